Context: an optimization exercise on an open-source flow, tuned for a short achievable clock period and few clock cycles per item. The choices shown serve that exercise and are no tape-out recipe. RTL that was checked went through simulation tests only; none was proved equivalent to the original. The runs stand in the order in which they began. Some may have run side by side, so a run need not build on the results above it, and the first need not be the original design. The series may have gaps, and a smaller design here may also do less where the tests do not look. For run 2, only the layout was checked, not whether the RTL still works.

--- design/flow/run.sh ---
#!/bin/bash
# synth_recipe.tcl (not shown) runs the flow's synth.tcl, then flattens the netlist and writes it again
# the make line also repeats each setting of config.mk as NAME=value (left out here)
make -C /OpenROAD-flow-scripts/flow DESIGN_CONFIG=/design/flow/config.mk WORK_HOME=/design/flow/orfs CLKGATE_MAP_FILE= SYNTH_SCRIPT=/design/flow/synth_recipe.tcl finish
--- design/flow/config.mk ---
export PLATFORM = sky130hd
export DESIGN_NAME = core_issue_top
export DESIGN_NICKNAME = core_issue_top
export VERILOG_FILES = /design/flow/design.v
export SDC_FILE = /design/flow/constraint.sdc
export NUM_CORES = 4
export LEC_CHECK = 0
export CAP_MARGIN = 20
export CORE_MARGIN = 2
export CORE_UTILIZATION = 40
export SLEW_MARGIN = 20
--- design/flow/design.v ---
package core_pkg;
    typedef enum logic [1:0] {
        EXE_NONE,
        EXE_ALU,
        EXE_MUL,
        EXE_DIV
    } exe_unit_e;
    typedef enum logic [2:0] {
        ALU_ADD,
        ALU_SUB,
        ALU_AND,
        ALU_OR,
        ALU_XOR
    } alu_op_e;
    typedef enum logic [1:0] {
        MD_MUL,
        MD_DIVU,
        MD_REMU
    } md_op_e;
    typedef enum logic [1:0] {
        DIV_IDLE,
        DIV_BUSY,
        DIV_DONE
    } div_state_e;
    typedef struct packed {
        exe_unit_e              unit;
        alu_op_e                alu_op;
        md_op_e                 md_op;
        logic [5-1:0] rd;
        logic [5-1:0] rs1;
        logic [5-1:0] rs2;
        logic [32-1:0]       imm;
        logic                   use_imm;
        logic                   reg_write;
    } decoded_instr_t;
    localparam int DEC_INSTR_W = 2 + 3 + 2 + 3 * 5 + 32 + 2;
endpackage
`timescale 1ns/10ps
import core_pkg::*;
module instr_decoder (
    input  logic                    clk,
    input  logic                    rst,
    input  logic                    instr_valid,
    input  logic [31:0]             instr_word,
    input  logic                    flush,
    output logic                    dec_valid,
    output core_pkg::decoded_instr_t dec_instr
);
    typedef enum logic [6:0] {
        OPC_OP     = 7'b0110011,
        OPC_OP_IMM = 7'b0010011
    } rv_opcode_e;
    logic [6:0]     funct7;
    logic [2:0]     funct3;
    core_pkg::decoded_instr_t dec;
    assign funct7 = instr_word[31:25];
    assign funct3 = instr_word[14:12];
    always_comb begin
        dec.unit    = EXE_NONE;
        dec.alu_op  = ALU_ADD;
        dec.md_op   = MD_MUL;
        dec.rd      = instr_word[11:7];
        dec.rs1     = instr_word[19:15];
        dec.rs2     = instr_word[24:20];
        dec.imm     = {{(32-12){instr_word[31]}}, instr_word[31:20]};
        dec.use_imm = 1'b0;
        case (instr_word[6:0])
            OPC_OP: begin
                if (funct7 == 7'b0000000) begin
                    dec.unit = EXE_ALU;
                    case (funct3)
                        3'b000:  dec.alu_op = ALU_ADD;
                        3'b100:  dec.alu_op = ALU_XOR;
                        3'b110:  dec.alu_op = ALU_OR;
                        3'b111:  dec.alu_op = ALU_AND;
                        default: dec.unit = EXE_NONE;
                    endcase
                end else if (funct7 == 7'b0100000 && funct3 == 3'b000) begin
                    dec.unit   = EXE_ALU;
                    dec.alu_op = ALU_SUB;
                end else if (funct7 == 7'b0000001) begin
                    case (funct3)
                        3'b000: dec.unit = EXE_MUL;
                        3'b101: begin
                            dec.unit  = EXE_DIV;
                            dec.md_op = MD_DIVU;
                        end
                        3'b111: begin
                            dec.unit  = EXE_DIV;
                            dec.md_op = MD_REMU;
                        end
                        default: dec.unit = EXE_NONE;
                    endcase
                end
            end
            OPC_OP_IMM: begin
                dec.rs2     = '0;
                dec.use_imm = 1'b1;
                dec.unit    = EXE_ALU;
                case (funct3)
                    3'b000:  dec.alu_op = ALU_ADD;
                    3'b100:  dec.alu_op = ALU_XOR;
                    3'b110:  dec.alu_op = ALU_OR;
                    3'b111:  dec.alu_op = ALU_AND;
                    default: dec.unit = EXE_NONE;
                endcase
            end
            default: dec.unit = EXE_NONE;
        endcase
        dec.reg_write = (dec.unit != EXE_NONE) && (dec.rd != '0);
    end
    always_ff @(posedge clk) begin
        if (rst)
            dec_valid <= 1'b0;
        else
            dec_valid <= instr_valid && !flush;
    end
    always_ff @(posedge clk) begin
        dec_instr <= dec;
    end
endmodule
`timescale 1ns/10ps
import core_pkg::*;
module instr_queue (
    input  logic                     clk,
    input  logic                     rst,
    input  logic                     clear,
    input  logic                     push,
    input  core_pkg::decoded_instr_t wr_data,
    input  logic                     pop,
    output core_pkg::decoded_instr_t rd_data,
    output logic                     empty,
    output logic                     almost_full
);
    localparam int PTR_W = $clog2(8);
    logic [core_pkg::DEC_INSTR_W-1:0] mem [8];
    logic [PTR_W-1:0] rd_ptr;
    logic [PTR_W-1:0] wr_ptr;
    logic [PTR_W:0]   count;
    logic [PTR_W:0]   count_next;
    logic             do_push;
    logic             do_pop;
    assign do_push = push && !clear && (count != 8);
    assign do_pop  = pop && !clear && !empty;
    assign empty   = (count == '0);
    assign rd_data = mem[rd_ptr];
    always_comb begin
        count_next = count;
        if (clear)
            count_next = '0;
        else if (do_push && !do_pop)
            count_next = count + 1'b1;
        else if (!do_push && do_pop)
            count_next = count - 1'b1;
    end
    always_ff @(posedge clk) begin
        if (rst || clear) begin
            rd_ptr <= '0;
            wr_ptr <= '0;
        end else begin
            if (do_push)
                wr_ptr <= wr_ptr + 1'b1;
            if (do_pop)
                rd_ptr <= rd_ptr + 1'b1;
        end
    end
    always_ff @(posedge clk) begin
        if (rst) begin
            count       <= '0;
            almost_full <= 1'b0;
        end else begin
            count       <= count_next;
            almost_full <= (count_next >= 4);
        end
    end
    always_ff @(posedge clk) begin
        if (do_push)
            mem[wr_ptr] <= wr_data;
    end
endmodule
`timescale 1ns/10ps
import core_pkg::*;
module instruction_issue (
    input  logic                     clk,
    input  logic                     rst,
    input  logic                     flush,
    input  logic                     iq_empty,
    input  core_pkg::decoded_instr_t iq_head,
    output logic                     iq_pop,
    output logic                     alu_bus_valid,
    output core_pkg::alu_op_e        alu_bus_alu_op,
    output core_pkg::md_op_e         alu_bus_md_op,
    output logic [5-1:0]   alu_bus_rd,
    output logic [32-1:0]         alu_bus_op_a,
    output logic [32-1:0]         alu_bus_op_b,
    output logic                     mul_bus_valid,
    output core_pkg::alu_op_e        mul_bus_alu_op,
    output core_pkg::md_op_e         mul_bus_md_op,
    output logic [5-1:0]   mul_bus_rd,
    output logic [32-1:0]         mul_bus_op_a,
    output logic [32-1:0]         mul_bus_op_b,
    output logic                     div_bus_valid,
    output core_pkg::alu_op_e        div_bus_alu_op,
    output core_pkg::md_op_e         div_bus_md_op,
    output logic [5-1:0]   div_bus_rd,
    output logic [32-1:0]         div_bus_op_a,
    output logic [32-1:0]         div_bus_op_b,
    input  logic                     div_done,
    input  logic                     wb_valid,
    input  logic [5-1:0]   wb_rd,
    input  logic [32-1:0]         wb_data
);
    localparam int MUL_SR_W = 3 - 1;
    logic [32-1:0]       reg_file [32];
    logic [32-1:0]   pending;
    logic [32-1:0]   pending_next;
    logic [MUL_SR_W-1:0]    mul_inflight;
    logic                   div_pending;
    logic [5-1:0] div_rd;
    logic                   nop_instr;
    logic                   sb_conflict;
    logic                   wb_conflict;
    logic                   fire;
    logic                   issue_alu;
    logic                   issue_mul;
    logic                   issue_div;
    logic [32-1:0]       op_a;
    logic [32-1:0]       rs2_data;
    logic [32-1:0]       op_b;
    assign nop_instr = (iq_head.unit == EXE_NONE);
    assign sb_conflict = pending[iq_head.rs1] || pending[iq_head.rs2] || pending[iq_head.rd];
    assign wb_conflict = (iq_head.unit == EXE_ALU) && mul_inflight[MUL_SR_W-1];
    assign fire = !iq_empty && !flush &&
                  (nop_instr || (!sb_conflict && !wb_conflict && !div_pending));
    assign iq_pop    = fire;
    assign issue_alu = fire && (iq_head.unit == EXE_ALU);
    assign issue_mul = fire && (iq_head.unit == EXE_MUL);
    assign issue_div = fire && (iq_head.unit == EXE_DIV);
    assign op_a     = (iq_head.rs1 == '0) ? '0 : reg_file[iq_head.rs1];
    assign rs2_data = (iq_head.rs2 == '0) ? '0 : reg_file[iq_head.rs2];
    assign op_b     = iq_head.use_imm ? iq_head.imm : rs2_data;
    always_ff @(posedge clk) begin
        if (wb_valid)
            reg_file[wb_rd] <= wb_data;
    end
    always_comb begin
        pending_next = pending;
        if (wb_valid)
            pending_next[wb_rd] = 1'b0;
        if (flush && div_pending)
            pending_next[div_rd] = 1'b0;
        if (fire && iq_head.reg_write)
            pending_next[iq_head.rd] = 1'b1;
    end
    always_ff @(posedge clk) begin
        if (rst) begin
            pending      <= '0;
            mul_inflight <= '0;
            div_pending  <= 1'b0;
        end else begin
            pending      <= pending_next;
            mul_inflight <= {mul_inflight[MUL_SR_W-2:0], issue_mul};
            if (flush || div_done)
                div_pending <= 1'b0;
            else if (issue_div)
                div_pending <= 1'b1;
        end
    end
    always_ff @(posedge clk) begin
        if (issue_div)
            div_rd <= iq_head.rd;
    end
    always_ff @(posedge clk) begin
        if (rst) begin
            alu_bus_valid <= 1'b0;
            mul_bus_valid <= 1'b0;
            div_bus_valid <= 1'b0;
        end else begin
            alu_bus_valid <= issue_alu;
            mul_bus_valid <= issue_mul;
            div_bus_valid <= issue_div;
        end
    end
    always_ff @(posedge clk) begin
        alu_bus_alu_op <= iq_head.alu_op;
        alu_bus_md_op  <= iq_head.md_op;
        alu_bus_rd     <= iq_head.rd;
        alu_bus_op_a   <= op_a;
        alu_bus_op_b   <= op_b;
        mul_bus_alu_op <= iq_head.alu_op;
        mul_bus_md_op  <= iq_head.md_op;
        mul_bus_rd     <= iq_head.rd;
        mul_bus_op_a   <= op_a;
        mul_bus_op_b   <= op_b;
        div_bus_alu_op <= iq_head.alu_op;
        div_bus_md_op  <= iq_head.md_op;
        div_bus_rd     <= iq_head.rd;
        div_bus_op_a   <= op_a;
        div_bus_op_b   <= op_b;
    end
endmodule
`timescale 1ns/10ps
import core_pkg::*;
module execute_cluster (
    input  logic                   clk,
    input  logic                   rst,
    input  logic                   flush,
    input  logic                   alu_bus_valid,
    input  core_pkg::alu_op_e      alu_bus_alu_op,
    input  core_pkg::md_op_e       alu_bus_md_op,
    input  logic [5-1:0] alu_bus_rd,
    input  logic [32-1:0]       alu_bus_op_a,
    input  logic [32-1:0]       alu_bus_op_b,
    input  logic                   mul_bus_valid,
    input  core_pkg::alu_op_e      mul_bus_alu_op,
    input  core_pkg::md_op_e       mul_bus_md_op,
    input  logic [5-1:0] mul_bus_rd,
    input  logic [32-1:0]       mul_bus_op_a,
    input  logic [32-1:0]       mul_bus_op_b,
    input  logic                   div_bus_valid,
    input  core_pkg::alu_op_e      div_bus_alu_op,
    input  core_pkg::md_op_e       div_bus_md_op,
    input  logic [5-1:0] div_bus_rd,
    input  logic [32-1:0]       div_bus_op_a,
    input  logic [32-1:0]       div_bus_op_b,
    output logic                   div_done,
    output logic                   wb_valid,
    output logic [5-1:0] wb_rd,
    output logic [32-1:0]       wb_data
);
    localparam int CNT_W = $clog2(32);
    logic                   alu_valid;
    logic [5-1:0] alu_rd;
    logic [32-1:0]       alu_comb;
    logic [32-1:0]       alu_result;
    logic [2:0]             mul_valid;
    logic [5-1:0] mul_rd [3];
    logic [32-1:0]       mul_part_lo;
    logic [32-1:0]       mul_part_hi;
    logic [32-1:0]       mul_sum;
    logic [32-1:0]       mul_result;
    core_pkg::div_state_e             div_state;
    logic [CNT_W-1:0]       div_count;
    core_pkg::md_op_e                 div_op;
    logic [5-1:0] div_rd;
    logic [32-1:0]       div_quot;
    logic [32-1:0]       div_rem;
    logic [32-1:0]       div_divisor;
    logic [32:0]         div_shift;
    logic [32+1:0]       div_diff;
    always_comb begin
        case (alu_bus_alu_op)
            ALU_SUB: alu_comb = alu_bus_op_a - alu_bus_op_b;
            ALU_AND: alu_comb = alu_bus_op_a & alu_bus_op_b;
            ALU_OR:  alu_comb = alu_bus_op_a | alu_bus_op_b;
            ALU_XOR: alu_comb = alu_bus_op_a ^ alu_bus_op_b;
            default: alu_comb = alu_bus_op_a + alu_bus_op_b;
        endcase
    end
    always_ff @(posedge clk) begin
        alu_rd     <= alu_bus_rd;
        alu_result <= alu_comb;
    end
    always_ff @(posedge clk) begin
        mul_part_lo <= mul_bus_op_a * mul_bus_op_b[15:0];
        mul_part_hi <= mul_bus_op_a * mul_bus_op_b[31:16];
        mul_sum     <= mul_part_lo + {mul_part_hi[15:0], 16'b0};
        mul_result  <= mul_sum;
        mul_rd[0]   <= mul_bus_rd;
        mul_rd[1]   <= mul_rd[0];
        mul_rd[2]   <= mul_rd[1];
    end
    always_ff @(posedge clk) begin
        if (rst) begin
            alu_valid <= 1'b0;
            mul_valid <= '0;
        end else begin
            alu_valid <= alu_bus_valid;
            mul_valid <= {mul_valid[1:0], mul_bus_valid};
        end
    end
    assign div_shift = {div_rem, div_quot[32-1]};
    assign div_diff  = {1'b0, div_shift} - {2'b00, div_divisor};
    always_ff @(posedge clk) begin
        if (rst || flush) begin
            div_state <= DIV_IDLE;
            div_count <= '0;
        end else begin
            case (div_state)
                DIV_IDLE: begin
                    div_count <= '0;
                    if (div_bus_valid)
                        div_state <= DIV_BUSY;
                end
                DIV_BUSY: begin
                    div_count <= div_count + 1'b1;
                    if (div_count == CNT_W'(32 - 1))
                        div_state <= DIV_DONE;
                end
                default: div_state <= DIV_IDLE;
            endcase
        end
    end
    always_ff @(posedge clk) begin
        if (div_state == DIV_IDLE && div_bus_valid) begin
            div_op      <= div_bus_md_op;
            div_rd      <= div_bus_rd;
            div_quot    <= div_bus_op_a;
            div_divisor <= div_bus_op_b;
            div_rem     <= '0;
        end else if (div_state == DIV_BUSY) begin
            if (!div_diff[32+1]) begin
                div_rem  <= div_diff[32-1:0];
                div_quot <= {div_quot[32-2:0], 1'b1};
            end else begin
                div_rem  <= div_shift[32-1:0];
                div_quot <= {div_quot[32-2:0], 1'b0};
            end
        end
    end
    assign div_done = (div_state == DIV_DONE);
    assign wb_valid = alu_valid || mul_valid[2] || div_done;
    always_comb begin
        if (mul_valid[2]) begin
            wb_rd   = mul_rd[2];
            wb_data = mul_result;
        end else if (div_done) begin
            wb_rd   = div_rd;
            wb_data = (div_op == MD_REMU) ? div_rem : div_quot;
        end else begin
            wb_rd   = alu_rd;
            wb_data = alu_result;
        end
    end
endmodule
`timescale 1ns/10ps
import core_pkg::*;
module core_issue_top (
    input  logic                   clk,
    input  logic                   rst,
    input  logic                   instr_valid,
    input  logic [31:0]            instr_word,
    input  logic                   flush,
    output logic                   stall,
    output logic                   wb_valid,
    output logic [5-1:0] wb_rd,
    output logic [32-1:0]       wb_data
);
    logic           dec_valid;
    core_pkg::decoded_instr_t dec_instr;
    core_pkg::decoded_instr_t iq_head;
    logic           iq_empty;
    logic           iq_pop;
    logic           div_done;
    logic                   alu_bus_valid, mul_bus_valid, div_bus_valid;
    core_pkg::alu_op_e                alu_bus_alu_op, mul_bus_alu_op, div_bus_alu_op;
    core_pkg::md_op_e                 alu_bus_md_op, mul_bus_md_op, div_bus_md_op;
    logic [5-1:0] alu_bus_rd, mul_bus_rd, div_bus_rd;
    logic [32-1:0]       alu_bus_op_a, mul_bus_op_a, div_bus_op_a;
    logic [32-1:0]       alu_bus_op_b, mul_bus_op_b, div_bus_op_b;
    instr_decoder u_decoder (
        .clk         (clk),
        .rst         (rst),
        .instr_valid (instr_valid),
        .instr_word  (instr_word),
        .flush       (flush),
        .dec_valid   (dec_valid),
        .dec_instr   (dec_instr)
    );
    instr_queue u_queue (
        .clk         (clk),
        .rst         (rst),
        .clear       (flush),
        .push        (dec_valid),
        .wr_data     (dec_instr),
        .pop         (iq_pop),
        .rd_data     (iq_head),
        .empty       (iq_empty),
        .almost_full (stall)
    );
    instruction_issue u_issue (
        .clk      (clk),
        .rst      (rst),
        .flush    (flush),
        .iq_empty (iq_empty),
        .iq_head  (iq_head),
        .iq_pop   (iq_pop),
        .alu_bus_valid   (alu_bus_valid),
        .alu_bus_alu_op  (alu_bus_alu_op),
        .alu_bus_md_op   (alu_bus_md_op),
        .alu_bus_rd      (alu_bus_rd),
        .alu_bus_op_a    (alu_bus_op_a),
        .alu_bus_op_b    (alu_bus_op_b),
        .mul_bus_valid   (mul_bus_valid),
        .mul_bus_alu_op  (mul_bus_alu_op),
        .mul_bus_md_op   (mul_bus_md_op),
        .mul_bus_rd      (mul_bus_rd),
        .mul_bus_op_a    (mul_bus_op_a),
        .mul_bus_op_b    (mul_bus_op_b),
        .div_bus_valid   (div_bus_valid),
        .div_bus_alu_op  (div_bus_alu_op),
        .div_bus_md_op   (div_bus_md_op),
        .div_bus_rd      (div_bus_rd),
        .div_bus_op_a    (div_bus_op_a),
        .div_bus_op_b    (div_bus_op_b),
        .div_done (div_done),
        .wb_valid (wb_valid),
        .wb_rd    (wb_rd),
        .wb_data  (wb_data)
    );
    execute_cluster u_execute (
        .clk      (clk),
        .rst      (rst),
        .flush    (flush),
        .alu_bus_valid   (alu_bus_valid),
        .alu_bus_alu_op  (alu_bus_alu_op),
        .alu_bus_md_op   (alu_bus_md_op),
        .alu_bus_rd      (alu_bus_rd),
        .alu_bus_op_a    (alu_bus_op_a),
        .alu_bus_op_b    (alu_bus_op_b),
        .mul_bus_valid   (mul_bus_valid),
        .mul_bus_alu_op  (mul_bus_alu_op),
        .mul_bus_md_op   (mul_bus_md_op),
        .mul_bus_rd      (mul_bus_rd),
        .mul_bus_op_a    (mul_bus_op_a),
        .mul_bus_op_b    (mul_bus_op_b),
        .div_bus_valid   (div_bus_valid),
        .div_bus_alu_op  (div_bus_alu_op),
        .div_bus_md_op   (div_bus_md_op),
        .div_bus_rd      (div_bus_rd),
        .div_bus_op_a    (div_bus_op_a),
        .div_bus_op_b    (div_bus_op_b),
        .div_done (div_done),
        .wb_valid (wb_valid),
        .wb_rd    (wb_rd),
        .wb_data  (wb_data)
    );
endmodule
--- design/flow/constraint.sdc ---
create_clock -name core_clock -period 7.0 [get_ports {clk}]
set_input_delay 1.4000 -clock core_clock [delete_from_list [all_inputs] [get_ports {clk}]]
set_output_delay 1.4000 -clock core_clock [all_outputs]
set_load 0.01 [all_outputs]
==> results of run 1 <==
## cell families (layout without fill, tap and decap cells)
logic type	after synthesis	in the layout	synth area share (%)
fa+ha+maj	662	662	11.5
mux	408	408	5.61
xor+xnor	200	200	1.81
other cells	0	4	0
simple gates	3598	3598	16.1
flops	1751	1751	50.5
buf+inv	1236	1366	4.90
compound gates	1305	1305	9.52
## how the worst max path moves through the flow
stage | from | to | slack, ns | cells after the start
final | u_issue.alu_bus_op_a[5]$_SDFF_PN0_ | u_execute.mul_part_lo[30]$_DFF_P_ | 0.28 | 24
after global routing | u_issue.alu_bus_op_b[4]$_DFF_P_ | u_execute.mul_part_lo[30]$_DFF_P_ | -0.02 | 24
after CTS | u_issue.alu_bus_op_a[7]$_SDFF_PN0_ | u_execute.mul_part_lo[30]$_DFF_P_ | 0.03 | 24
after detailed placement | u_issue.alu_bus_op_a[6]$_SDFF_PN0_ | u_execute.mul_part_lo[30]$_DFF_P_ | -0.06 | 23
after global placement | u_issue.alu_bus_op_a[6]$_SDFF_PN0_ | u_execute.mul_part_lo[30]$_DFF_P_ | 0.07 | 23
after floorplan | u_issue.alu_bus_op_b[6]$_DFF_P_ | u_execute.mul_part_lo[30]$_DFF_P_ | 0.43 | 24
## flip-flops by register name (all words and copies together), names as in the netlist, 15 cells and up, named ones only
register / count
u_execute.mul_part_hi: 16
u_issue.alu_bus_op_b: 32
u_execute.div_rem: 32
u_execute.mul_sum: 32
u_execute.mul_part_lo: 32
u_decoder.dec_instr: 36
u_execute.div_quot: 32
u_execute.mul_rd: 15
u_execute.mul_result: 32
u_queue.mem: 288
u_execute.alu_result: 32
u_issue.reg_file: 1024
u_issue.pending: 32
u_execute.div_divisor: 32
u_issue.alu_bus_op_a: 32
## what timing repair did
item	CTS	global route
setup endpoints to repair	1	4
gates resized for setup	5	37
setup buffers	0	15
pin swaps	0	3
gates cloned	0	1
## metrics by stage
stage                     std cells  area [um2]  hold slack [ns]  TNS, ns
after CTS                     12500      109000            0.326        0
final                         12500      109000            0.323        0
after global routing          12500      109000            0.330  -0.0178
after detailed placement      12100      103000            0.312  -0.0580
after floorplan                9160       96900            0.310        0
after global placement        12100      102000            0.311        0
## metal layers
| layer | up-vias | part of all wire (%) |
|---|---|---|
| met5 | - | 0.014 |
| met4 | 8 | 5.4 |
| met3 | 773 | 10 |
| met2 | 4074 | 45 |
| met1 | 36900 | 40 |
| li1 | 32200 | - |
## worst max-delay path: cells and delay by family (launching register included)
kind	cells	cell delay [ns]
AO/OA/AOI/OAI	9	2.09
adder cells (fa/ha/maj)	7	3.41
buffers and inverters	7	0.69
flip-flops	1	0.34
AND/OR/NAND/NOR	1	0.06
## area by class of cell
class / instances / area [um2] / area share, %
tap: 3185 / 3990 / 3.65
antenna: 4 / 10.0 / 0.00917
clock inverter: 97 / 1080 / 0.991
multi-input combinational: 6173 / 43900 / 40.2
sequential: 1751 / 49000 / 44.9
clock buffer: 254 / 5250 / 4.81
inverter: 625 / 2360 / 2.17
timing repair buffer: 390 / 3620 / 3.31
## cells in the final DEF (no fill, tap or decap), types with 26 or more instances in the layout
master and count:
nand2_1 1941, edfxtp_1 1388, inv_1 603, nand3_1 566
nor2_1 429, fa_1 387, a311oi_1 355, dfxtp_1 346
buf_4 276, ha_1 272, a21oi_1 262, mux2i_1 245
and2_1 211, a211oi_1 203, clkbuf_16 197, nor3_1 170
xnor2_1 143, o21ai_0 133, mux4_2 96, and3_1 81
clkdlybuf4s50_1 74, a21o_1 59, xor2_1 57, mux2_2 49
a31oi_1 47, clkbuf_1 45, nor2_4 41, nor2b_1 38
nand2b_1 37, clkinv_2 34, buf_12 33, o21ai_2 32
clkinv_1 27, o22ai_1 26
==> results.cfg, run 1 <==
[timing]
slew_viol_final = 0
max_slew.worst_pin.slew_ns = 1.24
relSlewSlack_pct = 17.3
fin_ws_ns = 0.277
min_period_ns = 6.72
finalSetupViolCount = 0
post-route-period-util_pct = 96.0
skew_ns = 0.0525
final_hold_viol_count = 0
fmax_mhz = 149

[cells_and_area]
final_util_pct = 45.3
nets = 9827
n_fill_cell = 21900
syn2layout_area_growth_pct = 12.7
drive_gt1_share_pct = 9.73

[global_route]
grtUsageMet3_pct = 5.40
use_met2_pct = 41.3
grt_pass1_wl_mm = 487
met1_usage_pct = 35.6
antenna_found_initial = 9
grt_max_degree = 176
grt_pass1_vias = 73300
overflow = 0
grt-busiest-layer = met2
grt_use_total_pct = 26.6

[setup_path]
critical_path.endpoint_type = register
cp_slowest_cell = fa_1
r2r_cells = 24
required_ns = 7.73
crit_path_cell_trace = clkinvlp_4, buf_12, nor2_1, fa_1, inv_1, fa_1, inv_1, fa_1, fa_1, fa_1, inv_1, fa_1, inv_1, ha_1, a21oi_2, o21a_1, a311oi_2, buf_4, a221o_2, a21oi_4, o21ai_1, a2111o_1, a2111o_1, o311ai_0
critPathKind = register to register
reg2reg_from = u_issue.alu_bus_op_a[5]$_SDFF_PN0_
worstReg2RegEnd = u_execute.mul_part_lo[30]$_DFF_P_
slowest_delay_ns = 0.55
crit_top_cell = fa_1
start_kind = register
crit_fanout = 5
reg2reg_slack_ns = 0.28
cp.arrival_ns = 7.45

[routing]
antenna_left = 0
via_per_inst = 5.93
wl_per_cell_um = 26.7
first_pass_iters = 6
routed_wl_mm = 333
vias = 74000
drc = 0
drt_iter0_drc = 8835

[synthesis]
synthArstFlopShare_pct = 0
synthCells = 9160
syn_avg_cell_area_um2 = 10.6
yosysSeqAreaShare_pct = 50.5
synth_cell_type_count = 84
synth_most_common_cell = nand2_1
synth_top_area_share_pct = 43.0
synth_area_leaders = edfxtp_1 (43%), fa_1 (8.0%), nand2_1 (7.5%)
synth_warnings = 5
synth_edf_count = 1388
netlist_top_cells_count = nand2_1 (1941), edfxtp_1 (1388), inv_1 (608)
synth_fp_nets = 9856
syn_area_um2 = 96900
synth_area_leader_cell = edfxtp_1
yosys_register_bits = 1751
ys.flop_type = edfxtp_1

[min_path]
hp-start = u_execute.mul_sum[28]$_DFF_P_
hold_class = register to register
hold_end = u_execute.mul_result[28]$_DFF_P_
holdPathStages = 0

[job]
maxCapViolations = 0

[floorplan]
num_rows = 180
io_pins = 75
die_area_um2 = 246000
core_area_um2 = 241000
die_y_um = 496
fp.dieW_um = 496
start_util_pct = 40.2

[place]
hpwl_mm = 212
port_buffers = 74
dp_slack_ns = -0.0580
gp_congestion = 0.952

[run_status]
status = no timing/DRC/antenna violations

[cts]
clock_path_buffers = 3
numCtsBuffers = 190
clk_pin_slew_ns = 0.06
cts_tree = done
cts-root-buf = clkbuf_16
clkSinkCount = 1751
h-tree-depth = 4
cts_hold_buf = 0
clk_latency_ns = 0.87
Testbench counts, summed over its fixed seeds: cycles 48,537, instrs 16,000.
Power of run 1 is not shown: the default activity estimate is doubtful for this run.
==> inputs of run 2 (changes only) <==
==> design/flow/design.v (replaced) <==
package core_pkg;
    typedef struct packed {
        logic                   is_alu;
        logic                   is_mul;
        logic                   is_div;
        logic                   is_rem;    
        logic                   op_sub;    
        logic                   op_add;
        logic                   op_and;
        logic                   op_or;
        logic                   op_xor;
        logic                   use_imm;
        logic [5-1:0] rd;
        logic [5-1:0] rs1;
        logic [5-1:0] rs2;       
        logic [11:0]            imm;
    } decoded_instr_t;
    localparam int DEC_INSTR_W = 10 + 3 * 5 + 12;
endpackage
`timescale 1ns/10ps
import core_pkg::*;
module instr_decoder (
    input  logic                     rst,
    input  logic                     instr_valid,
    input  logic [31:0]              instr_word,
    input  logic                     flush,
    output logic                     dec_push,
    output core_pkg::decoded_instr_t dec_instr
);
    logic [6:0] opc, f7;
    logic [2:0] f3;
    logic       is_op, is_imm, f3_logic, alu_r, alu_i, sub_r, m_ext;
    assign opc = instr_word[6:0];
    assign f7  = instr_word[31:25];
    assign f3  = instr_word[14:12];
    assign is_op    = (opc == 7'b0110011);
    assign is_imm   = (opc == 7'b0010011);
    assign f3_logic = (f3 == 3'b000) || (f3 == 3'b100) || (f3 == 3'b110) || (f3 == 3'b111);
    assign alu_r    = is_op && (f7 == 7'b0000000) && f3_logic;
    assign sub_r    = is_op && (f7 == 7'b0100000) && (f3 == 3'b000);
    assign alu_i    = is_imm && f3_logic;
    assign m_ext    = is_op && (f7 == 7'b0000001);
    always_comb begin
        dec_instr.is_alu  = alu_r || sub_r || alu_i;
        dec_instr.is_mul  = m_ext && (f3 == 3'b000);
        dec_instr.is_div  = m_ext && ((f3 == 3'b101) || (f3 == 3'b111));
        dec_instr.is_rem  = f3[1];
        dec_instr.op_sub  = sub_r;
        dec_instr.op_add  = !sub_r && (f3 == 3'b000);
        dec_instr.op_and  = (f3 == 3'b111);
        dec_instr.op_or   = (f3 == 3'b110);
        dec_instr.op_xor  = (f3 == 3'b100);
        dec_instr.use_imm = is_imm;
        dec_instr.rd      = instr_word[11:7];
        dec_instr.rs1     = instr_word[19:15];
        dec_instr.rs2     = is_imm ? '0 : instr_word[24:20];
        dec_instr.imm     = instr_word[31:20];
    end
    assign dec_push = instr_valid && !flush && !rst && (instr_word[11:7] != '0) &&
                      (dec_instr.is_alu || dec_instr.is_mul || dec_instr.is_div);
endmodule
`timescale 1ns/10ps
import core_pkg::*;
module instr_queue (
    input  logic                     clk,
    input  logic                     rst,
    input  logic                     clear,
    input  logic                     push,
    input  core_pkg::decoded_instr_t wr_data,
    input  logic                     pop,
    output core_pkg::decoded_instr_t rd_data,
    output logic                     head_valid,
    output logic                     stall
);
    localparam int D = 4;
    localparam int CW = $clog2(D + 1);
    logic [D-1:0][core_pkg::DEC_INSTR_W-1:0] mem;
    logic [D-1:0] tail_here;
    logic [D-1:0]  vld;       
    logic [D-1:0]  vld_next;
    logic          do_push;
    logic          do_pop;
    assign do_push    = push && !vld[D-1];
    assign do_pop     = pop && vld[0];
    assign rd_data    = mem[0];
    assign head_valid = vld[0];
    always_comb begin
        if (do_pop && !do_push)
            vld_next = {1'b0, vld[D-1:1]};
        else if (do_push && !do_pop)
            vld_next = {vld[D-2:0], 1'b1};
        else
            vld_next = vld;
    end
    always_ff @(posedge clk) begin
        if (rst || clear) begin
            vld   <= '0;
            stall <= 1'b0;
        end else begin
            vld   <= vld_next;
            stall <= vld_next[D-1];
        end
    end
    always_comb begin
        for (int i = 0; i < D; i++) begin
            if (i == 0)
                tail_here[i] = do_pop ? !vld[1] : !vld[0];
            else if (i == D - 1)
                tail_here[i] = do_pop ? 1'b0 : (vld[i-1] && !vld[i]);
            else
                tail_here[i] = do_pop ? (vld[i] && !vld[i+1]) : (vld[i-1] && !vld[i]);
        end
    end
    always_ff @(posedge clk) begin
        for (int i = 0; i < D; i++) begin
            if (do_push && tail_here[i])
                mem[i] <= wr_data;
            else if (do_pop && i < D - 1)
                mem[i] <= mem[(i < D - 1) ? i + 1 : i];
        end
    end
endmodule
`timescale 1ns/10ps
import core_pkg::*;
module instruction_issue (
    input  logic                     clk,
    input  logic                     rst,
    input  logic                     head_valid,
    input  core_pkg::decoded_instr_t h,
    output logic                     iq_pop,
    output logic                     wb_valid,
    output logic [5-1:0]   wb_rd,
    output logic [32-1:0]         wb_data
);
    logic [32-1:0] rf [1:32-1];
    logic                   e1_v, p2_v, p3_v;
    logic                   e1_mul, p2_mul, p3_mul;
    logic [5-1:0] e1_rd, p2_rd, p3_rd;
    logic [32-1:0]       p2_res, p3_res;
    logic [32-1:0]       a_q, b_q, ma_q, mb_q;
    logic                   o_add, o_sub, o_and, o_or, o_xor;
    logic [32-1:0]       alu_out, mul_out, p3_fwd;
    logic                   div_pend, div_ready, div_take;
    logic [5-1:0] div_rd;
    logic [32-1:0]       div_res;
    logic s1_e1, s1_p2, s1_p3, s2_e1, s2_p2, s2_p3;
    logic [32-1:0] rf1, rf2, oth1, oth2, val1, val2, opb;
    logic rdy1, rdy2, waw, fire, div_block;
    logic [32-1:0] imm_x;
    assign s1_e1 = e1_v && (e1_rd == h.rs1);
    assign s1_p2 = p2_v && (p2_rd == h.rs1);
    assign s1_p3 = p3_v && (p3_rd == h.rs1);
    assign s2_e1 = e1_v && (e1_rd == h.rs2);
    assign s2_p2 = p2_v && (p2_rd == h.rs2);
    assign s2_p3 = p3_v && (p3_rd == h.rs2);
    assign rf1 = (h.rs1 == '0) ? '0 : rf[h.rs1];
    assign rf2 = (h.rs2 == '0) ? '0 : rf[h.rs2];
    assign imm_x = {{(32-12){h.imm[11]}}, h.imm};
    assign p3_fwd = p3_mul ? mul_out : p3_res;
    assign oth1 = s1_p2 ? p2_res : s1_p3 ? p3_fwd : rf1;
    assign oth2 = h.use_imm ? imm_x : s2_p2 ? p2_res : s2_p3 ? p3_fwd : rf2;
    assign val1 = s1_e1 ? alu_out : oth1;
    assign opb  = s2_e1 ? alu_out : oth2;
    assign rdy1 = !(div_pend && (div_rd == h.rs1)) && !(s1_e1 ? e1_mul : (s1_p2 && p2_mul));
    assign rdy2 = !(div_pend && (div_rd == h.rs2)) && !(s2_e1 ? e1_mul : (s2_p2 && p2_mul));
    assign waw  = div_pend && (div_rd == h.rd);
    assign div_block = div_ready && e1_v && p2_v && p3_v;
    assign fire = head_valid && rdy1 && rdy2 && !waw && !(h.is_div && div_pend) && !div_block;
    assign iq_pop = fire;
    always_ff @(posedge clk) begin
        if (rst) begin
            e1_v <= 1'b0;
            p2_v <= 1'b0;
            p3_v <= 1'b0;
        end else begin
            e1_v <= fire && !h.is_div;
            p2_v <= e1_v;
            p3_v <= p2_v;
        end
    end
    always_ff @(posedge clk) begin
        e1_mul <= h.is_mul;
        e1_rd  <= h.rd;
        o_add  <= h.op_add;
        o_sub  <= h.op_sub;
        o_and  <= h.op_and;
        o_or   <= h.op_or;
        o_xor  <= h.op_xor;
        a_q    <= val1;
        b_q    <= opb;
        ma_q   <= val1;
        mb_q   <= opb;
        p2_mul <= e1_mul;
        p2_rd  <= e1_rd;
        p2_res <= alu_out;
        p3_mul <= p2_mul;
        p3_rd  <= p2_rd;
        p3_res <= p2_res;
    end
    logic [32-1:0] sum, dif;
    assign sum = a_q + b_q;
    assign dif = a_q - b_q;
    assign alu_out = ({32{o_add}} & sum) | ({32{o_sub}} & dif) |
                     ({32{o_and}} & (a_q & b_q)) | ({32{o_or}} & (a_q | b_q)) |
                     ({32{o_xor}} & (a_q ^ b_q));
    mul_booth u_mul (
        .clk (clk),
        .a   (ma_q),
        .b   (mb_q),
        .y   (mul_out)
    );
    div_unit u_div (
        .clk    (clk),
        .rst    (rst),
        .start  (fire && h.is_div),
        .a      (val1),
        .b      (opb),
        .rd     (h.rd),
        .is_rem (h.is_rem),
        .take   (div_take),
        .pend   (div_pend),
        .ready  (div_ready),
        .rd_q   (div_rd),
        .res    (div_res)
    );
    logic                   wn_v;
    logic [5-1:0] wn_rd;
    logic [32-1:0]       wn_data;
    assign div_take = div_ready && !p3_v;
    assign wn_v     = p3_v || div_ready;
    assign wn_rd    = p3_v ? p3_rd : div_rd;
    assign wn_data  = p3_v ? p3_fwd : div_res;
    always_ff @(posedge clk) begin
        if (rst)
            wb_valid <= 1'b0;
        else
            wb_valid <= wn_v;
        wb_rd   <= wn_rd;
        wb_data <= wn_data;
    end
    always_ff @(posedge clk) begin
        if (wn_v && !rst)
            rf[wn_rd] <= wn_data;
    end
endmodule
`timescale 1ns/10ps
import core_pkg::*;
module div_unit (
    input  logic                   clk,
    input  logic                   rst,
    input  logic                   start,
    input  logic [32-1:0]       a,
    input  logic [32-1:0]       b,
    input  logic [5-1:0] rd,
    input  logic                   is_rem,
    input  logic                   take,
    output logic                   pend,
    output logic                   ready,
    output logic [5-1:0] rd_q,
    output logic [32-1:0]       res
);
    logic          s_setup, s_iter;
    logic [31:0]   da, db;
    logic          drem;
    logic [3:0]    cnt;
    logic [31:0]   r;
    logic [32:0]   qsh;
    logic [31:0]   qacc;
    logic [7:1][34:0] mb;
    logic [11:0]   lt, sel;
    logic          bz;
    logic [31:0]   r0;
    logic [32:0]   q0;
    logic [3:0]    m0;
    assign bz = (db == '0);
    always_comb begin
        for (int m = 0; m < 11; m++)
            lt[m] = (da >> (3 * m)) < db;
        lt[11] = 1'b1;
        for (int m = 0; m < 12; m++) begin
            sel[m] = lt[m];
            for (int k = 0; k < m; k++)
                if (lt[k]) sel[m] = 1'b0;
        end
        r0 = '0;
        q0 = '0;
        m0 = '0;
        for (int m = 1; m < 12; m++) begin
            if (sel[m]) begin
                r0 = r0 | (da >> (3 * m));
                q0 = q0 | ({1'b0, da} << (33 - 3 * m));
                m0 = m0 | 4'(m);
            end
        end
    end
    logic [34:0] rp;
    logic [7:1]  ge;
    logic [31:0] rnew;
    logic [2:0]  q;
    logic [7:1][35:0] df;
    assign rp = {r, qsh[32:30]};
    always_comb begin
        for (int k = 1; k < 8; k++) begin
            df[k] = {1'b0, rp} - {1'b0, mb[k]};
            ge[k] = !df[k][35];
        end
        rnew = rp[31:0];
        for (int k = 1; k < 8; k++)
            if (ge[k])
                rnew = df[k][31:0];
        q[2] = ge[4];
        q[1] = (ge[2] && !ge[4]) || ge[6];
        q[0] = (ge[1] && !ge[2]) || (ge[3] && !ge[4]) || (ge[5] && !ge[6]) || ge[7];
    end
    assign pend = s_setup || s_iter || ready;
    always_ff @(posedge clk) begin
        if (rst) begin
            s_setup <= 1'b0;
            s_iter  <= 1'b0;
            ready   <= 1'b0;
        end else begin
            if (start)
                s_setup <= 1'b1;
            if (s_setup) begin
                s_setup <= 1'b0;
                if (bz || lt[0])
                    ready <= 1'b1;
                else
                    s_iter <= 1'b1;
            end
            if (s_iter && cnt == 4'd1) begin
                s_iter <= 1'b0;
                ready  <= 1'b1;
            end
            if (take)
                ready <= 1'b0;
        end
    end
    always_ff @(posedge clk) begin
        if (start) begin
            da   <= a;
            db   <= b;
            drem <= is_rem;
            rd_q <= rd;
        end
        if (s_setup) begin
            r    <= r0;
            qsh  <= q0;
            cnt  <= m0;
            qacc <= '0;
            res  <= drem ? da : (bz ? '1 : '0);
            mb[1] <= {3'b0, db};
            mb[2] <= {2'b0, db, 1'b0};
            mb[3] <= {3'b0, db} + {2'b0, db, 1'b0};
            mb[4] <= {1'b0, db, 2'b0};
            mb[5] <= {3'b0, db} + {1'b0, db, 2'b0};
            mb[6] <= {2'b0, db, 1'b0} + {1'b0, db, 2'b0};
            mb[7] <= {db, 3'b0} - {3'b0, db};
        end
        if (s_iter) begin
            r    <= rnew;
            qsh  <= {qsh[29:0], 3'b0};
            cnt  <= cnt - 1'b1;
            qacc <= {qacc[28:0], q};
            res  <= drem ? rnew : {qacc[28:0], q};
        end
    end
endmodule
module mul_booth (
    input  logic        clk,
    input  logic [31:0] a,
    input  logic [31:0] b,
    output logic [31:0] y
);
    logic one0, two0, neg0;
    logic one1, two1, neg1;
    logic one2, two2, neg2;
    logic one3, two3, neg3;
    logic one4, two4, neg4;
    logic one5, two5, neg5;
    logic one6, two6, neg6;
    logic one7, two7, neg7;
    logic one8, two8, neg8;
    logic one9, two9, neg9;
    logic one10, two10, neg10;
    logic one11, two11, neg11;
    logic one12, two12, neg12;
    logic one13, two13, neg13;
    logic one14, two14, neg14;
    logic one15, two15, neg15;
    logic pp1;
    logic pp2;
    logic pp3;
    logic pp4;
    logic pp5;
    logic pp6;
    logic pp7;
    logic pp8;
    logic pp9;
    logic pp10;
    logic pp11;
    logic pp12;
    logic pp13;
    logic pp14;
    logic pp15;
    logic pp16;
    logic pp17;
    logic pp18;
    logic pp19;
    logic pp20;
    logic pp21;
    logic pp22;
    logic pp23;
    logic pp24;
    logic pp25;
    logic pp26;
    logic pp27;
    logic pp28;
    logic pp29;
    logic pp30;
    logic pp31;
    logic pp32;
    logic pp33;
    logic pp34;
    logic pp35;
    logic pp36;
    logic pp37;
    logic pp38;
    logic pp39;
    logic pp40;
    logic pp41;
    logic pp42;
    logic pp43;
    logic pp44;
    logic pp45;
    logic pp46;
    logic pp47;
    logic pp48;
    logic pp49;
    logic pp50;
    logic pp51;
    logic pp52;
    logic pp53;
    logic pp54;
    logic pp55;
    logic pp56;
    logic pp57;
    logic pp58;
    logic pp59;
    logic pp60;
    logic pp61;
    logic pp62;
    logic pp63;
    logic pp64;
    logic pp65;
    logic pp66;
    logic pp67;
    logic pp68;
    logic pp69;
    logic pp70;
    logic pp71;
    logic pp72;
    logic pp73;
    logic pp74;
    logic pp75;
    logic pp76;
    logic pp77;
    logic pp78;
    logic pp79;
    logic pp80;
    logic pp81;
    logic pp82;
    logic pp83;
    logic pp84;
    logic pp85;
    logic pp86;
    logic pp87;
    logic pp88;
    logic pp89;
    logic pp90;
    logic pp91;
    logic pp92;
    logic pp93;
    logic pp94;
    logic pp95;
    logic pp96;
    logic pp97;
    logic pp98;
    logic pp99;
    logic pp100;
    logic pp101;
    logic pp102;
    logic pp103;
    logic pp104;
    logic pp105;
    logic pp106;
    logic pp107;
    logic pp108;
    logic pp109;
    logic pp110;
    logic pp111;
    logic pp112;
    logic pp113;
    logic pp114;
    logic pp115;
    logic pp116;
    logic pp117;
    logic pp118;
    logic pp119;
    logic pp120;
    logic pp121;
    logic pp122;
    logic pp123;
    logic pp124;
    logic pp125;
    logic pp126;
    logic pp127;
    logic pp128;
    logic pp129;
    logic pp130;
    logic pp131;
    logic pp132;
    logic pp133;
    logic pp134;
    logic pp135;
    logic pp136;
    logic pp137;
    logic pp138;
    logic pp139;
    logic pp140;
    logic pp141;
    logic pp142;
    logic pp143;
    logic pp144;
    logic pp145;
    logic pp146;
    logic pp147;
    logic pp148;
    logic pp149;
    logic pp150;
    logic pp151;
    logic pp152;
    logic pp153;
    logic pp154;
    logic pp155;
    logic pp156;
    logic pp157;
    logic pp158;
    logic pp159;
    logic pp160;
    logic pp161;
    logic pp162;
    logic pp163;
    logic pp164;
    logic pp165;
    logic pp166;
    logic pp167;
    logic pp168;
    logic pp169;
    logic pp170;
    logic pp171;
    logic pp172;
    logic pp173;
    logic pp174;
    logic pp175;
    logic pp176;
    logic pp177;
    logic pp178;
    logic pp179;
    logic pp180;
    logic pp181;
    logic pp182;
    logic pp183;
    logic pp184;
    logic pp185;
    logic pp186;
    logic pp187;
    logic pp188;
    logic pp189;
    logic pp190;
    logic pp191;
    logic pp192;
    logic pp193;
    logic pp194;
    logic pp195;
    logic pp196;
    logic pp197;
    logic pp198;
    logic pp199;
    logic pp200;
    logic pp201;
    logic pp202;
    logic pp203;
    logic pp204;
    logic pp205;
    logic pp206;
    logic pp207;
    logic pp208;
    logic pp209;
    logic pp210;
    logic pp211;
    logic pp212;
    logic pp213;
    logic pp214;
    logic pp215;
    logic pp216;
    logic pp217;
    logic pp218;
    logic pp219;
    logic pp220;
    logic pp221;
    logic pp222;
    logic pp223;
    logic pp224;
    logic pp225;
    logic pp226;
    logic pp227;
    logic pp228;
    logic pp229;
    logic pp230;
    logic pp231;
    logic pp232;
    logic pp233;
    logic pp234;
    logic pp235;
    logic pp236;
    logic pp237;
    logic pp238;
    logic pp239;
    logic pp240;
    logic pp241;
    logic pp242;
    logic pp243;
    logic pp244;
    logic pp245;
    logic pp246;
    logic pp247;
    logic pp248;
    logic pp249;
    logic pp250;
    logic pp251;
    logic pp252;
    logic pp253;
    logic pp254;
    logic pp255;
    logic pp256;
    logic pp257;
    logic pp258;
    logic pp259;
    logic pp260;
    logic pp261;
    logic pp262;
    logic pp263;
    logic pp264;
    logic pp265;
    logic pp266;
    logic pp267;
    logic pp268;
    logic pp269;
    logic pp270;
    logic pp271;
    logic pp272;
    logic fs273;
    logic fc274;
    logic fs275;
    logic fc276;
    logic fs277;
    logic fc278;
    logic fs279;
    logic fc280;
    logic hs281;
    logic hc282;
    logic fs283;
    logic fc284;
    logic fs285;
    logic fc286;
    logic fs287;
    logic fc288;
    logic fs289;
    logic fc290;
    logic hs291;
    logic hc292;
    logic fs293;
    logic fc294;
    logic fs295;
    logic fc296;
    logic fs297;
    logic fc298;
    logic fs299;
    logic fc300;
    logic fs301;
    logic fc302;
    logic fs303;
    logic fc304;
    logic hs305;
    logic hc306;
    logic fs307;
    logic fc308;
    logic fs309;
    logic fc310;
    logic fs311;
    logic fc312;
    logic fs313;
    logic fc314;
    logic fs315;
    logic fc316;
    logic fs317;
    logic fc318;
    logic fs319;
    logic fc320;
    logic hs321;
    logic hc322;
    logic fs323;
    logic fc324;
    logic fs325;
    logic fc326;
    logic fs327;
    logic fc328;
    logic fs329;
    logic fc330;
    logic fs331;
    logic fc332;
    logic fs333;
    logic fc334;
    logic fs335;
    logic fc336;
    logic fs337;
    logic fc338;
    logic fs339;
    logic fc340;
    logic hs341;
    logic hc342;
    logic fs343;
    logic fc344;
    logic fs345;
    logic fc346;
    logic fs347;
    logic fc348;
    logic fs349;
    logic fc350;
    logic fs351;
    logic fc352;
    logic fs353;
    logic fc354;
    logic fs355;
    logic fc356;
    logic fs357;
    logic fc358;
    logic fs359;
    logic fc360;
    logic fs361;
    logic fc362;
    logic hs363;
    logic hc364;
    logic fs365;
    logic fc366;
    logic fs367;
    logic fc368;
    logic fs369;
    logic fc370;
    logic fs371;
    logic fc372;
    logic fs373;
    logic fc374;
    logic fs375;
    logic fc376;
    logic fs377;
    logic fc378;
    logic fs379;
    logic fc380;
    logic fs381;
    logic fc382;
    logic fs383;
    logic fc384;
    logic fs385;
    logic fc386;
    logic fs387;
    logic fc388;
    logic hs389;
    logic hc390;
    logic fs391;
    logic fc392;
    logic fs393;
    logic fc394;
    logic fs395;
    logic fc396;
    logic fs397;
    logic fc398;
    logic fs399;
    logic fc400;
    logic fs401;
    logic fc402;
    logic fs403;
    logic fc404;
    logic fs405;
    logic fc406;
    logic fs407;
    logic fc408;
    logic fs409;
    logic fc410;
    logic fs411;
    logic fc412;
    logic fs413;
    logic fc414;
    logic fs415;
    logic fc416;
    logic hs417;
    logic hc418;
    logic fs419;
    logic fc420;
    logic fs421;
    logic fc422;
    logic fs423;
    logic fc424;
    logic fs425;
    logic fc426;
    logic fs427;
    logic fc428;
    logic fs429;
    logic fc430;
    logic fs431;
    logic fc432;
    logic fs433;
    logic fc434;
    logic fs435;
    logic fc436;
    logic fs437;
    logic fc438;
    logic fs439;
    logic fc440;
    logic fs441;
    logic fc442;
    logic fs443;
    logic fc444;
    logic fs445;
    logic fc446;
    logic fs447;
    logic fc448;
    logic hs449;
    logic hc450;
    logic fs451;
    logic fs452;
    logic fs453;
    logic fs454;
    logic fs455;
    logic fs456;
    logic fc457;
    logic fs458;
    logic fc459;
    logic fs460;
    logic fc461;
    logic fs462;
    logic fc463;
    logic fs464;
    logic fc465;
    logic fs466;
    logic fc467;
    logic hs468;
    logic hc469;
    logic fs470;
    logic fc471;
    logic fs472;
    logic fc473;
    logic hs474;
    logic hc475;
    logic fs476;
    logic fc477;
    logic fs478;
    logic fc479;
    logic fs480;
    logic fc481;
    logic hs482;
    logic hc483;
    logic fs484;
    logic fc485;
    logic fs486;
    logic fc487;
    logic fs488;
    logic fc489;
    logic fs490;
    logic fc491;
    logic fs492;
    logic fc493;
    logic fs494;
    logic fc495;
    logic fs496;
    logic fc497;
    logic fs498;
    logic fc499;
    logic fs500;
    logic fc501;
    logic fs502;
    logic fc503;
    logic hs504;
    logic hc505;
    logic fs506;
    logic fc507;
    logic fs508;
    logic fc509;
    logic fs510;
    logic fc511;
    logic fs512;
    logic fc513;
    logic hs514;
    logic hc515;
    logic fs516;
    logic fc517;
    logic fs518;
    logic fc519;
    logic fs520;
    logic fc521;
    logic fs522;
    logic fc523;
    logic fs524;
    logic fc525;
    logic hs526;
    logic hc527;
    logic fs528;
    logic fc529;
    logic fs530;
    logic fc531;
    logic fs532;
    logic fc533;
    logic fs534;
    logic fc535;
    logic fs536;
    logic fc537;
    logic fs538;
    logic fc539;
    logic fs540;
    logic fc541;
    logic fs542;
    logic fc543;
    logic fs544;
    logic fc545;
    logic fs546;
    logic fc547;
    logic fs548;
    logic fc549;
    logic fs550;
    logic fc551;
    logic fs552;
    logic fc553;
    logic fs554;
    logic fc555;
    logic fs556;
    logic fc557;
    logic hs558;
    logic hc559;
    logic fs560;
    logic fc561;
    logic fs562;
    logic fc563;
    logic fs564;
    logic fc565;
    logic fs566;
    logic fc567;
    logic fs568;
    logic fc569;
    logic fs570;
    logic fc571;
    logic hs572;
    logic hc573;
    logic fs574;
    logic fs575;
    logic fs576;
    logic fs577;
    logic fs578;
    logic fc579;
    logic fs580;
    logic fc581;
    logic fs582;
    logic fc583;
    logic fs584;
    logic fc585;
    logic fs586;
    logic fc587;
    logic fs588;
    logic fc589;
    logic fs590;
    logic fc591;
    logic fs592;
    logic fc593;
    logic fs594;
    logic fc595;
    logic fs596;
    logic fc597;
    logic hs598;
    logic hc599;
    logic fs600;
    logic fc601;
    logic fs602;
    logic fc603;
    logic hs604;
    logic hc605;
    logic fs606;
    logic fc607;
    logic hs608;
    logic hc609;
    logic fs610;
    logic fc611;
    logic fs612;
    logic fc613;
    logic fs614;
    logic fc615;
    logic hs616;
    logic hc617;
    logic fs618;
    logic fc619;
    logic fs620;
    logic fc621;
    logic fs622;
    logic fc623;
    logic fs624;
    logic fc625;
    logic fs626;
    logic fc627;
    logic fs628;
    logic fc629;
    logic fs630;
    logic fc631;
    logic fs632;
    logic fc633;
    logic fs634;
    logic fc635;
    logic fs636;
    logic fc637;
    logic fs638;
    logic fc639;
    logic fs640;
    logic fc641;
    logic fs642;
    logic fc643;
    logic fs644;
    logic fc645;
    logic fs646;
    logic fc647;
    logic fs648;
    logic fc649;
    logic hs650;
    logic hc651;
    logic fs652;
    logic fc653;
    logic fs654;
    logic fc655;
    logic fs656;
    logic fs657;
    logic s1_0_0;
    logic s1_0_1;
    logic s1_1_0;
    logic s1_2_0;
    logic s1_3_0;
    logic s1_4_0;
    logic s1_5_0;
    logic s1_5_1;
    logic s1_5_2;
    logic s1_6_0;
    logic s1_7_0;
    logic s1_8_0;
    logic s1_8_1;
    logic s1_8_2;
    logic s1_9_0;
    logic s1_10_0;
    logic s1_10_1;
    logic s1_11_0;
    logic s1_11_1;
    logic s1_11_2;
    logic s1_12_0;
    logic s1_12_1;
    logic s1_13_0;
    logic s1_13_1;
    logic s1_13_2;
    logic s1_14_0;
    logic s1_14_1;
    logic s1_14_2;
    logic s1_15_0;
    logic s1_15_1;
    logic s1_15_2;
    logic s1_16_0;
    logic s1_16_1;
    logic s1_16_2;
    logic s1_17_0;
    logic s1_17_1;
    logic s1_17_2;
    logic s1_17_3;
    logic s1_18_0;
    logic s1_18_1;
    logic s1_18_2;
    logic s1_19_0;
    logic s1_19_1;
    logic s1_19_2;
    logic s1_19_3;
    logic s1_20_0;
    logic s1_20_1;
    logic s1_20_2;
    logic s1_20_3;
    logic s1_21_0;
    logic s1_21_1;
    logic s1_21_2;
    logic s1_21_3;
    logic s1_22_0;
    logic s1_22_1;
    logic s1_22_2;
    logic s1_22_3;
    logic s1_23_0;
    logic s1_23_1;
    logic s1_23_2;
    logic s1_23_3;
    logic s1_24_0;
    logic s1_24_1;
    logic s1_24_2;
    logic s1_24_3;
    logic s1_25_0;
    logic s1_25_1;
    logic s1_25_2;
    logic s1_25_3;
    logic s1_25_4;
    logic s1_26_0;
    logic s1_26_1;
    logic s1_26_2;
    logic s1_26_3;
    logic s1_27_0;
    logic s1_27_1;
    logic s1_27_2;
    logic s1_27_3;
    logic s1_27_4;
    logic s1_28_0;
    logic s1_28_1;
    logic s1_28_2;
    logic s1_28_3;
    logic s1_28_4;
    logic s1_29_0;
    logic s1_29_1;
    logic s1_29_2;
    logic s1_29_3;
    logic s1_29_4;
    logic s1_30_0;
    logic s1_30_1;
    logic s1_30_2;
    logic s1_30_3;
    logic s1_30_4;
    logic s1_30_5;
    logic s1_31_0;
    logic s1_31_1;
    logic s1_31_2;
    logic s1_31_3;
    logic s1_31_4;
    logic s1_31_5;
    logic fs658;
    logic fc659;
    logic fs660;
    logic fc661;
    logic fs662;
    logic fc663;
    logic fs664;
    logic fc665;
    logic fs666;
    logic fc667;
    logic fs668;
    logic fc669;
    logic fs670;
    logic fc671;
    logic fs672;
    logic fc673;
    logic fs674;
    logic fc675;
    logic fs676;
    logic fc677;
    logic fs678;
    logic fc679;
    logic fs680;
    logic fc681;
    logic fs682;
    logic fc683;
    logic fs684;
    logic fc685;
    logic fs686;
    logic fc687;
    logic fs688;
    logic fc689;
    logic hs690;
    logic hc691;
    logic fs692;
    logic fc693;
    logic fs694;
    logic fc695;
    logic hs696;
    logic hc697;
    logic fs698;
    logic fc699;
    logic hs700;
    logic hc701;
    logic fs702;
    logic fc703;
    logic hs704;
    logic hc705;
    logic fs706;
    logic fc707;
    logic fs708;
    logic fc709;
    logic fs710;
    logic fs711;
    logic fs712;
    logic fc713;
    logic fs714;
    logic fc715;
    logic fs716;
    logic fc717;
    logic fs718;
    logic fc719;
    logic fs720;
    logic fc721;
    logic fs722;
    logic fc723;
    logic fs724;
    logic fc725;
    logic fs726;
    logic fc727;
    logic fs728;
    logic fc729;
    logic fs730;
    logic fc731;
    logic fs732;
    logic fc733;
    logic fs734;
    logic fc735;
    logic fs736;
    logic fc737;
    logic fs738;
    logic fc739;
    logic fs740;
    logic fs741;
    logic fc742;
    logic fs743;
    logic fc744;
    logic fs745;
    logic fc746;
    logic fs747;
    logic fc748;
    logic fs749;
    logic fc750;
    logic fs751;
    logic fs752;
    logic fc753;
    logic s2_0_0;
    logic s2_0_1;
    logic s2_1_0;
    logic s2_2_0;
    logic s2_3_0;
    logic s2_4_0;
    logic s2_5_0;
    logic s2_6_0;
    logic s2_6_1;
    logic s2_7_0;
    logic s2_8_0;
    logic s2_9_0;
    logic s2_9_1;
    logic s2_10_0;
    logic s2_10_1;
    logic s2_11_0;
    logic s2_12_0;
    logic s2_13_0;
    logic s2_13_1;
    logic s2_14_0;
    logic s2_14_1;
    logic s2_15_0;
    logic s2_15_1;
    logic s2_16_0;
    logic s2_16_1;
    logic s2_17_0;
    logic s2_18_0;
    logic s2_19_0;
    logic s2_19_1;
    logic s2_20_0;
    logic s2_20_1;
    logic s2_21_0;
    logic s2_21_1;
    logic s2_22_0;
    logic s2_22_1;
    logic s2_23_0;
    logic s2_23_1;
    logic s2_24_0;
    logic s2_24_1;
    logic s2_25_0;
    logic s2_25_1;
    logic s2_26_0;
    logic s2_27_0;
    logic s2_28_0;
    logic s2_28_1;
    logic s2_29_0;
    logic s2_29_1;
    logic s2_30_0;
    logic s2_30_1;
    logic s2_31_0;
    logic s2_31_1;
    logic [31:0] row0, row1;
    assign one0 = b[0] ^ 1'b0;
    assign two0 = (b[1] & ~b[0] & ~1'b0) | (~b[1] & b[0] & 1'b0);
    assign neg0 = b[1] & ~(b[0] & 1'b0);
    assign one1 = b[2] ^ b[1];
    assign two1 = (b[3] & ~b[2] & ~b[1]) | (~b[3] & b[2] & b[1]);
    assign neg1 = b[3] & ~(b[2] & b[1]);
    assign one2 = b[4] ^ b[3];
    assign two2 = (b[5] & ~b[4] & ~b[3]) | (~b[5] & b[4] & b[3]);
    assign neg2 = b[5] & ~(b[4] & b[3]);
    assign one3 = b[6] ^ b[5];
    assign two3 = (b[7] & ~b[6] & ~b[5]) | (~b[7] & b[6] & b[5]);
    assign neg3 = b[7] & ~(b[6] & b[5]);
    assign one4 = b[8] ^ b[7];
    assign two4 = (b[9] & ~b[8] & ~b[7]) | (~b[9] & b[8] & b[7]);
    assign neg4 = b[9] & ~(b[8] & b[7]);
    assign one5 = b[10] ^ b[9];
    assign two5 = (b[11] & ~b[10] & ~b[9]) | (~b[11] & b[10] & b[9]);
    assign neg5 = b[11] & ~(b[10] & b[9]);
    assign one6 = b[12] ^ b[11];
    assign two6 = (b[13] & ~b[12] & ~b[11]) | (~b[13] & b[12] & b[11]);
    assign neg6 = b[13] & ~(b[12] & b[11]);
    assign one7 = b[14] ^ b[13];
    assign two7 = (b[15] & ~b[14] & ~b[13]) | (~b[15] & b[14] & b[13]);
    assign neg7 = b[15] & ~(b[14] & b[13]);
    assign one8 = b[16] ^ b[15];
    assign two8 = (b[17] & ~b[16] & ~b[15]) | (~b[17] & b[16] & b[15]);
    assign neg8 = b[17] & ~(b[16] & b[15]);
    assign one9 = b[18] ^ b[17];
    assign two9 = (b[19] & ~b[18] & ~b[17]) | (~b[19] & b[18] & b[17]);
    assign neg9 = b[19] & ~(b[18] & b[17]);
    assign one10 = b[20] ^ b[19];
    assign two10 = (b[21] & ~b[20] & ~b[19]) | (~b[21] & b[20] & b[19]);
    assign neg10 = b[21] & ~(b[20] & b[19]);
    assign one11 = b[22] ^ b[21];
    assign two11 = (b[23] & ~b[22] & ~b[21]) | (~b[23] & b[22] & b[21]);
    assign neg11 = b[23] & ~(b[22] & b[21]);
    assign one12 = b[24] ^ b[23];
    assign two12 = (b[25] & ~b[24] & ~b[23]) | (~b[25] & b[24] & b[23]);
    assign neg12 = b[25] & ~(b[24] & b[23]);
    assign one13 = b[26] ^ b[25];
    assign two13 = (b[27] & ~b[26] & ~b[25]) | (~b[27] & b[26] & b[25]);
    assign neg13 = b[27] & ~(b[26] & b[25]);
    assign one14 = b[28] ^ b[27];
    assign two14 = (b[29] & ~b[28] & ~b[27]) | (~b[29] & b[28] & b[27]);
    assign neg14 = b[29] & ~(b[28] & b[27]);
    assign one15 = b[30] ^ b[29];
    assign two15 = (b[31] & ~b[30] & ~b[29]) | (~b[31] & b[30] & b[29]);
    assign neg15 = b[31] & ~(b[30] & b[29]);
    assign pp1 = ((one0 & a[0]) | (two0 & 1'b0)) ^ neg0;
    assign pp2 = ((one0 & a[1]) | (two0 & a[0])) ^ neg0;
    assign pp3 = ((one0 & a[2]) | (two0 & a[1])) ^ neg0;
    assign pp4 = ((one0 & a[3]) | (two0 & a[2])) ^ neg0;
    assign pp5 = ((one0 & a[4]) | (two0 & a[3])) ^ neg0;
    assign pp6 = ((one0 & a[5]) | (two0 & a[4])) ^ neg0;
    assign pp7 = ((one0 & a[6]) | (two0 & a[5])) ^ neg0;
    assign pp8 = ((one0 & a[7]) | (two0 & a[6])) ^ neg0;
    assign pp9 = ((one0 & a[8]) | (two0 & a[7])) ^ neg0;
    assign pp10 = ((one0 & a[9]) | (two0 & a[8])) ^ neg0;
    assign pp11 = ((one0 & a[10]) | (two0 & a[9])) ^ neg0;
    assign pp12 = ((one0 & a[11]) | (two0 & a[10])) ^ neg0;
    assign pp13 = ((one0 & a[12]) | (two0 & a[11])) ^ neg0;
    assign pp14 = ((one0 & a[13]) | (two0 & a[12])) ^ neg0;
    assign pp15 = ((one0 & a[14]) | (two0 & a[13])) ^ neg0;
    assign pp16 = ((one0 & a[15]) | (two0 & a[14])) ^ neg0;
    assign pp17 = ((one0 & a[16]) | (two0 & a[15])) ^ neg0;
    assign pp18 = ((one0 & a[17]) | (two0 & a[16])) ^ neg0;
    assign pp19 = ((one0 & a[18]) | (two0 & a[17])) ^ neg0;
    assign pp20 = ((one0 & a[19]) | (two0 & a[18])) ^ neg0;
    assign pp21 = ((one0 & a[20]) | (two0 & a[19])) ^ neg0;
    assign pp22 = ((one0 & a[21]) | (two0 & a[20])) ^ neg0;
    assign pp23 = ((one0 & a[22]) | (two0 & a[21])) ^ neg0;
    assign pp24 = ((one0 & a[23]) | (two0 & a[22])) ^ neg0;
    assign pp25 = ((one0 & a[24]) | (two0 & a[23])) ^ neg0;
    assign pp26 = ((one0 & a[25]) | (two0 & a[24])) ^ neg0;
    assign pp27 = ((one0 & a[26]) | (two0 & a[25])) ^ neg0;
    assign pp28 = ((one0 & a[27]) | (two0 & a[26])) ^ neg0;
    assign pp29 = ((one0 & a[28]) | (two0 & a[27])) ^ neg0;
    assign pp30 = ((one0 & a[29]) | (two0 & a[28])) ^ neg0;
    assign pp31 = ((one0 & a[30]) | (two0 & a[29])) ^ neg0;
    assign pp32 = ((one0 & a[31]) | (two0 & a[30])) ^ neg0;
    assign pp33 = ((one1 & a[0]) | (two1 & 1'b0)) ^ neg1;
    assign pp34 = ((one1 & a[1]) | (two1 & a[0])) ^ neg1;
    assign pp35 = ((one1 & a[2]) | (two1 & a[1])) ^ neg1;
    assign pp36 = ((one1 & a[3]) | (two1 & a[2])) ^ neg1;
    assign pp37 = ((one1 & a[4]) | (two1 & a[3])) ^ neg1;
    assign pp38 = ((one1 & a[5]) | (two1 & a[4])) ^ neg1;
    assign pp39 = ((one1 & a[6]) | (two1 & a[5])) ^ neg1;
    assign pp40 = ((one1 & a[7]) | (two1 & a[6])) ^ neg1;
    assign pp41 = ((one1 & a[8]) | (two1 & a[7])) ^ neg1;
    assign pp42 = ((one1 & a[9]) | (two1 & a[8])) ^ neg1;
    assign pp43 = ((one1 & a[10]) | (two1 & a[9])) ^ neg1;
    assign pp44 = ((one1 & a[11]) | (two1 & a[10])) ^ neg1;
    assign pp45 = ((one1 & a[12]) | (two1 & a[11])) ^ neg1;
    assign pp46 = ((one1 & a[13]) | (two1 & a[12])) ^ neg1;
    assign pp47 = ((one1 & a[14]) | (two1 & a[13])) ^ neg1;
    assign pp48 = ((one1 & a[15]) | (two1 & a[14])) ^ neg1;
    assign pp49 = ((one1 & a[16]) | (two1 & a[15])) ^ neg1;
    assign pp50 = ((one1 & a[17]) | (two1 & a[16])) ^ neg1;
    assign pp51 = ((one1 & a[18]) | (two1 & a[17])) ^ neg1;
    assign pp52 = ((one1 & a[19]) | (two1 & a[18])) ^ neg1;
    assign pp53 = ((one1 & a[20]) | (two1 & a[19])) ^ neg1;
    assign pp54 = ((one1 & a[21]) | (two1 & a[20])) ^ neg1;
    assign pp55 = ((one1 & a[22]) | (two1 & a[21])) ^ neg1;
    assign pp56 = ((one1 & a[23]) | (two1 & a[22])) ^ neg1;
    assign pp57 = ((one1 & a[24]) | (two1 & a[23])) ^ neg1;
    assign pp58 = ((one1 & a[25]) | (two1 & a[24])) ^ neg1;
    assign pp59 = ((one1 & a[26]) | (two1 & a[25])) ^ neg1;
    assign pp60 = ((one1 & a[27]) | (two1 & a[26])) ^ neg1;
    assign pp61 = ((one1 & a[28]) | (two1 & a[27])) ^ neg1;
    assign pp62 = ((one1 & a[29]) | (two1 & a[28])) ^ neg1;
    assign pp63 = ((one2 & a[0]) | (two2 & 1'b0)) ^ neg2;
    assign pp64 = ((one2 & a[1]) | (two2 & a[0])) ^ neg2;
    assign pp65 = ((one2 & a[2]) | (two2 & a[1])) ^ neg2;
    assign pp66 = ((one2 & a[3]) | (two2 & a[2])) ^ neg2;
    assign pp67 = ((one2 & a[4]) | (two2 & a[3])) ^ neg2;
    assign pp68 = ((one2 & a[5]) | (two2 & a[4])) ^ neg2;
    assign pp69 = ((one2 & a[6]) | (two2 & a[5])) ^ neg2;
    assign pp70 = ((one2 & a[7]) | (two2 & a[6])) ^ neg2;
    assign pp71 = ((one2 & a[8]) | (two2 & a[7])) ^ neg2;
    assign pp72 = ((one2 & a[9]) | (two2 & a[8])) ^ neg2;
    assign pp73 = ((one2 & a[10]) | (two2 & a[9])) ^ neg2;
    assign pp74 = ((one2 & a[11]) | (two2 & a[10])) ^ neg2;
    assign pp75 = ((one2 & a[12]) | (two2 & a[11])) ^ neg2;
    assign pp76 = ((one2 & a[13]) | (two2 & a[12])) ^ neg2;
    assign pp77 = ((one2 & a[14]) | (two2 & a[13])) ^ neg2;
    assign pp78 = ((one2 & a[15]) | (two2 & a[14])) ^ neg2;
    assign pp79 = ((one2 & a[16]) | (two2 & a[15])) ^ neg2;
    assign pp80 = ((one2 & a[17]) | (two2 & a[16])) ^ neg2;
    assign pp81 = ((one2 & a[18]) | (two2 & a[17])) ^ neg2;
    assign pp82 = ((one2 & a[19]) | (two2 & a[18])) ^ neg2;
    assign pp83 = ((one2 & a[20]) | (two2 & a[19])) ^ neg2;
    assign pp84 = ((one2 & a[21]) | (two2 & a[20])) ^ neg2;
    assign pp85 = ((one2 & a[22]) | (two2 & a[21])) ^ neg2;
    assign pp86 = ((one2 & a[23]) | (two2 & a[22])) ^ neg2;
    assign pp87 = ((one2 & a[24]) | (two2 & a[23])) ^ neg2;
    assign pp88 = ((one2 & a[25]) | (two2 & a[24])) ^ neg2;
    assign pp89 = ((one2 & a[26]) | (two2 & a[25])) ^ neg2;
    assign pp90 = ((one2 & a[27]) | (two2 & a[26])) ^ neg2;
    assign pp91 = ((one3 & a[0]) | (two3 & 1'b0)) ^ neg3;
    assign pp92 = ((one3 & a[1]) | (two3 & a[0])) ^ neg3;
    assign pp93 = ((one3 & a[2]) | (two3 & a[1])) ^ neg3;
    assign pp94 = ((one3 & a[3]) | (two3 & a[2])) ^ neg3;
    assign pp95 = ((one3 & a[4]) | (two3 & a[3])) ^ neg3;
    assign pp96 = ((one3 & a[5]) | (two3 & a[4])) ^ neg3;
    assign pp97 = ((one3 & a[6]) | (two3 & a[5])) ^ neg3;
    assign pp98 = ((one3 & a[7]) | (two3 & a[6])) ^ neg3;
    assign pp99 = ((one3 & a[8]) | (two3 & a[7])) ^ neg3;
    assign pp100 = ((one3 & a[9]) | (two3 & a[8])) ^ neg3;
    assign pp101 = ((one3 & a[10]) | (two3 & a[9])) ^ neg3;
    assign pp102 = ((one3 & a[11]) | (two3 & a[10])) ^ neg3;
    assign pp103 = ((one3 & a[12]) | (two3 & a[11])) ^ neg3;
    assign pp104 = ((one3 & a[13]) | (two3 & a[12])) ^ neg3;
    assign pp105 = ((one3 & a[14]) | (two3 & a[13])) ^ neg3;
    assign pp106 = ((one3 & a[15]) | (two3 & a[14])) ^ neg3;
    assign pp107 = ((one3 & a[16]) | (two3 & a[15])) ^ neg3;
    assign pp108 = ((one3 & a[17]) | (two3 & a[16])) ^ neg3;
    assign pp109 = ((one3 & a[18]) | (two3 & a[17])) ^ neg3;
    assign pp110 = ((one3 & a[19]) | (two3 & a[18])) ^ neg3;
    assign pp111 = ((one3 & a[20]) | (two3 & a[19])) ^ neg3;
    assign pp112 = ((one3 & a[21]) | (two3 & a[20])) ^ neg3;
    assign pp113 = ((one3 & a[22]) | (two3 & a[21])) ^ neg3;
    assign pp114 = ((one3 & a[23]) | (two3 & a[22])) ^ neg3;
    assign pp115 = ((one3 & a[24]) | (two3 & a[23])) ^ neg3;
    assign pp116 = ((one3 & a[25]) | (two3 & a[24])) ^ neg3;
    assign pp117 = ((one4 & a[0]) | (two4 & 1'b0)) ^ neg4;
    assign pp118 = ((one4 & a[1]) | (two4 & a[0])) ^ neg4;
    assign pp119 = ((one4 & a[2]) | (two4 & a[1])) ^ neg4;
    assign pp120 = ((one4 & a[3]) | (two4 & a[2])) ^ neg4;
    assign pp121 = ((one4 & a[4]) | (two4 & a[3])) ^ neg4;
    assign pp122 = ((one4 & a[5]) | (two4 & a[4])) ^ neg4;
    assign pp123 = ((one4 & a[6]) | (two4 & a[5])) ^ neg4;
    assign pp124 = ((one4 & a[7]) | (two4 & a[6])) ^ neg4;
    assign pp125 = ((one4 & a[8]) | (two4 & a[7])) ^ neg4;
    assign pp126 = ((one4 & a[9]) | (two4 & a[8])) ^ neg4;
    assign pp127 = ((one4 & a[10]) | (two4 & a[9])) ^ neg4;
    assign pp128 = ((one4 & a[11]) | (two4 & a[10])) ^ neg4;
    assign pp129 = ((one4 & a[12]) | (two4 & a[11])) ^ neg4;
    assign pp130 = ((one4 & a[13]) | (two4 & a[12])) ^ neg4;
    assign pp131 = ((one4 & a[14]) | (two4 & a[13])) ^ neg4;
    assign pp132 = ((one4 & a[15]) | (two4 & a[14])) ^ neg4;
    assign pp133 = ((one4 & a[16]) | (two4 & a[15])) ^ neg4;
    assign pp134 = ((one4 & a[17]) | (two4 & a[16])) ^ neg4;
    assign pp135 = ((one4 & a[18]) | (two4 & a[17])) ^ neg4;
    assign pp136 = ((one4 & a[19]) | (two4 & a[18])) ^ neg4;
    assign pp137 = ((one4 & a[20]) | (two4 & a[19])) ^ neg4;
    assign pp138 = ((one4 & a[21]) | (two4 & a[20])) ^ neg4;
    assign pp139 = ((one4 & a[22]) | (two4 & a[21])) ^ neg4;
    assign pp140 = ((one4 & a[23]) | (two4 & a[22])) ^ neg4;
    assign pp141 = ((one5 & a[0]) | (two5 & 1'b0)) ^ neg5;
    assign pp142 = ((one5 & a[1]) | (two5 & a[0])) ^ neg5;
    assign pp143 = ((one5 & a[2]) | (two5 & a[1])) ^ neg5;
    assign pp144 = ((one5 & a[3]) | (two5 & a[2])) ^ neg5;
    assign pp145 = ((one5 & a[4]) | (two5 & a[3])) ^ neg5;
    assign pp146 = ((one5 & a[5]) | (two5 & a[4])) ^ neg5;
    assign pp147 = ((one5 & a[6]) | (two5 & a[5])) ^ neg5;
    assign pp148 = ((one5 & a[7]) | (two5 & a[6])) ^ neg5;
    assign pp149 = ((one5 & a[8]) | (two5 & a[7])) ^ neg5;
    assign pp150 = ((one5 & a[9]) | (two5 & a[8])) ^ neg5;
    assign pp151 = ((one5 & a[10]) | (two5 & a[9])) ^ neg5;
    assign pp152 = ((one5 & a[11]) | (two5 & a[10])) ^ neg5;
    assign pp153 = ((one5 & a[12]) | (two5 & a[11])) ^ neg5;
    assign pp154 = ((one5 & a[13]) | (two5 & a[12])) ^ neg5;
    assign pp155 = ((one5 & a[14]) | (two5 & a[13])) ^ neg5;
    assign pp156 = ((one5 & a[15]) | (two5 & a[14])) ^ neg5;
    assign pp157 = ((one5 & a[16]) | (two5 & a[15])) ^ neg5;
    assign pp158 = ((one5 & a[17]) | (two5 & a[16])) ^ neg5;
    assign pp159 = ((one5 & a[18]) | (two5 & a[17])) ^ neg5;
    assign pp160 = ((one5 & a[19]) | (two5 & a[18])) ^ neg5;
    assign pp161 = ((one5 & a[20]) | (two5 & a[19])) ^ neg5;
    assign pp162 = ((one5 & a[21]) | (two5 & a[20])) ^ neg5;
    assign pp163 = ((one6 & a[0]) | (two6 & 1'b0)) ^ neg6;
    assign pp164 = ((one6 & a[1]) | (two6 & a[0])) ^ neg6;
    assign pp165 = ((one6 & a[2]) | (two6 & a[1])) ^ neg6;
    assign pp166 = ((one6 & a[3]) | (two6 & a[2])) ^ neg6;
    assign pp167 = ((one6 & a[4]) | (two6 & a[3])) ^ neg6;
    assign pp168 = ((one6 & a[5]) | (two6 & a[4])) ^ neg6;
    assign pp169 = ((one6 & a[6]) | (two6 & a[5])) ^ neg6;
    assign pp170 = ((one6 & a[7]) | (two6 & a[6])) ^ neg6;
    assign pp171 = ((one6 & a[8]) | (two6 & a[7])) ^ neg6;
    assign pp172 = ((one6 & a[9]) | (two6 & a[8])) ^ neg6;
    assign pp173 = ((one6 & a[10]) | (two6 & a[9])) ^ neg6;
    assign pp174 = ((one6 & a[11]) | (two6 & a[10])) ^ neg6;
    assign pp175 = ((one6 & a[12]) | (two6 & a[11])) ^ neg6;
    assign pp176 = ((one6 & a[13]) | (two6 & a[12])) ^ neg6;
    assign pp177 = ((one6 & a[14]) | (two6 & a[13])) ^ neg6;
    assign pp178 = ((one6 & a[15]) | (two6 & a[14])) ^ neg6;
    assign pp179 = ((one6 & a[16]) | (two6 & a[15])) ^ neg6;
    assign pp180 = ((one6 & a[17]) | (two6 & a[16])) ^ neg6;
    assign pp181 = ((one6 & a[18]) | (two6 & a[17])) ^ neg6;
    assign pp182 = ((one6 & a[19]) | (two6 & a[18])) ^ neg6;
    assign pp183 = ((one7 & a[0]) | (two7 & 1'b0)) ^ neg7;
    assign pp184 = ((one7 & a[1]) | (two7 & a[0])) ^ neg7;
    assign pp185 = ((one7 & a[2]) | (two7 & a[1])) ^ neg7;
    assign pp186 = ((one7 & a[3]) | (two7 & a[2])) ^ neg7;
    assign pp187 = ((one7 & a[4]) | (two7 & a[3])) ^ neg7;
    assign pp188 = ((one7 & a[5]) | (two7 & a[4])) ^ neg7;
    assign pp189 = ((one7 & a[6]) | (two7 & a[5])) ^ neg7;
    assign pp190 = ((one7 & a[7]) | (two7 & a[6])) ^ neg7;
    assign pp191 = ((one7 & a[8]) | (two7 & a[7])) ^ neg7;
    assign pp192 = ((one7 & a[9]) | (two7 & a[8])) ^ neg7;
    assign pp193 = ((one7 & a[10]) | (two7 & a[9])) ^ neg7;
    assign pp194 = ((one7 & a[11]) | (two7 & a[10])) ^ neg7;
    assign pp195 = ((one7 & a[12]) | (two7 & a[11])) ^ neg7;
    assign pp196 = ((one7 & a[13]) | (two7 & a[12])) ^ neg7;
    assign pp197 = ((one7 & a[14]) | (two7 & a[13])) ^ neg7;
    assign pp198 = ((one7 & a[15]) | (two7 & a[14])) ^ neg7;
    assign pp199 = ((one7 & a[16]) | (two7 & a[15])) ^ neg7;
    assign pp200 = ((one7 & a[17]) | (two7 & a[16])) ^ neg7;
    assign pp201 = ((one8 & a[0]) | (two8 & 1'b0)) ^ neg8;
    assign pp202 = ((one8 & a[1]) | (two8 & a[0])) ^ neg8;
    assign pp203 = ((one8 & a[2]) | (two8 & a[1])) ^ neg8;
    assign pp204 = ((one8 & a[3]) | (two8 & a[2])) ^ neg8;
    assign pp205 = ((one8 & a[4]) | (two8 & a[3])) ^ neg8;
    assign pp206 = ((one8 & a[5]) | (two8 & a[4])) ^ neg8;
    assign pp207 = ((one8 & a[6]) | (two8 & a[5])) ^ neg8;
    assign pp208 = ((one8 & a[7]) | (two8 & a[6])) ^ neg8;
    assign pp209 = ((one8 & a[8]) | (two8 & a[7])) ^ neg8;
    assign pp210 = ((one8 & a[9]) | (two8 & a[8])) ^ neg8;
    assign pp211 = ((one8 & a[10]) | (two8 & a[9])) ^ neg8;
    assign pp212 = ((one8 & a[11]) | (two8 & a[10])) ^ neg8;
    assign pp213 = ((one8 & a[12]) | (two8 & a[11])) ^ neg8;
    assign pp214 = ((one8 & a[13]) | (two8 & a[12])) ^ neg8;
    assign pp215 = ((one8 & a[14]) | (two8 & a[13])) ^ neg8;
    assign pp216 = ((one8 & a[15]) | (two8 & a[14])) ^ neg8;
    assign pp217 = ((one9 & a[0]) | (two9 & 1'b0)) ^ neg9;
    assign pp218 = ((one9 & a[1]) | (two9 & a[0])) ^ neg9;
    assign pp219 = ((one9 & a[2]) | (two9 & a[1])) ^ neg9;
    assign pp220 = ((one9 & a[3]) | (two9 & a[2])) ^ neg9;
    assign pp221 = ((one9 & a[4]) | (two9 & a[3])) ^ neg9;
    assign pp222 = ((one9 & a[5]) | (two9 & a[4])) ^ neg9;
    assign pp223 = ((one9 & a[6]) | (two9 & a[5])) ^ neg9;
    assign pp224 = ((one9 & a[7]) | (two9 & a[6])) ^ neg9;
    assign pp225 = ((one9 & a[8]) | (two9 & a[7])) ^ neg9;
    assign pp226 = ((one9 & a[9]) | (two9 & a[8])) ^ neg9;
    assign pp227 = ((one9 & a[10]) | (two9 & a[9])) ^ neg9;
    assign pp228 = ((one9 & a[11]) | (two9 & a[10])) ^ neg9;
    assign pp229 = ((one9 & a[12]) | (two9 & a[11])) ^ neg9;
    assign pp230 = ((one9 & a[13]) | (two9 & a[12])) ^ neg9;
    assign pp231 = ((one10 & a[0]) | (two10 & 1'b0)) ^ neg10;
    assign pp232 = ((one10 & a[1]) | (two10 & a[0])) ^ neg10;
    assign pp233 = ((one10 & a[2]) | (two10 & a[1])) ^ neg10;
    assign pp234 = ((one10 & a[3]) | (two10 & a[2])) ^ neg10;
    assign pp235 = ((one10 & a[4]) | (two10 & a[3])) ^ neg10;
    assign pp236 = ((one10 & a[5]) | (two10 & a[4])) ^ neg10;
    assign pp237 = ((one10 & a[6]) | (two10 & a[5])) ^ neg10;
    assign pp238 = ((one10 & a[7]) | (two10 & a[6])) ^ neg10;
    assign pp239 = ((one10 & a[8]) | (two10 & a[7])) ^ neg10;
    assign pp240 = ((one10 & a[9]) | (two10 & a[8])) ^ neg10;
    assign pp241 = ((one10 & a[10]) | (two10 & a[9])) ^ neg10;
    assign pp242 = ((one10 & a[11]) | (two10 & a[10])) ^ neg10;
    assign pp243 = ((one11 & a[0]) | (two11 & 1'b0)) ^ neg11;
    assign pp244 = ((one11 & a[1]) | (two11 & a[0])) ^ neg11;
    assign pp245 = ((one11 & a[2]) | (two11 & a[1])) ^ neg11;
    assign pp246 = ((one11 & a[3]) | (two11 & a[2])) ^ neg11;
    assign pp247 = ((one11 & a[4]) | (two11 & a[3])) ^ neg11;
    assign pp248 = ((one11 & a[5]) | (two11 & a[4])) ^ neg11;
    assign pp249 = ((one11 & a[6]) | (two11 & a[5])) ^ neg11;
    assign pp250 = ((one11 & a[7]) | (two11 & a[6])) ^ neg11;
    assign pp251 = ((one11 & a[8]) | (two11 & a[7])) ^ neg11;
    assign pp252 = ((one11 & a[9]) | (two11 & a[8])) ^ neg11;
    assign pp253 = ((one12 & a[0]) | (two12 & 1'b0)) ^ neg12;
    assign pp254 = ((one12 & a[1]) | (two12 & a[0])) ^ neg12;
    assign pp255 = ((one12 & a[2]) | (two12 & a[1])) ^ neg12;
    assign pp256 = ((one12 & a[3]) | (two12 & a[2])) ^ neg12;
    assign pp257 = ((one12 & a[4]) | (two12 & a[3])) ^ neg12;
    assign pp258 = ((one12 & a[5]) | (two12 & a[4])) ^ neg12;
    assign pp259 = ((one12 & a[6]) | (two12 & a[5])) ^ neg12;
    assign pp260 = ((one12 & a[7]) | (two12 & a[6])) ^ neg12;
    assign pp261 = ((one13 & a[0]) | (two13 & 1'b0)) ^ neg13;
    assign pp262 = ((one13 & a[1]) | (two13 & a[0])) ^ neg13;
    assign pp263 = ((one13 & a[2]) | (two13 & a[1])) ^ neg13;
    assign pp264 = ((one13 & a[3]) | (two13 & a[2])) ^ neg13;
    assign pp265 = ((one13 & a[4]) | (two13 & a[3])) ^ neg13;
    assign pp266 = ((one13 & a[5]) | (two13 & a[4])) ^ neg13;
    assign pp267 = ((one14 & a[0]) | (two14 & 1'b0)) ^ neg14;
    assign pp268 = ((one14 & a[1]) | (two14 & a[0])) ^ neg14;
    assign pp269 = ((one14 & a[2]) | (two14 & a[1])) ^ neg14;
    assign pp270 = ((one14 & a[3]) | (two14 & a[2])) ^ neg14;
    assign pp271 = ((one15 & a[0]) | (two15 & 1'b0)) ^ neg15;
    assign pp272 = ((one15 & a[1]) | (two15 & a[0])) ^ neg15;
    assign fs273 = pp3 ^ pp33 ^ neg1;
    assign fc274 = (pp3 & pp33) | (pp3 & neg1) | (pp33 & neg1);
    assign fs275 = pp5 ^ pp35 ^ pp63;
    assign fc276 = (pp5 & pp35) | (pp5 & pp63) | (pp35 & pp63);
    assign fs277 = pp6 ^ pp36 ^ pp64;
    assign fc278 = (pp6 & pp36) | (pp6 & pp64) | (pp36 & pp64);
    assign fs279 = pp7 ^ pp37 ^ pp65;
    assign fc280 = (pp7 & pp37) | (pp7 & pp65) | (pp37 & pp65);
    assign hs281 = pp91 ^ neg3;
    assign hc282 = pp91 & neg3;
    assign fs283 = pp8 ^ pp38 ^ pp66;
    assign fc284 = (pp8 & pp38) | (pp8 & pp66) | (pp38 & pp66);
    assign fs285 = pp9 ^ pp39 ^ pp67;
    assign fc286 = (pp9 & pp39) | (pp9 & pp67) | (pp39 & pp67);
    assign fs287 = pp93 ^ pp117 ^ neg4;
    assign fc288 = (pp93 & pp117) | (pp93 & neg4) | (pp117 & neg4);
    assign fs289 = pp10 ^ pp40 ^ pp68;
    assign fc290 = (pp10 & pp40) | (pp10 & pp68) | (pp40 & pp68);
    assign hs291 = pp94 ^ pp118;
    assign hc292 = pp94 & pp118;
    assign fs293 = pp11 ^ pp41 ^ pp69;
    assign fc294 = (pp11 & pp41) | (pp11 & pp69) | (pp41 & pp69);
    assign fs295 = pp95 ^ pp119 ^ pp141;
    assign fc296 = (pp95 & pp119) | (pp95 & pp141) | (pp119 & pp141);
    assign fs297 = pp12 ^ pp42 ^ pp70;
    assign fc298 = (pp12 & pp42) | (pp12 & pp70) | (pp42 & pp70);
    assign fs299 = pp96 ^ pp120 ^ pp142;
    assign fc300 = (pp96 & pp120) | (pp96 & pp142) | (pp120 & pp142);
    assign fs301 = pp13 ^ pp43 ^ pp71;
    assign fc302 = (pp13 & pp43) | (pp13 & pp71) | (pp43 & pp71);
    assign fs303 = pp97 ^ pp121 ^ pp143;
    assign fc304 = (pp97 & pp121) | (pp97 & pp143) | (pp121 & pp143);
    assign hs305 = pp163 ^ neg6;
    assign hc306 = pp163 & neg6;
    assign fs307 = pp14 ^ pp44 ^ pp72;
    assign fc308 = (pp14 & pp44) | (pp14 & pp72) | (pp44 & pp72);
    assign fs309 = pp98 ^ pp122 ^ pp144;
    assign fc310 = (pp98 & pp122) | (pp98 & pp144) | (pp122 & pp144);
    assign fs311 = pp15 ^ pp45 ^ pp73;
    assign fc312 = (pp15 & pp45) | (pp15 & pp73) | (pp45 & pp73);
    assign fs313 = pp99 ^ pp123 ^ pp145;
    assign fc314 = (pp99 & pp123) | (pp99 & pp145) | (pp123 & pp145);
    assign fs315 = pp165 ^ pp183 ^ neg7;
    assign fc316 = (pp165 & pp183) | (pp165 & neg7) | (pp183 & neg7);
    assign fs317 = pp16 ^ pp46 ^ pp74;
    assign fc318 = (pp16 & pp46) | (pp16 & pp74) | (pp46 & pp74);
    assign fs319 = pp100 ^ pp124 ^ pp146;
    assign fc320 = (pp100 & pp124) | (pp100 & pp146) | (pp124 & pp146);
    assign hs321 = pp166 ^ pp184;
    assign hc322 = pp166 & pp184;
    assign fs323 = pp17 ^ pp47 ^ pp75;
    assign fc324 = (pp17 & pp47) | (pp17 & pp75) | (pp47 & pp75);
    assign fs325 = pp101 ^ pp125 ^ pp147;
    assign fc326 = (pp101 & pp125) | (pp101 & pp147) | (pp125 & pp147);
    assign fs327 = pp167 ^ pp185 ^ pp201;
    assign fc328 = (pp167 & pp185) | (pp167 & pp201) | (pp185 & pp201);
    assign fs329 = pp18 ^ pp48 ^ pp76;
    assign fc330 = (pp18 & pp48) | (pp18 & pp76) | (pp48 & pp76);
    assign fs331 = pp102 ^ pp126 ^ pp148;
    assign fc332 = (pp102 & pp126) | (pp102 & pp148) | (pp126 & pp148);
    assign fs333 = pp168 ^ pp186 ^ pp202;
    assign fc334 = (pp168 & pp186) | (pp168 & pp202) | (pp186 & pp202);
    assign fs335 = pp19 ^ pp49 ^ pp77;
    assign fc336 = (pp19 & pp49) | (pp19 & pp77) | (pp49 & pp77);
    assign fs337 = pp103 ^ pp127 ^ pp149;
    assign fc338 = (pp103 & pp127) | (pp103 & pp149) | (pp127 & pp149);
    assign fs339 = pp169 ^ pp187 ^ pp203;
    assign fc340 = (pp169 & pp187) | (pp169 & pp203) | (pp187 & pp203);
    assign hs341 = pp217 ^ neg9;
    assign hc342 = pp217 & neg9;
    assign fs343 = pp20 ^ pp50 ^ pp78;
    assign fc344 = (pp20 & pp50) | (pp20 & pp78) | (pp50 & pp78);
    assign fs345 = pp104 ^ pp128 ^ pp150;
    assign fc346 = (pp104 & pp128) | (pp104 & pp150) | (pp128 & pp150);
    assign fs347 = pp170 ^ pp188 ^ pp204;
    assign fc348 = (pp170 & pp188) | (pp170 & pp204) | (pp188 & pp204);
    assign fs349 = pp21 ^ pp51 ^ pp79;
    assign fc350 = (pp21 & pp51) | (pp21 & pp79) | (pp51 & pp79);
    assign fs351 = pp105 ^ pp129 ^ pp151;
    assign fc352 = (pp105 & pp129) | (pp105 & pp151) | (pp129 & pp151);
    assign fs353 = pp171 ^ pp189 ^ pp205;
    assign fc354 = (pp171 & pp189) | (pp171 & pp205) | (pp189 & pp205);
    assign fs355 = pp219 ^ pp231 ^ neg10;
    assign fc356 = (pp219 & pp231) | (pp219 & neg10) | (pp231 & neg10);
    assign fs357 = pp22 ^ pp52 ^ pp80;
    assign fc358 = (pp22 & pp52) | (pp22 & pp80) | (pp52 & pp80);
    assign fs359 = pp106 ^ pp130 ^ pp152;
    assign fc360 = (pp106 & pp130) | (pp106 & pp152) | (pp130 & pp152);
    assign fs361 = pp172 ^ pp190 ^ pp206;
    assign fc362 = (pp172 & pp190) | (pp172 & pp206) | (pp190 & pp206);
    assign hs363 = pp220 ^ pp232;
    assign hc364 = pp220 & pp232;
    assign fs365 = pp23 ^ pp53 ^ pp81;
    assign fc366 = (pp23 & pp53) | (pp23 & pp81) | (pp53 & pp81);
    assign fs367 = pp107 ^ pp131 ^ pp153;
    assign fc368 = (pp107 & pp131) | (pp107 & pp153) | (pp131 & pp153);
    assign fs369 = pp173 ^ pp191 ^ pp207;
    assign fc370 = (pp173 & pp191) | (pp173 & pp207) | (pp191 & pp207);
    assign fs371 = pp221 ^ pp233 ^ pp243;
    assign fc372 = (pp221 & pp233) | (pp221 & pp243) | (pp233 & pp243);
    assign fs373 = pp24 ^ pp54 ^ pp82;
    assign fc374 = (pp24 & pp54) | (pp24 & pp82) | (pp54 & pp82);
    assign fs375 = pp108 ^ pp132 ^ pp154;
    assign fc376 = (pp108 & pp132) | (pp108 & pp154) | (pp132 & pp154);
    assign fs377 = pp174 ^ pp192 ^ pp208;
    assign fc378 = (pp174 & pp192) | (pp174 & pp208) | (pp192 & pp208);
    assign fs379 = pp222 ^ pp234 ^ pp244;
    assign fc380 = (pp222 & pp234) | (pp222 & pp244) | (pp234 & pp244);
    assign fs381 = pp25 ^ pp55 ^ pp83;
    assign fc382 = (pp25 & pp55) | (pp25 & pp83) | (pp55 & pp83);
    assign fs383 = pp109 ^ pp133 ^ pp155;
    assign fc384 = (pp109 & pp133) | (pp109 & pp155) | (pp133 & pp155);
    assign fs385 = pp175 ^ pp193 ^ pp209;
    assign fc386 = (pp175 & pp193) | (pp175 & pp209) | (pp193 & pp209);
    assign fs387 = pp223 ^ pp235 ^ pp245;
    assign fc388 = (pp223 & pp235) | (pp223 & pp245) | (pp235 & pp245);
    assign hs389 = pp253 ^ neg12;
    assign hc390 = pp253 & neg12;
    assign fs391 = pp26 ^ pp56 ^ pp84;
    assign fc392 = (pp26 & pp56) | (pp26 & pp84) | (pp56 & pp84);
    assign fs393 = pp110 ^ pp134 ^ pp156;
    assign fc394 = (pp110 & pp134) | (pp110 & pp156) | (pp134 & pp156);
    assign fs395 = pp176 ^ pp194 ^ pp210;
    assign fc396 = (pp176 & pp194) | (pp176 & pp210) | (pp194 & pp210);
    assign fs397 = pp224 ^ pp236 ^ pp246;
    assign fc398 = (pp224 & pp236) | (pp224 & pp246) | (pp236 & pp246);
    assign fs399 = pp27 ^ pp57 ^ pp85;
    assign fc400 = (pp27 & pp57) | (pp27 & pp85) | (pp57 & pp85);
    assign fs401 = pp111 ^ pp135 ^ pp157;
    assign fc402 = (pp111 & pp135) | (pp111 & pp157) | (pp135 & pp157);
    assign fs403 = pp177 ^ pp195 ^ pp211;
    assign fc404 = (pp177 & pp195) | (pp177 & pp211) | (pp195 & pp211);
    assign fs405 = pp225 ^ pp237 ^ pp247;
    assign fc406 = (pp225 & pp237) | (pp225 & pp247) | (pp237 & pp247);
    assign fs407 = pp255 ^ pp261 ^ neg13;
    assign fc408 = (pp255 & pp261) | (pp255 & neg13) | (pp261 & neg13);
    assign fs409 = pp28 ^ pp58 ^ pp86;
    assign fc410 = (pp28 & pp58) | (pp28 & pp86) | (pp58 & pp86);
    assign fs411 = pp112 ^ pp136 ^ pp158;
    assign fc412 = (pp112 & pp136) | (pp112 & pp158) | (pp136 & pp158);
    assign fs413 = pp178 ^ pp196 ^ pp212;
    assign fc414 = (pp178 & pp196) | (pp178 & pp212) | (pp196 & pp212);
    assign fs415 = pp226 ^ pp238 ^ pp248;
    assign fc416 = (pp226 & pp238) | (pp226 & pp248) | (pp238 & pp248);
    assign hs417 = pp256 ^ pp262;
    assign hc418 = pp256 & pp262;
    assign fs419 = pp29 ^ pp59 ^ pp87;
    assign fc420 = (pp29 & pp59) | (pp29 & pp87) | (pp59 & pp87);
    assign fs421 = pp113 ^ pp137 ^ pp159;
    assign fc422 = (pp113 & pp137) | (pp113 & pp159) | (pp137 & pp159);
    assign fs423 = pp179 ^ pp197 ^ pp213;
    assign fc424 = (pp179 & pp197) | (pp179 & pp213) | (pp197 & pp213);
    assign fs425 = pp227 ^ pp239 ^ pp249;
    assign fc426 = (pp227 & pp239) | (pp227 & pp249) | (pp239 & pp249);
    assign fs427 = pp257 ^ pp263 ^ pp267;
    assign fc428 = (pp257 & pp263) | (pp257 & pp267) | (pp263 & pp267);
    assign fs429 = pp30 ^ pp60 ^ pp88;
    assign fc430 = (pp30 & pp60) | (pp30 & pp88) | (pp60 & pp88);
    assign fs431 = pp114 ^ pp138 ^ pp160;
    assign fc432 = (pp114 & pp138) | (pp114 & pp160) | (pp138 & pp160);
    assign fs433 = pp180 ^ pp198 ^ pp214;
    assign fc434 = (pp180 & pp198) | (pp180 & pp214) | (pp198 & pp214);
    assign fs435 = pp228 ^ pp240 ^ pp250;
    assign fc436 = (pp228 & pp240) | (pp228 & pp250) | (pp240 & pp250);
    assign fs437 = pp258 ^ pp264 ^ pp268;
    assign fc438 = (pp258 & pp264) | (pp258 & pp268) | (pp264 & pp268);
    assign fs439 = pp31 ^ pp61 ^ pp89;
    assign fc440 = (pp31 & pp61) | (pp31 & pp89) | (pp61 & pp89);
    assign fs441 = pp115 ^ pp139 ^ pp161;
    assign fc442 = (pp115 & pp139) | (pp115 & pp161) | (pp139 & pp161);
    assign fs443 = pp181 ^ pp199 ^ pp215;
    assign fc444 = (pp181 & pp199) | (pp181 & pp215) | (pp199 & pp215);
    assign fs445 = pp229 ^ pp241 ^ pp251;
    assign fc446 = (pp229 & pp241) | (pp229 & pp251) | (pp241 & pp251);
    assign fs447 = pp259 ^ pp265 ^ pp269;
    assign fc448 = (pp259 & pp265) | (pp259 & pp269) | (pp265 & pp269);
    assign hs449 = pp271 ^ neg15;
    assign hc450 = pp271 & neg15;
    assign fs451 = pp32 ^ pp62 ^ pp90;
    assign fs452 = pp116 ^ pp140 ^ pp162;
    assign fs453 = pp182 ^ pp200 ^ pp216;
    assign fs454 = pp230 ^ pp242 ^ pp252;
    assign fs455 = pp260 ^ pp266 ^ pp270;
    assign fs456 = fc274 ^ pp4 ^ pp34;
    assign fc457 = (fc274 & pp4) | (fc274 & pp34) | (pp4 & pp34);
    assign fs458 = fc278 ^ fs279 ^ hs281;
    assign fc459 = (fc278 & fs279) | (fc278 & hs281) | (fs279 & hs281);
    assign fs460 = fc280 ^ hc282 ^ fs283;
    assign fc461 = (fc280 & hc282) | (fc280 & fs283) | (hc282 & fs283);
    assign fs462 = fc284 ^ fs285 ^ fs287;
    assign fc463 = (fc284 & fs285) | (fc284 & fs287) | (fs285 & fs287);
    assign fs464 = fc286 ^ fc288 ^ fs289;
    assign fc465 = (fc286 & fc288) | (fc286 & fs289) | (fc288 & fs289);
    assign fs466 = fc290 ^ hc292 ^ fs293;
    assign fc467 = (fc290 & hc292) | (fc290 & fs293) | (hc292 & fs293);
    assign hs468 = fs295 ^ neg5;
    assign hc469 = fs295 & neg5;
    assign fs470 = fc294 ^ fc296 ^ fs297;
    assign fc471 = (fc294 & fc296) | (fc294 & fs297) | (fc296 & fs297);
    assign fs472 = fc298 ^ fc300 ^ fs301;
    assign fc473 = (fc298 & fc300) | (fc298 & fs301) | (fc300 & fs301);
    assign hs474 = fs303 ^ hs305;
    assign hc475 = fs303 & hs305;
    assign fs476 = fc302 ^ fc304 ^ hc306;
    assign fc477 = (fc302 & fc304) | (fc302 & hc306) | (fc304 & hc306);
    assign fs478 = fs307 ^ fs309 ^ pp164;
    assign fc479 = (fs307 & fs309) | (fs307 & pp164) | (fs309 & pp164);
    assign fs480 = fc308 ^ fc310 ^ fs311;
    assign fc481 = (fc308 & fc310) | (fc308 & fs311) | (fc310 & fs311);
    assign hs482 = fs313 ^ fs315;
    assign hc483 = fs313 & fs315;
    assign fs484 = fc312 ^ fc314 ^ fc316;
    assign fc485 = (fc312 & fc314) | (fc312 & fc316) | (fc314 & fc316);
    assign fs486 = fs317 ^ fs319 ^ hs321;
    assign fc487 = (fs317 & fs319) | (fs317 & hs321) | (fs319 & hs321);
    assign fs488 = fc318 ^ fc320 ^ hc322;
    assign fc489 = (fc318 & fc320) | (fc318 & hc322) | (fc320 & hc322);
    assign fs490 = fs323 ^ fs325 ^ fs327;
    assign fc491 = (fs323 & fs325) | (fs323 & fs327) | (fs325 & fs327);
    assign fs492 = fc324 ^ fc326 ^ fc328;
    assign fc493 = (fc324 & fc326) | (fc324 & fc328) | (fc326 & fc328);
    assign fs494 = fs329 ^ fs331 ^ fs333;
    assign fc495 = (fs329 & fs331) | (fs329 & fs333) | (fs331 & fs333);
    assign fs496 = fc330 ^ fc332 ^ fc334;
    assign fc497 = (fc330 & fc332) | (fc330 & fc334) | (fc332 & fc334);
    assign fs498 = fs335 ^ fs337 ^ fs339;
    assign fc499 = (fs335 & fs337) | (fs335 & fs339) | (fs337 & fs339);
    assign fs500 = fc336 ^ fc338 ^ fc340;
    assign fc501 = (fc336 & fc338) | (fc336 & fc340) | (fc338 & fc340);
    assign fs502 = hc342 ^ fs343 ^ fs345;
    assign fc503 = (hc342 & fs343) | (hc342 & fs345) | (fs343 & fs345);
    assign hs504 = fs347 ^ pp218;
    assign hc505 = fs347 & pp218;
    assign fs506 = fc344 ^ fc346 ^ fc348;
    assign fc507 = (fc344 & fc346) | (fc344 & fc348) | (fc346 & fc348);
    assign fs508 = fs349 ^ fs351 ^ fs353;
    assign fc509 = (fs349 & fs351) | (fs349 & fs353) | (fs351 & fs353);
    assign fs510 = fc350 ^ fc352 ^ fc354;
    assign fc511 = (fc350 & fc352) | (fc350 & fc354) | (fc352 & fc354);
    assign fs512 = fc356 ^ fs357 ^ fs359;
    assign fc513 = (fc356 & fs357) | (fc356 & fs359) | (fs357 & fs359);
    assign hs514 = fs361 ^ hs363;
    assign hc515 = fs361 & hs363;
    assign fs516 = fc358 ^ fc360 ^ fc362;
    assign fc517 = (fc358 & fc360) | (fc358 & fc362) | (fc360 & fc362);
    assign fs518 = hc364 ^ fs365 ^ fs367;
    assign fc519 = (hc364 & fs365) | (hc364 & fs367) | (fs365 & fs367);
    assign fs520 = fs369 ^ fs371 ^ neg11;
    assign fc521 = (fs369 & fs371) | (fs369 & neg11) | (fs371 & neg11);
    assign fs522 = fc366 ^ fc368 ^ fc370;
    assign fc523 = (fc366 & fc368) | (fc366 & fc370) | (fc368 & fc370);
    assign fs524 = fc372 ^ fs373 ^ fs375;
    assign fc525 = (fc372 & fs373) | (fc372 & fs375) | (fs373 & fs375);
    assign hs526 = fs377 ^ fs379;
    assign hc527 = fs377 & fs379;
    assign fs528 = fc374 ^ fc376 ^ fc378;
    assign fc529 = (fc374 & fc376) | (fc374 & fc378) | (fc376 & fc378);
    assign fs530 = fc380 ^ fs381 ^ fs383;
    assign fc531 = (fc380 & fs381) | (fc380 & fs383) | (fs381 & fs383);
    assign fs532 = fs385 ^ fs387 ^ hs389;
    assign fc533 = (fs385 & fs387) | (fs385 & hs389) | (fs387 & hs389);
    assign fs534 = fc382 ^ fc384 ^ fc386;
    assign fc535 = (fc382 & fc384) | (fc382 & fc386) | (fc384 & fc386);
    assign fs536 = fc388 ^ hc390 ^ fs391;
    assign fc537 = (fc388 & hc390) | (fc388 & fs391) | (hc390 & fs391);
    assign fs538 = fs393 ^ fs395 ^ fs397;
    assign fc539 = (fs393 & fs395) | (fs393 & fs397) | (fs395 & fs397);
    assign fs540 = fc392 ^ fc394 ^ fc396;
    assign fc541 = (fc392 & fc394) | (fc392 & fc396) | (fc394 & fc396);
    assign fs542 = fc398 ^ fs399 ^ fs401;
    assign fc543 = (fc398 & fs399) | (fc398 & fs401) | (fs399 & fs401);
    assign fs544 = fs403 ^ fs405 ^ fs407;
    assign fc545 = (fs403 & fs405) | (fs403 & fs407) | (fs405 & fs407);
    assign fs546 = fc400 ^ fc402 ^ fc404;
    assign fc547 = (fc400 & fc402) | (fc400 & fc404) | (fc402 & fc404);
    assign fs548 = fc406 ^ fc408 ^ fs409;
    assign fc549 = (fc406 & fc408) | (fc406 & fs409) | (fc408 & fs409);
    assign fs550 = fs411 ^ fs413 ^ fs415;
    assign fc551 = (fs411 & fs413) | (fs411 & fs415) | (fs413 & fs415);
    assign fs552 = fc410 ^ fc412 ^ fc414;
    assign fc553 = (fc410 & fc412) | (fc410 & fc414) | (fc412 & fc414);
    assign fs554 = fc416 ^ hc418 ^ fs419;
    assign fc555 = (fc416 & hc418) | (fc416 & fs419) | (hc418 & fs419);
    assign fs556 = fs421 ^ fs423 ^ fs425;
    assign fc557 = (fs421 & fs423) | (fs421 & fs425) | (fs423 & fs425);
    assign hs558 = fs427 ^ neg14;
    assign hc559 = fs427 & neg14;
    assign fs560 = fc420 ^ fc422 ^ fc424;
    assign fc561 = (fc420 & fc422) | (fc420 & fc424) | (fc422 & fc424);
    assign fs562 = fc426 ^ fc428 ^ fs429;
    assign fc563 = (fc426 & fc428) | (fc426 & fs429) | (fc428 & fs429);
    assign fs564 = fs431 ^ fs433 ^ fs435;
    assign fc565 = (fs431 & fs433) | (fs431 & fs435) | (fs433 & fs435);
    assign fs566 = fc430 ^ fc432 ^ fc434;
    assign fc567 = (fc430 & fc432) | (fc430 & fc434) | (fc432 & fc434);
    assign fs568 = fc436 ^ fc438 ^ fs439;
    assign fc569 = (fc436 & fc438) | (fc436 & fs439) | (fc438 & fs439);
    assign fs570 = fs441 ^ fs443 ^ fs445;
    assign fc571 = (fs441 & fs443) | (fs441 & fs445) | (fs443 & fs445);
    assign hs572 = fs447 ^ hs449;
    assign hc573 = fs447 & hs449;
    assign fs574 = fc440 ^ fc442 ^ fc444;
    assign fs575 = fc446 ^ fc448 ^ hc450;
    assign fs576 = fs451 ^ fs452 ^ fs453;
    assign fs577 = fs454 ^ fs455 ^ pp272;
    assign fs578 = fc457 ^ fs275 ^ neg2;
    assign fc579 = (fc457 & fs275) | (fc457 & neg2) | (fs275 & neg2);
    assign fs580 = fc459 ^ fs460 ^ pp92;
    assign fc581 = (fc459 & fs460) | (fc459 & pp92) | (fs460 & pp92);
    assign fs582 = fc463 ^ fs464 ^ hs291;
    assign fc583 = (fc463 & fs464) | (fc463 & hs291) | (fs464 & hs291);
    assign fs584 = fc465 ^ fs466 ^ hs468;
    assign fc585 = (fc465 & fs466) | (fc465 & hs468) | (fs466 & hs468);
    assign fs586 = fc467 ^ hc469 ^ fs470;
    assign fc587 = (fc467 & hc469) | (fc467 & fs470) | (hc469 & fs470);
    assign fs588 = fc471 ^ fs472 ^ hs474;
    assign fc589 = (fc471 & fs472) | (fc471 & hs474) | (fs472 & hs474);
    assign fs590 = fc473 ^ hc475 ^ fs476;
    assign fc591 = (fc473 & hc475) | (fc473 & fs476) | (hc475 & fs476);
    assign fs592 = fc477 ^ fc479 ^ fs480;
    assign fc593 = (fc477 & fc479) | (fc477 & fs480) | (fc479 & fs480);
    assign fs594 = fc481 ^ hc483 ^ fs484;
    assign fc595 = (fc481 & hc483) | (fc481 & fs484) | (hc483 & fs484);
    assign fs596 = fc485 ^ fc487 ^ fs488;
    assign fc597 = (fc485 & fc487) | (fc485 & fs488) | (fc487 & fs488);
    assign hs598 = fs490 ^ neg8;
    assign hc599 = fs490 & neg8;
    assign fs600 = fc489 ^ fc491 ^ fs492;
    assign fc601 = (fc489 & fc491) | (fc489 & fs492) | (fc491 & fs492);
    assign fs602 = fc493 ^ fc495 ^ fs496;
    assign fc603 = (fc493 & fc495) | (fc493 & fs496) | (fc495 & fs496);
    assign hs604 = fs498 ^ hs341;
    assign hc605 = fs498 & hs341;
    assign fs606 = fc497 ^ fc499 ^ fs500;
    assign fc607 = (fc497 & fc499) | (fc497 & fs500) | (fc499 & fs500);
    assign hs608 = fs502 ^ hs504;
    assign hc609 = fs502 & hs504;
    assign fs610 = fc501 ^ fc503 ^ hc505;
    assign fc611 = (fc501 & fc503) | (fc501 & hc505) | (fc503 & hc505);
    assign fs612 = fs506 ^ fs508 ^ fs355;
    assign fc613 = (fs506 & fs508) | (fs506 & fs355) | (fs508 & fs355);
    assign fs614 = fc507 ^ fc509 ^ fs510;
    assign fc615 = (fc507 & fc509) | (fc507 & fs510) | (fc509 & fs510);
    assign hs616 = fs512 ^ hs514;
    assign hc617 = fs512 & hs514;
    assign fs618 = fc511 ^ fc513 ^ hc515;
    assign fc619 = (fc511 & fc513) | (fc511 & hc515) | (fc513 & hc515);
    assign fs620 = fs516 ^ fs518 ^ fs520;
    assign fc621 = (fs516 & fs518) | (fs516 & fs520) | (fs518 & fs520);
    assign fs622 = fc517 ^ fc519 ^ fc521;
    assign fc623 = (fc517 & fc519) | (fc517 & fc521) | (fc519 & fc521);
    assign fs624 = fs522 ^ fs524 ^ hs526;
    assign fc625 = (fs522 & fs524) | (fs522 & hs526) | (fs524 & hs526);
    assign fs626 = fc523 ^ fc525 ^ hc527;
    assign fc627 = (fc523 & fc525) | (fc523 & hc527) | (fc525 & hc527);
    assign fs628 = fs528 ^ fs530 ^ fs532;
    assign fc629 = (fs528 & fs530) | (fs528 & fs532) | (fs530 & fs532);
    assign fs630 = fc529 ^ fc531 ^ fc533;
    assign fc631 = (fc529 & fc531) | (fc529 & fc533) | (fc531 & fc533);
    assign fs632 = fs534 ^ fs536 ^ fs538;
    assign fc633 = (fs534 & fs536) | (fs534 & fs538) | (fs536 & fs538);
    assign fs634 = fc535 ^ fc537 ^ fc539;
    assign fc635 = (fc535 & fc537) | (fc535 & fc539) | (fc537 & fc539);
    assign fs636 = fs540 ^ fs542 ^ fs544;
    assign fc637 = (fs540 & fs542) | (fs540 & fs544) | (fs542 & fs544);
    assign fs638 = fc541 ^ fc543 ^ fc545;
    assign fc639 = (fc541 & fc543) | (fc541 & fc545) | (fc543 & fc545);
    assign fs640 = fs546 ^ fs548 ^ fs550;
    assign fc641 = (fs546 & fs548) | (fs546 & fs550) | (fs548 & fs550);
    assign fs642 = fc547 ^ fc549 ^ fc551;
    assign fc643 = (fc547 & fc549) | (fc547 & fc551) | (fc549 & fc551);
    assign fs644 = fs552 ^ fs554 ^ fs556;
    assign fc645 = (fs552 & fs554) | (fs552 & fs556) | (fs554 & fs556);
    assign fs646 = fc553 ^ fc555 ^ fc557;
    assign fc647 = (fc553 & fc555) | (fc553 & fc557) | (fc555 & fc557);
    assign fs648 = hc559 ^ fs560 ^ fs562;
    assign fc649 = (hc559 & fs560) | (hc559 & fs562) | (fs560 & fs562);
    assign hs650 = fs564 ^ fs437;
    assign hc651 = fs564 & fs437;
    assign fs652 = fc561 ^ fc563 ^ fc565;
    assign fc653 = (fc561 & fc563) | (fc561 & fc565) | (fc563 & fc565);
    assign fs654 = fs566 ^ fs568 ^ fs570;
    assign fc655 = (fs566 & fs568) | (fs566 & fs570) | (fs568 & fs570);
    assign fs656 = fc567 ^ fc569 ^ fc571;
    assign fs657 = hc573 ^ fs574 ^ fs575;
    assign fs658 = s1_5_0 ^ s1_5_1 ^ s1_5_2;
    assign fc659 = (s1_5_0 & s1_5_1) | (s1_5_0 & s1_5_2) | (s1_5_1 & s1_5_2);
    assign fs660 = s1_8_0 ^ s1_8_1 ^ s1_8_2;
    assign fc661 = (s1_8_0 & s1_8_1) | (s1_8_0 & s1_8_2) | (s1_8_1 & s1_8_2);
    assign fs662 = s1_11_0 ^ s1_11_1 ^ s1_11_2;
    assign fc663 = (s1_11_0 & s1_11_1) | (s1_11_0 & s1_11_2) | (s1_11_1 & s1_11_2);
    assign fs664 = s1_13_0 ^ s1_13_1 ^ s1_13_2;
    assign fc665 = (s1_13_0 & s1_13_1) | (s1_13_0 & s1_13_2) | (s1_13_1 & s1_13_2);
    assign fs666 = s1_14_0 ^ s1_14_1 ^ s1_14_2;
    assign fc667 = (s1_14_0 & s1_14_1) | (s1_14_0 & s1_14_2) | (s1_14_1 & s1_14_2);
    assign fs668 = s1_15_0 ^ s1_15_1 ^ s1_15_2;
    assign fc669 = (s1_15_0 & s1_15_1) | (s1_15_0 & s1_15_2) | (s1_15_1 & s1_15_2);
    assign fs670 = s1_16_0 ^ s1_16_1 ^ s1_16_2;
    assign fc671 = (s1_16_0 & s1_16_1) | (s1_16_0 & s1_16_2) | (s1_16_1 & s1_16_2);
    assign fs672 = s1_17_0 ^ s1_17_1 ^ s1_17_2;
    assign fc673 = (s1_17_0 & s1_17_1) | (s1_17_0 & s1_17_2) | (s1_17_1 & s1_17_2);
    assign fs674 = s1_18_0 ^ s1_18_1 ^ s1_18_2;
    assign fc675 = (s1_18_0 & s1_18_1) | (s1_18_0 & s1_18_2) | (s1_18_1 & s1_18_2);
    assign fs676 = s1_19_0 ^ s1_19_1 ^ s1_19_2;
    assign fc677 = (s1_19_0 & s1_19_1) | (s1_19_0 & s1_19_2) | (s1_19_1 & s1_19_2);
    assign fs678 = s1_20_0 ^ s1_20_1 ^ s1_20_2;
    assign fc679 = (s1_20_0 & s1_20_1) | (s1_20_0 & s1_20_2) | (s1_20_1 & s1_20_2);
    assign fs680 = s1_21_0 ^ s1_21_1 ^ s1_21_2;
    assign fc681 = (s1_21_0 & s1_21_1) | (s1_21_0 & s1_21_2) | (s1_21_1 & s1_21_2);
    assign fs682 = s1_22_0 ^ s1_22_1 ^ s1_22_2;
    assign fc683 = (s1_22_0 & s1_22_1) | (s1_22_0 & s1_22_2) | (s1_22_1 & s1_22_2);
    assign fs684 = s1_23_0 ^ s1_23_1 ^ s1_23_2;
    assign fc685 = (s1_23_0 & s1_23_1) | (s1_23_0 & s1_23_2) | (s1_23_1 & s1_23_2);
    assign fs686 = s1_24_0 ^ s1_24_1 ^ s1_24_2;
    assign fc687 = (s1_24_0 & s1_24_1) | (s1_24_0 & s1_24_2) | (s1_24_1 & s1_24_2);
    assign fs688 = s1_25_0 ^ s1_25_1 ^ s1_25_2;
    assign fc689 = (s1_25_0 & s1_25_1) | (s1_25_0 & s1_25_2) | (s1_25_1 & s1_25_2);
    assign hs690 = s1_25_3 ^ s1_25_4;
    assign hc691 = s1_25_3 & s1_25_4;
    assign fs692 = s1_26_0 ^ s1_26_1 ^ s1_26_2;
    assign fc693 = (s1_26_0 & s1_26_1) | (s1_26_0 & s1_26_2) | (s1_26_1 & s1_26_2);
    assign fs694 = s1_27_0 ^ s1_27_1 ^ s1_27_2;
    assign fc695 = (s1_27_0 & s1_27_1) | (s1_27_0 & s1_27_2) | (s1_27_1 & s1_27_2);
    assign hs696 = s1_27_3 ^ s1_27_4;
    assign hc697 = s1_27_3 & s1_27_4;
    assign fs698 = s1_28_0 ^ s1_28_1 ^ s1_28_2;
    assign fc699 = (s1_28_0 & s1_28_1) | (s1_28_0 & s1_28_2) | (s1_28_1 & s1_28_2);
    assign hs700 = s1_28_3 ^ s1_28_4;
    assign hc701 = s1_28_3 & s1_28_4;
    assign fs702 = s1_29_0 ^ s1_29_1 ^ s1_29_2;
    assign fc703 = (s1_29_0 & s1_29_1) | (s1_29_0 & s1_29_2) | (s1_29_1 & s1_29_2);
    assign hs704 = s1_29_3 ^ s1_29_4;
    assign hc705 = s1_29_3 & s1_29_4;
    assign fs706 = s1_30_0 ^ s1_30_1 ^ s1_30_2;
    assign fc707 = (s1_30_0 & s1_30_1) | (s1_30_0 & s1_30_2) | (s1_30_1 & s1_30_2);
    assign fs708 = s1_30_3 ^ s1_30_4 ^ s1_30_5;
    assign fc709 = (s1_30_3 & s1_30_4) | (s1_30_3 & s1_30_5) | (s1_30_4 & s1_30_5);
    assign fs710 = s1_31_0 ^ s1_31_1 ^ s1_31_2;
    assign fs711 = s1_31_3 ^ s1_31_4 ^ s1_31_5;
    assign fs712 = fc663 ^ s1_12_0 ^ s1_12_1;
    assign fc713 = (fc663 & s1_12_0) | (fc663 & s1_12_1) | (s1_12_0 & s1_12_1);
    assign fs714 = fc671 ^ fs672 ^ s1_17_3;
    assign fc715 = (fc671 & fs672) | (fc671 & s1_17_3) | (fs672 & s1_17_3);
    assign fs716 = fc675 ^ fs676 ^ s1_19_3;
    assign fc717 = (fc675 & fs676) | (fc675 & s1_19_3) | (fs676 & s1_19_3);
    assign fs718 = fc677 ^ fs678 ^ s1_20_3;
    assign fc719 = (fc677 & fs678) | (fc677 & s1_20_3) | (fs678 & s1_20_3);
    assign fs720 = fc679 ^ fs680 ^ s1_21_3;
    assign fc721 = (fc679 & fs680) | (fc679 & s1_21_3) | (fs680 & s1_21_3);
    assign fs722 = fc681 ^ fs682 ^ s1_22_3;
    assign fc723 = (fc681 & fs682) | (fc681 & s1_22_3) | (fs682 & s1_22_3);
    assign fs724 = fc683 ^ fs684 ^ s1_23_3;
    assign fc725 = (fc683 & fs684) | (fc683 & s1_23_3) | (fs684 & s1_23_3);
    assign fs726 = fc685 ^ fs686 ^ s1_24_3;
    assign fc727 = (fc685 & fs686) | (fc685 & s1_24_3) | (fs686 & s1_24_3);
    assign fs728 = fc687 ^ fs688 ^ hs690;
    assign fc729 = (fc687 & fs688) | (fc687 & hs690) | (fs688 & hs690);
    assign fs730 = fc689 ^ hc691 ^ fs692;
    assign fc731 = (fc689 & hc691) | (fc689 & fs692) | (hc691 & fs692);
    assign fs732 = fc693 ^ fs694 ^ hs696;
    assign fc733 = (fc693 & fs694) | (fc693 & hs696) | (fs694 & hs696);
    assign fs734 = fc695 ^ hc697 ^ fs698;
    assign fc735 = (fc695 & hc697) | (fc695 & fs698) | (hc697 & fs698);
    assign fs736 = fc699 ^ hc701 ^ fs702;
    assign fc737 = (fc699 & hc701) | (fc699 & fs702) | (hc701 & fs702);
    assign fs738 = fc703 ^ hc705 ^ fs706;
    assign fc739 = (fc703 & hc705) | (fc703 & fs706) | (hc705 & fs706);
    assign fs740 = fc707 ^ fc709 ^ fs710;
    assign fs741 = fc715 ^ fc673 ^ fs674;
    assign fc742 = (fc715 & fc673) | (fc715 & fs674) | (fc673 & fs674);
    assign fs743 = fc729 ^ fs730 ^ s1_26_3;
    assign fc744 = (fc729 & fs730) | (fc729 & s1_26_3) | (fs730 & s1_26_3);
    assign fs745 = fc733 ^ fs734 ^ hs700;
    assign fc746 = (fc733 & fs734) | (fc733 & hs700) | (fs734 & hs700);
    assign fs747 = fc735 ^ fs736 ^ hs704;
    assign fc748 = (fc735 & fs736) | (fc735 & hs704) | (fs736 & hs704);
    assign fs749 = fc737 ^ fs738 ^ fs708;
    assign fc750 = (fc737 & fs738) | (fc737 & fs708) | (fs738 & fs708);
    assign fs751 = fc739 ^ fs740 ^ fs711;
    assign fs752 = fc744 ^ fc731 ^ fs732;
    assign fc753 = (fc744 & fc731) | (fc744 & fs732) | (fc731 & fs732);
    always_ff @(posedge clk) begin
        s1_0_0 <= pp1;
        s1_0_1 <= neg0;
        s1_1_0 <= pp2;
        s1_2_0 <= fs273;
        s1_3_0 <= fs456;
        s1_4_0 <= fs578;
        s1_5_0 <= fc579;
        s1_5_1 <= fc276;
        s1_5_2 <= fs277;
        s1_6_0 <= fs458;
        s1_7_0 <= fs580;
        s1_8_0 <= fc581;
        s1_8_1 <= fc461;
        s1_8_2 <= fs462;
        s1_9_0 <= fs582;
        s1_10_0 <= fc583;
        s1_10_1 <= fs584;
        s1_11_0 <= fc585;
        s1_11_1 <= fs586;
        s1_11_2 <= fs299;
        s1_12_0 <= fc587;
        s1_12_1 <= fs588;
        s1_13_0 <= fc589;
        s1_13_1 <= fs590;
        s1_13_2 <= fs478;
        s1_14_0 <= fc591;
        s1_14_1 <= fs592;
        s1_14_2 <= hs482;
        s1_15_0 <= fc593;
        s1_15_1 <= fs594;
        s1_15_2 <= fs486;
        s1_16_0 <= fc595;
        s1_16_1 <= fs596;
        s1_16_2 <= hs598;
        s1_17_0 <= fc597;
        s1_17_1 <= hc599;
        s1_17_2 <= fs600;
        s1_17_3 <= fs494;
        s1_18_0 <= fc601;
        s1_18_1 <= fs602;
        s1_18_2 <= hs604;
        s1_19_0 <= fc603;
        s1_19_1 <= hc605;
        s1_19_2 <= fs606;
        s1_19_3 <= hs608;
        s1_20_0 <= fc607;
        s1_20_1 <= hc609;
        s1_20_2 <= fs610;
        s1_20_3 <= fs612;
        s1_21_0 <= fc611;
        s1_21_1 <= fc613;
        s1_21_2 <= fs614;
        s1_21_3 <= hs616;
        s1_22_0 <= fc615;
        s1_22_1 <= hc617;
        s1_22_2 <= fs618;
        s1_22_3 <= fs620;
        s1_23_0 <= fc619;
        s1_23_1 <= fc621;
        s1_23_2 <= fs622;
        s1_23_3 <= fs624;
        s1_24_0 <= fc623;
        s1_24_1 <= fc625;
        s1_24_2 <= fs626;
        s1_24_3 <= fs628;
        s1_25_0 <= fc627;
        s1_25_1 <= fc629;
        s1_25_2 <= fs630;
        s1_25_3 <= fs632;
        s1_25_4 <= pp254;
        s1_26_0 <= fc631;
        s1_26_1 <= fc633;
        s1_26_2 <= fs634;
        s1_26_3 <= fs636;
        s1_27_0 <= fc635;
        s1_27_1 <= fc637;
        s1_27_2 <= fs638;
        s1_27_3 <= fs640;
        s1_27_4 <= hs417;
        s1_28_0 <= fc639;
        s1_28_1 <= fc641;
        s1_28_2 <= fs642;
        s1_28_3 <= fs644;
        s1_28_4 <= hs558;
        s1_29_0 <= fc643;
        s1_29_1 <= fc645;
        s1_29_2 <= fs646;
        s1_29_3 <= fs648;
        s1_29_4 <= hs650;
        s1_30_0 <= fc647;
        s1_30_1 <= fc649;
        s1_30_2 <= hc651;
        s1_30_3 <= fs652;
        s1_30_4 <= fs654;
        s1_30_5 <= hs572;
        s1_31_0 <= fc653;
        s1_31_1 <= fc655;
        s1_31_2 <= fs656;
        s1_31_3 <= fs657;
        s1_31_4 <= fs576;
        s1_31_5 <= fs577;
        s2_0_0 <= s1_0_0;
        s2_0_1 <= s1_0_1;
        s2_1_0 <= s1_1_0;
        s2_2_0 <= s1_2_0;
        s2_3_0 <= s1_3_0;
        s2_4_0 <= s1_4_0;
        s2_5_0 <= fs658;
        s2_6_0 <= fc659;
        s2_6_1 <= s1_6_0;
        s2_7_0 <= s1_7_0;
        s2_8_0 <= fs660;
        s2_9_0 <= fc661;
        s2_9_1 <= s1_9_0;
        s2_10_0 <= s1_10_0;
        s2_10_1 <= s1_10_1;
        s2_11_0 <= fs662;
        s2_12_0 <= fs712;
        s2_13_0 <= fc713;
        s2_13_1 <= fs664;
        s2_14_0 <= fc665;
        s2_14_1 <= fs666;
        s2_15_0 <= fc667;
        s2_15_1 <= fs668;
        s2_16_0 <= fc669;
        s2_16_1 <= fs670;
        s2_17_0 <= fs714;
        s2_18_0 <= fs741;
        s2_19_0 <= fc742;
        s2_19_1 <= fs716;
        s2_20_0 <= fc717;
        s2_20_1 <= fs718;
        s2_21_0 <= fc719;
        s2_21_1 <= fs720;
        s2_22_0 <= fc721;
        s2_22_1 <= fs722;
        s2_23_0 <= fc723;
        s2_23_1 <= fs724;
        s2_24_0 <= fc725;
        s2_24_1 <= fs726;
        s2_25_0 <= fc727;
        s2_25_1 <= fs728;
        s2_26_0 <= fs743;
        s2_27_0 <= fs752;
        s2_28_0 <= fc753;
        s2_28_1 <= fs745;
        s2_29_0 <= fc746;
        s2_29_1 <= fs747;
        s2_30_0 <= fc748;
        s2_30_1 <= fs749;
        s2_31_0 <= fc750;
        s2_31_1 <= fs751;
    end
    assign row0 = {s2_31_0, s2_30_0, s2_29_0, s2_28_0, s2_27_0, s2_26_0, s2_25_0, s2_24_0, s2_23_0, s2_22_0, s2_21_0, s2_20_0, s2_19_0, s2_18_0, s2_17_0, s2_16_0, s2_15_0, s2_14_0, s2_13_0, s2_12_0, s2_11_0, s2_10_0, s2_9_0, s2_8_0, s2_7_0, s2_6_0, s2_5_0, s2_4_0, s2_3_0, s2_2_0, s2_1_0, s2_0_0};
    assign row1 = {s2_31_1, s2_30_1, s2_29_1, s2_28_1, 1'b0, 1'b0, s2_25_1, s2_24_1, s2_23_1, s2_22_1, s2_21_1, s2_20_1, s2_19_1, 1'b0, 1'b0, s2_16_1, s2_15_1, s2_14_1, s2_13_1, 1'b0, 1'b0, s2_10_1, s2_9_1, 1'b0, 1'b0, s2_6_1, 1'b0, 1'b0, 1'b0, 1'b0, 1'b0, s2_0_1};
    assign y = row0 + row1;
endmodule
`timescale 1ns/10ps
import core_pkg::*;
module core_issue_top (
    input  logic                   clk,
    input  logic                   rst,
    input  logic                   instr_valid,
    input  logic [31:0]            instr_word,
    input  logic                   flush,
    output logic                   stall,
    output logic                   wb_valid,
    output logic [5-1:0] wb_rd,
    output logic [32-1:0]       wb_data
);
    logic                     dec_push;
    core_pkg::decoded_instr_t dec_instr;
    core_pkg::decoded_instr_t iq_head;
    logic                     iq_valid;
    logic                     iq_pop;
    instr_decoder u_decoder (
        .rst         (rst),
        .instr_valid (instr_valid),
        .instr_word  (instr_word),
        .flush       (flush),
        .dec_push    (dec_push),
        .dec_instr   (dec_instr)
    );
    instr_queue u_queue (
        .clk        (clk),
        .rst        (rst),
        .clear      (flush),
        .push       (dec_push),
        .wr_data    (dec_instr),
        .pop        (iq_pop),
        .rd_data    (iq_head),
        .head_valid (iq_valid),
        .stall      (stall)
    );
    instruction_issue u_issue (
        .clk        (clk),
        .rst        (rst),
        .head_valid (iq_valid),
        .h          (iq_head),
        .iq_pop     (iq_pop),
        .wb_valid   (wb_valid),
        .wb_rd      (wb_rd),
        .wb_data    (wb_data)
    );
endmodule
--- a/design/flow/config.mk
+++ b/design/flow/config.mk
@@ -6,6 +6,8 @@
 export NUM_CORES = 4
 export LEC_CHECK = 0
+export ABC_CLOCK_PERIOD_IN_PS = 2400
 export CAP_MARGIN = 20
 export CORE_MARGIN = 2
 export CORE_UTILIZATION = 40
+export SETUP_SLACK_MARGIN = 4.6
 export SLEW_MARGIN = 20
==> run 2 against run 1 <==
Effect of this change: still clean; area after synthesis up 18%; first-iteration DRC count rose by 47%; clock skew is 0.049 ns higher; via count rose by 30%; routed wire length rose by 49%; critical path depth is 7 lower; sequential cell count grew 77; die area rose by 17%.
==> results.cfg, run 2 <==
[global_route]
grt-busiest-layer = met2
grtUsageMet3_pct = 8.69
grt_max_degree = 97
grt_use_total_pct = 32.8
antenna_found_initial = 37
use_met2_pct = 49.3
met1_usage_pct = 40.7
grt_pass1_wl_mm = 680
grt_pass1_vias = 93100
overflow = 0

[setup_path]
cp_num_buf_inv = 3
crit_path_cell_trace = buf_6, inv_4, ha_4, fa_2, nand2b_4, a21o_4, a211oi_4, nor3_4, o31ai_4, a31oi_4, o21a_4, buf_12, o21ai_2, a31oi_1, o211ai_1, a31oi_2, mux4_2
cp.arrival_ns = 4.85
worst-path-stages = 17
critPathKind = register to register
reg2reg_from = u_issue.u_div.qsh[31]$_DFFE_PP_
required_ns = 7.61
crit_family = compound AO/OA/AOI/OAI gates
slowest_delay_ns = 0.49
crit_fanout = 3
crit_start = u_issue.u_div.qsh[31]$_DFFE_PP_
critical_path.endpoint_type = register
start_kind = register
r2r_cells = 17
cp_slowest_cell = mux4_2

[routing]
vias = 96400
drt_iter0_drc = 13000
antenna_left = 0
wl_per_cell_um = 34.0
via_per_inst = 6.59
drc = 0
routed_wl_mm = 497
first_pass_iters = 10

[synthesis]
synthCells = 9470
synth_edf_count = 1464
ys.flop_type = edfxtp_1
synthSimpleGateAreaFrac_pct = 6.54
synth_warnings = 5
syn_area_um2 = 114000
yosys_register_bits = 1828
synth_most_common_cell = edfxtp_1
synth_cell_type_count = 104
netlist_top_cells_count = edfxtp_1 (1464), a21oi_1 (677), ha_1 (670)
yosys.area_share.adder_pct = 11.1
synth_comb_area_leader = compound AO/OA/AOI/OAI gates
yosysSeqAreaShare_pct = 45.0
synth_top_area_share_pct = 38.6
synthXorXnorAreaFrac_pct = 5.23
synth_area_leader_cell = edfxtp_1
synthArstFlopShare_pct = 0
synth-compound-area-share_pct = 15.0
synth_fp_nets = 10400
synth_area_leaders = edfxtp_1 (39%), mux4_2 (11%), ha_1 (7.4%)
syn_avg_cell_area_um2 = 12.0
synth.mux.area_fraction_pct = 13.3

[cts]
clk_pin_slew_ns = 0.06
clock_path_buffers = 4
clk_latency_ns = 0.97
clkSinkCount = 1828
cts_tree = done
cts-root-buf = clkbuf_16
numCtsBuffers = 197
cts_hold_buf = 0
h-tree-depth = 4

[timing]
relSlewSlack_pct = 18.6
post-route-period-util_pct = 60.6
rsz0062_at_grt = yes
min_period_ns = 4.24
slew_viol_final = 0
setup_tns_ns = 0
final_hold_viol_count = 0
skew_ns = 0.101
max_slew.worst_pin.slew_ns = 1.22
finalSetupViolCount = 0
fmax_mhz = 236
fin_ws_ns = 2.76

[cells_and_area]
regArea_um2 = 51500
syn2layout_area_growth_pct = 34.6
multi_input_area_um2 = 68900
top_register = u_issue.rf
largest_reg_flops = 992
top_regs = u_issue.rf (992), u_queue.mem (144), u_issue.u_div.mb (131)
layout_common_cells = edfxtp_1 (1464), buf_4 (749), ha_1 (566), mux4_2 (546), a21oi_1 (462)
final_common_cell = edfxtp_1
n_fill_cell = 22400
drive_gt1_share_pct = 38.0
nets = 11600

[floorplan]
fp.dieW_um = 537
num_rows = 195
die_area_um2 = 289000
start_util_pct = 40.3
io_pins = 75
core_area_um2 = 283000
die_y_um = 537

[place]
port_buffers = 74
gp_congestion = 0.979
dp_slack_ns = 1.67
hpwl_mm = 287

[job]
maxCapViolations = 0

[min_path]
holdPathStages = 0
hp-start = u_issue.u_mul.s1_0_0$_DFF_P_
hold_class = register to register

[run_status]
status = no timing/DRC/antenna violations
==> run 2: cell count changes in the layout (fill, tap and decap cells not counted), sizes merged, moves of 312 or more <==
cell / before / now
buf: 315 / 1500
ha: 273 / 670
nand2: 1942 / 423
o21ai: 173 / 485
mux4: 101 / 546
a21oi: 264 / 682
a311oi: 356 / 12
nand3: 566 / 129
==> run 2: cell families after synthesis <==
| kind of cell | Yosys count |
|---|---|
| xor+xnor | 680 |
| mux | 818 |
| compound gates | 2582 |
| fa+ha+maj | 881 |
| simple gates | 1558 |
| flops | 1828 |
| buf+inv | 1123 |
==> run 2: path summary, 6_finish.rpt <==
| kind | to | slack [ns] |
|---|---|---|
| min | u_issue.u_mul.s2_0_0$_DFF_P_ | 0.32 |
| max reg2reg | u_issue.u_div.res[23]$_DFFE_PP_ | 2.76 |
| min reg2reg | u_issue.u_mul.s2_0_0$_DFF_P_ | 0.32 |
| max | u_issue.u_div.res[23]$_DFFE_PP_ | 2.76 |
==> run 2: routing by layer <==
layer,vias up,wire (um)
li1,39000,-
met1,48200,174000
met2,7246,216000
met3,1914,62100
met4,16,44600
met5,-,120
==> run 2: worst register-to-register path: stages, from the launching register on <==
cell      delay (ns)
edfxtp_1        0.42
buf_6           0.13
inv_4           0.03
ha_4            0.16
fa_2            0.35
nand2b_4        0.15
a21o_4          0.22
a211oi_4        0.29
nor3_4          0.08
o31ai_4         0.41
a31oi_4         0.17
o21a_4          0.25
buf_12          0.13
o21ai_2         0.11
a31oi_1         0.06
o211ai_1        0.31
a31oi_2         0.20
mux4_2          0.49
==> run 2: layout make-up <==
class,count,share of cell area (%)
antenna,16,0.0261
clock buffer,258,3.52
clock inverter,98,0.758
inverter,544,1.40
multi-input combinational,6574,44.9
sequential,1828,33.6
tap,3743,3.06
timing repair buffer,1570,12.7
timing repair inverter,1,0.00490
==> run 2: stage by stage <==
step,hold WS (ns),instance area (um2),util (%),std cells
final,0.325,153000,54.2,14600
after floorplan,0.310,114000,-,9470
after global routing,0.329,153000,54.2,14600
after detailed placement,0.312,120000,42.3,13000
after CTS,0.323,147000,52.0,14300
after global placement,0.311,120000,42.3,13000
==> run 2: what timing repair did <==
item / 4_1_cts / 5_1_grt
cloned: 150 / 29
resized for setup: 2559 / 746
hold endpoints to repair: 0 / 0
setup buffers: 868 / 258
setup endpoints to repair: 2874 / 2466
pin swaps: 758 / 478
Power of run 2 is not shown: the default activity estimate is doubtful for this run.
==> inputs of run 3 (changes only) <==
--- a/design/flow/design.v
+++ b/design/flow/design.v
@@ -67,4 +67,5 @@
     input  logic                     clear,
     input  logic                     push,
+    input  logic                     offer,
     input  core_pkg::decoded_instr_t wr_data,
     input  logic                     pop,
@@ -73,50 +74,55 @@
     output logic                     stall
 );
-    localparam int D = 4;
+    localparam int B  = 8;
+    localparam int PW = $clog2(B);
+    localparam int D  = B + 1;
     localparam int CW = $clog2(D + 1);
-    logic [D-1:0][core_pkg::DEC_INSTR_W-1:0] mem;
-    logic [D-1:0] tail_here;
-    logic [D-1:0]  vld;       
-    logic [D-1:0]  vld_next;
-    logic          do_push;
-    logic          do_pop;
-    assign do_push    = push && !vld[D-1];
-    assign do_pop     = pop && vld[0];
-    assign rd_data    = mem[0];
-    assign head_valid = vld[0];
+    logic [B-1:0][core_pkg::DEC_INSTR_W-1:0] mem;
+    logic [PW-1:0] rd_ptr, wr_ptr;
+    logic [PW:0]   bcnt;
+    logic [CW-1:0] cnt, cnt_next;
+    logic          hv;
+    logic [core_pkg::DEC_INSTR_W-1:0] head;
+    logic          take, b_empty, to_buf;
+    assign rd_data    = head;
+    assign head_valid = hv;
+    assign take    = pop || !hv;
+    assign b_empty = (bcnt == '0);
+    assign to_buf  = push && !(take && b_empty);
     always_comb begin
-        if (do_pop && !do_push)
-            vld_next = {1'b0, vld[D-1:1]};
-        else if (do_push && !do_pop)
-            vld_next = {vld[D-2:0], 1'b1};
-        else
-            vld_next = vld;
+        cnt_next = cnt;
+        if (push && !pop)
+            cnt_next = cnt + 1'b1;
+        else if (!push && pop)
+            cnt_next = cnt - 1'b1;
     end
     always_ff @(posedge clk) begin
         if (rst || clear) begin
-            vld   <= '0;
-            stall <= 1'b0;
+            hv     <= 1'b0;
+            bcnt   <= '0;
+            rd_ptr <= '0;
+            wr_ptr <= '0;
+            cnt    <= '0;
+            stall  <= 1'b0;
         end else begin
-            vld   <= vld_next;
-            stall <= vld_next[D-1];
-        end
-    end
-    always_comb begin
-        for (int i = 0; i < D; i++) begin
-            if (i == 0)
-                tail_here[i] = do_pop ? !vld[1] : !vld[0];
-            else if (i == D - 1)
-                tail_here[i] = do_pop ? 1'b0 : (vld[i-1] && !vld[i]);
-            else
-                tail_here[i] = do_pop ? (vld[i] && !vld[i+1]) : (vld[i-1] && !vld[i]);
+            cnt   <= cnt_next;
+            stall <= (cnt_next >= CW'(D)) || (offer && (cnt_next >= CW'(D - 1)));
+            if (take)
+                hv <= !b_empty || push;
+            if (take && !b_empty)
+                rd_ptr <= rd_ptr + 1'b1;
+            if (to_buf)
+                wr_ptr <= wr_ptr + 1'b1;
+            if (to_buf && !(take && !b_empty))
+                bcnt <= bcnt + 1'b1;
+            else if (!to_buf && take && !b_empty)
+                bcnt <= bcnt - 1'b1;
         end
     end
     always_ff @(posedge clk) begin
-        for (int i = 0; i < D; i++) begin
-            if (do_push && tail_here[i])
-                mem[i] <= wr_data;
-            else if (do_pop && i < D - 1)
-                mem[i] <= mem[(i < D - 1) ? i + 1 : i];
-        end
+        if (take)
+            head <= b_empty ? wr_data : mem[rd_ptr];
+        if (push)
+            mem[wr_ptr] <= wr_data;
     end
 endmodule
@@ -134,36 +140,39 @@
 );
     logic [32-1:0] rf [1:32-1];
-    logic                   e1_v, p2_v, p3_v;
-    logic                   e1_mul, p2_mul, p3_mul;
-    logic [5-1:0] e1_rd, p2_rd, p3_rd;
-    logic [32-1:0]       p2_res, p3_res;
+    logic                   e1_v, p2_v;
+    logic                   e1_mul, p2_mul;
+    logic [5-1:0] e1_rd, p2_rd;
+    logic [32-1:0]       p2_res;
+    logic                   wi_v;
+    logic [5-1:0] wi_rd;
+    logic [32-1:0]       wi_data;
     logic [32-1:0]       a_q, b_q, ma_q, mb_q;
     logic                   o_add, o_sub, o_and, o_or, o_xor;
-    logic [32-1:0]       alu_out, mul_out, p3_fwd;
+    logic [32-1:0]       alu_out, mul_out, p2_fwd;
     logic                   div_pend, div_ready, div_take;
     logic [5-1:0] div_rd;
     logic [32-1:0]       div_res;
-    logic s1_e1, s1_p2, s1_p3, s2_e1, s2_p2, s2_p3;
-    logic [32-1:0] rf1, rf2, oth1, oth2, val1, val2, opb;
+    logic s1_e1, s1_p2, s1_wb, s2_e1, s2_p2, s2_wb;
+    logic [32-1:0] rf1, rf2, oth1, oth2, val1, opb;
     logic rdy1, rdy2, waw, fire, div_block;
     logic [32-1:0] imm_x;
     assign s1_e1 = e1_v && (e1_rd == h.rs1);
     assign s1_p2 = p2_v && (p2_rd == h.rs1);
-    assign s1_p3 = p3_v && (p3_rd == h.rs1);
+    assign s1_wb = wi_v && (wi_rd == h.rs1);
     assign s2_e1 = e1_v && (e1_rd == h.rs2);
     assign s2_p2 = p2_v && (p2_rd == h.rs2);
-    assign s2_p3 = p3_v && (p3_rd == h.rs2);
+    assign s2_wb = wi_v && (wi_rd == h.rs2);
     assign rf1 = (h.rs1 == '0) ? '0 : rf[h.rs1];
     assign rf2 = (h.rs2 == '0) ? '0 : rf[h.rs2];
     assign imm_x = {{(32-12){h.imm[11]}}, h.imm};
-    assign p3_fwd = p3_mul ? mul_out : p3_res;
-    assign oth1 = s1_p2 ? p2_res : s1_p3 ? p3_fwd : rf1;
-    assign oth2 = h.use_imm ? imm_x : s2_p2 ? p2_res : s2_p3 ? p3_fwd : rf2;
+    assign p2_fwd = p2_mul ? mul_out : p2_res;
+    assign oth1 = s1_p2 ? p2_fwd : s1_wb ? wi_data : rf1;
+    assign oth2 = h.use_imm ? imm_x : s2_p2 ? p2_fwd : s2_wb ? wi_data : rf2;
     assign val1 = s1_e1 ? alu_out : oth1;
     assign opb  = s2_e1 ? alu_out : oth2;
-    assign rdy1 = !(div_pend && (div_rd == h.rs1)) && !(s1_e1 ? e1_mul : (s1_p2 && p2_mul));
-    assign rdy2 = !(div_pend && (div_rd == h.rs2)) && !(s2_e1 ? e1_mul : (s2_p2 && p2_mul));
+    assign rdy1 = !(div_pend && (div_rd == h.rs1)) && !(s1_e1 && e1_mul);
+    assign rdy2 = !(div_pend && (div_rd == h.rs2)) && !(s2_e1 && e1_mul);
     assign waw  = div_pend && (div_rd == h.rd);
-    assign div_block = div_ready && e1_v && p2_v && p3_v;
+    assign div_block = div_ready && e1_v && p2_v;
     assign fire = head_valid && rdy1 && rdy2 && !waw && !(h.is_div && div_pend) && !div_block;
     assign iq_pop = fire;
@@ -172,9 +181,7 @@
             e1_v <= 1'b0;
             p2_v <= 1'b0;
-            p3_v <= 1'b0;
         end else begin
             e1_v <= fire && !h.is_div;
             p2_v <= e1_v;
-            p3_v <= p2_v;
         end
     end
@@ -189,16 +196,14 @@
         a_q    <= val1;
         b_q    <= opb;
-        ma_q   <= val1;
-        mb_q   <= opb;
+        ma_q   <= val1 & {32{h.is_mul}};
+        mb_q   <= opb & {32{h.is_mul}};
         p2_mul <= e1_mul;
         p2_rd  <= e1_rd;
         p2_res <= alu_out;
-        p3_mul <= p2_mul;
-        p3_rd  <= p2_rd;
-        p3_res <= p2_res;
     end
     logic [32-1:0] sum, dif;
-    assign sum = a_q + b_q;
-    assign dif = a_q - b_q;
+    logic             sum_c, dif_c;
+    ks_add #(.W(32)) u_add (.a(a_q), .b(b_q), .cin(1'b0), .s(sum), .cout(sum_c));
+    ks_add #(.W(32)) u_sub (.a(a_q), .b(~b_q), .cin(1'b1), .s(dif), .cout(dif_c));
     assign alu_out = ({32{o_add}} & sum) | ({32{o_sub}} & dif) |
                      ({32{o_and}} & (a_q & b_q)) | ({32{o_or}} & (a_q | b_q)) |
@@ -227,8 +232,8 @@
     logic [5-1:0] wn_rd;
     logic [32-1:0]       wn_data;
-    assign div_take = div_ready && !p3_v;
-    assign wn_v     = p3_v || div_ready;
-    assign wn_rd    = p3_v ? p3_rd : div_rd;
-    assign wn_data  = p3_v ? p3_fwd : div_res;
+    assign div_take = div_ready && !p2_v;
+    assign wn_v     = p2_v || div_ready;
+    assign wn_rd    = p2_v ? p2_rd : div_rd;
+    assign wn_data  = p2_v ? p2_fwd : div_res;
     always_ff @(posedge clk) begin
         if (rst)
@@ -236,13 +241,51 @@
         else
             wb_valid <= wn_v;
-        wb_rd   <= wn_rd;
-        wb_data <= wn_data;
+        wb_rd   <= wn_v ? wn_rd : '0;
+        wb_data <= wn_v ? wn_data : '0;
+    end
+    always_ff @(posedge clk) begin
+        wi_v    <= wn_v;
+        wi_rd   <= wn_rd;
+        wi_data <= wn_data;
     end
     always_ff @(posedge clk) begin
-        if (wn_v && !rst)
-            rf[wn_rd] <= wn_data;
+        if (wi_v)
+            rf[wi_rd] <= wi_data;
     end
 endmodule
 `timescale 1ns/10ps
+module ks_add #(
+    parameter int W = 32
+) (
+    input  logic [W-1:0] a,
+    input  logic [W-1:0] b,
+    input  logic         cin,
+    output logic [W-1:0] s,
+    output logic         cout
+);
+    localparam int L = $clog2(W);
+    logic [L:0][W-1:0] g, p;
+    logic [W-1:0]      hp;
+    assign hp = a ^ b;
+    always_comb begin
+        g[0] = a & b;
+        p[0] = hp;
+        g[0][0] = (a[0] & b[0]) | (hp[0] & cin);
+        for (int l = 0; l < L; l++) begin
+            for (int i = 0; i < W; i++) begin
+                if (i >= (1 << l)) begin
+                    g[l+1][i] = g[l][i] | (p[l][i] & g[l][(i >= (1 << l)) ? i - (1 << l) : 0]);
+                    p[l+1][i] = p[l][i] & p[l][(i >= (1 << l)) ? i - (1 << l) : 0];
+                end else begin
+                    g[l+1][i] = g[l][i];
+                    p[l+1][i] = p[l][i];
+                end
+            end
+        end
+    end
+    assign s    = hp ^ {g[L][W-2:0], cin};
+    assign cout = g[L][W-1];
+endmodule
+`timescale 1ns/10ps
 import core_pkg::*;
 module div_unit (
@@ -260,74 +303,92 @@
     output logic [32-1:0]       res
 );
-    logic          s_setup, s_iter;
-    logic [31:0]   da, db;
+    logic          s_set1, s_set2, s_iter;
+    logic [31:0]   ga, gb;      
+    logic [31:0]   da, db;      
     logic          drem;
-    logic [3:0]    cnt;
+    logic [4:0]    cnt;
     logic [31:0]   r;
-    logic [32:0]   qsh;
+    logic [31:0]   qsh;
     logic [31:0]   qacc;
-    logic [7:1][34:0] mb;
-    logic [11:0]   lt, sel;
+    logic [33:0]   b1, b2, b3;
+    logic [16:0]   lt_q;
+    logic [15:0]   lt;
     logic          bz;
-    logic [31:0]   r0;
-    logic [32:0]   q0;
-    logic [3:0]    m0;
-    assign bz = (db == '0);
+    logic [33:0]   b3_s;
+    logic          b3_c;
+    assign bz = (gb == '0);
+    for (genvar m = 0; m < 16; m++) begin : g_lt
+        logic [31:0] x, nb, s;
+        logic        c;
+        assign x  = ga >> (2 * m);
+        assign nb = ~gb;
+        ks_add #(.W(32)) u_cmp (.a(x), .b(nb), .cin(1'b1), .s(s), .cout(c));
+        assign lt[m] = !c;
+    end
+    ks_add #(.W(34)) u_b3 (.a({2'b0, gb}), .b({1'b0, gb, 1'b0}), .cin(1'b0), .s(b3_s), .cout(b3_c));
+    logic [16:0]   sel;
+    logic [31:0]   r0, q0;
+    logic [4:0]    m0;
     always_comb begin
-        for (int m = 0; m < 11; m++)
-            lt[m] = (da >> (3 * m)) < db;
-        lt[11] = 1'b1;
-        for (int m = 0; m < 12; m++) begin
-            sel[m] = lt[m];
+        for (int m = 0; m < 17; m++) begin
+            sel[m] = lt_q[m];
             for (int k = 0; k < m; k++)
-                if (lt[k]) sel[m] = 1'b0;
+                if (lt_q[k]) sel[m] = 1'b0;
         end
         r0 = '0;
         q0 = '0;
         m0 = '0;
-        for (int m = 1; m < 12; m++) begin
+        for (int m = 1; m < 17; m++) begin
             if (sel[m]) begin
-                r0 = r0 | (da >> (3 * m));
-                q0 = q0 | ({1'b0, da} << (33 - 3 * m));
-                m0 = m0 | 4'(m);
+                r0 = r0 | (da >> (2 * m));
+                q0 = q0 | (da << (32 - 2 * m));
+                m0 = m0 | 5'(m);
             end
         end
     end
-    logic [34:0] rp;
-    logic [7:1]  ge;
+    logic [33:0] rp;
+    logic [3:1]  ge;
+    logic [33:0] d1, d2, d3;
     logic [31:0] rnew;
-    logic [2:0]  q;
-    logic [7:1][35:0] df;
-    assign rp = {r, qsh[32:30]};
+    logic [1:0]  q;
+    assign rp = {r, qsh[31:30]};
+    ks_add #(.W(34)) u_s1 (.a(rp), .b(~b1), .cin(1'b1), .s(d1), .cout(ge[1]));
+    ks_add #(.W(34)) u_s2 (.a(rp), .b(~b2), .cin(1'b1), .s(d2), .cout(ge[2]));
+    ks_add #(.W(34)) u_s3 (.a(rp), .b(~b3), .cin(1'b1), .s(d3), .cout(ge[3]));
     always_comb begin
-        for (int k = 1; k < 8; k++) begin
-            df[k] = {1'b0, rp} - {1'b0, mb[k]};
-            ge[k] = !df[k][35];
-        end
-        rnew = rp[31:0];
-        for (int k = 1; k < 8; k++)
-            if (ge[k])
-                rnew = df[k][31:0];
-        q[2] = ge[4];
-        q[1] = (ge[2] && !ge[4]) || ge[6];
-        q[0] = (ge[1] && !ge[2]) || (ge[3] && !ge[4]) || (ge[5] && !ge[6]) || ge[7];
+        if (ge[3])
+            rnew = d3[31:0];
+        else if (ge[2])
+            rnew = d2[31:0];
+        else if (ge[1])
+            rnew = d1[31:0];
+        else
+            rnew = rp[31:0];
+        q[1] = ge[2];
+        q[0] = (ge[1] && !ge[2]) || ge[3];
     end
-    assign pend = s_setup || s_iter || ready;
+    assign pend = s_set1 || s_set2 || s_iter || ready;
+    assign res  = drem ? r : qacc;
     always_ff @(posedge clk) begin
         if (rst) begin
-            s_setup <= 1'b0;
-            s_iter  <= 1'b0;
-            ready   <= 1'b0;
+            s_set1 <= 1'b0;
+            s_set2 <= 1'b0;
+            s_iter <= 1'b0;
+            ready  <= 1'b0;
         end else begin
             if (start)
-                s_setup <= 1'b1;
-            if (s_setup) begin
-                s_setup <= 1'b0;
+                s_set1 <= 1'b1;
+            if (s_set1) begin
+                s_set1 <= 1'b0;
                 if (bz || lt[0])
                     ready <= 1'b1;
                 else
-                    s_iter <= 1'b1;
+                    s_set2 <= 1'b1;
+            end
+            if (s_set2) begin
+                s_set2 <= 1'b0;
+                s_iter <= 1'b1;
             end
-            if (s_iter && cnt == 4'd1) begin
+            if (s_iter && cnt == 5'd1) begin
                 s_iter <= 1'b0;
                 ready  <= 1'b1;
@@ -338,30 +399,31 @@
     end
     always_ff @(posedge clk) begin
+        ga <= a & {32{start}};
+        gb <= b & {32{start}};
         if (start) begin
-            da   <= a;
-            db   <= b;
             drem <= is_rem;
             rd_q <= rd;
         end
-        if (s_setup) begin
+        if (s_set1) begin
+            da   <= ga;
+            db   <= gb;
+            lt_q <= {1'b1, lt};
+            b1   <= {2'b0, gb};
+            b2   <= {1'b0, gb, 1'b0};
+            b3   <= b3_s;
+            r    <= ga;
+            qacc <= bz ? '1 : '0;
+        end
+        if (s_set2) begin
             r    <= r0;
             qsh  <= q0;
             cnt  <= m0;
             qacc <= '0;
-            res  <= drem ? da : (bz ? '1 : '0);
-            mb[1] <= {3'b0, db};
-            mb[2] <= {2'b0, db, 1'b0};
-            mb[3] <= {3'b0, db} + {2'b0, db, 1'b0};
-            mb[4] <= {1'b0, db, 2'b0};
-            mb[5] <= {3'b0, db} + {1'b0, db, 2'b0};
-            mb[6] <= {2'b0, db, 1'b0} + {1'b0, db, 2'b0};
-            mb[7] <= {db, 3'b0} - {3'b0, db};
         end
         if (s_iter) begin
             r    <= rnew;
-            qsh  <= {qsh[29:0], 3'b0};
+            qsh  <= {qsh[29:0], 2'b0};
             cnt  <= cnt - 1'b1;
-            qacc <= {qacc[28:0], q};
-            res  <= drem ? rnew : {qacc[28:0], q};
+            qacc <= {qacc[29:0], q};
         end
     end
@@ -1046,4 +1108,58 @@
     logic fs656;
     logic fs657;
+    logic fs658;
+    logic fc659;
+    logic fs660;
+    logic fc661;
+    logic fs662;
+    logic fc663;
+    logic fs664;
+    logic fc665;
+    logic fs666;
+    logic fc667;
+    logic fs668;
+    logic fc669;
+    logic fs670;
+    logic fc671;
+    logic fs672;
+    logic fc673;
+    logic fs674;
+    logic fc675;
+    logic fs676;
+    logic fc677;
+    logic fs678;
+    logic fc679;
+    logic fs680;
+    logic fc681;
+    logic fs682;
+    logic fc683;
+    logic fs684;
+    logic fc685;
+    logic fs686;
+    logic fc687;
+    logic fs688;
+    logic fc689;
+    logic hs690;
+    logic hc691;
+    logic fs692;
+    logic fc693;
+    logic fs694;
+    logic fc695;
+    logic hs696;
+    logic hc697;
+    logic fs698;
+    logic fc699;
+    logic hs700;
+    logic hc701;
+    logic fs702;
+    logic fc703;
+    logic hs704;
+    logic hc705;
+    logic fs706;
+    logic fc707;
+    logic fs708;
+    logic fc709;
+    logic fs710;
+    logic fs711;
     logic s1_0_0;
     logic s1_0_1;
@@ -1053,67 +1169,49 @@
     logic s1_4_0;
     logic s1_5_0;
-    logic s1_5_1;
-    logic s1_5_2;
     logic s1_6_0;
+    logic s1_6_1;
     logic s1_7_0;
     logic s1_8_0;
-    logic s1_8_1;
-    logic s1_8_2;
     logic s1_9_0;
+    logic s1_9_1;
     logic s1_10_0;
     logic s1_10_1;
     logic s1_11_0;
-    logic s1_11_1;
-    logic s1_11_2;
     logic s1_12_0;
     logic s1_12_1;
+    logic s1_12_2;
     logic s1_13_0;
-    logic s1_13_1;
-    logic s1_13_2;
     logic s1_14_0;
     logic s1_14_1;
-    logic s1_14_2;
     logic s1_15_0;
     logic s1_15_1;
-    logic s1_15_2;
     logic s1_16_0;
     logic s1_16_1;
-    logic s1_16_2;
     logic s1_17_0;
     logic s1_17_1;
     logic s1_17_2;
-    logic s1_17_3;
     logic s1_18_0;
     logic s1_18_1;
-    logic s1_18_2;
     logic s1_19_0;
     logic s1_19_1;
     logic s1_19_2;
-    logic s1_19_3;
     logic s1_20_0;
     logic s1_20_1;
     logic s1_20_2;
-    logic s1_20_3;
     logic s1_21_0;
     logic s1_21_1;
     logic s1_21_2;
-    logic s1_21_3;
     logic s1_22_0;
     logic s1_22_1;
     logic s1_22_2;
-    logic s1_22_3;
     logic s1_23_0;
     logic s1_23_1;
     logic s1_23_2;
-    logic s1_23_3;
     logic s1_24_0;
     logic s1_24_1;
     logic s1_24_2;
-    logic s1_24_3;
     logic s1_25_0;
     logic s1_25_1;
     logic s1_25_2;
-    logic s1_25_3;
-    logic s1_25_4;
     logic s1_26_0;
     logic s1_26_1;
@@ -1123,82 +1221,20 @@
     logic s1_27_1;
     logic s1_27_2;
-    logic s1_27_3;
-    logic s1_27_4;
     logic s1_28_0;
     logic s1_28_1;
     logic s1_28_2;
     logic s1_28_3;
-    logic s1_28_4;
     logic s1_29_0;
     logic s1_29_1;
     logic s1_29_2;
     logic s1_29_3;
-    logic s1_29_4;
     logic s1_30_0;
     logic s1_30_1;
     logic s1_30_2;
     logic s1_30_3;
-    logic s1_30_4;
-    logic s1_30_5;
     logic s1_31_0;
     logic s1_31_1;
     logic s1_31_2;
     logic s1_31_3;
-    logic s1_31_4;
-    logic s1_31_5;
-    logic fs658;
-    logic fc659;
-    logic fs660;
-    logic fc661;
-    logic fs662;
-    logic fc663;
-    logic fs664;
-    logic fc665;
-    logic fs666;
-    logic fc667;
-    logic fs668;
-    logic fc669;
-    logic fs670;
-    logic fc671;
-    logic fs672;
-    logic fc673;
-    logic fs674;
-    logic fc675;
-    logic fs676;
-    logic fc677;
-    logic fs678;
-    logic fc679;
-    logic fs680;
-    logic fc681;
-    logic fs682;
-    logic fc683;
-    logic fs684;
-    logic fc685;
-    logic fs686;
-    logic fc687;
-    logic fs688;
-    logic fc689;
-    logic hs690;
-    logic hc691;
-    logic fs692;
-    logic fc693;
-    logic fs694;
-    logic fc695;
-    logic hs696;
-    logic hc697;
-    logic fs698;
-    logic fc699;
-    logic hs700;
-    logic hc701;
-    logic fs702;
-    logic fc703;
-    logic hs704;
-    logic hc705;
-    logic fs706;
-    logic fc707;
-    logic fs708;
-    logic fc709;
-    logic fs710;
-    logic fs711;
     logic fs712;
     logic fc713;
@@ -1243,55 +1279,4 @@
     logic fs752;
     logic fc753;
-    logic s2_0_0;
-    logic s2_0_1;
-    logic s2_1_0;
-    logic s2_2_0;
-    logic s2_3_0;
-    logic s2_4_0;
-    logic s2_5_0;
-    logic s2_6_0;
-    logic s2_6_1;
-    logic s2_7_0;
-    logic s2_8_0;
-    logic s2_9_0;
-    logic s2_9_1;
-    logic s2_10_0;
-    logic s2_10_1;
-    logic s2_11_0;
-    logic s2_12_0;
-    logic s2_13_0;
-    logic s2_13_1;
-    logic s2_14_0;
-    logic s2_14_1;
-    logic s2_15_0;
-    logic s2_15_1;
-    logic s2_16_0;
-    logic s2_16_1;
-    logic s2_17_0;
-    logic s2_18_0;
-    logic s2_19_0;
-    logic s2_19_1;
-    logic s2_20_0;
-    logic s2_20_1;
-    logic s2_21_0;
-    logic s2_21_1;
-    logic s2_22_0;
-    logic s2_22_1;
-    logic s2_23_0;
-    logic s2_23_1;
-    logic s2_24_0;
-    logic s2_24_1;
-    logic s2_25_0;
-    logic s2_25_1;
-    logic s2_26_0;
-    logic s2_27_0;
-    logic s2_28_0;
-    logic s2_28_1;
-    logic s2_29_0;
-    logic s2_29_1;
-    logic s2_30_0;
-    logic s2_30_1;
-    logic s2_31_0;
-    logic s2_31_1;
     logic [31:0] row0, row1;
     assign one0 = b[0] ^ 1'b0;
@@ -2000,98 +1985,98 @@
     assign fs656 = fc567 ^ fc569 ^ fc571;
     assign fs657 = hc573 ^ fs574 ^ fs575;
-    assign fs658 = s1_5_0 ^ s1_5_1 ^ s1_5_2;
-    assign fc659 = (s1_5_0 & s1_5_1) | (s1_5_0 & s1_5_2) | (s1_5_1 & s1_5_2);
-    assign fs660 = s1_8_0 ^ s1_8_1 ^ s1_8_2;
-    assign fc661 = (s1_8_0 & s1_8_1) | (s1_8_0 & s1_8_2) | (s1_8_1 & s1_8_2);
-    assign fs662 = s1_11_0 ^ s1_11_1 ^ s1_11_2;
-    assign fc663 = (s1_11_0 & s1_11_1) | (s1_11_0 & s1_11_2) | (s1_11_1 & s1_11_2);
-    assign fs664 = s1_13_0 ^ s1_13_1 ^ s1_13_2;
-    assign fc665 = (s1_13_0 & s1_13_1) | (s1_13_0 & s1_13_2) | (s1_13_1 & s1_13_2);
-    assign fs666 = s1_14_0 ^ s1_14_1 ^ s1_14_2;
-    assign fc667 = (s1_14_0 & s1_14_1) | (s1_14_0 & s1_14_2) | (s1_14_1 & s1_14_2);
-    assign fs668 = s1_15_0 ^ s1_15_1 ^ s1_15_2;
-    assign fc669 = (s1_15_0 & s1_15_1) | (s1_15_0 & s1_15_2) | (s1_15_1 & s1_15_2);
-    assign fs670 = s1_16_0 ^ s1_16_1 ^ s1_16_2;
-    assign fc671 = (s1_16_0 & s1_16_1) | (s1_16_0 & s1_16_2) | (s1_16_1 & s1_16_2);
-    assign fs672 = s1_17_0 ^ s1_17_1 ^ s1_17_2;
-    assign fc673 = (s1_17_0 & s1_17_1) | (s1_17_0 & s1_17_2) | (s1_17_1 & s1_17_2);
-    assign fs674 = s1_18_0 ^ s1_18_1 ^ s1_18_2;
-    assign fc675 = (s1_18_0 & s1_18_1) | (s1_18_0 & s1_18_2) | (s1_18_1 & s1_18_2);
-    assign fs676 = s1_19_0 ^ s1_19_1 ^ s1_19_2;
-    assign fc677 = (s1_19_0 & s1_19_1) | (s1_19_0 & s1_19_2) | (s1_19_1 & s1_19_2);
-    assign fs678 = s1_20_0 ^ s1_20_1 ^ s1_20_2;
-    assign fc679 = (s1_20_0 & s1_20_1) | (s1_20_0 & s1_20_2) | (s1_20_1 & s1_20_2);
-    assign fs680 = s1_21_0 ^ s1_21_1 ^ s1_21_2;
-    assign fc681 = (s1_21_0 & s1_21_1) | (s1_21_0 & s1_21_2) | (s1_21_1 & s1_21_2);
-    assign fs682 = s1_22_0 ^ s1_22_1 ^ s1_22_2;
-    assign fc683 = (s1_22_0 & s1_22_1) | (s1_22_0 & s1_22_2) | (s1_22_1 & s1_22_2);
-    assign fs684 = s1_23_0 ^ s1_23_1 ^ s1_23_2;
-    assign fc685 = (s1_23_0 & s1_23_1) | (s1_23_0 & s1_23_2) | (s1_23_1 & s1_23_2);
-    assign fs686 = s1_24_0 ^ s1_24_1 ^ s1_24_2;
-    assign fc687 = (s1_24_0 & s1_24_1) | (s1_24_0 & s1_24_2) | (s1_24_1 & s1_24_2);
-    assign fs688 = s1_25_0 ^ s1_25_1 ^ s1_25_2;
-    assign fc689 = (s1_25_0 & s1_25_1) | (s1_25_0 & s1_25_2) | (s1_25_1 & s1_25_2);
-    assign hs690 = s1_25_3 ^ s1_25_4;
-    assign hc691 = s1_25_3 & s1_25_4;
-    assign fs692 = s1_26_0 ^ s1_26_1 ^ s1_26_2;
-    assign fc693 = (s1_26_0 & s1_26_1) | (s1_26_0 & s1_26_2) | (s1_26_1 & s1_26_2);
-    assign fs694 = s1_27_0 ^ s1_27_1 ^ s1_27_2;
-    assign fc695 = (s1_27_0 & s1_27_1) | (s1_27_0 & s1_27_2) | (s1_27_1 & s1_27_2);
-    assign hs696 = s1_27_3 ^ s1_27_4;
-    assign hc697 = s1_27_3 & s1_27_4;
-    assign fs698 = s1_28_0 ^ s1_28_1 ^ s1_28_2;
-    assign fc699 = (s1_28_0 & s1_28_1) | (s1_28_0 & s1_28_2) | (s1_28_1 & s1_28_2);
-    assign hs700 = s1_28_3 ^ s1_28_4;
-    assign hc701 = s1_28_3 & s1_28_4;
-    assign fs702 = s1_29_0 ^ s1_29_1 ^ s1_29_2;
-    assign fc703 = (s1_29_0 & s1_29_1) | (s1_29_0 & s1_29_2) | (s1_29_1 & s1_29_2);
-    assign hs704 = s1_29_3 ^ s1_29_4;
-    assign hc705 = s1_29_3 & s1_29_4;
-    assign fs706 = s1_30_0 ^ s1_30_1 ^ s1_30_2;
-    assign fc707 = (s1_30_0 & s1_30_1) | (s1_30_0 & s1_30_2) | (s1_30_1 & s1_30_2);
-    assign fs708 = s1_30_3 ^ s1_30_4 ^ s1_30_5;
-    assign fc709 = (s1_30_3 & s1_30_4) | (s1_30_3 & s1_30_5) | (s1_30_4 & s1_30_5);
-    assign fs710 = s1_31_0 ^ s1_31_1 ^ s1_31_2;
-    assign fs711 = s1_31_3 ^ s1_31_4 ^ s1_31_5;
-    assign fs712 = fc663 ^ s1_12_0 ^ s1_12_1;
-    assign fc713 = (fc663 & s1_12_0) | (fc663 & s1_12_1) | (s1_12_0 & s1_12_1);
-    assign fs714 = fc671 ^ fs672 ^ s1_17_3;
-    assign fc715 = (fc671 & fs672) | (fc671 & s1_17_3) | (fs672 & s1_17_3);
-    assign fs716 = fc675 ^ fs676 ^ s1_19_3;
-    assign fc717 = (fc675 & fs676) | (fc675 & s1_19_3) | (fs676 & s1_19_3);
-    assign fs718 = fc677 ^ fs678 ^ s1_20_3;
-    assign fc719 = (fc677 & fs678) | (fc677 & s1_20_3) | (fs678 & s1_20_3);
-    assign fs720 = fc679 ^ fs680 ^ s1_21_3;
-    assign fc721 = (fc679 & fs680) | (fc679 & s1_21_3) | (fs680 & s1_21_3);
-    assign fs722 = fc681 ^ fs682 ^ s1_22_3;
-    assign fc723 = (fc681 & fs682) | (fc681 & s1_22_3) | (fs682 & s1_22_3);
-    assign fs724 = fc683 ^ fs684 ^ s1_23_3;
-    assign fc725 = (fc683 & fs684) | (fc683 & s1_23_3) | (fs684 & s1_23_3);
-    assign fs726 = fc685 ^ fs686 ^ s1_24_3;
-    assign fc727 = (fc685 & fs686) | (fc685 & s1_24_3) | (fs686 & s1_24_3);
-    assign fs728 = fc687 ^ fs688 ^ hs690;
-    assign fc729 = (fc687 & fs688) | (fc687 & hs690) | (fs688 & hs690);
-    assign fs730 = fc689 ^ hc691 ^ fs692;
-    assign fc731 = (fc689 & hc691) | (fc689 & fs692) | (hc691 & fs692);
-    assign fs732 = fc693 ^ fs694 ^ hs696;
-    assign fc733 = (fc693 & fs694) | (fc693 & hs696) | (fs694 & hs696);
-    assign fs734 = fc695 ^ hc697 ^ fs698;
-    assign fc735 = (fc695 & hc697) | (fc695 & fs698) | (hc697 & fs698);
-    assign fs736 = fc699 ^ hc701 ^ fs702;
-    assign fc737 = (fc699 & hc701) | (fc699 & fs702) | (hc701 & fs702);
-    assign fs738 = fc703 ^ hc705 ^ fs706;
-    assign fc739 = (fc703 & hc705) | (fc703 & fs706) | (hc705 & fs706);
-    assign fs740 = fc707 ^ fc709 ^ fs710;
-    assign fs741 = fc715 ^ fc673 ^ fs674;
-    assign fc742 = (fc715 & fc673) | (fc715 & fs674) | (fc673 & fs674);
+    assign fs658 = fc579 ^ fc276 ^ fs277;
+    assign fc659 = (fc579 & fc276) | (fc579 & fs277) | (fc276 & fs277);
+    assign fs660 = fc581 ^ fc461 ^ fs462;
+    assign fc661 = (fc581 & fc461) | (fc581 & fs462) | (fc461 & fs462);
+    assign fs662 = fc585 ^ fs586 ^ fs299;
+    assign fc663 = (fc585 & fs586) | (fc585 & fs299) | (fs586 & fs299);
+    assign fs664 = fc589 ^ fs590 ^ fs478;
+    assign fc665 = (fc589 & fs590) | (fc589 & fs478) | (fs590 & fs478);
+    assign fs666 = fc591 ^ fs592 ^ hs482;
+    assign fc667 = (fc591 & fs592) | (fc591 & hs482) | (fs592 & hs482);
+    assign fs668 = fc593 ^ fs594 ^ fs486;
+    assign fc669 = (fc593 & fs594) | (fc593 & fs486) | (fs594 & fs486);
+    assign fs670 = fc595 ^ fs596 ^ hs598;
+    assign fc671 = (fc595 & fs596) | (fc595 & hs598) | (fs596 & hs598);
+    assign fs672 = fc597 ^ hc599 ^ fs600;
+    assign fc673 = (fc597 & hc599) | (fc597 & fs600) | (hc599 & fs600);
+    assign fs674 = fc601 ^ fs602 ^ hs604;
+    assign fc675 = (fc601 & fs602) | (fc601 & hs604) | (fs602 & hs604);
+    assign fs676 = fc603 ^ hc605 ^ fs606;
+    assign fc677 = (fc603 & hc605) | (fc603 & fs606) | (hc605 & fs606);
+    assign fs678 = fc607 ^ hc609 ^ fs610;
+    assign fc679 = (fc607 & hc609) | (fc607 & fs610) | (hc609 & fs610);
+    assign fs680 = fc611 ^ fc613 ^ fs614;
+    assign fc681 = (fc611 & fc613) | (fc611 & fs614) | (fc613 & fs614);
+    assign fs682 = fc615 ^ hc617 ^ fs618;
+    assign fc683 = (fc615 & hc617) | (fc615 & fs618) | (hc617 & fs618);
+    assign fs684 = fc619 ^ fc621 ^ fs622;
+    assign fc685 = (fc619 & fc621) | (fc619 & fs622) | (fc621 & fs622);
+    assign fs686 = fc623 ^ fc625 ^ fs626;
+    assign fc687 = (fc623 & fc625) | (fc623 & fs626) | (fc625 & fs626);
+    assign fs688 = fc627 ^ fc629 ^ fs630;
+    assign fc689 = (fc627 & fc629) | (fc627 & fs630) | (fc629 & fs630);
+    assign hs690 = fs632 ^ pp254;
+    assign hc691 = fs632 & pp254;
+    assign fs692 = fc631 ^ fc633 ^ fs634;
+    assign fc693 = (fc631 & fc633) | (fc631 & fs634) | (fc633 & fs634);
+    assign fs694 = fc635 ^ fc637 ^ fs638;
+    assign fc695 = (fc635 & fc637) | (fc635 & fs638) | (fc637 & fs638);
+    assign hs696 = fs640 ^ hs417;
+    assign hc697 = fs640 & hs417;
+    assign fs698 = fc639 ^ fc641 ^ fs642;
+    assign fc699 = (fc639 & fc641) | (fc639 & fs642) | (fc641 & fs642);
+    assign hs700 = fs644 ^ hs558;
+    assign hc701 = fs644 & hs558;
+    assign fs702 = fc643 ^ fc645 ^ fs646;
+    assign fc703 = (fc643 & fc645) | (fc643 & fs646) | (fc645 & fs646);
+    assign hs704 = fs648 ^ hs650;
+    assign hc705 = fs648 & hs650;
+    assign fs706 = fc647 ^ fc649 ^ hc651;
+    assign fc707 = (fc647 & fc649) | (fc647 & hc651) | (fc649 & hc651);
+    assign fs708 = fs652 ^ fs654 ^ hs572;
+    assign fc709 = (fs652 & fs654) | (fs652 & hs572) | (fs654 & hs572);
+    assign fs710 = fc653 ^ fc655 ^ fs656;
+    assign fs711 = fs657 ^ fs576 ^ fs577;
+    assign fs712 = s1_12_0 ^ s1_12_1 ^ s1_12_2;
+    assign fc713 = (s1_12_0 & s1_12_1) | (s1_12_0 & s1_12_2) | (s1_12_1 & s1_12_2);
+    assign fs714 = s1_17_0 ^ s1_17_1 ^ s1_17_2;
+    assign fc715 = (s1_17_0 & s1_17_1) | (s1_17_0 & s1_17_2) | (s1_17_1 & s1_17_2);
+    assign fs716 = s1_19_0 ^ s1_19_1 ^ s1_19_2;
+    assign fc717 = (s1_19_0 & s1_19_1) | (s1_19_0 & s1_19_2) | (s1_19_1 & s1_19_2);
+    assign fs718 = s1_20_0 ^ s1_20_1 ^ s1_20_2;
+    assign fc719 = (s1_20_0 & s1_20_1) | (s1_20_0 & s1_20_2) | (s1_20_1 & s1_20_2);
+    assign fs720 = s1_21_0 ^ s1_21_1 ^ s1_21_2;
+    assign fc721 = (s1_21_0 & s1_21_1) | (s1_21_0 & s1_21_2) | (s1_21_1 & s1_21_2);
+    assign fs722 = s1_22_0 ^ s1_22_1 ^ s1_22_2;
+    assign fc723 = (s1_22_0 & s1_22_1) | (s1_22_0 & s1_22_2) | (s1_22_1 & s1_22_2);
+    assign fs724 = s1_23_0 ^ s1_23_1 ^ s1_23_2;
+    assign fc725 = (s1_23_0 & s1_23_1) | (s1_23_0 & s1_23_2) | (s1_23_1 & s1_23_2);
+    assign fs726 = s1_24_0 ^ s1_24_1 ^ s1_24_2;
+    assign fc727 = (s1_24_0 & s1_24_1) | (s1_24_0 & s1_24_2) | (s1_24_1 & s1_24_2);
+    assign fs728 = s1_25_0 ^ s1_25_1 ^ s1_25_2;
+    assign fc729 = (s1_25_0 & s1_25_1) | (s1_25_0 & s1_25_2) | (s1_25_1 & s1_25_2);
+    assign fs730 = s1_26_0 ^ s1_26_1 ^ s1_26_2;
+    assign fc731 = (s1_26_0 & s1_26_1) | (s1_26_0 & s1_26_2) | (s1_26_1 & s1_26_2);
+    assign fs732 = s1_27_0 ^ s1_27_1 ^ s1_27_2;
+    assign fc733 = (s1_27_0 & s1_27_1) | (s1_27_0 & s1_27_2) | (s1_27_1 & s1_27_2);
+    assign fs734 = s1_28_0 ^ s1_28_1 ^ s1_28_2;
+    assign fc735 = (s1_28_0 & s1_28_1) | (s1_28_0 & s1_28_2) | (s1_28_1 & s1_28_2);
+    assign fs736 = s1_29_0 ^ s1_29_1 ^ s1_29_2;
+    assign fc737 = (s1_29_0 & s1_29_1) | (s1_29_0 & s1_29_2) | (s1_29_1 & s1_29_2);
+    assign fs738 = s1_30_0 ^ s1_30_1 ^ s1_30_2;
+    assign fc739 = (s1_30_0 & s1_30_1) | (s1_30_0 & s1_30_2) | (s1_30_1 & s1_30_2);
+    assign fs740 = s1_31_0 ^ s1_31_1 ^ s1_31_2;
+    assign fs741 = fc715 ^ s1_18_0 ^ s1_18_1;
+    assign fc742 = (fc715 & s1_18_0) | (fc715 & s1_18_1) | (s1_18_0 & s1_18_1);
     assign fs743 = fc729 ^ fs730 ^ s1_26_3;
     assign fc744 = (fc729 & fs730) | (fc729 & s1_26_3) | (fs730 & s1_26_3);
-    assign fs745 = fc733 ^ fs734 ^ hs700;
-    assign fc746 = (fc733 & fs734) | (fc733 & hs700) | (fs734 & hs700);
-    assign fs747 = fc735 ^ fs736 ^ hs704;
-    assign fc748 = (fc735 & fs736) | (fc735 & hs704) | (fs736 & hs704);
-    assign fs749 = fc737 ^ fs738 ^ fs708;
-    assign fc750 = (fc737 & fs738) | (fc737 & fs708) | (fs738 & fs708);
-    assign fs751 = fc739 ^ fs740 ^ fs711;
+    assign fs745 = fc733 ^ fs734 ^ s1_28_3;
+    assign fc746 = (fc733 & fs734) | (fc733 & s1_28_3) | (fs734 & s1_28_3);
+    assign fs747 = fc735 ^ fs736 ^ s1_29_3;
+    assign fc748 = (fc735 & fs736) | (fc735 & s1_29_3) | (fs736 & s1_29_3);
+    assign fs749 = fc737 ^ fs738 ^ s1_30_3;
+    assign fc750 = (fc737 & fs738) | (fc737 & s1_30_3) | (fs738 & s1_30_3);
+    assign fs751 = fc739 ^ fs740 ^ s1_31_3;
     assign fs752 = fc744 ^ fc731 ^ fs732;
     assign fc753 = (fc744 & fc731) | (fc744 & fs732) | (fc731 & fs732);
@@ -2103,154 +2088,78 @@
         s1_3_0 <= fs456;
         s1_4_0 <= fs578;
-        s1_5_0 <= fc579;
-        s1_5_1 <= fc276;
-        s1_5_2 <= fs277;
-        s1_6_0 <= fs458;
+        s1_5_0 <= fs658;
+        s1_6_0 <= fc659;
+        s1_6_1 <= fs458;
         s1_7_0 <= fs580;
-        s1_8_0 <= fc581;
-        s1_8_1 <= fc461;
-        s1_8_2 <= fs462;
-        s1_9_0 <= fs582;
+        s1_8_0 <= fs660;
+        s1_9_0 <= fc661;
+        s1_9_1 <= fs582;
         s1_10_0 <= fc583;
         s1_10_1 <= fs584;
-        s1_11_0 <= fc585;
-        s1_11_1 <= fs586;
-        s1_11_2 <= fs299;
-        s1_12_0 <= fc587;
-        s1_12_1 <= fs588;
-        s1_13_0 <= fc589;
-        s1_13_1 <= fs590;
-        s1_13_2 <= fs478;
-        s1_14_0 <= fc591;
-        s1_14_1 <= fs592;
-        s1_14_2 <= hs482;
-        s1_15_0 <= fc593;
-        s1_15_1 <= fs594;
-        s1_15_2 <= fs486;
-        s1_16_0 <= fc595;
-        s1_16_1 <= fs596;
-        s1_16_2 <= hs598;
-        s1_17_0 <= fc597;
-        s1_17_1 <= hc599;
-        s1_17_2 <= fs600;
-        s1_17_3 <= fs494;
-        s1_18_0 <= fc601;
-        s1_18_1 <= fs602;
-        s1_18_2 <= hs604;
-        s1_19_0 <= fc603;
-        s1_19_1 <= hc605;
-        s1_19_2 <= fs606;
-        s1_19_3 <= hs608;
-        s1_20_0 <= fc607;
-        s1_20_1 <= hc609;
-        s1_20_2 <= fs610;
-        s1_20_3 <= fs612;
-        s1_21_0 <= fc611;
-        s1_21_1 <= fc613;
-        s1_21_2 <= fs614;
-        s1_21_3 <= hs616;
-        s1_22_0 <= fc615;
-        s1_22_1 <= hc617;
-        s1_22_2 <= fs618;
-        s1_22_3 <= fs620;
-        s1_23_0 <= fc619;
-        s1_23_1 <= fc621;
-        s1_23_2 <= fs622;
-        s1_23_3 <= fs624;
-        s1_24_0 <= fc623;
-        s1_24_1 <= fc625;
-        s1_24_2 <= fs626;
-        s1_24_3 <= fs628;
-        s1_25_0 <= fc627;
-        s1_25_1 <= fc629;
-        s1_25_2 <= fs630;
-        s1_25_3 <= fs632;
-        s1_25_4 <= pp254;
-        s1_26_0 <= fc631;
-        s1_26_1 <= fc633;
-        s1_26_2 <= fs634;
+        s1_11_0 <= fs662;
+        s1_12_0 <= fc663;
+        s1_12_1 <= fc587;
+        s1_12_2 <= fs588;
+        s1_13_0 <= fs664;
+        s1_14_0 <= fc665;
+        s1_14_1 <= fs666;
+        s1_15_0 <= fc667;
+        s1_15_1 <= fs668;
+        s1_16_0 <= fc669;
+        s1_16_1 <= fs670;
+        s1_17_0 <= fc671;
+        s1_17_1 <= fs672;
+        s1_17_2 <= fs494;
+        s1_18_0 <= fc673;
+        s1_18_1 <= fs674;
+        s1_19_0 <= fc675;
+        s1_19_1 <= fs676;
+        s1_19_2 <= hs608;
+        s1_20_0 <= fc677;
+        s1_20_1 <= fs678;
+        s1_20_2 <= fs612;
+        s1_21_0 <= fc679;
+        s1_21_1 <= fs680;
+        s1_21_2 <= hs616;
+        s1_22_0 <= fc681;
+        s1_22_1 <= fs682;
+        s1_22_2 <= fs620;
+        s1_23_0 <= fc683;
+        s1_23_1 <= fs684;
+        s1_23_2 <= fs624;
+        s1_24_0 <= fc685;
+        s1_24_1 <= fs686;
+        s1_24_2 <= fs628;
+        s1_25_0 <= fc687;
+        s1_25_1 <= fs688;
+        s1_25_2 <= hs690;
+        s1_26_0 <= fc689;
+        s1_26_1 <= hc691;
+        s1_26_2 <= fs692;
         s1_26_3 <= fs636;
-        s1_27_0 <= fc635;
-        s1_27_1 <= fc637;
-        s1_27_2 <= fs638;
-        s1_27_3 <= fs640;
-        s1_27_4 <= hs417;
-        s1_28_0 <= fc639;
-        s1_28_1 <= fc641;
-        s1_28_2 <= fs642;
-        s1_28_3 <= fs644;
-        s1_28_4 <= hs558;
-        s1_29_0 <= fc643;
-        s1_29_1 <= fc645;
-        s1_29_2 <= fs646;
-        s1_29_3 <= fs648;
-        s1_29_4 <= hs650;
-        s1_30_0 <= fc647;
-        s1_30_1 <= fc649;
-        s1_30_2 <= hc651;
-        s1_30_3 <= fs652;
-        s1_30_4 <= fs654;
-        s1_30_5 <= hs572;
-        s1_31_0 <= fc653;
-        s1_31_1 <= fc655;
-        s1_31_2 <= fs656;
-        s1_31_3 <= fs657;
-        s1_31_4 <= fs576;
-        s1_31_5 <= fs577;
-        s2_0_0 <= s1_0_0;
-        s2_0_1 <= s1_0_1;
-        s2_1_0 <= s1_1_0;
-        s2_2_0 <= s1_2_0;
-        s2_3_0 <= s1_3_0;
-        s2_4_0 <= s1_4_0;
-        s2_5_0 <= fs658;
-        s2_6_0 <= fc659;
-        s2_6_1 <= s1_6_0;
-        s2_7_0 <= s1_7_0;
-        s2_8_0 <= fs660;
-        s2_9_0 <= fc661;
-        s2_9_1 <= s1_9_0;
-        s2_10_0 <= s1_10_0;
-        s2_10_1 <= s1_10_1;
-        s2_11_0 <= fs662;
-        s2_12_0 <= fs712;
-        s2_13_0 <= fc713;
-        s2_13_1 <= fs664;
-        s2_14_0 <= fc665;
-        s2_14_1 <= fs666;
-        s2_15_0 <= fc667;
-        s2_15_1 <= fs668;
-        s2_16_0 <= fc669;
-        s2_16_1 <= fs670;
-        s2_17_0 <= fs714;
-        s2_18_0 <= fs741;
-        s2_19_0 <= fc742;
-        s2_19_1 <= fs716;
-        s2_20_0 <= fc717;
-        s2_20_1 <= fs718;
-        s2_21_0 <= fc719;
-        s2_21_1 <= fs720;
-        s2_22_0 <= fc721;
-        s2_22_1 <= fs722;
-        s2_23_0 <= fc723;
-        s2_23_1 <= fs724;
-        s2_24_0 <= fc725;
-        s2_24_1 <= fs726;
-        s2_25_0 <= fc727;
-        s2_25_1 <= fs728;
-        s2_26_0 <= fs743;
-        s2_27_0 <= fs752;
-        s2_28_0 <= fc753;
-        s2_28_1 <= fs745;
-        s2_29_0 <= fc746;
-        s2_29_1 <= fs747;
-        s2_30_0 <= fc748;
-        s2_30_1 <= fs749;
-        s2_31_0 <= fc750;
-        s2_31_1 <= fs751;
+        s1_27_0 <= fc693;
+        s1_27_1 <= fs694;
+        s1_27_2 <= hs696;
+        s1_28_0 <= fc695;
+        s1_28_1 <= hc697;
+        s1_28_2 <= fs698;
+        s1_28_3 <= hs700;
+        s1_29_0 <= fc699;
+        s1_29_1 <= hc701;
+        s1_29_2 <= fs702;
+        s1_29_3 <= hs704;
+        s1_30_0 <= fc703;
+        s1_30_1 <= hc705;
+        s1_30_2 <= fs706;
+        s1_30_3 <= fs708;
+        s1_31_0 <= fc707;
+        s1_31_1 <= fc709;
+        s1_31_2 <= fs710;
+        s1_31_3 <= fs711;
     end
-    assign row0 = {s2_31_0, s2_30_0, s2_29_0, s2_28_0, s2_27_0, s2_26_0, s2_25_0, s2_24_0, s2_23_0, s2_22_0, s2_21_0, s2_20_0, s2_19_0, s2_18_0, s2_17_0, s2_16_0, s2_15_0, s2_14_0, s2_13_0, s2_12_0, s2_11_0, s2_10_0, s2_9_0, s2_8_0, s2_7_0, s2_6_0, s2_5_0, s2_4_0, s2_3_0, s2_2_0, s2_1_0, s2_0_0};
-    assign row1 = {s2_31_1, s2_30_1, s2_29_1, s2_28_1, 1'b0, 1'b0, s2_25_1, s2_24_1, s2_23_1, s2_22_1, s2_21_1, s2_20_1, s2_19_1, 1'b0, 1'b0, s2_16_1, s2_15_1, s2_14_1, s2_13_1, 1'b0, 1'b0, s2_10_1, s2_9_1, 1'b0, 1'b0, s2_6_1, 1'b0, 1'b0, 1'b0, 1'b0, 1'b0, s2_0_1};
-    assign y = row0 + row1;
+    assign row0 = {fc750, fc748, fc746, fc753, fs752, fs743, fc727, fc725, fc723, fc721, fc719, fc717, fc742, fs741, fs714, s1_16_0, s1_15_0, s1_14_0, fc713, fs712, s1_11_0, s1_10_0, s1_9_0, s1_8_0, s1_7_0, s1_6_0, s1_5_0, s1_4_0, s1_3_0, s1_2_0, s1_1_0, s1_0_0};
+    assign row1 = {fs751, fs749, fs747, fs745, 1'b0, 1'b0, fs728, fs726, fs724, fs722, fs720, fs718, fs716, 1'b0, 1'b0, s1_16_1, s1_15_1, s1_14_1, s1_13_0, 1'b0, 1'b0, s1_10_1, s1_9_1, 1'b0, 1'b0, s1_6_1, 1'b0, 1'b0, 1'b0, 1'b0, 1'b0, s1_0_1};
+    logic        y_c;
+    ks_add #(.W(32)) u_cpa (.a(row0), .b(row1), .cin(1'b0), .s(y), .cout(y_c));
 endmodule
 `timescale 1ns/10ps
@@ -2272,8 +2181,14 @@
     logic                     iq_valid;
     logic                     iq_pop;
+    logic                     in_v;
+    logic [31:0]              in_w;
+    always_ff @(posedge clk) begin
+        in_v <= instr_valid && !flush && !rst;
+        in_w <= instr_word;
+    end
     instr_decoder u_decoder (
         .rst         (rst),
-        .instr_valid (instr_valid),
-        .instr_word  (instr_word),
+        .instr_valid (in_v),
+        .instr_word  (in_w),
         .flush       (flush),
         .dec_push    (dec_push),
@@ -2285,4 +2200,5 @@
         .clear      (flush),
         .push       (dec_push),
+        .offer      (instr_valid && !flush),
         .wr_data    (dec_instr),
         .pop        (iq_pop),
--- a/design/flow/config.mk
+++ b/design/flow/config.mk
@@ -6,8 +6,11 @@
 export NUM_CORES = 4
 export LEC_CHECK = 0
-export ABC_CLOCK_PERIOD_IN_PS = 2400
+export ABC_CLOCK_PERIOD_IN_PS = 2500
 export CAP_MARGIN = 20
 export CORE_MARGIN = 2
-export CORE_UTILIZATION = 40
-export SETUP_SLACK_MARGIN = 4.6
+export CORE_UTILIZATION = 55
+export CTS_CLUSTER_DIAMETER = 80
+export CTS_CLUSTER_SIZE = 30
+export PLACE_DENSITY = 0.68
+export SETUP_SLACK_MARGIN = 4.4
 export SLEW_MARGIN = 20
==> run 3 against run 2 <==
Effect of this change: still clean; clock-buffer cell count decreased by 137; first-iteration DRC count is 16% higher; worst setup slack better by 0.57 ns; non-clock buffer count down 370; routed wire length down 8.9%; hold slack improved by 0.027 ns; final cell count is 11% lower; utilization grew 15 points; sequential cell count increased by 165; via count is 3.9% lower; die area fell by 25%; sequential share of layout area grew 4.7 points; critical path type unchanged; critical endpoint is now u_issue.u_div.gb[31]$_DFF_P_.
==> results.cfg, run 3 <==
[run_status]
status = no timing/DRC/antenna violations

[global_route]
grt_use_total_pct = 39.8
grt_max_degree = 69
grt_pass1_vias = 88600
overflow = 0
antenna_found_initial = 29
grt_pass1_wl_mm = 626

[synthesis]
synth_fp_nets = 10300
synth_edf_count = 1534
synth_area_leaders = edfxtp_1 (39%), mux4_2 (12%), dfxtp_1 (7.9%)
yosysSeqAreaShare_pct = 47.4
synthArstFlopShare_pct = 0
yosys.area_share.adder_pct = 9.64
synth_top_area_share_pct = 39.5
synth_cell_type_count = 95
synth_most_common_cell = edfxtp_1
synth_comb_area_leader = multiplexers
synth.mux.area_fraction_pct = 14.8
netlist_top_cells_count = edfxtp_1 (1534), nand2_1 (698), mux4_2 (622)
synthSimpleGateAreaFrac_pct = 7.63
ys.flop_type = edfxtp_1
synth-compound-area-share_pct = 13.0
syn_avg_cell_area_um2 = 12.2
synthCells = 9526
synth_area_leader_cell = edfxtp_1
yosys_register_bits = 1993
synth_warnings = 8
syn_area_um2 = 117000
synthXorXnorAreaFrac_pct = 3.70

[setup_path]
reg2reg_from = u_issue.u_mul.s1_17_2$_DFF_P_
crit_start = u_issue.u_mul.s1_17_2$_DFF_P_
reg2reg_slack_ns = 3.33
r2r_cells = 18
critical_path.endpoint_type = register
worstReg2RegEnd = u_issue.u_div.gb[31]$_DFF_P_
critPathKind = register to register
cp.arrival_ns = 4.44
start_kind = register
endpoint = u_issue.u_div.gb[31]$_DFF_P_
crit_fanout = 4
required_ns = 7.78

[cells_and_area]
n_fill_cell = 14200
top_register = u_issue.rf
layout_common_cells = edfxtp_1 (1534), nand2_1 (644), mux4_2 (622), buf_4 (573), ha_1 (445)
final_common_cell = edfxtp_1
final_util_pct = 68.9
drive_gt1_share_pct = 35.6
top_regs = u_issue.rf (992), u_queue.mem (288), u_queue.head (36)
largest_reg_flops = 992
nets = 11000
syn2layout_area_growth_pct = 24.8

[timing]
rsz0062_at_grt = yes
skew_ns = 0.0788
post-route-period-util_pct = 52.4
setup_tns_ns = 0
min_period_ns = 3.67
slew_viol_final = 0
final_hold_viol_count = 0
relSlewSlack_pct = 9.69
fmax_mhz = 273
finalSetupViolCount = 0
max_slew.worst_pin.slew_ns = 1.35

[floorplan]
io_pins = 75
fp.dieW_um = 465
die_area_um2 = 216000
start_util_pct = 55.2
num_rows = 169
die_y_um = 465
core_area_um2 = 211000

[routing]
via_per_inst = 7.08
wl_per_cell_um = 34.6
first_pass_iters = 13
routed_wl_mm = 453
vias = 92700
antenna_left = 0
drt_iter0_drc = 15100
drc = 0

[cts]
cts-root-buf = clkbuf_16
clock_path_buffers = 3
numCtsBuffers = 110
clkSinkCount = 1993
h-tree-depth = 3
cts_hold_buf = 0
clk_pin_slew_ns = 0.10
cts_tree = done
clk_latency_ns = 0.85

[place]
port_buffers = 74
gp_congestion = 0.986
hpwl_mm = 261

[min_path]
hold_class = register to register

[job]
maxCapViolations = 0
## run 3: cell types whose count changed after synthesis, sizes merged, moves of 99 or more
cell    delta
inv      -105
clkbuf    +99
a21oi    -160
ha       -104
xnor2    -107
nand2    +302
## run 3: cells by family (layout without fill, tap and decap cells)
family                     count (synthesis)  in the layout
xor gates and xnor gates                 493            493
and+or+nand+nor                         1890           1903
other                                      0             12
muxes                                    942            942
buffers and inverters                   1145           1852
DFF                                     1993           1993
adders and majority gates                774            774
AOI/OAI and AO/OA                       2289           2293
## run 3: final cells by class
type	instances	area [um2]	area share (%)
diodes	12	30.0	0.0206
clock buffers	121	2860	1.96
clock inverters	87	1340	0.923
inverters	440	1810	1.24
multi-input cells	6405	65700	45.1
flip-flops and latches	1993	55700	38.3
well taps	2821	3530	2.42
repair buffers	1200	14600	9.99
repair inverters	4	50.0	0.0344
## run 3: what timing repair did
action / CTS / global route
pin swaps: 469 / 503
endpoints found under the setup margin: 1635 / 1061
gates resized for setup: 1815 / 877
setup buffers: 497 / 315
gates cloned: 82 / 48
## run 3: worst min path at each step
| stage | slack (ns) | endpoint | start | cells after the start |
|---|---|---|---|---|
| floorplan | 0.32 | u_issue.o_add$_DFF_P_ | u_queue.head[31]$_DFFE_PN_ | 0 |
| global route | 0.35 | u_issue.o_sub$_DFF_P_ | u_queue.head[32]$_DFFE_PN_ | 0 |
| global placement | 0.32 | u_issue.o_xor$_DFF_P_ | u_queue.head[28]$_DFFE_PN_ | 0 |
| CTS | 0.35 | u_issue.o_sub$_DFF_P_ | u_queue.head[32]$_DFFE_PN_ | 0 |
| detailed placement | 0.33 | u_issue.o_sub$_DFF_P_ | u_queue.head[32]$_DFFE_PN_ | 0 |
| finish | 0.35 | u_issue.o_sub$_DFF_P_ | u_queue.head[32]$_DFFE_PN_ | 0 |
## run 3: routing by layer
metal  global-route usage (%)  up-vias  share of wire, %
met5                        0        -             0.038
met4                     26.5       26               9.1
met3                     8.94     1945                12
met2                     60.8     7105                44
met1                     51.0    46100                34
li1                         -    37500                 -
## run 3: per-stage QoR
step	cell area [um2]	std cells	worst slack [ns]	hold slack, ns
after floorplan	118000	9526	-1.55	0.323
after global placement	121000	11900	2.16	0.323
after detailed placement	121000	11900	2.13	0.329
after CTS	138000	12700	3.37	0.352
after global routing	146000	13100	3.34	0.353
final	146000	13100	3.33	0.352
## run 3: worst max-delay path, stage by stage (launching register included)
cell,delay (ns)
dfxtp_2,0.34
fa_2,0.37
inv_2,0.07
fa_2,0.20
inv_2,0.04
ha_4,0.21
and3b_2,0.21
o21a_1,0.15
a21oi_2,0.25
a31oi_4,0.09
a311oi_4,0.43
nor2_1,0.10
o21ai_1,0.11
a21oi_2,0.10
buf_6,0.16
a211o_1,0.29
a22oi_2,0.15
buf_6,0.16
and2_1,0.15
Testbench counts for the RTL of run 3, summed over its fixed seeds: cycles 17,123, instrs 16,000.
Power of run 3 is not shown: the default activity estimate is doubtful for this run.
==> inputs of run 4 (changes only) <==
--- a/design/flow/design.v
+++ b/design/flow/design.v
@@ -149,12 +149,13 @@
     logic [32-1:0]       a_q, b_q, ma_q, mb_q;
     logic                   o_add, o_sub, o_and, o_or, o_xor;
-    logic [32-1:0]       alu_out, mul_out, p2_fwd;
+    logic [32-1:0]       alu_out, mul_out;
     logic                   div_pend, div_ready, div_take;
     logic [5-1:0] div_rd;
     logic [32-1:0]       div_res;
     logic s1_e1, s1_p2, s1_wb, s2_e1, s2_p2, s2_wb;
-    logic [32-1:0] rf1, rf2, oth1, oth2, val1, opb;
+    logic [32-1:0] rf1, rf2, imm_x;
+    logic f1_e1, f1_pm, f1_pa, f1_wb, f1_rf;
+    logic f2_e1, f2_pm, f2_pa, f2_wb, f2_rf, f2_im;
     logic rdy1, rdy2, waw, fire, div_block;
-    logic [32-1:0] imm_x;
     assign s1_e1 = e1_v && (e1_rd == h.rs1);
     assign s1_p2 = p2_v && (p2_rd == h.rs1);
@@ -163,12 +164,41 @@
     assign s2_p2 = p2_v && (p2_rd == h.rs2);
     assign s2_wb = wi_v && (wi_rd == h.rs2);
-    assign rf1 = (h.rs1 == '0) ? '0 : rf[h.rs1];
-    assign rf2 = (h.rs2 == '0) ? '0 : rf[h.rs2];
+    assign rf1   = (h.rs1 == '0) ? '0 : rf[h.rs1];
+    assign rf2   = (h.rs2 == '0) ? '0 : rf[h.rs2];
     assign imm_x = {{(32-12){h.imm[11]}}, h.imm};
-    assign p2_fwd = p2_mul ? mul_out : p2_res;
-    assign oth1 = s1_p2 ? p2_fwd : s1_wb ? wi_data : rf1;
-    assign oth2 = h.use_imm ? imm_x : s2_p2 ? p2_fwd : s2_wb ? wi_data : rf2;
-    assign val1 = s1_e1 ? alu_out : oth1;
-    assign opb  = s2_e1 ? alu_out : oth2;
+    assign f1_e1 = s1_e1;
+    assign f1_pm = !s1_e1 && s1_p2 && p2_mul;
+    assign f1_pa = !s1_e1 && s1_p2 && !p2_mul;
+    assign f1_wb = !s1_e1 && !s1_p2 && s1_wb;
+    assign f1_rf = !s1_e1 && !s1_p2 && !s1_wb;
+    assign f2_e1 = s2_e1;
+    assign f2_pm = !s2_e1 && s2_p2 && p2_mul;
+    assign f2_pa = !s2_e1 && s2_p2 && !p2_mul;
+    assign f2_wb = !s2_e1 && !s2_p2 && s2_wb;
+    assign f2_rf = !s2_e1 && !s2_p2 && !s2_wb && !h.use_imm;
+    assign f2_im = h.use_imm;
+    function automatic logic [32-1:0] pick(
+        input logic g, input logic e1, input logic pm, input logic pa,
+        input logic wb, input logic rfs, input logic im,
+        input logic [32-1:0] v_e1, input logic [32-1:0] v_pm,
+        input logic [32-1:0] v_pa, input logic [32-1:0] v_wb,
+        input logic [32-1:0] v_rf, input logic [32-1:0] v_im);
+        pick = ({32{g && e1}} & v_e1) | ({32{g && pm}} & v_pm) |
+               ({32{g && pa}} & v_pa) | ({32{g && wb}} & v_wb) |
+               ({32{g && rfs}} & v_rf) | ({32{g && im}} & v_im);
+    endfunction
+    logic [32-1:0] val1, opb, m_a, m_b, d_a, d_b;
+    assign val1 = pick(1'b1, f1_e1, f1_pm, f1_pa, f1_wb, f1_rf, 1'b0,
+                       alu_out, mul_out, p2_res, wi_data, rf1, imm_x);
+    assign opb  = pick(1'b1, f2_e1, f2_pm, f2_pa, f2_wb, f2_rf, f2_im,
+                       alu_out, mul_out, p2_res, wi_data, rf2, imm_x);
+    assign m_a  = pick(h.is_mul, f1_e1, f1_pm, f1_pa, f1_wb, f1_rf, 1'b0,
+                       alu_out, mul_out, p2_res, wi_data, rf1, imm_x);
+    assign m_b  = pick(h.is_mul, f2_e1, f2_pm, f2_pa, f2_wb, f2_rf, f2_im,
+                       alu_out, mul_out, p2_res, wi_data, rf2, imm_x);
+    assign d_a  = pick(h.is_div, f1_e1, f1_pm, f1_pa, f1_wb, f1_rf, 1'b0,
+                       alu_out, mul_out, p2_res, wi_data, rf1, imm_x);
+    assign d_b  = pick(h.is_div, f2_e1, f2_pm, f2_pa, f2_wb, f2_rf, f2_im,
+                       alu_out, mul_out, p2_res, wi_data, rf2, imm_x);
     assign rdy1 = !(div_pend && (div_rd == h.rs1)) && !(s1_e1 && e1_mul);
     assign rdy2 = !(div_pend && (div_rd == h.rs2)) && !(s2_e1 && e1_mul);
@@ -196,6 +226,6 @@
         a_q    <= val1;
         b_q    <= opb;
-        ma_q   <= val1 & {32{h.is_mul}};
-        mb_q   <= opb & {32{h.is_mul}};
+        ma_q   <= m_a;
+        mb_q   <= m_b;
         p2_mul <= e1_mul;
         p2_rd  <= e1_rd;
@@ -219,6 +249,6 @@
         .rst    (rst),
         .start  (fire && h.is_div),
-        .a      (val1),
-        .b      (opb),
+        .a      (d_a),
+        .b      (d_b),
         .rd     (h.rd),
         .is_rem (h.is_rem),
@@ -235,5 +265,6 @@
     assign wn_v     = p2_v || div_ready;
     assign wn_rd    = p2_v ? p2_rd : div_rd;
-    assign wn_data  = p2_v ? p2_fwd : div_res;
+    assign wn_data  = ({32{p2_v && p2_mul}} & mul_out) | ({32{p2_v && !p2_mul}} & p2_res) |
+                      ({32{!p2_v}} & div_res);
     always_ff @(posedge clk) begin
         if (rst)
@@ -241,6 +272,7 @@
         else
             wb_valid <= wn_v;
-        wb_rd   <= wn_v ? wn_rd : '0;
-        wb_data <= wn_v ? wn_data : '0;
+        wb_rd   <= ({5{p2_v}} & p2_rd) | ({5{!p2_v && div_ready}} & div_rd);
+        wb_data <= ({32{p2_v && p2_mul}} & mul_out) | ({32{p2_v && !p2_mul}} & p2_res) |
+                   ({32{!p2_v && div_ready}} & div_res);
     end
     always_ff @(posedge clk) begin
@@ -399,6 +431,6 @@
     end
     always_ff @(posedge clk) begin
-        ga <= a & {32{start}};
-        gb <= b & {32{start}};
+        ga <= a;
+        gb <= b;
         if (start) begin
             drem <= is_rem;
--- a/design/flow/config.mk
+++ b/design/flow/config.mk
@@ -15,2 +15,3 @@
 export SETUP_SLACK_MARGIN = 4.4
 export SLEW_MARGIN = 20
+export TNS_END_PERCENT = 20
==> run 4 against run 3 <==
Effect of this change: first-iteration DRC count down 11%; utilization fell by 3.3 points; synthesized cell count down 2.1%; final cell count decreased by 3.7%; critical path depth is 5 lower; non-clock buffer count is 266 lower; critical endpoint is now u_issue.u_div.r[29]$_DFFE_PP_; highest routed layer unchanged; maximum frequency up 2.2%; still clean.
==> results.cfg, run 4 <==
[floorplan]
fp.dieW_um = 463
die_y_um = 463
core_area_um2 = 210000
io_pins = 75
num_rows = 168
start_util_pct = 55.3
die_area_um2 = 215000

[timing]
finalSetupViolCount = 0
slew_viol_final = 0
max_slew.worst_pin.slew_ns = 1.32
skew_ns = 0.0953
setup_tns_ns = 0
final_hold_viol_count = 0
relSlewSlack_pct = 10.6
post-route-period-util_pct = 51.2
rsz0062_at_grt = yes
min_period_ns = 3.59
fmax_mhz = 279

[setup_path]
slowest_delay_ns = 0.41
start_kind = register
crit_path_cell_trace = buf_4, ha_1, or3_4, o22ai_4, a21oi_2, o31a_1, a211oi_4, buf_4, nand3b_1, a31oi_1, xnor2_1, o221ai_2, a31oi_1
critPathKind = register to register
required_ns = 7.59
crit_fanout = 4
cp_slowest_cell = edfxtp_1
critical_path.endpoint_type = register
cp.arrival_ns = 4.17

[cells_and_area]
multi_input_area_um2 = 62200
final_common_cell = edfxtp_1
nets = 10500
syn2layout_area_growth_pct = 18.5
drive_gt1_share_pct = 29.9
layout_common_cells = edfxtp_1 (1534), nand2_1 (634), mux4_2 (606), buf_4 (563), ha_1 (479)
largest_reg_flops = 992
top_regs = u_issue.rf (992), u_queue.mem (288), u_queue.head (36)
top_register = u_issue.rf
regArea_um2 = 55600
n_fill_cell = 15000

[synthesis]
yosysSeqAreaShare_pct = 47.6
syn_avg_cell_area_um2 = 12.4
synth_fp_nets = 10100
ys.flop_type = edfxtp_1
netlist_top_cells_count = edfxtp_1 (1534), nand2_1 (667), mux4_2 (606)
yosys_register_bits = 1993
synth_cell_type_count = 105
synth_warnings = 8
synth_area_leaders = edfxtp_1 (40%), mux4_2 (12%), dfxtp_1 (7.9%)
synthCells = 9329
synth_most_common_cell = edfxtp_1
synth_top_area_share_pct = 39.7
syn_area_um2 = 116000
synth_edf_count = 1534
synthArstFlopShare_pct = 0
synth_area_leader_cell = edfxtp_1

[cts]
cts-root-buf = clkbuf_16
clock_path_buffers = 3
cts_tree = done
clk_pin_slew_ns = 0.11
clk_latency_ns = 0.89
cts_hold_buf = 0
h-tree-depth = 3
clkSinkCount = 1993
numCtsBuffers = 107

[routing]
first_pass_iters = 11
routed_wl_mm = 415
vias = 88500
drc = 0
wl_per_cell_um = 32.9
antenna_left = 0
via_per_inst = 7.03
drt_iter0_drc = 13400

[place]
hpwl_mm = 247
port_buffers = 74
gp_congestion = 1.00

[global_route]
grt_use_total_pct = 37.0
overflow = 0
grt_pass1_wl_mm = 586
grt_max_degree = 165
antenna_found_initial = 23
grt_pass1_vias = 84700

[run_status]
status = no timing/DRC/antenna violations

[min_path]
hold_class = register to register

[job]
maxCapViolations = 0
## run 4: cell count changes in the layout (fill, tap and decap cells not counted), sizes merged, moves of 27 or more
cell           previous run  this run
a211oi                  156       185
a21oi                   518       445
a221o                    45        80
a221oi                   72       107
a22o                    116       143
a22oi                   263       294
and2                    142        98
buf                    1121       844
clkbuf                  154       125
clkdlybuf4s50            35        69
nand2                   706       668
nor2                    461       402
o211ai                   75        45
o21ai                   553       462
## run 4: worst paths after layout
check	from	end	slack, ns	depth (start not counted)
min	u_queue.head[29]$_DFFE_PN_	u_issue.o_or$_DFF_P_	0.35	0
max reg2reg	u_issue.u_div.r[1]$_DFFE_PP_	u_issue.u_div.r[29]$_DFFE_PP_	3.41	13
max	u_issue.u_div.r[1]$_DFFE_PP_	u_issue.u_div.r[29]$_DFFE_PP_	3.41	13
min reg2reg	u_queue.head[29]$_DFFE_PN_	u_issue.o_or$_DFF_P_	0.35	0
## run 4: cell families after synthesis
group,share of synthesized area (%)
mux,14.9
buf+inv,3.84
flops,47.6
fa+ha+maj,9.69
simple gates,6.93
compound gates,13.2
xor+xnor,3.86
## run 4: per-layer routing
layer  global-route usage (%)  vias to the layer above  routed length [um]
met5                        0                        -                  70
met1                     47.0                    44400              146000
met2                     57.3                     6247              189000
met3                     8.15                     1554               46900
met4                     24.3                       10               33700
li1                         -                    36300                   -
## run 4: per-stage QoR
stage / hold WS, ns / setup WS, ns / area (um2) / utilization [%] / cells
2_1_floorplan: 0.323 / 3.04 / 116000 / - / 9329
4_1_cts: 0.354 / 3.47 / 133000 / 63.4 / 12400
3_5_place_dp: 0.334 / 2.13 / 120000 / 57.1 / 11700
5_1_grt: 0.362 / 3.36 / 138000 / 65.6 / 12600
3_3_place_gp: 0.327 / 2.14 / 120000 / 57.1 / 11700
6_report: 0.353 / 3.41 / 138000 / 65.6 / 12600
## run 4: timing repair
| item | in CTS | in global routing |
|---|---|---|
| cloned | 52 | 9 |
| endpoints found under the hold margin | 0 | 0 |
| resized for setup | 1099 | 611 |
| pin swaps | 378 | 354 |
| setup buffers | 361 | 228 |
| endpoints found under the setup margin | 1191 | 1169 |
## run 4: critical path: cells and delay by family (launching register included)
kind | cells | cell delay, ns
fa+ha+maj | 1 | 0.24
xor+xnor | 1 | 0.14
compound gates | 7 | 1.69
buf+inv | 2 | 0.36
flops | 1 | 0.41
simple gates | 2 | 0.49
## run 4: area by class of cell
class                      instances  share of cell area (%)
multi-input combinational       6202                    45.2
sequential                      1993                    40.4
timing repair buffer             934                    7.49
tap                             2805                    2.55
clock buffer                     120                    2.02
inverter                         453                    1.33
clock inverter                    83                   0.977
antenna                            9                  0.0164
Testbench counts for the RTL of run 4, summed over its fixed seeds: cycles 17,123, instrs 16,000.
Power of run 4 is not shown: the default activity estimate is doubtful for this run.
==> inputs of run 5 (changes only) <==
--- a/design/flow/design.v
+++ b/design/flow/design.v
@@ -155,6 +155,7 @@
     logic s1_e1, s1_p2, s1_wb, s2_e1, s2_p2, s2_wb;
     logic [32-1:0] rf1, rf2, imm_x;
-    logic f1_e1, f1_pm, f1_pa, f1_wb, f1_rf;
-    logic f2_e1, f2_pm, f2_pa, f2_wb, f2_rf, f2_im;
+    logic s1_dv, s2_dv;
+    logic f1_e1, f1_pm, f1_pa, f1_wb, f1_rf, f1_dv;
+    logic f2_e1, f2_pm, f2_pa, f2_wb, f2_rf, f2_dv, f2_im;
     logic rdy1, rdy2, waw, fire, div_block;
     assign s1_e1 = e1_v && (e1_rd == h.rs1);
@@ -167,40 +168,46 @@
     assign rf2   = (h.rs2 == '0) ? '0 : rf[h.rs2];
     assign imm_x = {{(32-12){h.imm[11]}}, h.imm};
+    assign s1_dv = div_ready && (div_rd == h.rs1) && (h.rs1 != '0);
+    assign s2_dv = div_ready && (div_rd == h.rs2) && (h.rs2 != '0);
+    assign f1_dv = s1_dv;
     assign f1_e1 = s1_e1;
     assign f1_pm = !s1_e1 && s1_p2 && p2_mul;
     assign f1_pa = !s1_e1 && s1_p2 && !p2_mul;
-    assign f1_wb = !s1_e1 && !s1_p2 && s1_wb;
-    assign f1_rf = !s1_e1 && !s1_p2 && !s1_wb;
+    assign f1_wb = !s1_e1 && !s1_p2 && s1_wb && !s1_dv;
+    assign f1_rf = !s1_e1 && !s1_p2 && !s1_wb && !s1_dv;
+    assign f2_dv = s2_dv;
     assign f2_e1 = s2_e1;
     assign f2_pm = !s2_e1 && s2_p2 && p2_mul;
     assign f2_pa = !s2_e1 && s2_p2 && !p2_mul;
-    assign f2_wb = !s2_e1 && !s2_p2 && s2_wb;
-    assign f2_rf = !s2_e1 && !s2_p2 && !s2_wb && !h.use_imm;
+    assign f2_wb = !s2_e1 && !s2_p2 && s2_wb && !s2_dv;
+    assign f2_rf = !s2_e1 && !s2_p2 && !s2_wb && !s2_dv && !h.use_imm;
     assign f2_im = h.use_imm;
     function automatic logic [32-1:0] pick(
         input logic g, input logic e1, input logic pm, input logic pa,
-        input logic wb, input logic rfs, input logic im,
+        input logic wb, input logic rfs, input logic dv, input logic im,
         input logic [32-1:0] v_e1, input logic [32-1:0] v_pm,
         input logic [32-1:0] v_pa, input logic [32-1:0] v_wb,
-        input logic [32-1:0] v_rf, input logic [32-1:0] v_im);
+        input logic [32-1:0] v_rf, input logic [32-1:0] v_dv,
+        input logic [32-1:0] v_im);
         pick = ({32{g && e1}} & v_e1) | ({32{g && pm}} & v_pm) |
                ({32{g && pa}} & v_pa) | ({32{g && wb}} & v_wb) |
-               ({32{g && rfs}} & v_rf) | ({32{g && im}} & v_im);
+               ({32{g && rfs}} & v_rf) | ({32{g && dv}} & v_dv) |
+               ({32{g && im}} & v_im);
     endfunction
     logic [32-1:0] val1, opb, m_a, m_b, d_a, d_b;
-    assign val1 = pick(1'b1, f1_e1, f1_pm, f1_pa, f1_wb, f1_rf, 1'b0,
-                       alu_out, mul_out, p2_res, wi_data, rf1, imm_x);
-    assign opb  = pick(1'b1, f2_e1, f2_pm, f2_pa, f2_wb, f2_rf, f2_im,
-                       alu_out, mul_out, p2_res, wi_data, rf2, imm_x);
-    assign m_a  = pick(h.is_mul, f1_e1, f1_pm, f1_pa, f1_wb, f1_rf, 1'b0,
-                       alu_out, mul_out, p2_res, wi_data, rf1, imm_x);
-    assign m_b  = pick(h.is_mul, f2_e1, f2_pm, f2_pa, f2_wb, f2_rf, f2_im,
-                       alu_out, mul_out, p2_res, wi_data, rf2, imm_x);
-    assign d_a  = pick(h.is_div, f1_e1, f1_pm, f1_pa, f1_wb, f1_rf, 1'b0,
-                       alu_out, mul_out, p2_res, wi_data, rf1, imm_x);
-    assign d_b  = pick(h.is_div, f2_e1, f2_pm, f2_pa, f2_wb, f2_rf, f2_im,
-                       alu_out, mul_out, p2_res, wi_data, rf2, imm_x);
-    assign rdy1 = !(div_pend && (div_rd == h.rs1)) && !(s1_e1 && e1_mul);
-    assign rdy2 = !(div_pend && (div_rd == h.rs2)) && !(s2_e1 && e1_mul);
+    assign val1 = pick(1'b1, f1_e1, f1_pm, f1_pa, f1_wb, f1_rf, f1_dv, 1'b0,
+                       alu_out, mul_out, p2_res, wi_data, rf1, div_res, imm_x);
+    assign opb  = pick(1'b1, f2_e1, f2_pm, f2_pa, f2_wb, f2_rf, f2_dv, f2_im,
+                       alu_out, mul_out, p2_res, wi_data, rf2, div_res, imm_x);
+    assign m_a  = pick(h.is_mul, f1_e1, f1_pm, f1_pa, f1_wb, f1_rf, f1_dv, 1'b0,
+                       alu_out, mul_out, p2_res, wi_data, rf1, div_res, imm_x);
+    assign m_b  = pick(h.is_mul, f2_e1, f2_pm, f2_pa, f2_wb, f2_rf, f2_dv, f2_im,
+                       alu_out, mul_out, p2_res, wi_data, rf2, div_res, imm_x);
+    assign d_a  = pick(h.is_div, f1_e1, f1_pm, f1_pa, f1_wb, f1_rf, f1_dv, 1'b0,
+                       alu_out, mul_out, p2_res, wi_data, rf1, div_res, imm_x);
+    assign d_b  = pick(h.is_div, f2_e1, f2_pm, f2_pa, f2_wb, f2_rf, f2_dv, f2_im,
+                       alu_out, mul_out, p2_res, wi_data, rf2, div_res, imm_x);
+    assign rdy1 = !(div_pend && !div_ready && (div_rd == h.rs1)) && !(s1_e1 && e1_mul);
+    assign rdy2 = !(div_pend && !div_ready && (div_rd == h.rs2)) && !(s2_e1 && e1_mul);
     assign waw  = div_pend && (div_rd == h.rd);
     assign div_block = div_ready && e1_v && p2_v;
@@ -346,4 +353,6 @@
     logic [16:0]   lt_q;
     logic [15:0]   lt;
+    logic [31:0]   amb;
+    logic          lt2;
     logic          bz;
     logic [33:0]   b3_s;
@@ -357,5 +366,11 @@
         ks_add #(.W(32)) u_cmp (.a(x), .b(nb), .cin(1'b1), .s(s), .cout(c));
         assign lt[m] = !c;
+        if (m == 0)
+            assign amb = s;
     end
+    logic [32:0] lt2_s;
+    logic        lt2_c;
+    ks_add #(.W(33)) u_lt2 (.a({1'b0, ga}), .b(~{gb, 1'b0}), .cin(1'b1), .s(lt2_s), .cout(lt2_c));
+    assign lt2 = !lt2_c;
     ks_add #(.W(34)) u_b3 (.a({2'b0, gb}), .b({1'b0, gb, 1'b0}), .cin(1'b0), .s(b3_s), .cout(b3_c));
     logic [16:0]   sel;
@@ -413,5 +428,5 @@
             if (s_set1) begin
                 s_set1 <= 1'b0;
-                if (bz || lt[0])
+                if (bz || lt[0] || lt2)
                     ready <= 1'b1;
                 else
@@ -444,6 +459,11 @@
             b2   <= {1'b0, gb, 1'b0};
             b3   <= b3_s;
-            r    <= ga;
-            qacc <= bz ? '1 : '0;
+            if (bz || lt[0]) begin
+                r    <= ga;
+                qacc <= bz ? '1 : '0;
+            end else begin
+                r    <= amb;
+                qacc <= 32'd1;
+            end
         end
         if (s_set2) begin
--- a/design/flow/config.mk
+++ b/design/flow/config.mk
@@ -10,6 +10,4 @@
 export CORE_MARGIN = 2
 export CORE_UTILIZATION = 55
-export CTS_CLUSTER_DIAMETER = 80
-export CTS_CLUSTER_SIZE = 30
 export PLACE_DENSITY = 0.68
 export SETUP_SLACK_MARGIN = 4.4
==> run 5 against run 4 <==
Effect of this change: still clean on timing, DRC and antenna; critical path depth shrank 1; non-clock buffer count rose by 262; sequential share of layout area fell by 3.1 points; critical endpoint is now u_issue.u_mul.s1_18_1$_DFF_P_; highest routed layer unchanged.
==> results.cfg, run 5 <==
[global_route]
grt_max_degree = 125
overflow = 0
antenna_found_initial = 38
grt_use_total_pct = 41.1
grt_pass1_vias = 92400
grt_pass1_wl_mm = 651

[cells_and_area]
top_register = u_issue.rf
drive_gt1_share_pct = 34.5
nets = 11300
top_regs = u_issue.rf (992), u_queue.mem (288), u_queue.head (36)
fin_area_um2 = 149000
n_fill_cell = 14300
final_util_pct = 69.4
layout_common_cells = edfxtp_1 (1534), buf_4 (687), nand2_1 (637), mux4_2 (616), ha_1 (459)
final_common_cell = edfxtp_1
syn2layout_area_growth_pct = 25.6
largest_reg_flops = 992

[setup_path]
worst-path-stages = 12
reg2reg_slack_ns = 3.37
slowest_delay_ns = 0.58
crit_family = adder cells
worstReg2RegEnd = u_issue.u_mul.s1_18_1$_DFF_P_
cp.arrival_ns = 4.39
start_kind = register
required_ns = 7.75
crit_path_cell_trace = buf_6, ha_4, buf_12, a22oi_2, xor2_1, fa_2, inv_1, fa_2, inv_2, fa_2, inv_2, fa_2
critPathKind = register to register
critical_path.endpoint_type = register
r2r_cells = 12
crit_top_cell = fa_2
cp_slowest_cell = fa_2
reg2reg_from = u_issue.mb_q[5]$_DFF_P_
cp_num_buf_inv = 5
crit_fanout = 7

[timing]
finalSetupViolCount = 0
slew_viol_final = 0
skew_ns = 0.0949
relSlewSlack_pct = 12.8
max_slew.worst_pin.slew_ns = 1.31
fmax_mhz = 275
final_hold_viol_count = 0
rsz0062_at_grt = yes
min_period_ns = 3.63
post-route-period-util_pct = 51.9

[cts]
cts_tree = done
clk_latency_ns = 0.94
numCtsBuffers = 209
h-tree-depth = 4
cts_hold_buf = 0
clkSinkCount = 1993
cts-root-buf = clkbuf_16
clk_pin_slew_ns = 0.06
clock_path_buffers = 3

[min_path]
holdPathStages = 0
hold_class = register to register
hp-start = u_queue.head[28]$_DFFE_PN_
hold_end = u_issue.o_xor$_DFF_P_

[synthesis]
netlist_top_cells_count = edfxtp_1 (1534), nand2_1 (678), mux4_2 (616)
synth_warnings = 9
ys.flop_type = edfxtp_1
synth_area_leaders = edfxtp_1 (39%), mux4_2 (12%), dfxtp_1 (7.8%)
synth_most_common_cell = edfxtp_1
synthArstFlopShare_pct = 0
yosysSeqAreaShare_pct = 46.6
synth_fp_nets = 10600
synth_top_area_share_pct = 38.9
syn_area_um2 = 119000
synth_cell_type_count = 106
syn_avg_cell_area_um2 = 12.2
synthCells = 9718
yosys_register_bits = 1993
synth_edf_count = 1534
synth_area_leader_cell = edfxtp_1

[routing]
wl_per_cell_um = 35.3
drc = 0
vias = 96900
first_pass_iters = 13
drt_iter0_drc = 15700
via_per_inst = 7.19
routed_wl_mm = 475
antenna_left = 0

[floorplan]
fp.dieW_um = 468
die_area_um2 = 219000
start_util_pct = 55.3
num_rows = 170
core_area_um2 = 214000
die_y_um = 468
io_pins = 75

[place]
placed_cell_area_um2 = 123000
hpwl_mm = 275
gp_congestion = 1.03
port_buffers = 74

[run_status]
status = no timing/DRC/antenna violations

[job]
maxCapViolations = 0
[run 5: cell types whose count changed in the layout (fill, tap and decap cells not counted), sizes merged, moves of 28 or more]
cell    previous run  this run
buf              844      1087
clkbuf           125       293
nor2             402       513
a21oi            445       512
clkinv            35        90
a221o             80        33
a222oi            34        75
a211oi           185       150
ha               566       598
inv              463       433
xnor2            284       255
o211ai            45        73
xor2             227       255
[run 5: stage by stage]
stage | cells | TNS [ns] | setup slack, ns | hold WS [ns]
floorplan | 9718 | -15.01 | -1.52 | 0.323
global placement | 12200 | 0 | 2.09 | 0.324
detailed placement | 12200 | 0 | 2.08 | 0.328
CTS | 13100 | 0 | 3.56 | 0.346
global route | 13400 | 0 | 3.35 | 0.352
finish | 13500 | 0 | 3.37 | 0.344
[run 5: what timing repair did]
item,in CTS,in global routing
pin swaps,385,454
endpoints found under the setup margin,1432,1607
setup buffers,482,292
gates resized for setup,1418,944
cloned,68,41
[run 5: logic make-up (layout without fill, tap and decap cells)]
group                    count (synthesis)  count (layout)  synth area share, %
buffers and inverters                 1172            2041                 3.83
adder cells (fa/ha/maj)                807             807                 9.84
flip-flops                            1993            1993                 46.6
AO/OA/AOI/OAI                         2416            2418                 14.0
AND/OR/NAND/NOR                       1860            1869                 7.28
other                                    0              31                    0
multiplexers                           960             960                 14.7
XOR/XNOR                               510             510                 3.77
[run 5: layout make-up]
class	instances	area (um2)	share of cell area, %
Antenna cell	31	77.6	0.0521
Clock buffer	263	5650	3.79
Clock inverter	126	1480	0.996
Inverter	456	1870	1.26
Multi-Input combinational cell	6564	66900	44.9
Sequential cell	1993	55600	37.4
Tap cell	2838	3550	2.38
Timing Repair Buffer	1196	13700	9.22
[run 5: routing by layer]
layer  routed length (um)  vias to the layer above  track usage (%)
met5                  541                        -            0.461
met4                43400                       30             29.3
met3                61100                     2193             10.6
met2               207000                     8087             61.6
met1               163000                    47800             52.0
li1                     -                    38800                -
[run 5: worst max-delay path by stage]
stage / start / end
6_report: u_issue.mb_q[5]$_DFF_P_ / u_issue.u_mul.s1_18_1$_DFF_P_
5_1_grt: u_issue.a_q[0]$_DFF_P_ / u_issue.mb_q[30]$_DFF_P_
4_1_cts: register / u_issue.u_div.gb[21]$_DFF_P_
3_5_place_dp: u_issue.u_div.gb[2]$_DFF_P_ / u_issue.u_div.r[29]$_DFFE_PP_
3_3_place_gp: u_issue.u_div.gb[20]$_DFF_P_ / u_issue.u_div.r[20]$_DFFE_PP_
2_1_floorplan: rst / u_queue.bcnt[3]$_SDFFE_PP0P_
Testbench counts for the RTL of run 5, summed over its fixed seeds: cycles 16,737, instrs 16,000.
Power of run 5 is not shown: the default activity estimate is doubtful for this run.
==> inputs of run 6 (changes only) <==
--- a/design/flow/design.v
+++ b/design/flow/design.v
@@ -78,10 +78,12 @@
     localparam int D  = B + 1;
     localparam int CW = $clog2(D + 1);
-    logic [B-1:0][core_pkg::DEC_INSTR_W-1:0] mem;
+    localparam int W  = core_pkg::DEC_INSTR_W;
+    logic [B-1:0][W-1:0] mem;
+    logic [B-1:0]  mst;       
     logic [PW-1:0] rd_ptr, wr_ptr;
     logic [PW:0]   bcnt;
     logic [CW-1:0] cnt, cnt_next;
-    logic          hv;
-    logic [core_pkg::DEC_INSTR_W-1:0] head;
+    logic          hv, hm;
+    logic [W-1:0]  head;
     logic          take, b_empty, to_buf;
     assign rd_data    = head;
@@ -90,4 +92,18 @@
     assign b_empty = (bcnt == '0);
     assign to_buf  = push && !(take && b_empty);
+    core_pkg::decoded_instr_t l1, l2, x;
+    logic          l1_inv;    
+    logic [PW-1:0] wp1;       
+    logic          swap;
+    assign x   = wr_data;
+    assign swap = push && (bcnt >= 2) && !l1_inv &&
+                  l2.is_mul && ((l1.rs1 == l2.rd) || (l1.rs2 == l2.rd)) &&
+                  !l1.is_div && !x.is_div &&
+                  (x.rs1 != l2.rd) && (x.rs2 != l2.rd) &&
+                  (x.rs1 != l1.rd) && (x.rs2 != l1.rd) &&
+                  (x.rd != l1.rs1) && (x.rd != l1.rs2) && (x.rd != l1.rd);
+    logic keep_h, keep_b;
+    assign keep_h = hv && !pop && hm;
+    assign keep_b = take && !b_empty && mst[rd_ptr];
     always_comb begin
         cnt_next = cnt;
@@ -98,20 +114,35 @@
     end
     always_ff @(posedge clk) begin
-        if (rst || clear) begin
+        if (rst) begin
             hv     <= 1'b0;
+            hm     <= 1'b0;
             bcnt   <= '0;
             rd_ptr <= '0;
             wr_ptr <= '0;
+            wp1    <= '1;
             cnt    <= '0;
             stall  <= 1'b0;
+        end else if (clear) begin
+            hv     <= keep_h || keep_b;
+            hm     <= keep_h || keep_b;
+            bcnt   <= '0;
+            rd_ptr <= '0;
+            wr_ptr <= '0;
+            wp1    <= '1;
+            cnt    <= (keep_h || keep_b) ? CW'(1) : '0;
+            stall  <= 1'b0;
         end else begin
             cnt   <= cnt_next;
             stall <= (cnt_next >= CW'(D)) || (offer && (cnt_next >= CW'(D - 1)));
-            if (take)
+            if (take) begin
                 hv <= !b_empty || push;
+                hm <= !b_empty && mst[rd_ptr];
+            end
             if (take && !b_empty)
                 rd_ptr <= rd_ptr + 1'b1;
-            if (to_buf)
+            if (to_buf) begin
                 wr_ptr <= wr_ptr + 1'b1;
+                wp1    <= wr_ptr;
+            end
             if (to_buf && !(take && !b_empty))
                 bcnt <= bcnt + 1'b1;
@@ -121,8 +152,24 @@
     end
     always_ff @(posedge clk) begin
-        if (take)
+        if (clear) begin
+            if (keep_b)
+                head <= mem[rd_ptr];
+        end else if (take) begin
             head <= b_empty ? wr_data : mem[rd_ptr];
-        if (push)
+        end
+        if (push) begin
+            l1     <= swap ? l1 : wr_data;
+            l1_inv <= swap;
+            l2     <= swap ? wr_data : l1;
+        end
+        if (swap) begin
+            mem[wp1]    <= wr_data;
+            mst[wp1]    <= 1'b0;
+            mem[wr_ptr] <= l1;
+            mst[wr_ptr] <= 1'b1;
+        end else if (push) begin
             mem[wr_ptr] <= wr_data;
+            mst[wr_ptr] <= 1'b0;
+        end
     end
 endmodule
@@ -240,7 +287,6 @@
     end
     logic [32-1:0] sum, dif;
-    logic             sum_c, dif_c;
-    ks_add #(.W(32)) u_add (.a(a_q), .b(b_q), .cin(1'b0), .s(sum), .cout(sum_c));
-    ks_add #(.W(32)) u_sub (.a(a_q), .b(~b_q), .cin(1'b1), .s(dif), .cout(dif_c));
+    assign sum = a_q + b_q;
+    assign dif = a_q - b_q;
     assign alu_out = ({32{o_add}} & sum) | ({32{o_sub}} & dif) |
                      ({32{o_and}} & (a_q & b_q)) | ({32{o_or}} & (a_q | b_q)) |
@@ -2212,6 +2258,5 @@
     assign row0 = {fc750, fc748, fc746, fc753, fs752, fs743, fc727, fc725, fc723, fc721, fc719, fc717, fc742, fs741, fs714, s1_16_0, s1_15_0, s1_14_0, fc713, fs712, s1_11_0, s1_10_0, s1_9_0, s1_8_0, s1_7_0, s1_6_0, s1_5_0, s1_4_0, s1_3_0, s1_2_0, s1_1_0, s1_0_0};
     assign row1 = {fs751, fs749, fs747, fs745, 1'b0, 1'b0, fs728, fs726, fs724, fs722, fs720, fs718, fs716, 1'b0, 1'b0, s1_16_1, s1_15_1, s1_14_1, s1_13_0, 1'b0, 1'b0, s1_10_1, s1_9_1, 1'b0, 1'b0, s1_6_1, 1'b0, 1'b0, 1'b0, 1'b0, 1'b0, s1_0_1};
-    logic        y_c;
-    ks_add #(.W(32)) u_cpa (.a(row0), .b(row1), .cin(1'b0), .s(y), .cout(y_c));
+    assign y = row0 + row1;
 endmodule
 `timescale 1ns/10ps
@@ -2234,24 +2279,24 @@
     logic                     iq_pop;
     logic                     in_v;
-    logic [31:0]              in_w;
-    always_ff @(posedge clk) begin
-        in_v <= instr_valid && !flush && !rst;
-        in_w <= instr_word;
-    end
+    core_pkg::decoded_instr_t in_d;
     instr_decoder u_decoder (
         .rst         (rst),
-        .instr_valid (in_v),
-        .instr_word  (in_w),
+        .instr_valid (instr_valid),
+        .instr_word  (instr_word),
         .flush       (flush),
         .dec_push    (dec_push),
         .dec_instr   (dec_instr)
     );
+    always_ff @(posedge clk) begin
+        in_v <= dec_push;
+        in_d <= dec_instr;
+    end
     instr_queue u_queue (
         .clk        (clk),
         .rst        (rst),
         .clear      (flush),
-        .push       (dec_push),
+        .push       (in_v && !flush),
         .offer      (instr_valid && !flush),
-        .wr_data    (dec_instr),
+        .wr_data    (in_d),
         .pop        (iq_pop),
         .rd_data    (iq_head),
==> run 6 against run 5 <==
Effect of this change: critical path type unchanged; via count up 7.2%; sequential cell count grew 59; cell area up 3.1%; utilization down 1.9 points; sequential share of layout area about the same; highest routed layer unchanged; global-route usage shrank 1.1 points; synthesized cell count is 9.7% higher; routed wire length rose by 2.4%; register-to-register slack lost 0.03 ns.
==> results.cfg, run 6 <==
[setup_path]
cp.arrival_ns = 4.43
critical_path.endpoint_type = register
required_ns = 7.76
crit_path_cell_trace = fa_1, inv_2, fa_2, inv_2, fa_2, nor2b_4, and2_4, a21oi_2, o22ai_2, nand2_1, o21ai_1, a222oi_1, o221ai_1, a21oi_1, buf_4, nor2_4
slowest_delay_ns = 0.54
crit_fanout = 3
cp_slowest_cell = fa_1
critPathKind = register to register
start_kind = register

[synthesis]
syn_area_um2 = 125000
synth_top_area_share_pct = 38.0
synth_area_leaders = edfxtp_1 (38%), mux4_2 (11%), dfxtp_1 (7.5%)
synth_edf_count = 1585
synth_fp_nets = 11500
yosys_register_bits = 2052
netlist_top_cells_count = edfxtp_1 (1585), nand2_1 (811), a21oi_1 (657)
syn_avg_cell_area_um2 = 11.8
synth_warnings = 9
synth_area_leader_cell = edfxtp_1
synthCells = 10700
synth_most_common_cell = edfxtp_1
ys.flop_type = edfxtp_1
synthArstFlopShare_pct = 0
synth_cell_type_count = 108
yosysSeqAreaShare_pct = 45.4

[cts]
cts_tree = done
clk_latency_ns = 0.94
clk_pin_slew_ns = 0.07
cts-root-buf = clkbuf_16
clock_path_buffers = 3
h-tree-depth = 4
clkSinkCount = 2052
cts_hold_buf = 0
numCtsBuffers = 218

[min_path]
hold_class = register to register

[cells_and_area]
final_util_pct = 67.6
nets = 12000
final_common_cell = edfxtp_1
layout_common_cells = edfxtp_1 (1585), nand2_1 (745), buf_4 (635), mux4_2 (608), a21oi_1 (552)
largest_reg_flops = 992
top_register = u_issue.rf
syn2layout_area_growth_pct = 22.4
finalNonFillerCells = 14400
drive_gt1_share_pct = 30.8
top_regs = u_issue.rf (992), u_queue.mem (288)

[timing]
rsz0062_at_grt = yes
fmax_mhz = 273
final_hold_viol_count = 0
setup_tns_ns = 0
post-route-period-util_pct = 52.3
min_period_ns = 3.66
slew_viol_final = 0
relSlewSlack_pct = 8.02
skew_ns = 0.0958
max_slew.worst_pin.slew_ns = 1.37
fin_ws_ns = 3.34
finalSetupViolCount = 0

[place]
hpwl_mm = 281
port_buffers = 74
gp_congestion = 0.994
place_inst = 13100
dp_slack_ns = 1.63

[floorplan]
fp.dieW_um = 481
io_pins = 75
die_area_um2 = 232000
core_area_um2 = 227000
die_y_um = 481
num_rows = 175
start_util_pct = 55.2

[global_route]
grt_pass1_vias = 99600
grt_use_total_pct = 40.0
grt_max_degree = 174
overflow = 0
antenna_found_initial = 29
grt_pass1_wl_mm = 682

[routing]
routed-wl-met3_mm = 69.0
m1WireLength_mm = 166
antenna_left = 0
vias = 104000
wl_per_cell_um = 33.8
dr.max_layer_used = met5
via_per_inst = 7.23
drt_iter0_drc = 17100
met2_length_mm = 211
first_pass_iters = 16
routed_wl_mm = 486
drc = 0

[run_status]
status = no timing/DRC/antenna violations

[job]
maxCapViolations = 0
run 6: final cells by class:
cell class	count	area (um2)
clock inverter	129	1360
sequential	2052	57300
timing repair buffer	1094	12200
inverter	475	1910
multi-input combinational	7300	70900
timing repair inverter	1	7.51
clock buffer	287	6010
fill	15600	73600
antenna	22	55.1
tap	3009	3760
run 6: critical path: cells and delay by family (launching register included):
family / cells / cell delay (ns)
adders and majority gates: 3 / 1.41
and+or+nand+nor: 4 / 0.45
AOI/OAI and AO/OA: 6 / 1.01
DFF: 1 / 0.32
buffers and inverters: 3 / 0.34
run 6: cell families after synthesis:
kind of cell / share of synthesized area (%)
adder cells (fa/ha/maj): 9.37
buffers and inverters: 4.17
AO/OA/AOI/OAI: 15.7
XOR/XNOR: 3.95
multiplexers: 13.5
flip-flops: 45.4
AND/OR/NAND/NOR: 7.85
run 6: layer usage:
metal	GRT usage [%]	up-vias
met5	0	-
met4	25.4	24
met3	12.8	2324
met2	59.6	8564
met1	50.6	51000
li1	-	42000
run 6: repair_timing:
item                                     CTS  global route
cloned                                    83            14
gates resized for setup                 1466           690
pin swaps                                490           378
setup buffers                            485           212
endpoints found under the setup margin  1373          1357
run 6: path summary, 6_finish.rpt:
| path | startpoint | end | slack, ns | depth (start not counted) |
|---|---|---|---|---|
| min | u_issue.e1_mul$_DFF_P_ | u_issue.p2_mul$_DFF_P_ | 0.29 | 0 |
| max reg2reg | u_issue.u_mul.s1_26_0$_DFF_P_ | u_issue.u_div.ga[29]$_DFF_P_ | 3.34 | 16 |
| min reg2reg | u_issue.e1_mul$_DFF_P_ | u_issue.p2_mul$_DFF_P_ | 0.29 | 0 |
| max | u_issue.u_mul.s1_26_0$_DFF_P_ | u_issue.u_div.ga[29]$_DFF_P_ | 3.34 | 16 |
run 6: through the flow:
| stage | hold WS, ns | area (um2) |
|---|---|---|
| 2_1_floorplan | 0.323 | 125000 |
| 3_3_place_gp | 0.328 | 129000 |
| 3_5_place_dp | 0.330 | 129000 |
| 4_1_cts | 0.312 | 148000 |
| 5_1_grt | 0.315 | 153000 |
| 6_report | 0.294 | 153000 |
Testbench counts for the RTL of run 6, summed over its fixed seeds: cycles 16,536, instrs 16,000.
Power of run 6 is not shown: the default activity estimate is doubtful for this run.

==> afterwards: timing with drivers on the ports <==
In the flow no input, the clock included, has a driving cell. The finished layouts below were timed again as built, in two steps. Step 1 (the two cells are an assumption about what drives the block):
set clk [get_ports {clk}]
set_driving_cell -lib_cell sky130_fd_sc_hd__clkbuf_16 $clk
set_driving_cell -lib_cell sky130_fd_sc_hd__buf_2 [delete_from_list [all_inputs] $clk]
Step 2, shift: input delay + t, output delay - t, t = (earliest + latest rising clock arrival at the registers) / 2. This alone moves slack from input paths to output paths. a / b / c = no drivers / after step 1 / after step 2; a / b = the first two.
| run | shift t [ns] | slack for setup (ns) | clock arrival spread, ns | pins driven straight from the clock port |
|---|---|---|---|---|
| run 1 | 0.938 | 0.277 / 0.277 / 0.277 | 0.053 / 0.053 | 1 |
| run 2 | 1.015 | 2.761 / 2.761 / 2.679 | 0.108 / 0.108 | 1 |
| run 3 | 0.919 | 3.333 / 3.333 / 3.095 | 0.109 / 0.108 | 1 |
| run 4 | 0.924 | 3.414 / 3.414 / 3.174 | 0.096 / 0.095 | 1 |
| run 5 | 0.998 | 3.365 / 3.365 / 3.015 | 0.097 / 0.097 | 1 |
| run 6 | 0.991 | 3.338 / 3.338 / 3.045 | 0.102 / 0.102 | 1 |
After both steps every run listed still meets setup and hold. The setup slack of run 5, which loses most, moves by 0.000 ns with the drivers and by -0.350 ns with both steps.
